What follows belongs to an exercise in optimizing a design on an open flow for small area, a short achievable clock period and few clock cycles per item; a production flow would make more cautious choices. In this exercise RTL edits were held to simulation tests only and were not proved equivalent to the original. Runs are listed by start time; runs that overlapped did not see each other's results, and the first one shown may already differ from the original design. Not every run is shown, and edits may drop behaviour that the tests do not exercise. Power figures rest on the tool's default switching activity, not on a simulated workload.

==> flow/design.v <==
`timescale 1ns/1ps
module obb_decode (
    input  logic         clk,
    input  logic         rst,
    input  logic         wb_cyc,
    input  logic         wb_stb,
    input  logic         wb_we,
    input  logic [5:0]   wb_adr,
    input  logic [31:0]  wb_dat_i,
    output logic         wb_ack,
    output logic [31:0]  wb_dat_o,
    output logic         start,
    input  logic [3:0]   point_idx,
    output logic [29:0]  point,          
    output logic [143:0] axes,           
    input  logic [167:0] box,            
    input  logic         box_valid
);
    localparam int num_points = 16;
    localparam int num_axes   = 3;
    localparam logic [5:0] adr_point_base  = 6'h00;
    localparam logic [5:0] adr_axis_base   = 6'h10;
    localparam logic [5:0] adr_ctrl        = 6'h19;
    localparam logic [5:0] adr_status      = 6'h1A;
    localparam logic [5:0] adr_result_base = 6'h20;
    logic        ack;
    logic        busy;
    logic        done;
    logic        acc;
    logic        wr_ok;
    logic [5:0]  pt_off;
    logic [5:0]  ax_off;
    logic [5:0]  res_off;
    logic        in_pt;
    logic        in_ax;
    logic        in_res;
    logic [31:0] rdata;
    logic [29:0] point_mem [0:num_points-1];
    logic [15:0] axis_mem  [0:3*num_axes-1];
    logic [55:0] box_sel;
    assign acc   = wb_cyc && wb_stb && !ack;             
    assign wr_ok = acc && wb_we && !busy;                
    assign pt_off  = wb_adr - adr_point_base;
    assign ax_off  = wb_adr - adr_axis_base;
    assign res_off = wb_adr - adr_result_base;
    assign in_pt   = pt_off < num_points;
    assign in_ax   = ax_off < 3 * num_axes;
    assign in_res  = res_off < 2 * num_axes;
    always_ff @(posedge clk) begin
        if (rst) begin
            ack   <= 1'b0;
            start <= 1'b0;
            busy  <= 1'b0;
            done  <= 1'b0;
            for (int i = 0; i < num_points; i++) begin
                point_mem[i] <= '0;
            end
            for (int i = 0; i < 3 * num_axes; i++) begin
                axis_mem[i] <= '0;
            end
        end else begin
            ack   <= acc;
            start <= 1'b0;
            if (wr_ok && in_pt) begin
                point_mem[pt_off[3:0]] <= wb_dat_i[29:0];
            end
            if (wr_ok && in_ax) begin
                axis_mem[ax_off[3:0]] <= wb_dat_i[15:0];
            end
            if (wr_ok && wb_adr == adr_ctrl && wb_dat_i[0]) begin
                start <= 1'b1;
                busy  <= 1'b1;
                done  <= 1'b0;                           
            end else if (box_valid) begin
                busy <= 1'b0;
                done <= 1'b1;
            end
        end
    end
    always_comb begin
        for (int a = 0; a < num_axes; a++) begin
            axes[48*a +: 16]      = axis_mem[3*a];
            axes[48*a + 16 +: 16] = axis_mem[3*a+1];
            axes[48*a + 32 +: 16] = axis_mem[3*a+2];
        end
    end
    assign point = point_mem[point_idx];
    always_comb begin
        case (res_off[2:1])
            2'd0:    box_sel = box[55:0];
            2'd1:    box_sel = box[111:56];
            default: box_sel = box[167:112];
        endcase
    end
    always_comb begin
        rdata = '0;
        if (in_pt) begin
            rdata = {2'b00, point_mem[pt_off[3:0]]};
        end else if (in_ax) begin
            rdata = {{16{axis_mem[ax_off[3:0]][15]}}, axis_mem[ax_off[3:0]]};    
        end else if (wb_adr == adr_status) begin
            rdata[0] = busy && !box_valid;               
            rdata[1] = done || box_valid;
        end else if (in_res) begin
            if (res_off[0]) begin
                rdata = {{4{box_sel[27]}}, box_sel[27:0]};
            end else begin
                rdata = {{4{box_sel[55]}}, box_sel[55:28]};
            end
        end
    end
    assign wb_ack   = ack;
    assign wb_dat_o = rdata;
endmodule
`timescale 1ns/1ps
module obb_execute (
    input  logic         clk,
    input  logic         rst,
    input  logic         start,
    output logic [3:0]   point_idx,
    input  logic [29:0]  point,          
    input  logic [143:0] axes,           
    output logic [167:0] extents,        
    output logic         ext_valid
);
    localparam int num_points = 16;
    localparam int num_axes   = 3;
    logic               run;
    logic [3:0]         cnt;
    logic               s1_valid;
    logic               s1_first;
    logic               s1_last;
    logic signed [27:0] s1_proj [0:num_axes-1];
    logic signed [27:0] ext_min [0:num_axes-1];
    logic signed [27:0] ext_max [0:num_axes-1];
    logic signed [27:0] nxt_min [0:num_axes-1];
    logic signed [27:0] nxt_max [0:num_axes-1];
    always_ff @(posedge clk) begin
        if (rst) begin
            run      <= 1'b0;
            cnt      <= '0;
            s1_valid <= 1'b0;
            s1_first <= 1'b0;
            s1_last  <= 1'b0;
        end else begin
            if (start) begin
                run <= 1'b1;
                cnt <= '0;
            end else if (run) begin
                cnt <= cnt + 4'd1;
                if (cnt == num_points - 1) begin
                    run <= 1'b0;
                end
            end
            s1_valid <= run;
            s1_first <= run && cnt == 0;
            s1_last  <= run && cnt == num_points - 1;
        end
    end
    assign point_idx = cnt;
    always_ff @(posedge clk) begin
        for (int a = 0; a < num_axes; a++) begin
            s1_proj[a] <= $signed(point[9:0])   * $signed(axes[48*a +: 16])
                        + $signed(point[19:10]) * $signed(axes[48*a + 16 +: 16])
                        + $signed(point[29:20]) * $signed(axes[48*a + 32 +: 16]);
        end
    end
    always_comb begin
        for (int a = 0; a < num_axes; a++) begin
            if (s1_first) begin
                nxt_min[a] = s1_proj[a];                 
                nxt_max[a] = s1_proj[a];
            end else begin
                nxt_min[a] = ext_min[a];
                nxt_max[a] = ext_max[a];
                if (s1_proj[a] < ext_min[a]) begin
                    nxt_min[a] = s1_proj[a];
                end
                if (s1_proj[a] > ext_max[a]) begin
                    nxt_max[a] = s1_proj[a];
                end
            end
        end
    end
    always_ff @(posedge clk) begin
        if (s1_valid) begin
            for (int a = 0; a < num_axes; a++) begin
                ext_min[a] <= nxt_min[a];
                ext_max[a] <= nxt_max[a];
            end
        end
    end
    always_comb begin
        for (int a = 0; a < num_axes; a++) begin
            extents[56*a +: 56] = {nxt_min[a], nxt_max[a]};
        end
    end
    assign ext_valid = s1_last;
endmodule
`timescale 1ns/1ps
module obb_result (
    input  logic         clk,
    input  logic         rst,
    input  logic [167:0] extents,        
    input  logic         ext_valid,
    output logic [167:0] box,            
    output logic         box_valid
);
    localparam int num_axes = 3;
    logic signed [28:0] sum [0:num_axes-1];
    logic signed [28:0] dif [0:num_axes-1];
    always_comb begin
        for (int a = 0; a < num_axes; a++) begin
            sum[a] = $signed(extents[56*a + 28 +: 28]) + $signed(extents[56*a +: 28]);
            dif[a] = $signed(extents[56*a +: 28]) - $signed(extents[56*a + 28 +: 28]);
        end
    end
    always_ff @(posedge clk) begin
        if (rst) begin
            box_valid <= 1'b0;
            box       <= '0;
        end else begin
            box_valid <= ext_valid;
            if (ext_valid) begin
                for (int a = 0; a < num_axes; a++) begin
                    box[56*a + 28 +: 28] <= sum[a][28:1];      
                    box[56*a +: 28]      <= dif[a][28:1];
                end
            end
        end
    end
endmodule
`timescale 1ns/1ps
module obb_top (
    input  logic        clk,
    input  logic        rst,
    input  logic        wb_cyc,
    input  logic        wb_stb,
    input  logic        wb_we,
    input  logic [5:0]  wb_adr,
    input  logic [31:0] wb_dat_i,
    output logic        wb_ack,
    output logic [31:0] wb_dat_o
);
    logic         start;
    logic [3:0]   point_idx;
    logic [29:0]  point;
    logic [143:0] axes;
    logic [167:0] extents;
    logic         ext_valid;
    logic [167:0] box;
    logic         box_valid;
    obb_decode i_obb_decode (
        .clk       (clk),
        .rst       (rst),
        .wb_cyc    (wb_cyc),
        .wb_stb    (wb_stb),
        .wb_we     (wb_we),
        .wb_adr    (wb_adr),
        .wb_dat_i  (wb_dat_i),
        .wb_ack    (wb_ack),
        .wb_dat_o  (wb_dat_o),
        .start     (start),
        .point_idx (point_idx),
        .point     (point),
        .axes      (axes),
        .box       (box),
        .box_valid (box_valid)
    );
    obb_execute i_obb_execute (
        .clk       (clk),
        .rst       (rst),
        .start     (start),
        .point_idx (point_idx),
        .point     (point),
        .axes      (axes),
        .extents   (extents),
        .ext_valid (ext_valid)
    );
    obb_result i_obb_result (
        .clk       (clk),
        .rst       (rst),
        .extents   (extents),
        .ext_valid (ext_valid),
        .box       (box),
        .box_valid (box_valid)
    );
endmodule
==> flow/run.sh <==
#!/bin/bash
# synth_recipe.tcl (not shown) runs the flow's synth.tcl, then flattens the netlist and writes it again
# the make line also repeats each setting of config.mk as NAME=value (left out here)
make -C /OpenROAD-flow-scripts/flow DESIGN_CONFIG=/design/flow/config.mk WORK_HOME=/design/flow/orfs CLKGATE_MAP_FILE= SYNTH_SCRIPT=/design/flow/synth_recipe.tcl finish
==> flow/config.mk <==
export PLATFORM = sky130hd
export DESIGN_NAME = obb_top
export DESIGN_NICKNAME = obb_top
export VERILOG_FILES = /design/flow/design.v
export SDC_FILE = /design/flow/constraint.sdc
export NUM_CORES = 4
export LEC_CHECK = 0
export CAP_MARGIN = 20
export CORE_MARGIN = 2
export CORE_UTILIZATION = 40
export SLEW_MARGIN = 20
==> flow/constraint.sdc <==
create_clock -name core_clock -period 12.0 [get_ports {clk}]
set_input_delay 2.4000 -clock core_clock [delete_from_list [all_inputs] [get_ports {clk}]]
set_output_delay 2.4000 -clock core_clock [all_outputs]
set_load 0.01 [all_outputs]
==> results of run 1 <==
==> synthesized netlist by cell type, types with 28 or more instances <==
master / n
sky130_fd_sc_hd__a211oi_1: 88
sky130_fd_sc_hd__a21boi_0: 34
sky130_fd_sc_hd__a21o_1: 91
sky130_fd_sc_hd__a21oi_1: 346
sky130_fd_sc_hd__a31oi_1: 45
sky130_fd_sc_hd__and2_1: 1152
sky130_fd_sc_hd__and3_1: 33
sky130_fd_sc_hd__buf_1: 59
sky130_fd_sc_hd__clkbuf_1: 579
sky130_fd_sc_hd__dfxtp_1: 269
sky130_fd_sc_hd__edfxtp_1: 840
sky130_fd_sc_hd__fa_1: 1338
sky130_fd_sc_hd__ha_1: 958
sky130_fd_sc_hd__inv_1: 2203
sky130_fd_sc_hd__mux2_2: 113
sky130_fd_sc_hd__mux2i_1: 148
sky130_fd_sc_hd__mux4_2: 373
sky130_fd_sc_hd__nand2_1: 1050
sky130_fd_sc_hd__nand2b_1: 56
sky130_fd_sc_hd__nand3_1: 85
sky130_fd_sc_hd__nor2_1: 591
sky130_fd_sc_hd__nor2b_1: 57
sky130_fd_sc_hd__nor3_1: 129
sky130_fd_sc_hd__o21a_1: 40
sky130_fd_sc_hd__o21ai_0: 273
sky130_fd_sc_hd__o21bai_1: 44
sky130_fd_sc_hd__o22ai_1: 28
sky130_fd_sc_hd__or2_2: 85
sky130_fd_sc_hd__or3_1: 36
sky130_fd_sc_hd__xnor2_1: 324
sky130_fd_sc_hd__xor2_1: 96
==> worst min-delay path by stage <==
stage / startpoint / endpoint / slack (ps) / cells past startpoint
after floorplan: i_obb_result.box[82] / i_obb_result.box[82] / 420 / 2
after global placement: i_obb_result.box[82] / i_obb_result.box[82] / 430 / 2
after detailed placement: i_obb_result.box[82] / i_obb_result.box[82] / 440 / 2
after CTS: i_obb_result.box[130] / i_obb_result.box[130] / 460 / 2
after global routing: i_obb_result.box[3] / i_obb_result.box[3] / 490 / 2
final: i_obb_result.box[130] / i_obb_result.box[130] / 460 / 2
==> layout make-up <==
cell class	count	share of cell area
clock inverters	66	0.00659
repair buffers	243	0.0164
clock buffers	173	0.0289
well taps	3939	0.0381
multi-input cells	7987	0.609
diodes	12	0.000232
inverters	2205	0.0640
flip-flops and latches	1109	0.237
==> layer usage <==
layer  up-vias  track usage  wire length (um)
met1     42100        0.324            153000
met5         -            0                52
li1      38000            -                 -
met2      2791        0.369            158000
met3       520       0.0391             26200
met4         8       0.0877             15000
==> worst register-to-register path: cells and delay by family, from the launching register on <==
family,cells,cell delay (ps)
AOI/OAI and AO/OA,10,2180
DFF,1,720
xor gates and xnor gates,2,1450
buffers and inverters,6,760
and+or+nand+nor,3,700
adders and majority gates,8,3550
muxes,2,1460
==> cell families (layout without fill, tap and decap cells) <==
family,Yosys count,after routing,synth area share
flip-flops,1109,1109,0.256
multiplexers,634,634,0.0933
AO/OA/AOI/OAI,1217,1217,0.0657
AND/OR/NAND/NOR,3372,3372,0.141
other,1,60,0.0000314
buffers and inverters,2844,2687,0.0893
XOR/XNOR,420,420,0.0308
adder cells (fa/ha/maj),2296,2296,0.324
==> stage by stage <==
step	utilization	instance area, um^2	std cells	hold WS [ps]
2_1_floorplan	-	120000	11900	420
3_3_place_gp	0.420	125000	15500	429
3_5_place_dp	0.420	125000	15500	438
4_1_cts	0.435	129000	15700	456
5_1_grt	0.435	129000	15700	487
6_report	0.435	129000	15700	457
==> registers in the layout (all words and copies together) (netlist names), 4 cells and up, named ones only <==
name / cells
i_obb_execute.ext_max: 84
i_obb_decode.axis_mem: 192
i_obb_execute.s1_proj: 84
i_obb_decode.point_mem: 480
i_obb_execute.cnt: 4
i_obb_result.box: 168
i_obb_execute.ext_min: 84
==> cells in the final DEF (no fill, tap or decap), types with 88 or more instances in the layout <==
cell type and count:
sky130_fd_sc_hd__buf_4 163, sky130_fd_sc_hd__clkbuf_16 140, sky130_fd_sc_hd__xnor2_1 324, sky130_fd_sc_hd__xor2_1 96, sky130_fd_sc_hd__nor2_1 571, sky130_fd_sc_hd__nand2_1 1050
sky130_fd_sc_hd__a211oi_1 88, sky130_fd_sc_hd__inv_1 2201, sky130_fd_sc_hd__a21o_1 91, sky130_fd_sc_hd__dfxtp_1 263, sky130_fd_sc_hd__and2_1 1152, sky130_fd_sc_hd__mux2_2 113
sky130_fd_sc_hd__a21oi_1 345, sky130_fd_sc_hd__edfxtp_1 840, sky130_fd_sc_hd__mux2i_1 148, sky130_fd_sc_hd__ha_1 958, sky130_fd_sc_hd__o21ai_0 246, sky130_fd_sc_hd__mux4_2 373
sky130_fd_sc_hd__fa_1 1338, sky130_fd_sc_hd__nor3_1 128
==> reports/results.ini, run 1 <==
[floorplan]
die_h_um=551
ioPinCount=76
core_region_area_mm2=0.297
start_util=0.402
dieWidth_um=551
placementRows=200
design.die.area_mm2=0.303

[final_layout]
final_net_count=14000
register_area_mm2=0.0306
syn_to_final_growth_pct=8.16
multi_input_area_mm2=0.0788
fillers=28400
layout-drive-gt1-share=0.0876

[setup_path]
critPathSlowestCell=sky130_fd_sc_hd__xor2_1
worst-setup-path-type=reg2reg
endpoint_kind=flop
ff2ff_path_depth=31
timing.critical_path.slowest_cell_delay_ps=870
rrSetupSlack_ps=1010
cpMostUsedCell=sky130_fd_sc_hd__fa_1
critical_path.n_buffers_inverters=6
cp_top_family=adder cells
worst_r2r_endpoint=i_obb_execute.s1_proj[1][25]
endpoint=i_obb_execute.s1_proj[1][25]
timing.critical_path.arrival_ps=11630
cell_depth_of_the_worst_setup_path=31
crit_required_ps=12640
critPathMaxFanout=24
critical_path.startpoint_type=flop

[timing]
finalHoldViolCount=0
max_slew_margin=0.138
finClkSkew_ps=95.6
post-route-period-util=0.915
final_setup_margin_ps=1010
timing_max_transition_violations_final=0
setup_total_negative_slack_ps=0
unrepaired_setup_endpoints_after_global_routing=false
period_minus_slack_ps=10990
worst_slew_pin_slew_ps=1280
setup_violation_total_in_the_final_timing_report=0
achievable-frequency_mhz=91.0

[clock_tree]
cts_setup_buffers=0
ctsHtreeMaxLevel=4
cts_repair_resize_count=0
clock_path_buffers=3
numClockSinks=1109
number_of_buffers_inserted_for_hold_repair_after_clock_tree_synthesis=0
path_clk_slew_ps=60
cts-buffers-inserted=134
tritoncts_clock_tree=done
clockRootBuffer=sky130_fd_sc_hd__clkbuf_16
clk-insertion-delay-late_ps=840

[flow_run]
max_cap_viol_count=0

[global_route]
grtUsageTotal=0.234
global_route_wire_length_before_repair_um=533000
antenna_found_initial=32
grt_remaining_overflow=0
grt_pass1_vias=84000
grt_max_degree=109

[synth]
yosys.area.top_type=sky130_fd_sc_hd__fa_1
ranking_of_synthesized_cells_by_area=sky130_fd_sc_hd__fa_1 22%, sky130_fd_sc_hd__edfxtp_1 21%, sky130_fd_sc_hd__ha_1 10%
syn_inst=11900
yosys.area.top_type_share=0.224
synth-main-ff-cell=sky130_fd_sc_hd__edfxtp_1
synthesis.area_mm2=0.120
synth-warning-count=10
synth-edff-count=840
ys_seq_elements=1109
ys_async_sr_fraction=0
synth.avg_cell_area_um2=10.1
post_synth_num_cell_types=95
seq_area_frac_synth=0.256

[detailed_routing]
violation_count_after_the_first_detailed_routing_iteration=7173
routed_wirelength_um=352000
drcViolationCount=0
ant_nets=0
drt-pass1-iter-count=7
wl_per_cell_um=22.4
avgViaCountPerCell=5.30
routed-via-count=83400

[placement]
place.port_buffers=73
detailed_place_hpwl_um=263000
post_place_worst_slack_ps=1270
gp_routability_congestion=0.916

[outcome]
status=finished clean

[min_path]
min_path_type=reg2reg

Testbench counts, summed over its fixed seeds: cycles 7,424, jobs 128.
Power of run 1 is not shown: the default activity estimate is doubtful for this run.
==> inputs of run 2 (changes only) <==
==> flow/design.v (replaced) <==
`timescale 1ns/1ps
module obb_decode (
    input  logic         clk,
    input  logic         rst,
    input  logic         wb_cyc,
    input  logic         wb_stb,
    input  logic         wb_we,
    input  logic [5:0]   wb_adr,
    input  logic [31:0]  wb_dat_i,
    output logic         wb_ack,
    output logic [31:0]  wb_dat_o,
    output logic [479:0] pts,            
    output logic [143:0] axes,           
    output logic [2:0]   set,            
    input  logic [167:0] cache,          
    input  logic         fin             
);
    logic        ack;
    logic        busy;
    logic        done;
    logic        acc;
    logic        wr;
    logic        start;
    logic [31:0] wd;
    logic [31:0] rdata;
    logic [31:0] rdata_q;
    logic [29:0] pt  [0:15];
    logic [15:0] ax  [0:8];
    logic [27:0] pub [0:5];              
    assign acc   = wb_cyc && wb_stb && !ack;
    assign wr    = acc && wb_we && !busy;             
    assign start = wr && wb_adr == 6'h19 && wb_dat_i[0];
    assign wd    = rst ? 32'd0 : wb_dat_i;            
    always_ff @(posedge clk) begin
        for (int i = 0; i < 16; i++) begin
            if (rst || (wr && wb_adr == 6'(i))) begin
                pt[i] <= wd[29:0];
            end
        end
        for (int k = 0; k < 9; k++) begin
            if (rst || (wr && wb_adr == 6'(16 + k))) begin
                ax[k] <= wd[15:0];
            end
        end
    end
    always_comb begin
        for (int a = 0; a < 3; a++) begin
            set[a] = wr && (wb_adr[5:4] == 2'b00 ||
                            wb_adr == 6'(16 + 3*a) || wb_adr == 6'(17 + 3*a) || wb_adr == 6'(18 + 3*a));
        end
    end
    always_comb begin
        for (int i = 0; i < 16; i++) begin
            pts[30*i +: 30] = pt[i];
        end
        for (int a = 0; a < 3; a++) begin
            axes[48*a +: 48] = {ax[3*a+2], ax[3*a+1], ax[3*a]};
        end
    end
    always_ff @(posedge clk) begin
        if (rst) begin
            ack  <= 1'b0;
            busy <= 1'b0;
            done <= 1'b0;
        end else begin
            ack <= acc;
            if (start) begin
                busy <= 1'b1;
                done <= 1'b0;
            end else if (busy && fin) begin
                busy <= 1'b0;
                done <= 1'b1;
            end
        end
    end
    always_ff @(posedge clk) begin
        if (busy && fin) begin
            for (int a = 0; a < 3; a++) begin
                pub[2*a]   <= cache[56*a + 28 +: 28];
                pub[2*a+1] <= cache[56*a +: 28];
            end
        end
    end
    always_comb begin
        rdata = '0;
        case (wb_adr[5:4])
            2'b00: rdata = {2'b00, pt[wb_adr[3:0]]};
            2'b01: begin
                if (wb_adr[3:0] < 4'd9) begin
                    rdata = {{16{ax[wb_adr[3:0]][15]}}, ax[wb_adr[3:0]]};
                end else if (wb_adr[3:0] == 4'hA) begin
                    rdata[0] = busy && !fin;
                    rdata[1] = done || (busy && fin);
                end
            end
            2'b10: begin
                if (wb_adr[3:0] < 4'd6) begin
                    rdata = {{4{pub[wb_adr[2:0]][27]}}, pub[wb_adr[2:0]]};
                end
            end
            default: rdata = '0;
        endcase
    end
    always_ff @(posedge clk) begin
        rdata_q <= rdata;
    end
    assign wb_ack   = ack;
    assign wb_dat_o = rdata_q;
endmodule
`timescale 1ns/1ps
module obb_execute (
    input  logic         clk,
    input  logic         rst,
    input  logic [479:0] pts,            
    input  logic [143:0] axes,           
    input  logic [2:0]   set,            
    output logic [167:0] cache,          
    output logic         fin             
);
    localparam int NL = 3;                       
    localparam int NC = (16 + NL - 1) / NL;      
    localparam int IW = 3;                       
    logic [2:0]  dirty;
    logic [2:0]  pend;
    logic        rd_act;
    logic [1:0]  rd_ax;
    logic [IW-1:0] rd_idx;
    logic        rd_last;
    logic        abort;
    logic        pick;
    logic [1:0]  pick_ax;
    logic        s1_v, s1_first, s1_last;
    logic [1:0]  s1_ax;
    logic [29:0] s1_pt [0:NL-1];
    logic        s2_v, s2_first, s2_last;
    logic [1:0]  s2_ax;
    logic signed [27:0] s2_p [0:NL-1];
    logic        s3_last;
    logic [1:0]  s3_ax;
    logic signed [27:0] wmin, wmax;
    logic [55:0] cache_q [0:2];
    assign rd_last = rd_act && rd_idx == IW'(NC - 1);
    assign abort   = rd_act && set[rd_ax];           
    assign pend    = dirty | set;
    assign pick    = (!rd_act || rd_last || abort) && pend != 3'b000;
    assign pick_ax = pend[0] ? 2'd0 : pend[1] ? 2'd1 : 2'd2;
    always_ff @(posedge clk) begin
        if (rst) begin
            dirty  <= 3'b111;
            rd_act <= 1'b0;
            rd_ax  <= 2'd0;
            rd_idx <= '0;
        end else if (pick) begin
            dirty  <= pend & ~(3'b001 << pick_ax);
            rd_act <= 1'b1;
            rd_ax  <= pick_ax;
            rd_idx <= '0;
        end else begin
            dirty <= pend;
            if (rd_last) begin
                rd_act <= 1'b0;
            end
            rd_idx <= rd_idx + 1'b1;
        end
    end
    always_ff @(posedge clk) begin
        if (rst) begin
            s1_v <= 1'b0;
        end else begin
            s1_v <= rd_act && !abort;
        end
        s1_first <= rd_idx == '0;
        s1_last  <= rd_last;
        s1_ax    <= rd_ax;
        for (int j = 0; j < NL; j++) begin
            s1_pt[j] <= lane_pt[j];
        end
    end
    logic [29:0] lane_pt [0:NL-1];
    always_comb begin
        for (int j = 0; j < NL; j++) begin
            lane_pt[j] = pts[30*15 +: 30];
            for (int c = 0; c < NC; c++) begin
                if (rd_idx == IW'(c) && c * NL + j < 16) begin
                    lane_pt[j] = pts[30 * (c * NL + j) +: 30];
                end
            end
        end
    end
    logic [47:0] s1_axis;
    assign s1_axis = s1_ax == 2'd0 ? axes[47:0] : s1_ax == 2'd1 ? axes[95:48] : axes[143:96];
    for (genvar j = 0; j < NL; j++) begin : g_lane
        logic [27:0] sa, sb;
        obb_dot i_obb_dot (
            .x  (s1_pt[j][9:0]),
            .y  (s1_pt[j][19:10]),
            .z  (s1_pt[j][29:20]),
            .ax (s1_axis[15:0]),
            .ay (s1_axis[31:16]),
            .az (s1_axis[47:32]),
            .sa (sa),
            .sb (sb)
        );
        always_ff @(posedge clk) begin
            s2_p[j] <= sa + sb;
        end
    end
    always_ff @(posedge clk) begin
        if (rst) begin
            s2_v <= 1'b0;
        end else begin
            s2_v <= s1_v && !(abort && s1_ax == rd_ax);
        end
        s2_first <= s1_first;
        s2_last  <= s1_last;
        s2_ax    <= s1_ax;
    end
    logic signed [27:0] lo [0:NL-1];
    logic signed [27:0] hi [0:NL-1];
    always_comb begin
        if (s2_p[0] < s2_p[1]) begin
            lo[1] = s2_p[0];
            hi[1] = s2_p[1];
        end else begin
            lo[1] = s2_p[1];
            hi[1] = s2_p[0];
        end
        lo[0] = s2_p[0];
        hi[0] = s2_p[0];
        for (int j = 2; j < NL; j++) begin
            lo[j] = s2_p[j] < lo[j-1] ? s2_p[j] : lo[j-1];
            hi[j] = s2_p[j] > hi[j-1] ? s2_p[j] : hi[j-1];
        end
    end
    always_ff @(posedge clk) begin
        if (rst) begin
            s3_last <= 1'b0;
        end else begin
            s3_last <= s2_v && s2_last && !(abort && s2_ax == rd_ax);
        end
        s3_ax <= s2_ax;
        if (s2_v) begin
            if (s2_first || lo[NL-1] < wmin) begin
                wmin <= lo[NL-1];
            end
            if (s2_first || hi[NL-1] > wmax) begin
                wmax <= hi[NL-1];
            end
        end
    end
    logic signed [28:0] sum, dif;
    assign sum = wmax + wmin;
    assign dif = wmax - wmin;
    always_ff @(posedge clk) begin
        for (int a = 0; a < 3; a++) begin
            if (s3_last && s3_ax == 2'(a)) begin
                cache_q[a] <= {sum[28:1], dif[28:1]};    
            end
        end
    end
    always_comb begin
        for (int a = 0; a < 3; a++) begin
            cache[56*a +: 56] = cache_q[a];
        end
    end
    assign fin = dirty == 3'b000 && !rd_act && !s1_v && !s2_v && !s3_last;
endmodule
`timescale 1ns/1ps
module obb_dot (
    input  logic [9:0]  x,
    input  logic [9:0]  y,
    input  logic [9:0]  z,
    input  logic [15:0] ax,
    input  logic [15:0] ay,
    input  logic [15:0] az,
    output logic [27:0] sa,
    output logic [27:0] sb
);
    logic n_x0, o_x0, t_x0;
    logic [16:0] r_x0;
    logic p1_x0, n1_x0, p2_x0, n2_x0;
    logic cb_x0;
    logic n_x1, o_x1, t_x1;
    logic [16:0] r_x1;
    logic p1_x1, n1_x1, p2_x1, n2_x1;
    logic cb_x1;
    logic n_x2, o_x2, t_x2;
    logic [16:0] r_x2;
    logic p1_x2, n1_x2, p2_x2, n2_x2;
    logic cb_x2;
    logic n_x3, o_x3, t_x3;
    logic [16:0] r_x3;
    logic p1_x3, n1_x3, p2_x3, n2_x3;
    logic cb_x3;
    logic n_x4, o_x4, t_x4;
    logic [16:0] r_x4;
    logic p1_x4, n1_x4, p2_x4, n2_x4;
    logic cb_x4;
    logic n_y0, o_y0, t_y0;
    logic [16:0] r_y0;
    logic p1_y0, n1_y0, p2_y0, n2_y0;
    logic cb_y0;
    logic n_y1, o_y1, t_y1;
    logic [16:0] r_y1;
    logic p1_y1, n1_y1, p2_y1, n2_y1;
    logic cb_y1;
    logic n_y2, o_y2, t_y2;
    logic [16:0] r_y2;
    logic p1_y2, n1_y2, p2_y2, n2_y2;
    logic cb_y2;
    logic n_y3, o_y3, t_y3;
    logic [16:0] r_y3;
    logic p1_y3, n1_y3, p2_y3, n2_y3;
    logic cb_y3;
    logic n_y4, o_y4, t_y4;
    logic [16:0] r_y4;
    logic p1_y4, n1_y4, p2_y4, n2_y4;
    logic cb_y4;
    logic n_z0, o_z0, t_z0;
    logic [16:0] r_z0;
    logic p1_z0, n1_z0, p2_z0, n2_z0;
    logic cb_z0;
    logic n_z1, o_z1, t_z1;
    logic [16:0] r_z1;
    logic p1_z1, n1_z1, p2_z1, n2_z1;
    logic cb_z1;
    logic n_z2, o_z2, t_z2;
    logic [16:0] r_z2;
    logic p1_z2, n1_z2, p2_z2, n2_z2;
    logic cb_z2;
    logic n_z3, o_z3, t_z3;
    logic [16:0] r_z3;
    logic p1_z3, n1_z3, p2_z3, n2_z3;
    logic cb_z3;
    logic n_z4, o_z4, t_z4;
    logic [16:0] r_z4;
    logic p1_z4, n1_z4, p2_z4, n2_z4;
    logic cb_z4;
    logic s1, c2;
    logic s3, c4;
    logic s5, c6;
    logic s7, c8;
    logic s9, c10;
    logic s11, c12;
    logic s13, c14;
    logic s15, c16;
    logic s17, c18;
    logic s19, c20;
    logic s21, c22;
    logic s23, c24;
    logic s25, c26;
    logic s27, c28;
    logic s29, c30;
    logic s31, c32;
    logic s33, c34;
    logic s35, c36;
    logic s37, c38;
    logic s39, c40;
    logic s41, c42;
    logic s43, c44;
    logic s45, c46;
    logic s47, c48;
    logic s49, c50;
    logic s51, c52;
    logic s53, c54;
    logic s55, c56;
    logic s57, c58;
    logic s59, c60;
    logic s61, c62;
    logic s63, c64;
    logic s65, c66;
    logic s67, c68;
    logic s69, c70;
    logic s71, c72;
    logic s73, c74;
    logic s75, c76;
    logic s77, c78;
    logic s79, c80;
    logic s81, c82;
    logic s83, c84;
    logic s85, c86;
    logic s87, c88;
    logic s89, c90;
    logic s91, c92;
    logic s93, c94;
    logic s95, c96;
    logic s97, c98;
    logic s99, c100;
    logic s101, c102;
    logic s103, c104;
    logic s105, c106;
    logic s107, c108;
    logic s109, c110;
    logic s111, c112;
    logic s113, c114;
    logic s115, c116;
    logic s117, c118;
    logic s119, c120;
    logic s121, c122;
    logic s123, c124;
    logic s125, c126;
    logic s127, c128;
    logic s129, c130;
    logic s131, c132;
    logic s133, c134;
    logic s135, c136;
    logic s137, c138;
    logic s139, c140;
    logic s141, c142;
    logic s143, c144;
    logic s145, c146;
    logic s147, c148;
    logic s149, c150;
    logic s151, c152;
    logic s153, c154;
    logic s155, c156;
    logic s157, c158;
    logic s159, c160;
    logic s161, c162;
    logic s163, c164;
    logic s165, c166;
    logic s167, c168;
    logic s169, c170;
    logic s171, c172;
    logic s173, c174;
    logic s175, c176;
    logic s177, c178;
    logic s179, c180;
    logic s181, c182;
    logic s183, c184;
    logic s185, c186;
    logic s187, c188;
    logic s189, c190;
    logic s191, c192;
    logic s193, c194;
    logic s195, c196;
    logic s197, c198;
    logic s199, c200;
    logic s201, c202;
    logic s203, c204;
    logic s205, c206;
    logic s207, c208;
    logic s209, c210;
    logic s211, c212;
    logic s213, c214;
    logic s215, c216;
    logic s217, c218;
    logic s219, c220;
    logic s221, c222;
    logic s223, c224;
    logic s225, c226;
    logic s227, c228;
    logic s229, c230;
    logic s231, c232;
    logic s233, c234;
    logic s235, c236;
    logic s237, c238;
    logic s239, c240;
    logic s241, c242;
    logic s243, c244;
    logic s245, c246;
    logic s247, c248;
    logic s249, c250;
    logic s251, c252;
    logic s253, c254;
    logic s255, c256;
    logic s257, c258;
    logic s259, c260;
    logic s261, c262;
    logic s263, c264;
    logic s265, c266;
    logic s267, c268;
    logic s269, c270;
    logic s271, c272;
    logic s273, c274;
    logic s275, c276;
    logic s277, c278;
    logic s279, c280;
    logic s281, c282;
    logic s283, c284;
    logic s285, c286;
    logic s287, c288;
    logic s289, c290;
    logic s291, c292;
    logic s293, c294;
    logic s295, c296;
    logic s297, c298;
    logic s299, c300;
    logic s301, c302;
    logic s303, c304;
    logic s305, c306;
    logic s307, c308;
    logic s309, c310;
    logic s311, c312;
    logic s313, c314;
    logic s315, c316;
    logic s317, c318;
    logic s319, c320;
    logic s321, c322;
    logic s323, c324;
    logic s325, c326;
    logic s327, c328;
    logic s329, c330;
    logic s331, c332;
    logic s333, c334;
    logic s335, c336;
    logic s337, c338;
    logic s339, c340;
    logic s341, c342;
    logic s343, c344;
    logic s345, c346;
    logic s347, c348;
    logic s349, c350;
    logic s351, c352;
    logic s353, c354;
    logic s355, c356;
    logic s357, c358;
    logic s359, c360;
    logic s361, c362;
    logic s363, c364;
    logic s365, c366;
    logic s367, c368;
    logic s369, c370;
    logic s371, c372;
    logic s373, c374;
    logic s375, c376;
    logic s377, c378;
    logic s379, c380;
    logic s381, c382;
    logic s383, c384;
    logic s385, c386;
    logic s387, c388;
    logic s389, c390;
    logic s391, c392;
    logic s393, c394;
    logic s395, c396;
    logic s397, c398;
    logic s399, c400;
    logic s401, c402;
    logic s403, c404;
    logic s405, c406;
    logic s407, c408;
    logic s409, c410;
    logic s411, c412;
    logic s413, c414;
    logic s415, c416;
    logic s417, c418;
    logic s419, c420;
    logic s421, c422;
    logic s423, c424;
    logic s425, c426;
    logic s427, c428;
    logic s429, c430;
    logic s431, c432;
    logic s433, c434;
    logic s435, c436;
    logic s437, c438;
    logic s439, c440;
    logic s441, c442;
    logic s443, c444;
    logic s445, c446;
    logic s447, c448;
    logic s449, c450;
    logic s451, c452;
    logic s453, c454;
    logic s455, c456;
    logic s457, c458;
    logic s459, c460;
    logic s461, c462;
    logic s463, c464;
    logic s465, c466;
    logic s467, c468;
    logic s469, c470;
    assign n_x0 = x[1];
    assign o_x0 = x[0] ^ 1'b0;
    assign t_x0 = (x[1] & ~x[0] & ~1'b0) | (~x[1] & x[0] & 1'b0);
    assign p1_x0 = o_x0 & ~n_x0;
    assign n1_x0 = o_x0 & n_x0;
    assign p2_x0 = t_x0 & ~n_x0;
    assign n2_x0 = t_x0 & n_x0;
    assign r_x0 = ({17{p1_x0}} & {ax[15], ax}) | ({17{n1_x0}} & ~{ax[15], ax}) | ({17{p2_x0}} & {ax, 1'b0}) | ({17{n2_x0}} & ~{ax, 1'b0});
    assign cb_x0 = n1_x0 | n2_x0;
    assign n_x1 = x[3];
    assign o_x1 = x[2] ^ x[1];
    assign t_x1 = (x[3] & ~x[2] & ~x[1]) | (~x[3] & x[2] & x[1]);
    assign p1_x1 = o_x1 & ~n_x1;
    assign n1_x1 = o_x1 & n_x1;
    assign p2_x1 = t_x1 & ~n_x1;
    assign n2_x1 = t_x1 & n_x1;
    assign r_x1 = ({17{p1_x1}} & {ax[15], ax}) | ({17{n1_x1}} & ~{ax[15], ax}) | ({17{p2_x1}} & {ax, 1'b0}) | ({17{n2_x1}} & ~{ax, 1'b0});
    assign cb_x1 = n1_x1 | n2_x1;
    assign n_x2 = x[5];
    assign o_x2 = x[4] ^ x[3];
    assign t_x2 = (x[5] & ~x[4] & ~x[3]) | (~x[5] & x[4] & x[3]);
    assign p1_x2 = o_x2 & ~n_x2;
    assign n1_x2 = o_x2 & n_x2;
    assign p2_x2 = t_x2 & ~n_x2;
    assign n2_x2 = t_x2 & n_x2;
    assign r_x2 = ({17{p1_x2}} & {ax[15], ax}) | ({17{n1_x2}} & ~{ax[15], ax}) | ({17{p2_x2}} & {ax, 1'b0}) | ({17{n2_x2}} & ~{ax, 1'b0});
    assign cb_x2 = n1_x2 | n2_x2;
    assign n_x3 = x[7];
    assign o_x3 = x[6] ^ x[5];
    assign t_x3 = (x[7] & ~x[6] & ~x[5]) | (~x[7] & x[6] & x[5]);
    assign p1_x3 = o_x3 & ~n_x3;
    assign n1_x3 = o_x3 & n_x3;
    assign p2_x3 = t_x3 & ~n_x3;
    assign n2_x3 = t_x3 & n_x3;
    assign r_x3 = ({17{p1_x3}} & {ax[15], ax}) | ({17{n1_x3}} & ~{ax[15], ax}) | ({17{p2_x3}} & {ax, 1'b0}) | ({17{n2_x3}} & ~{ax, 1'b0});
    assign cb_x3 = n1_x3 | n2_x3;
    assign n_x4 = x[9];
    assign o_x4 = x[8] ^ x[7];
    assign t_x4 = (x[9] & ~x[8] & ~x[7]) | (~x[9] & x[8] & x[7]);
    assign p1_x4 = o_x4 & ~n_x4;
    assign n1_x4 = o_x4 & n_x4;
    assign p2_x4 = t_x4 & ~n_x4;
    assign n2_x4 = t_x4 & n_x4;
    assign r_x4 = ({17{p1_x4}} & {ax[15], ax}) | ({17{n1_x4}} & ~{ax[15], ax}) | ({17{p2_x4}} & {ax, 1'b0}) | ({17{n2_x4}} & ~{ax, 1'b0});
    assign cb_x4 = n1_x4 | n2_x4;
    assign n_y0 = y[1];
    assign o_y0 = y[0] ^ 1'b0;
    assign t_y0 = (y[1] & ~y[0] & ~1'b0) | (~y[1] & y[0] & 1'b0);
    assign p1_y0 = o_y0 & ~n_y0;
    assign n1_y0 = o_y0 & n_y0;
    assign p2_y0 = t_y0 & ~n_y0;
    assign n2_y0 = t_y0 & n_y0;
    assign r_y0 = ({17{p1_y0}} & {ay[15], ay}) | ({17{n1_y0}} & ~{ay[15], ay}) | ({17{p2_y0}} & {ay, 1'b0}) | ({17{n2_y0}} & ~{ay, 1'b0});
    assign cb_y0 = n1_y0 | n2_y0;
    assign n_y1 = y[3];
    assign o_y1 = y[2] ^ y[1];
    assign t_y1 = (y[3] & ~y[2] & ~y[1]) | (~y[3] & y[2] & y[1]);
    assign p1_y1 = o_y1 & ~n_y1;
    assign n1_y1 = o_y1 & n_y1;
    assign p2_y1 = t_y1 & ~n_y1;
    assign n2_y1 = t_y1 & n_y1;
    assign r_y1 = ({17{p1_y1}} & {ay[15], ay}) | ({17{n1_y1}} & ~{ay[15], ay}) | ({17{p2_y1}} & {ay, 1'b0}) | ({17{n2_y1}} & ~{ay, 1'b0});
    assign cb_y1 = n1_y1 | n2_y1;
    assign n_y2 = y[5];
    assign o_y2 = y[4] ^ y[3];
    assign t_y2 = (y[5] & ~y[4] & ~y[3]) | (~y[5] & y[4] & y[3]);
    assign p1_y2 = o_y2 & ~n_y2;
    assign n1_y2 = o_y2 & n_y2;
    assign p2_y2 = t_y2 & ~n_y2;
    assign n2_y2 = t_y2 & n_y2;
    assign r_y2 = ({17{p1_y2}} & {ay[15], ay}) | ({17{n1_y2}} & ~{ay[15], ay}) | ({17{p2_y2}} & {ay, 1'b0}) | ({17{n2_y2}} & ~{ay, 1'b0});
    assign cb_y2 = n1_y2 | n2_y2;
    assign n_y3 = y[7];
    assign o_y3 = y[6] ^ y[5];
    assign t_y3 = (y[7] & ~y[6] & ~y[5]) | (~y[7] & y[6] & y[5]);
    assign p1_y3 = o_y3 & ~n_y3;
    assign n1_y3 = o_y3 & n_y3;
    assign p2_y3 = t_y3 & ~n_y3;
    assign n2_y3 = t_y3 & n_y3;
    assign r_y3 = ({17{p1_y3}} & {ay[15], ay}) | ({17{n1_y3}} & ~{ay[15], ay}) | ({17{p2_y3}} & {ay, 1'b0}) | ({17{n2_y3}} & ~{ay, 1'b0});
    assign cb_y3 = n1_y3 | n2_y3;
    assign n_y4 = y[9];
    assign o_y4 = y[8] ^ y[7];
    assign t_y4 = (y[9] & ~y[8] & ~y[7]) | (~y[9] & y[8] & y[7]);
    assign p1_y4 = o_y4 & ~n_y4;
    assign n1_y4 = o_y4 & n_y4;
    assign p2_y4 = t_y4 & ~n_y4;
    assign n2_y4 = t_y4 & n_y4;
    assign r_y4 = ({17{p1_y4}} & {ay[15], ay}) | ({17{n1_y4}} & ~{ay[15], ay}) | ({17{p2_y4}} & {ay, 1'b0}) | ({17{n2_y4}} & ~{ay, 1'b0});
    assign cb_y4 = n1_y4 | n2_y4;
    assign n_z0 = z[1];
    assign o_z0 = z[0] ^ 1'b0;
    assign t_z0 = (z[1] & ~z[0] & ~1'b0) | (~z[1] & z[0] & 1'b0);
    assign p1_z0 = o_z0 & ~n_z0;
    assign n1_z0 = o_z0 & n_z0;
    assign p2_z0 = t_z0 & ~n_z0;
    assign n2_z0 = t_z0 & n_z0;
    assign r_z0 = ({17{p1_z0}} & {az[15], az}) | ({17{n1_z0}} & ~{az[15], az}) | ({17{p2_z0}} & {az, 1'b0}) | ({17{n2_z0}} & ~{az, 1'b0});
    assign cb_z0 = n1_z0 | n2_z0;
    assign n_z1 = z[3];
    assign o_z1 = z[2] ^ z[1];
    assign t_z1 = (z[3] & ~z[2] & ~z[1]) | (~z[3] & z[2] & z[1]);
    assign p1_z1 = o_z1 & ~n_z1;
    assign n1_z1 = o_z1 & n_z1;
    assign p2_z1 = t_z1 & ~n_z1;
    assign n2_z1 = t_z1 & n_z1;
    assign r_z1 = ({17{p1_z1}} & {az[15], az}) | ({17{n1_z1}} & ~{az[15], az}) | ({17{p2_z1}} & {az, 1'b0}) | ({17{n2_z1}} & ~{az, 1'b0});
    assign cb_z1 = n1_z1 | n2_z1;
    assign n_z2 = z[5];
    assign o_z2 = z[4] ^ z[3];
    assign t_z2 = (z[5] & ~z[4] & ~z[3]) | (~z[5] & z[4] & z[3]);
    assign p1_z2 = o_z2 & ~n_z2;
    assign n1_z2 = o_z2 & n_z2;
    assign p2_z2 = t_z2 & ~n_z2;
    assign n2_z2 = t_z2 & n_z2;
    assign r_z2 = ({17{p1_z2}} & {az[15], az}) | ({17{n1_z2}} & ~{az[15], az}) | ({17{p2_z2}} & {az, 1'b0}) | ({17{n2_z2}} & ~{az, 1'b0});
    assign cb_z2 = n1_z2 | n2_z2;
    assign n_z3 = z[7];
    assign o_z3 = z[6] ^ z[5];
    assign t_z3 = (z[7] & ~z[6] & ~z[5]) | (~z[7] & z[6] & z[5]);
    assign p1_z3 = o_z3 & ~n_z3;
    assign n1_z3 = o_z3 & n_z3;
    assign p2_z3 = t_z3 & ~n_z3;
    assign n2_z3 = t_z3 & n_z3;
    assign r_z3 = ({17{p1_z3}} & {az[15], az}) | ({17{n1_z3}} & ~{az[15], az}) | ({17{p2_z3}} & {az, 1'b0}) | ({17{n2_z3}} & ~{az, 1'b0});
    assign cb_z3 = n1_z3 | n2_z3;
    assign n_z4 = z[9];
    assign o_z4 = z[8] ^ z[7];
    assign t_z4 = (z[9] & ~z[8] & ~z[7]) | (~z[9] & z[8] & z[7]);
    assign p1_z4 = o_z4 & ~n_z4;
    assign n1_z4 = o_z4 & n_z4;
    assign p2_z4 = t_z4 & ~n_z4;
    assign n2_z4 = t_z4 & n_z4;
    assign r_z4 = ({17{p1_z4}} & {az[15], az}) | ({17{n1_z4}} & ~{az[15], az}) | ({17{p2_z4}} & {az, 1'b0}) | ({17{n2_z4}} & ~{az, 1'b0});
    assign cb_z4 = n1_z4 | n2_z4;
    assign s1 = r_x0[6] ^ r_x1[4] ^ r_x2[2];
    assign c2 = (r_x0[6] & r_x1[4]) | (r_x0[6] & r_x2[2]) | (r_x1[4] & r_x2[2]);
    assign s3 = r_x0[8] ^ r_x1[6] ^ r_x2[4];
    assign c4 = (r_x0[8] & r_x1[6]) | (r_x0[8] & r_x2[4]) | (r_x1[6] & r_x2[4]);
    assign s5 = r_x3[2] ^ r_x4[0] ^ cb_x4;
    assign c6 = (r_x3[2] & r_x4[0]) | (r_x3[2] & cb_x4) | (r_x4[0] & cb_x4);
    assign s7 = r_y0[8] ^ r_y1[6];
    assign c8 = r_y0[8] & r_y1[6];
    assign s9 = r_x0[9] ^ r_x1[7] ^ r_x2[5];
    assign c10 = (r_x0[9] & r_x1[7]) | (r_x0[9] & r_x2[5]) | (r_x1[7] & r_x2[5]);
    assign s11 = r_x3[3] ^ r_x4[1] ^ r_y0[9];
    assign c12 = (r_x3[3] & r_x4[1]) | (r_x3[3] & r_y0[9]) | (r_x4[1] & r_y0[9]);
    assign s13 = r_y1[7] ^ r_y2[5];
    assign c14 = r_y1[7] & r_y2[5];
    assign s15 = r_x0[10] ^ r_x1[8] ^ r_x2[6];
    assign c16 = (r_x0[10] & r_x1[8]) | (r_x0[10] & r_x2[6]) | (r_x1[8] & r_x2[6]);
    assign s17 = r_x3[4] ^ r_x4[2] ^ r_y0[10];
    assign c18 = (r_x3[4] & r_x4[2]) | (r_x3[4] & r_y0[10]) | (r_x4[2] & r_y0[10]);
    assign s19 = r_y1[8] ^ r_y2[6];
    assign c20 = r_y1[8] & r_y2[6];
    assign s21 = r_x0[11] ^ r_x1[9] ^ r_x2[7];
    assign c22 = (r_x0[11] & r_x1[9]) | (r_x0[11] & r_x2[7]) | (r_x1[9] & r_x2[7]);
    assign s23 = r_x3[5] ^ r_x4[3] ^ r_y0[11];
    assign c24 = (r_x3[5] & r_x4[3]) | (r_x3[5] & r_y0[11]) | (r_x4[3] & r_y0[11]);
    assign s25 = r_y1[9] ^ r_y2[7];
    assign c26 = r_y1[9] & r_y2[7];
    assign s27 = r_x0[12] ^ r_x1[10] ^ r_x2[8];
    assign c28 = (r_x0[12] & r_x1[10]) | (r_x0[12] & r_x2[8]) | (r_x1[10] & r_x2[8]);
    assign s29 = r_x3[6] ^ r_x4[4] ^ r_y0[12];
    assign c30 = (r_x3[6] & r_x4[4]) | (r_x3[6] & r_y0[12]) | (r_x4[4] & r_y0[12]);
    assign s31 = r_y1[10] ^ r_y2[8];
    assign c32 = r_y1[10] & r_y2[8];
    assign s33 = r_x0[13] ^ r_x1[11] ^ r_x2[9];
    assign c34 = (r_x0[13] & r_x1[11]) | (r_x0[13] & r_x2[9]) | (r_x1[11] & r_x2[9]);
    assign s35 = r_x3[7] ^ r_x4[5] ^ r_y0[13];
    assign c36 = (r_x3[7] & r_x4[5]) | (r_x3[7] & r_y0[13]) | (r_x4[5] & r_y0[13]);
    assign s37 = r_y1[11] ^ r_y2[9];
    assign c38 = r_y1[11] & r_y2[9];
    assign s39 = r_x0[14] ^ r_x1[12] ^ r_x2[10];
    assign c40 = (r_x0[14] & r_x1[12]) | (r_x0[14] & r_x2[10]) | (r_x1[12] & r_x2[10]);
    assign s41 = r_x3[8] ^ r_x4[6] ^ r_y0[14];
    assign c42 = (r_x3[8] & r_x4[6]) | (r_x3[8] & r_y0[14]) | (r_x4[6] & r_y0[14]);
    assign s43 = r_y1[12] ^ r_y2[10];
    assign c44 = r_y1[12] & r_y2[10];
    assign s45 = r_x0[15] ^ r_x1[13] ^ r_x2[11];
    assign c46 = (r_x0[15] & r_x1[13]) | (r_x0[15] & r_x2[11]) | (r_x1[13] & r_x2[11]);
    assign s47 = r_x3[9] ^ r_x4[7] ^ r_y0[15];
    assign c48 = (r_x3[9] & r_x4[7]) | (r_x3[9] & r_y0[15]) | (r_x4[7] & r_y0[15]);
    assign s49 = r_y1[13] ^ r_y2[11];
    assign c50 = r_y1[13] & r_y2[11];
    assign s51 = ~r_x0[16] ^ r_x1[14] ^ r_x2[12];
    assign c52 = (~r_x0[16] & r_x1[14]) | (~r_x0[16] & r_x2[12]) | (r_x1[14] & r_x2[12]);
    assign s53 = r_x3[10] ^ r_x4[8] ^ ~r_y0[16];
    assign c54 = (r_x3[10] & r_x4[8]) | (r_x3[10] & ~r_y0[16]) | (r_x4[8] & ~r_y0[16]);
    assign s55 = r_y1[14] ^ r_y2[12] ^ r_y3[10];
    assign c56 = (r_y1[14] & r_y2[12]) | (r_y1[14] & r_y3[10]) | (r_y2[12] & r_y3[10]);
    assign s57 = r_x1[15] ^ r_x2[13] ^ r_x3[11];
    assign c58 = (r_x1[15] & r_x2[13]) | (r_x1[15] & r_x3[11]) | (r_x2[13] & r_x3[11]);
    assign s59 = r_x0[4] ^ r_x1[2] ^ r_x2[0];
    assign c60 = (r_x0[4] & r_x1[2]) | (r_x0[4] & r_x2[0]) | (r_x1[2] & r_x2[0]);
    assign s61 = cb_x2 ^ r_y0[4];
    assign c62 = cb_x2 & r_y0[4];
    assign s63 = r_x0[5] ^ r_x1[3] ^ r_x2[1];
    assign c64 = (r_x0[5] & r_x1[3]) | (r_x0[5] & r_x2[1]) | (r_x1[3] & r_x2[1]);
    assign s65 = r_x3[0] ^ cb_x3 ^ r_y0[6];
    assign c66 = (r_x3[0] & cb_x3) | (r_x3[0] & r_y0[6]) | (cb_x3 & r_y0[6]);
    assign s67 = r_y1[4] ^ r_y2[2] ^ r_y3[0];
    assign c68 = (r_y1[4] & r_y2[2]) | (r_y1[4] & r_y3[0]) | (r_y2[2] & r_y3[0]);
    assign s69 = cb_y3 ^ r_z0[6];
    assign c70 = cb_y3 & r_z0[6];
    assign s71 = r_x0[7] ^ r_x1[5] ^ r_x2[3];
    assign c72 = (r_x0[7] & r_x1[5]) | (r_x0[7] & r_x2[3]) | (r_x1[5] & r_x2[3]);
    assign s73 = r_x3[1] ^ r_y0[7] ^ r_y1[5];
    assign c74 = (r_x3[1] & r_y0[7]) | (r_x3[1] & r_y1[5]) | (r_y0[7] & r_y1[5]);
    assign s75 = r_y2[3] ^ r_y3[1] ^ r_z0[7];
    assign c76 = (r_y2[3] & r_y3[1]) | (r_y2[3] & r_z0[7]) | (r_y3[1] & r_z0[7]);
    assign s77 = r_z1[5] ^ r_z2[3];
    assign c78 = r_z1[5] & r_z2[3];
    assign s79 = r_y2[4] ^ r_y3[2] ^ r_y4[0];
    assign c80 = (r_y2[4] & r_y3[2]) | (r_y2[4] & r_y4[0]) | (r_y3[2] & r_y4[0]);
    assign s81 = cb_y4 ^ r_z0[8] ^ r_z1[6];
    assign c82 = (cb_y4 & r_z0[8]) | (cb_y4 & r_z1[6]) | (r_z0[8] & r_z1[6]);
    assign s83 = r_z2[4] ^ r_z3[2] ^ r_z4[0];
    assign c84 = (r_z2[4] & r_z3[2]) | (r_z2[4] & r_z4[0]) | (r_z3[2] & r_z4[0]);
    assign s85 = cb_z4 ^ s3 ^ s5;
    assign c86 = (cb_z4 & s3) | (cb_z4 & s5) | (s3 & s5);
    assign s87 = r_y3[3] ^ r_y4[1] ^ r_z0[9];
    assign c88 = (r_y3[3] & r_y4[1]) | (r_y3[3] & r_z0[9]) | (r_y4[1] & r_z0[9]);
    assign s89 = r_z1[7] ^ r_z2[5] ^ r_z3[3];
    assign c90 = (r_z1[7] & r_z2[5]) | (r_z1[7] & r_z3[3]) | (r_z2[5] & r_z3[3]);
    assign s91 = r_z4[1] ^ s9 ^ s11;
    assign c92 = (r_z4[1] & s9) | (r_z4[1] & s11) | (s9 & s11);
    assign s93 = s13 ^ c4 ^ c6;
    assign c94 = (s13 & c4) | (s13 & c6) | (c4 & c6);
    assign s95 = r_y3[4] ^ r_y4[2] ^ r_z0[10];
    assign c96 = (r_y3[4] & r_y4[2]) | (r_y3[4] & r_z0[10]) | (r_y4[2] & r_z0[10]);
    assign s97 = r_z1[8] ^ r_z2[6] ^ r_z3[4];
    assign c98 = (r_z1[8] & r_z2[6]) | (r_z1[8] & r_z3[4]) | (r_z2[6] & r_z3[4]);
    assign s99 = r_z4[2] ^ s15 ^ s17;
    assign c100 = (r_z4[2] & s15) | (r_z4[2] & s17) | (s15 & s17);
    assign s101 = s19 ^ c10 ^ c12;
    assign c102 = (s19 & c10) | (s19 & c12) | (c10 & c12);
    assign s103 = r_y3[5] ^ r_y4[3] ^ r_z0[11];
    assign c104 = (r_y3[5] & r_y4[3]) | (r_y3[5] & r_z0[11]) | (r_y4[3] & r_z0[11]);
    assign s105 = r_z1[9] ^ r_z2[7] ^ r_z3[5];
    assign c106 = (r_z1[9] & r_z2[7]) | (r_z1[9] & r_z3[5]) | (r_z2[7] & r_z3[5]);
    assign s107 = r_z4[3] ^ s21 ^ s23;
    assign c108 = (r_z4[3] & s21) | (r_z4[3] & s23) | (s21 & s23);
    assign s109 = s25 ^ c16 ^ c18;
    assign c110 = (s25 & c16) | (s25 & c18) | (c16 & c18);
    assign s111 = r_y3[6] ^ r_y4[4] ^ r_z0[12];
    assign c112 = (r_y3[6] & r_y4[4]) | (r_y3[6] & r_z0[12]) | (r_y4[4] & r_z0[12]);
    assign s113 = r_z1[10] ^ r_z2[8] ^ r_z3[6];
    assign c114 = (r_z1[10] & r_z2[8]) | (r_z1[10] & r_z3[6]) | (r_z2[8] & r_z3[6]);
    assign s115 = r_z4[4] ^ s27 ^ s29;
    assign c116 = (r_z4[4] & s27) | (r_z4[4] & s29) | (s27 & s29);
    assign s117 = s31 ^ c22 ^ c24;
    assign c118 = (s31 & c22) | (s31 & c24) | (c22 & c24);
    assign s119 = r_y3[7] ^ r_y4[5] ^ r_z0[13];
    assign c120 = (r_y3[7] & r_y4[5]) | (r_y3[7] & r_z0[13]) | (r_y4[5] & r_z0[13]);
    assign s121 = r_z1[11] ^ r_z2[9] ^ r_z3[7];
    assign c122 = (r_z1[11] & r_z2[9]) | (r_z1[11] & r_z3[7]) | (r_z2[9] & r_z3[7]);
    assign s123 = r_z4[5] ^ s33 ^ s35;
    assign c124 = (r_z4[5] & s33) | (r_z4[5] & s35) | (s33 & s35);
    assign s125 = s37 ^ c28 ^ c30;
    assign c126 = (s37 & c28) | (s37 & c30) | (c28 & c30);
    assign s127 = r_y3[8] ^ r_y4[6] ^ r_z0[14];
    assign c128 = (r_y3[8] & r_y4[6]) | (r_y3[8] & r_z0[14]) | (r_y4[6] & r_z0[14]);
    assign s129 = r_z1[12] ^ r_z2[10] ^ r_z3[8];
    assign c130 = (r_z1[12] & r_z2[10]) | (r_z1[12] & r_z3[8]) | (r_z2[10] & r_z3[8]);
    assign s131 = r_z4[6] ^ s39 ^ s41;
    assign c132 = (r_z4[6] & s39) | (r_z4[6] & s41) | (s39 & s41);
    assign s133 = s43 ^ c34 ^ c36;
    assign c134 = (s43 & c34) | (s43 & c36) | (c34 & c36);
    assign s135 = r_y3[9] ^ r_y4[7] ^ r_z0[15];
    assign c136 = (r_y3[9] & r_y4[7]) | (r_y3[9] & r_z0[15]) | (r_y4[7] & r_z0[15]);
    assign s137 = r_z1[13] ^ r_z2[11] ^ r_z3[9];
    assign c138 = (r_z1[13] & r_z2[11]) | (r_z1[13] & r_z3[9]) | (r_z2[11] & r_z3[9]);
    assign s139 = r_z4[7] ^ s45 ^ s47;
    assign c140 = (r_z4[7] & s45) | (r_z4[7] & s47) | (s45 & s47);
    assign s141 = s49 ^ c40 ^ c42;
    assign c142 = (s49 & c40) | (s49 & c42) | (c40 & c42);
    assign s143 = r_y4[8] ^ ~r_z0[16] ^ r_z1[14];
    assign c144 = (r_y4[8] & ~r_z0[16]) | (r_y4[8] & r_z1[14]) | (~r_z0[16] & r_z1[14]);
    assign s145 = r_z2[12] ^ r_z3[10] ^ r_z4[8];
    assign c146 = (r_z2[12] & r_z3[10]) | (r_z2[12] & r_z4[8]) | (r_z3[10] & r_z4[8]);
    assign s147 = 1'b1 ^ s51 ^ s53;
    assign c148 = (1'b1 & s51) | (1'b1 & s53) | (s51 & s53);
    assign s149 = s55 ^ c46 ^ c48;
    assign c150 = (s55 & c46) | (s55 & c48) | (c46 & c48);
    assign s151 = r_x4[9] ^ r_y1[15] ^ r_y2[13];
    assign c152 = (r_x4[9] & r_y1[15]) | (r_x4[9] & r_y2[13]) | (r_y1[15] & r_y2[13]);
    assign s153 = r_y3[11] ^ r_y4[9] ^ r_z1[15];
    assign c154 = (r_y3[11] & r_y4[9]) | (r_y3[11] & r_z1[15]) | (r_y4[9] & r_z1[15]);
    assign s155 = r_z2[13] ^ r_z3[11] ^ r_z4[9];
    assign c156 = (r_z2[13] & r_z3[11]) | (r_z2[13] & r_z4[9]) | (r_z3[11] & r_z4[9]);
    assign s157 = s57 ^ c52 ^ c54;
    assign c158 = (s57 & c52) | (s57 & c54) | (c52 & c54);
    assign s159 = ~r_x1[16] ^ r_x2[14] ^ r_x3[12];
    assign c160 = (~r_x1[16] & r_x2[14]) | (~r_x1[16] & r_x3[12]) | (r_x2[14] & r_x3[12]);
    assign s161 = r_x4[10] ^ ~r_y1[16] ^ r_y2[14];
    assign c162 = (r_x4[10] & ~r_y1[16]) | (r_x4[10] & r_y2[14]) | (~r_y1[16] & r_y2[14]);
    assign s163 = r_y3[12] ^ r_y4[10] ^ ~r_z1[16];
    assign c164 = (r_y3[12] & r_y4[10]) | (r_y3[12] & ~r_z1[16]) | (r_y4[10] & ~r_z1[16]);
    assign s165 = r_z2[14] ^ r_z3[12] ^ r_z4[10];
    assign c166 = (r_z2[14] & r_z3[12]) | (r_z2[14] & r_z4[10]) | (r_z3[12] & r_z4[10]);
    assign s167 = r_x2[15] ^ r_x3[13] ^ r_x4[11];
    assign c168 = (r_x2[15] & r_x3[13]) | (r_x2[15] & r_x4[11]) | (r_x3[13] & r_x4[11]);
    assign s169 = r_y2[15] ^ r_y3[13] ^ r_y4[11];
    assign c170 = (r_y2[15] & r_y3[13]) | (r_y2[15] & r_y4[11]) | (r_y3[13] & r_y4[11]);
    assign s171 = ~r_x2[16] ^ r_x3[14] ^ r_x4[12];
    assign c172 = (~r_x2[16] & r_x3[14]) | (~r_x2[16] & r_x4[12]) | (r_x3[14] & r_x4[12]);
    assign s173 = r_x0[2] ^ r_x1[0] ^ cb_x1;
    assign c174 = (r_x0[2] & r_x1[0]) | (r_x0[2] & cb_x1) | (r_x1[0] & cb_x1);
    assign s175 = r_y0[2] ^ r_y1[0];
    assign c176 = r_y0[2] & r_y1[0];
    assign s177 = r_x0[3] ^ r_x1[1] ^ r_y0[3];
    assign c178 = (r_x0[3] & r_x1[1]) | (r_x0[3] & r_y0[3]) | (r_x1[1] & r_y0[3]);
    assign s179 = r_y1[2] ^ r_y2[0] ^ cb_y2;
    assign c180 = (r_y1[2] & r_y2[0]) | (r_y1[2] & cb_y2) | (r_y2[0] & cb_y2);
    assign s181 = r_z0[4] ^ r_z1[2] ^ r_z2[0];
    assign c182 = (r_z0[4] & r_z1[2]) | (r_z0[4] & r_z2[0]) | (r_z1[2] & r_z2[0]);
    assign s183 = r_y0[5] ^ r_y1[3] ^ r_y2[1];
    assign c184 = (r_y0[5] & r_y1[3]) | (r_y0[5] & r_y2[1]) | (r_y1[3] & r_y2[1]);
    assign s185 = r_z0[5] ^ r_z1[3] ^ r_z2[1];
    assign c186 = (r_z0[5] & r_z1[3]) | (r_z0[5] & r_z2[1]) | (r_z1[3] & r_z2[1]);
    assign s187 = s63 ^ c60;
    assign c188 = s63 & c60;
    assign s189 = r_z1[4] ^ r_z2[2] ^ r_z3[0];
    assign c190 = (r_z1[4] & r_z2[2]) | (r_z1[4] & r_z3[0]) | (r_z2[2] & r_z3[0]);
    assign s191 = cb_z3 ^ s1 ^ s65;
    assign c192 = (cb_z3 & s1) | (cb_z3 & s65) | (s1 & s65);
    assign s193 = s67 ^ s69 ^ c64;
    assign c194 = (s67 & s69) | (s67 & c64) | (s69 & c64);
    assign s195 = r_z3[1] ^ c2 ^ s71;
    assign c196 = (r_z3[1] & c2) | (r_z3[1] & s71) | (c2 & s71);
    assign s197 = s73 ^ s75 ^ s77;
    assign c198 = (s73 & s75) | (s73 & s77) | (s75 & s77);
    assign s199 = c66 ^ c68 ^ c70;
    assign c200 = (c66 & c68) | (c66 & c70) | (c68 & c70);
    assign s201 = s7 ^ s79 ^ s81;
    assign c202 = (s7 & s79) | (s7 & s81) | (s79 & s81);
    assign s203 = s83 ^ s85 ^ c72;
    assign c204 = (s83 & s85) | (s83 & c72) | (s85 & c72);
    assign s205 = c74 ^ c76 ^ c78;
    assign c206 = (c74 & c76) | (c74 & c78) | (c76 & c78);
    assign s207 = c8 ^ s87 ^ s89;
    assign c208 = (c8 & s87) | (c8 & s89) | (s87 & s89);
    assign s209 = s91 ^ s93 ^ c80;
    assign c210 = (s91 & s93) | (s91 & c80) | (s93 & c80);
    assign s211 = c82 ^ c84 ^ c86;
    assign c212 = (c82 & c84) | (c82 & c86) | (c84 & c86);
    assign s213 = c14 ^ s95 ^ s97;
    assign c214 = (c14 & s95) | (c14 & s97) | (s95 & s97);
    assign s215 = s99 ^ s101 ^ c88;
    assign c216 = (s99 & s101) | (s99 & c88) | (s101 & c88);
    assign s217 = c90 ^ c92 ^ c94;
    assign c218 = (c90 & c92) | (c90 & c94) | (c92 & c94);
    assign s219 = c20 ^ s103 ^ s105;
    assign c220 = (c20 & s103) | (c20 & s105) | (s103 & s105);
    assign s221 = s107 ^ s109 ^ c96;
    assign c222 = (s107 & s109) | (s107 & c96) | (s109 & c96);
    assign s223 = c98 ^ c100 ^ c102;
    assign c224 = (c98 & c100) | (c98 & c102) | (c100 & c102);
    assign s225 = c26 ^ s111 ^ s113;
    assign c226 = (c26 & s111) | (c26 & s113) | (s111 & s113);
    assign s227 = s115 ^ s117 ^ c104;
    assign c228 = (s115 & s117) | (s115 & c104) | (s117 & c104);
    assign s229 = c106 ^ c108 ^ c110;
    assign c230 = (c106 & c108) | (c106 & c110) | (c108 & c110);
    assign s231 = c32 ^ s119 ^ s121;
    assign c232 = (c32 & s119) | (c32 & s121) | (s119 & s121);
    assign s233 = s123 ^ s125 ^ c112;
    assign c234 = (s123 & s125) | (s123 & c112) | (s125 & c112);
    assign s235 = c114 ^ c116 ^ c118;
    assign c236 = (c114 & c116) | (c114 & c118) | (c116 & c118);
    assign s237 = c38 ^ s127 ^ s129;
    assign c238 = (c38 & s127) | (c38 & s129) | (s127 & s129);
    assign s239 = s131 ^ s133 ^ c120;
    assign c240 = (s131 & s133) | (s131 & c120) | (s133 & c120);
    assign s241 = c122 ^ c124 ^ c126;
    assign c242 = (c122 & c124) | (c122 & c126) | (c124 & c126);
    assign s243 = c44 ^ s135 ^ s137;
    assign c244 = (c44 & s135) | (c44 & s137) | (s135 & s137);
    assign s245 = s139 ^ s141 ^ c128;
    assign c246 = (s139 & s141) | (s139 & c128) | (s141 & c128);
    assign s247 = c130 ^ c132 ^ c134;
    assign c248 = (c130 & c132) | (c130 & c134) | (c132 & c134);
    assign s249 = c50 ^ s143 ^ s145;
    assign c250 = (c50 & s143) | (c50 & s145) | (s143 & s145);
    assign s251 = s147 ^ s149 ^ c136;
    assign c252 = (s147 & s149) | (s147 & c136) | (s149 & c136);
    assign s253 = c138 ^ c140 ^ c142;
    assign c254 = (c138 & c140) | (c138 & c142) | (c140 & c142);
    assign s255 = c56 ^ s151 ^ s153;
    assign c256 = (c56 & s151) | (c56 & s153) | (s151 & s153);
    assign s257 = s155 ^ s157 ^ c144;
    assign c258 = (s155 & s157) | (s155 & c144) | (s157 & c144);
    assign s259 = c146 ^ c148 ^ c150;
    assign c260 = (c146 & c148) | (c146 & c150) | (c148 & c150);
    assign s261 = c58 ^ s159 ^ s161;
    assign c262 = (c58 & s159) | (c58 & s161) | (s159 & s161);
    assign s263 = s163 ^ s165 ^ c152;
    assign c264 = (s163 & s165) | (s163 & c152) | (s165 & c152);
    assign s265 = c154 ^ c156 ^ c158;
    assign c266 = (c154 & c156) | (c154 & c158) | (c156 & c158);
    assign s267 = r_z2[15] ^ r_z3[13] ^ r_z4[11];
    assign c268 = (r_z2[15] & r_z3[13]) | (r_z2[15] & r_z4[11]) | (r_z3[13] & r_z4[11]);
    assign s269 = s167 ^ s169 ^ c160;
    assign c270 = (s167 & s169) | (s167 & c160) | (s169 & c160);
    assign s271 = c162 ^ c164 ^ c166;
    assign c272 = (c162 & c164) | (c162 & c166) | (c164 & c166);
    assign s273 = ~r_y2[16] ^ r_y3[14] ^ r_y4[12];
    assign c274 = (~r_y2[16] & r_y3[14]) | (~r_y2[16] & r_y4[12]) | (r_y3[14] & r_y4[12]);
    assign s275 = ~r_z2[16] ^ r_z3[14] ^ r_z4[12];
    assign c276 = (~r_z2[16] & r_z3[14]) | (~r_z2[16] & r_z4[12]) | (r_z3[14] & r_z4[12]);
    assign s277 = s171 ^ c168 ^ c170;
    assign c278 = (s171 & c168) | (s171 & c170) | (c168 & c170);
    assign s279 = r_x3[15] ^ r_x4[13] ^ r_y3[15];
    assign c280 = (r_x3[15] & r_x4[13]) | (r_x3[15] & r_y3[15]) | (r_x4[13] & r_y3[15]);
    assign s281 = r_y4[13] ^ r_z3[15] ^ r_z4[13];
    assign c282 = (r_y4[13] & r_z3[15]) | (r_y4[13] & r_z4[13]) | (r_z3[15] & r_z4[13]);
    assign s283 = ~r_x3[16] ^ r_x4[14] ^ ~r_y3[16];
    assign c284 = (~r_x3[16] & r_x4[14]) | (~r_x3[16] & ~r_y3[16]) | (r_x4[14] & ~r_y3[16]);
    assign s285 = r_x0[0] ^ cb_x0 ^ r_y0[0];
    assign c286 = (r_x0[0] & cb_x0) | (r_x0[0] & r_y0[0]) | (cb_x0 & r_y0[0]);
    assign s287 = cb_y1 ^ r_z0[2] ^ r_z1[0];
    assign c288 = (cb_y1 & r_z0[2]) | (cb_y1 & r_z1[0]) | (r_z0[2] & r_z1[0]);
    assign s289 = r_y1[1] ^ r_z0[3] ^ r_z1[1];
    assign c290 = (r_y1[1] & r_z0[3]) | (r_y1[1] & r_z1[1]) | (r_z0[3] & r_z1[1]);
    assign s291 = s177 ^ c174;
    assign c292 = s177 & c174;
    assign s293 = cb_z2 ^ s59 ^ s61;
    assign c294 = (cb_z2 & s59) | (cb_z2 & s61) | (s59 & s61);
    assign s295 = s179 ^ s181 ^ c178;
    assign c296 = (s179 & s181) | (s179 & c178) | (s181 & c178);
    assign s297 = c62 ^ s183 ^ s185;
    assign c298 = (c62 & s183) | (c62 & s185) | (s183 & s185);
    assign s299 = s187 ^ c180 ^ c182;
    assign c300 = (s187 & c180) | (s187 & c182) | (c180 & c182);
    assign s301 = s189 ^ s191 ^ s193;
    assign c302 = (s189 & s191) | (s189 & s193) | (s191 & s193);
    assign s303 = c184 ^ c186 ^ c188;
    assign c304 = (c184 & c186) | (c184 & c188) | (c186 & c188);
    assign s305 = s195 ^ s197 ^ s199;
    assign c306 = (s195 & s197) | (s195 & s199) | (s197 & s199);
    assign s307 = c190 ^ c192 ^ c194;
    assign c308 = (c190 & c192) | (c190 & c194) | (c192 & c194);
    assign s309 = s201 ^ s203 ^ s205;
    assign c310 = (s201 & s203) | (s201 & s205) | (s203 & s205);
    assign s311 = c196 ^ c198 ^ c200;
    assign c312 = (c196 & c198) | (c196 & c200) | (c198 & c200);
    assign s313 = s207 ^ s209 ^ s211;
    assign c314 = (s207 & s209) | (s207 & s211) | (s209 & s211);
    assign s315 = c202 ^ c204 ^ c206;
    assign c316 = (c202 & c204) | (c202 & c206) | (c204 & c206);
    assign s317 = s213 ^ s215 ^ s217;
    assign c318 = (s213 & s215) | (s213 & s217) | (s215 & s217);
    assign s319 = c208 ^ c210 ^ c212;
    assign c320 = (c208 & c210) | (c208 & c212) | (c210 & c212);
    assign s321 = s219 ^ s221 ^ s223;
    assign c322 = (s219 & s221) | (s219 & s223) | (s221 & s223);
    assign s323 = c214 ^ c216 ^ c218;
    assign c324 = (c214 & c216) | (c214 & c218) | (c216 & c218);
    assign s325 = s225 ^ s227 ^ s229;
    assign c326 = (s225 & s227) | (s225 & s229) | (s227 & s229);
    assign s327 = c220 ^ c222 ^ c224;
    assign c328 = (c220 & c222) | (c220 & c224) | (c222 & c224);
    assign s329 = s231 ^ s233 ^ s235;
    assign c330 = (s231 & s233) | (s231 & s235) | (s233 & s235);
    assign s331 = c226 ^ c228 ^ c230;
    assign c332 = (c226 & c228) | (c226 & c230) | (c228 & c230);
    assign s333 = s237 ^ s239 ^ s241;
    assign c334 = (s237 & s239) | (s237 & s241) | (s239 & s241);
    assign s335 = c232 ^ c234 ^ c236;
    assign c336 = (c232 & c234) | (c232 & c236) | (c234 & c236);
    assign s337 = s243 ^ s245 ^ s247;
    assign c338 = (s243 & s245) | (s243 & s247) | (s245 & s247);
    assign s339 = c238 ^ c240 ^ c242;
    assign c340 = (c238 & c240) | (c238 & c242) | (c240 & c242);
    assign s341 = s249 ^ s251 ^ s253;
    assign c342 = (s249 & s251) | (s249 & s253) | (s251 & s253);
    assign s343 = c244 ^ c246 ^ c248;
    assign c344 = (c244 & c246) | (c244 & c248) | (c246 & c248);
    assign s345 = s255 ^ s257 ^ s259;
    assign c346 = (s255 & s257) | (s255 & s259) | (s257 & s259);
    assign s347 = c250 ^ c252 ^ c254;
    assign c348 = (c250 & c252) | (c250 & c254) | (c252 & c254);
    assign s349 = s261 ^ s263 ^ s265;
    assign c350 = (s261 & s263) | (s261 & s265) | (s263 & s265);
    assign s351 = c256 ^ c258 ^ c260;
    assign c352 = (c256 & c258) | (c256 & c260) | (c258 & c260);
    assign s353 = s267 ^ s269 ^ s271;
    assign c354 = (s267 & s269) | (s267 & s271) | (s269 & s271);
    assign s355 = c262 ^ c264 ^ c266;
    assign c356 = (c262 & c264) | (c262 & c266) | (c264 & c266);
    assign s357 = s273 ^ s275 ^ s277;
    assign c358 = (s273 & s275) | (s273 & s277) | (s275 & s277);
    assign s359 = c268 ^ c270 ^ c272;
    assign c360 = (c268 & c270) | (c268 & c272) | (c270 & c272);
    assign s361 = c172 ^ s279 ^ s281;
    assign c362 = (c172 & s279) | (c172 & s281) | (s279 & s281);
    assign s363 = c274 ^ c276 ^ c278;
    assign c364 = (c274 & c276) | (c274 & c278) | (c276 & c278);
    assign s365 = r_y4[14] ^ ~r_z3[16] ^ r_z4[14];
    assign c366 = (r_y4[14] & ~r_z3[16]) | (r_y4[14] & r_z4[14]) | (~r_z3[16] & r_z4[14]);
    assign s367 = s283 ^ c280 ^ c282;
    assign c368 = (s283 & c280) | (s283 & c282) | (c280 & c282);
    assign s369 = r_x4[15] ^ r_y4[15] ^ r_z4[15];
    assign c370 = (r_x4[15] & r_y4[15]) | (r_x4[15] & r_z4[15]) | (r_y4[15] & r_z4[15]);
    assign s371 = cb_y0 ^ r_z0[0];
    assign c372 = cb_y0 & r_z0[0];
    assign s373 = r_x0[1] ^ r_y0[1] ^ r_z0[1];
    assign c374 = (r_x0[1] & r_y0[1]) | (r_x0[1] & r_z0[1]) | (r_y0[1] & r_z0[1]);
    assign s375 = cb_z1 ^ s173 ^ s175;
    assign c376 = (cb_z1 & s173) | (cb_z1 & s175) | (s173 & s175);
    assign s377 = c176 ^ s289 ^ s291;
    assign c378 = (c176 & s289) | (c176 & s291) | (s289 & s291);
    assign s379 = s293 ^ s295 ^ c290;
    assign c380 = (s293 & s295) | (s293 & c290) | (s295 & c290);
    assign s381 = s297 ^ s299 ^ c294;
    assign c382 = (s297 & s299) | (s297 & c294) | (s299 & c294);
    assign s383 = s301 ^ s303 ^ c298;
    assign c384 = (s301 & s303) | (s301 & c298) | (s303 & c298);
    assign s385 = s305 ^ s307 ^ c302;
    assign c386 = (s305 & s307) | (s305 & c302) | (s307 & c302);
    assign s387 = s309 ^ s311 ^ c306;
    assign c388 = (s309 & s311) | (s309 & c306) | (s311 & c306);
    assign s389 = s313 ^ s315 ^ c310;
    assign c390 = (s313 & s315) | (s313 & c310) | (s315 & c310);
    assign s391 = s317 ^ s319 ^ c314;
    assign c392 = (s317 & s319) | (s317 & c314) | (s319 & c314);
    assign s393 = s321 ^ s323 ^ c318;
    assign c394 = (s321 & s323) | (s321 & c318) | (s323 & c318);
    assign s395 = s325 ^ s327 ^ c322;
    assign c396 = (s325 & s327) | (s325 & c322) | (s327 & c322);
    assign s397 = s329 ^ s331 ^ c326;
    assign c398 = (s329 & s331) | (s329 & c326) | (s331 & c326);
    assign s399 = s333 ^ s335 ^ c330;
    assign c400 = (s333 & s335) | (s333 & c330) | (s335 & c330);
    assign s401 = s337 ^ s339 ^ c334;
    assign c402 = (s337 & s339) | (s337 & c334) | (s339 & c334);
    assign s403 = s341 ^ s343 ^ c338;
    assign c404 = (s341 & s343) | (s341 & c338) | (s343 & c338);
    assign s405 = s345 ^ s347 ^ c342;
    assign c406 = (s345 & s347) | (s345 & c342) | (s347 & c342);
    assign s407 = s349 ^ s351 ^ c346;
    assign c408 = (s349 & s351) | (s349 & c346) | (s351 & c346);
    assign s409 = s353 ^ s355 ^ c350;
    assign c410 = (s353 & s355) | (s353 & c350) | (s355 & c350);
    assign s411 = s357 ^ s359 ^ c354;
    assign c412 = (s357 & s359) | (s357 & c354) | (s359 & c354);
    assign s413 = s361 ^ s363 ^ c358;
    assign c414 = (s361 & s363) | (s361 & c358) | (s363 & c358);
    assign s415 = s365 ^ s367 ^ c362;
    assign c416 = (s365 & s367) | (s365 & c362) | (s367 & c362);
    assign s417 = c284 ^ s369 ^ c366;
    assign c418 = (c284 & s369) | (c284 & c366) | (s369 & c366);
    assign s419 = ~r_x4[16] ^ ~r_y4[16] ^ ~r_z4[16];
    assign c420 = (~r_x4[16] & ~r_y4[16]) | (~r_x4[16] & ~r_z4[16]) | (~r_y4[16] & ~r_z4[16]);
    assign s421 = cb_z0 ^ s285;
    assign c422 = cb_z0 & s285;
    assign s423 = c286 ^ s373 ^ c372;
    assign c424 = (c286 & s373) | (c286 & c372) | (s373 & c372);
    assign s425 = s287 ^ s375 ^ c374;
    assign c426 = (s287 & s375) | (s287 & c374) | (s375 & c374);
    assign s427 = c288 ^ s377 ^ c376;
    assign c428 = (c288 & s377) | (c288 & c376) | (s377 & c376);
    assign s429 = c292 ^ s379 ^ c378;
    assign c430 = (c292 & s379) | (c292 & c378) | (s379 & c378);
    assign s431 = c296 ^ s381 ^ c380;
    assign c432 = (c296 & s381) | (c296 & c380) | (s381 & c380);
    assign s433 = c300 ^ s383 ^ c382;
    assign c434 = (c300 & s383) | (c300 & c382) | (s383 & c382);
    assign s435 = c304 ^ s385 ^ c384;
    assign c436 = (c304 & s385) | (c304 & c384) | (s385 & c384);
    assign s437 = c308 ^ s387 ^ c386;
    assign c438 = (c308 & s387) | (c308 & c386) | (s387 & c386);
    assign s439 = c312 ^ s389 ^ c388;
    assign c440 = (c312 & s389) | (c312 & c388) | (s389 & c388);
    assign s441 = c316 ^ s391 ^ c390;
    assign c442 = (c316 & s391) | (c316 & c390) | (s391 & c390);
    assign s443 = c320 ^ s393 ^ c392;
    assign c444 = (c320 & s393) | (c320 & c392) | (s393 & c392);
    assign s445 = c324 ^ s395 ^ c394;
    assign c446 = (c324 & s395) | (c324 & c394) | (s395 & c394);
    assign s447 = c328 ^ s397 ^ c396;
    assign c448 = (c328 & s397) | (c328 & c396) | (s397 & c396);
    assign s449 = c332 ^ s399 ^ c398;
    assign c450 = (c332 & s399) | (c332 & c398) | (s399 & c398);
    assign s451 = c336 ^ s401 ^ c400;
    assign c452 = (c336 & s401) | (c336 & c400) | (s401 & c400);
    assign s453 = c340 ^ s403 ^ c402;
    assign c454 = (c340 & s403) | (c340 & c402) | (s403 & c402);
    assign s455 = c344 ^ s405 ^ c404;
    assign c456 = (c344 & s405) | (c344 & c404) | (s405 & c404);
    assign s457 = c348 ^ s407 ^ c406;
    assign c458 = (c348 & s407) | (c348 & c406) | (s407 & c406);
    assign s459 = c352 ^ s409 ^ c408;
    assign c460 = (c352 & s409) | (c352 & c408) | (s409 & c408);
    assign s461 = c356 ^ s411 ^ c410;
    assign c462 = (c356 & s411) | (c356 & c410) | (s411 & c410);
    assign s463 = c360 ^ s413 ^ c412;
    assign c464 = (c360 & s413) | (c360 & c412) | (s413 & c412);
    assign s465 = c364 ^ s415 ^ c414;
    assign c466 = (c364 & s415) | (c364 & c414) | (s415 & c414);
    assign s467 = c368 ^ s417 ^ c416;
    assign c468 = (c368 & s417) | (c368 & c416) | (s417 & c416);
    assign s469 = c370 ^ s419 ^ c418;
    assign c470 = (c370 & s419) | (c370 & c418) | (s419 & c418);
    assign sa = {1'b1, 1'b1, c420, s469, s467, s465, s463, s461, s459, s457, s455, s453, s451, s449, s447, s445, s443, s441, s439, s437, s435, s433, s431, s429, s427, s425, s423, s371};
    assign sb = {1'b0, 1'b0, c470, c468, c466, c464, c462, c460, c458, c456, c454, c452, c450, c448, c446, c444, c442, c440, c438, c436, c434, c432, c430, c428, c426, c424, c422, s421};
endmodule
`timescale 1ns/1ps
module obb_top (
    input  logic        clk,
    input  logic        rst,
    input  logic        wb_cyc,
    input  logic        wb_stb,
    input  logic        wb_we,
    input  logic [5:0]  wb_adr,
    input  logic [31:0] wb_dat_i,
    output logic        wb_ack,
    output logic [31:0] wb_dat_o
);
    logic [479:0] pts;
    logic [143:0] axes;
    logic [2:0]   set;
    logic [167:0] cache;
    logic         fin;
    obb_decode i_obb_decode (
        .clk      (clk),
        .rst      (rst),
        .wb_cyc   (wb_cyc),
        .wb_stb   (wb_stb),
        .wb_we    (wb_we),
        .wb_adr   (wb_adr),
        .wb_dat_i (wb_dat_i),
        .wb_ack   (wb_ack),
        .wb_dat_o (wb_dat_o),
        .pts      (pts),
        .axes     (axes),
        .set      (set),
        .cache    (cache),
        .fin      (fin)
    );
    obb_execute i_obb_execute (
        .clk   (clk),
        .rst   (rst),
        .pts   (pts),
        .axes  (axes),
        .set   (set),
        .cache (cache),
        .fin   (fin)
    );
endmodule
==> reports/results.ini, run 2 <==
[final_layout]
fillers=21700
layout-drive-gt1-share=0.0824
regMostFlops=i_obb_decode.pt
final_net_count=9937
layout.cells.non_filler=12100
syn_to_final_growth_pct=10.4
post-route-util=0.443
layout_common_cells=1,016 x sky130_fd_sc_hd__edfxtp_1, 823 x sky130_fd_sc_hd__inv_1, 730 x sky130_fd_sc_hd__nor2_1
largest_register_ffs=480
layout_commonest_cell=sky130_fd_sc_hd__edfxtp_1
top_regs=i_obb_decode.pt: 480 flops, i_obb_decode.pub: 168 flops, i_obb_execute.cache_q: 168 flops

[clock_tree]
clock_path_buffers=3
cts_repair_resize_count=0
tritoncts_clock_tree=done
ctsHtreeMaxLevel=4
cts_setup_buffers=0
number_of_buffers_inserted_for_hold_repair_after_clock_tree_synthesis=0
cts-buffers-inserted=138
path_clk_slew_ps=60
numClockSinks=1246
clk-insertion-delay-late_ps=870
clockRootBuffer=sky130_fd_sc_hd__clkbuf_16

[global_route]
global_route_wire_length_before_repair_um=539000
grt_max_degree=145
antenna_found_initial=62
grtUsageTotal=0.321
grt_remaining_overflow=0
grt_pass1_vias=73100

[detailed_routing]
wl_per_cell_um=31.7
routed-via-count=75800
routed_wirelength_um=383000
drcViolationCount=0
ant_nets=0
avgViaCountPerCell=6.27
violation_count_after_the_first_detailed_routing_iteration=10700
drt-pass1-iter-count=7

[timing]
setup_total_negative_slack_ps=0
period_minus_slack_ps=9620
setup_violation_total_in_the_final_timing_report=0
post-route-period-util=0.801
finClkSkew_ps=84.0
finalHoldViolCount=0
unrepaired_setup_endpoints_after_global_routing=false
achievable-frequency_mhz=104
max_slew_margin=0.0825
worst_slew_pin_slew_ps=1360
timing_max_transition_violations_final=0

[synth]
synthesis.area_mm2=0.0924
synth-main-ff-cell=sky130_fd_sc_hd__edfxtp_1
synth-edff-count=1016
syn_inst=9167
synth.most_common_cell=sky130_fd_sc_hd__edfxtp_1
post_synth_num_cell_types=81
synth-warning-count=21
synth_top_cells_by_count=1,016 x sky130_fd_sc_hd__edfxtp_1, 825 x sky130_fd_sc_hd__inv_1, 744 x sky130_fd_sc_hd__nor2_1, 683 x sky130_fd_sc_hd__a21oi_1, 659 x sky130_fd_sc_hd__fa_1
synth.avg_cell_area_um2=10.1
ranking_of_synthesized_cells_by_area=sky130_fd_sc_hd__edfxtp_1 33%, sky130_fd_sc_hd__fa_1 14%, sky130_fd_sc_hd__dfxtp_1 5.0%
yosys.area.top_type=sky130_fd_sc_hd__edfxtp_1
ys_async_sr_fraction=0
ys_seq_elements=1246
yosys.area.top_type_share=0.330
seq_area_frac_synth=0.380

[setup_path]
timing.critical_path.arrival_ps=10260
crit_required_ps=12640
worst-setup-path-type=reg2reg
critical_path.startpoint_type=flop
critPathMaxFanout=21
endpoint_kind=flop

[floorplan]
die_h_um=485
ioPinCount=76
placementRows=176
dieWidth_um=485
core_region_area_mm2=0.230
design.die.area_mm2=0.235
start_util=0.402

[placement]
detailed_place_hpwl_um=277000
dpl.cell_count=11800
place.port_buffers=73
gp_routability_congestion=0.996

[flow_run]
max_cap_viol_count=0

[outcome]
status=finished clean

[min_path]
min_path_type=reg2reg

[run 2: path summary, 6_finish.rpt]
path / startpoint / endpoint / slack, ps / cells after the start
max: i_obb_execute.s1_ax[0] / i_obb_execute.s2_p[0][27] / 2380 / 26
min: i_obb_execute.s1_last / i_obb_execute.s2_last / 330 / 0
max reg2reg: i_obb_execute.s1_ax[0] / i_obb_execute.s2_p[0][27] / 2380 / 26
min reg2reg: i_obb_execute.s1_last / i_obb_execute.s2_last / 330 / 0
[run 2: final cells by class]
class	instances	area [um^2]	area share
Sequential cell	1246	35100	0.344
Multi-Input combinational cell	6315	52100	0.511
Clock inverter	72	902	0.00885
Inverter	830	3120	0.0306
Timing Repair Buffer	379	3070	0.0301
Antenna cell	34	85.1	0.000834
Clock buffer	183	3770	0.0369
Tap cell	3026	3790	0.0371
[run 2: critical path, cell delays in order, from the launching register on]
cell and delay (ps):
sky130_fd_sc_hd__dfxtp_2 760, sky130_fd_sc_hd__buf_4 480, sky130_fd_sc_hd__mux2i_1 240, sky130_fd_sc_hd__nor2_1 90, sky130_fd_sc_hd__a21oi_4 740, sky130_fd_sc_hd__buf_4 390
sky130_fd_sc_hd__xor2_1 180, sky130_fd_sc_hd__o221ai_1 170, sky130_fd_sc_hd__fa_1 520, sky130_fd_sc_hd__fa_1 520, sky130_fd_sc_hd__inv_1 50, sky130_fd_sc_hd__fa_1 500
sky130_fd_sc_hd__inv_1 50, sky130_fd_sc_hd__fa_1 430, sky130_fd_sc_hd__fa_1 550, sky130_fd_sc_hd__fa_1 700, sky130_fd_sc_hd__ha_1 340, sky130_fd_sc_hd__and3_1 230
sky130_fd_sc_hd__a221o_1 320, sky130_fd_sc_hd__a21oi_1 170, sky130_fd_sc_hd__o21ai_0 180, sky130_fd_sc_hd__a21oi_1 200, sky130_fd_sc_hd__o21ai_0 160, sky130_fd_sc_hd__a21oi_1 200
sky130_fd_sc_hd__o21bai_1 140, sky130_fd_sc_hd__a311o_1 420, sky130_fd_sc_hd__a21oi_1 640
[run 2: metrics by stage]
step                hold WS (ps)  instance area, um^2  setup WS [ps]
floorplan                    310                92400           3330
global placement             317                97100           2720
detailed placement           320                97100           2650
CTS                          327               102000           2550
global route                 345               102000           1960
finish                       325               102000           2380
[run 2: cells by family (layout without fill, tap and decap cells)]
family	after synthesis	in the layout	share of synthesized area
compound gates	2476	2476	0.185
simple gates	1937	1937	0.0925
buf+inv	1606	1464	0.0658
flops	1246	1246	0.380
fa+ha+maj	984	984	0.187
xor+xnor	752	752	0.0715
mux	166	166	0.0181
other cells	0	34	0
[run 2: metal layers]
| layer | up-vias | part of all wire | track usage |
|---|---|---|---|
| li1 | 32000 | - | - |
| met1 | 37500 | 0.37 | 0.408 |
| met2 | 5094 | 0.41 | 0.450 |
| met3 | 1197 | 0.13 | 0.106 |
| met4 | 26 | 0.091 | 0.243 |
| met5 | - | 0.00047 | 0 |
Testbench counts for the RTL of run 2, summed over its fixed seeds: cycles 6,144, jobs 128.
Power of run 2 is not shown: default switching activity piles up to over one toggle a cycle in this logic, so the estimate is an artifact.
==> inputs of run 3 (changes only) <==
--- a/flow/design.v
+++ b/flow/design.v
@@ -15,5 +15,11 @@
     input  logic [167:0] cache,          
-    input  logic         fin             
+    input  logic         fin,            
+    output logic         bus_pt,         
+    output logic [2:0]   bus_idx,
+    input  logic [59:0]  lane_pt         
 );
     logic        ack;
+    logic        slow;                   
+    logic [4:0]  radr;                   
+    logic [31:0] sdata;
     logic        busy;
@@ -29,3 +35,3 @@
     logic [27:0] pub [0:5];              
-    assign acc   = wb_cyc && wb_stb && !ack;
+    assign acc   = wb_cyc && wb_stb && !ack && !slow;
     assign wr    = acc && wb_we && !busy;             
@@ -62,2 +68,3 @@
             ack  <= 1'b0;
+            slow <= 1'b0;
             busy <= 1'b0;
@@ -65,3 +72,4 @@
         end else begin
-            ack <= acc;
+            slow <= acc && !wb_we && wb_adr < 6'h19;
+            ack  <= (acc && !(!wb_we && wb_adr < 6'h19)) || slow;
             if (start) begin
@@ -83,24 +91,26 @@
     end
+    always_ff @(posedge clk) begin
+        radr <= wb_adr[4:0];
+    end
+    assign bus_pt  = slow && !radr[4];
+    assign bus_idx = radr[2:0];
+    always_comb begin
+        sdata = '0;
+        if (!radr[4]) begin
+            sdata = {2'b00, radr[3] ? lane_pt[59:30] : lane_pt[29:0]};
+        end else if (radr[3:0] < 4'd9) begin
+            sdata = {{16{ax[radr[3:0]][15]}}, ax[radr[3:0]]};
+        end
+    end
     always_comb begin
         rdata = '0;
-        case (wb_adr[5:4])
-            2'b00: rdata = {2'b00, pt[wb_adr[3:0]]};
-            2'b01: begin
-                if (wb_adr[3:0] < 4'd9) begin
-                    rdata = {{16{ax[wb_adr[3:0]][15]}}, ax[wb_adr[3:0]]};
-                end else if (wb_adr[3:0] == 4'hA) begin
-                    rdata[0] = busy && !fin;
-                    rdata[1] = done || (busy && fin);
-                end
-            end
-            2'b10: begin
-                if (wb_adr[3:0] < 4'd6) begin
-                    rdata = {{4{pub[wb_adr[2:0]][27]}}, pub[wb_adr[2:0]]};
-                end
-            end
-            default: rdata = '0;
-        endcase
+        if (wb_adr == 6'h1A) begin
+            rdata[0] = busy && !fin;
+            rdata[1] = done || (busy && fin);
+        end else if (wb_adr[5:3] == 3'b100 && wb_adr[2:1] != 2'b11) begin
+            rdata = {{4{pub[wb_adr[2:0]][27]}}, pub[wb_adr[2:0]]};
+        end
     end
     always_ff @(posedge clk) begin
-        rdata_q <= rdata;
+        rdata_q <= slow ? sdata : rdata;
     end
@@ -117,5 +127,8 @@
     output logic [167:0] cache,          
-    output logic         fin             
+    output logic         fin,            
+    input  logic         bus_pt,         
+    input  logic [2:0]   bus_idx,
+    output logic [59:0]  lane_pt         
 );
-    localparam int NL = 3;                       
+    localparam int NL = 2;                       
     localparam int NC = (16 + NL - 1) / NL;      
@@ -134,10 +147,5 @@
     logic [29:0] s1_pt [0:NL-1];
-    logic        s2_v, s2_first, s2_last;
-    logic [1:0]  s2_ax;
-    logic signed [27:0] s2_p [0:NL-1];
-    logic        s3_last;
-    logic [1:0]  s3_ax;
     logic signed [27:0] wmin, wmax;
     logic [55:0] cache_q [0:2];
-    assign rd_last = rd_act && rd_idx == IW'(NC - 1);
+    assign rd_last = rd_act && rd_idx == IW'(NC - 1) && !bus_pt;
     assign abort   = rd_act && set[rd_ax];           
@@ -162,3 +170,5 @@
             end
-            rd_idx <= rd_idx + 1'b1;
+            if (!bus_pt) begin
+                rd_idx <= rd_idx + 1'b1;
+            end
         end
@@ -169,3 +179,3 @@
         end else begin
-            s1_v <= rd_act && !abort;
+            s1_v <= rd_act && !abort && !bus_pt;
         end
@@ -174,13 +184,13 @@
         s1_ax    <= rd_ax;
-        for (int j = 0; j < NL; j++) begin
-            s1_pt[j] <= lane_pt[j];
-        end
+        s1_pt[0] <= lane_pt[29:0];
+        s1_pt[1] <= lane_pt[59:30];
     end
-    logic [29:0] lane_pt [0:NL-1];
+    logic [2:0] sel;
+    assign sel = bus_pt ? bus_idx : rd_idx;
     always_comb begin
-        for (int j = 0; j < NL; j++) begin
-            lane_pt[j] = pts[30*15 +: 30];
-            for (int c = 0; c < NC; c++) begin
-                if (rd_idx == IW'(c) && c * NL + j < 16) begin
-                    lane_pt[j] = pts[30 * (c * NL + j) +: 30];
+        for (int j = 0; j < 2; j++) begin
+            lane_pt[30*j +: 30] = '0;
+            for (int c = 0; c < 8; c++) begin
+                if (sel == 3'(c)) begin
+                    lane_pt[30*j +: 30] = pts[30 * (8*j + c) +: 30];
                 end
@@ -191,2 +201,6 @@
     assign s1_axis = s1_ax == 2'd0 ? axes[47:0] : s1_ax == 2'd1 ? axes[95:48] : axes[143:96];
+    logic        s2_v, s2_first, s2_last;
+    logic [1:0]  s2_ax;
+    logic [27:0] s2_sa [0:NL-1];
+    logic [27:0] s2_sb [0:NL-1];
     for (genvar j = 0; j < NL; j++) begin : g_lane
@@ -204,3 +218,4 @@
         always_ff @(posedge clk) begin
-            s2_p[j] <= sa + sb;
+            s2_sa[j] <= sa;
+            s2_sb[j] <= sb;
         end
@@ -217,32 +232,40 @@
     end
-    logic signed [27:0] lo [0:NL-1];
-    logic signed [27:0] hi [0:NL-1];
-    always_comb begin
-        if (s2_p[0] < s2_p[1]) begin
-            lo[1] = s2_p[0];
-            hi[1] = s2_p[1];
+    logic signed [27:0] p0, p1;
+    logic        s3_v, s3_first, s3_last;
+    logic [1:0]  s3_ax;
+    logic signed [27:0] s3_lo, s3_hi;
+    assign p0 = s2_sa[0] + s2_sb[0];
+    assign p1 = s2_sa[1] + s2_sb[1];
+    always_ff @(posedge clk) begin
+        if (rst) begin
+            s3_v <= 1'b0;
         end else begin
-            lo[1] = s2_p[1];
-            hi[1] = s2_p[0];
+            s3_v <= s2_v && !(abort && s2_ax == rd_ax);
         end
-        lo[0] = s2_p[0];
-        hi[0] = s2_p[0];
-        for (int j = 2; j < NL; j++) begin
-            lo[j] = s2_p[j] < lo[j-1] ? s2_p[j] : lo[j-1];
-            hi[j] = s2_p[j] > hi[j-1] ? s2_p[j] : hi[j-1];
+        s3_first <= s2_first;
+        s3_last  <= s2_last;
+        s3_ax    <= s2_ax;
+        if (p0 < p1) begin
+            s3_lo <= p0;
+            s3_hi <= p1;
+        end else begin
+            s3_lo <= p1;
+            s3_hi <= p0;
         end
     end
+    logic        s4_last;
+    logic [1:0]  s4_ax;
     always_ff @(posedge clk) begin
         if (rst) begin
-            s3_last <= 1'b0;
+            s4_last <= 1'b0;
         end else begin
-            s3_last <= s2_v && s2_last && !(abort && s2_ax == rd_ax);
+            s4_last <= s3_v && s3_last && !(abort && s3_ax == rd_ax);
         end
-        s3_ax <= s2_ax;
-        if (s2_v) begin
-            if (s2_first || lo[NL-1] < wmin) begin
-                wmin <= lo[NL-1];
+        s4_ax <= s3_ax;
+        if (s3_v) begin
+            if (s3_first || s3_lo < wmin) begin
+                wmin <= s3_lo;
             end
-            if (s2_first || hi[NL-1] > wmax) begin
-                wmax <= hi[NL-1];
+            if (s3_first || s3_hi > wmax) begin
+                wmax <= s3_hi;
             end
@@ -255,3 +278,3 @@
         for (int a = 0; a < 3; a++) begin
-            if (s3_last && s3_ax == 2'(a)) begin
+            if (s4_last && s4_ax == 2'(a)) begin
                 cache_q[a] <= {sum[28:1], dif[28:1]};    
@@ -265,3 +288,3 @@
     end
-    assign fin = dirty == 3'b000 && !rd_act && !s1_v && !s2_v && !s3_last;
+    assign fin = dirty == 3'b000 && !rd_act && !s1_v && !s2_v && !s3_v && !s4_last;
 endmodule
@@ -1198,2 +1221,5 @@
     logic         fin;
+    logic         bus_pt;
+    logic [2:0]   bus_idx;
+    logic [59:0]  lane_pt;
     obb_decode i_obb_decode (
@@ -1212,3 +1238,6 @@
         .cache    (cache),
-        .fin      (fin)
+        .fin      (fin),
+        .bus_pt   (bus_pt),
+        .bus_idx  (bus_idx),
+        .lane_pt  (lane_pt)
     );
@@ -1221,3 +1250,6 @@
         .cache (cache),
-        .fin   (fin)
+        .fin     (fin),
+        .bus_pt  (bus_pt),
+        .bus_idx (bus_idx),
+        .lane_pt (lane_pt)
     );
==> reports/results.ini, run 3 <==
[synth]
post_synth_num_cell_types=101
post_synth_xor_area_fraction=0.0640
synthesis.area_mm2=0.0767
synth_simple_gate_area_frac=0.0866
synthAdderAreaFrac=0.152
ys_async_sr_fraction=0
synth_comb_area_leader=adder cells
share_of_the_synthesized_area_in_compound_gates_ao_oa_aoi_oai=0.143
synth-warning-count=13
synth-edff-count=1016
syn_inst=6854
synth-main-ff-cell=sky130_fd_sc_hd__edfxtp_1
synth.mux.area_fraction=0.0266
yosys.area.top_type_share=0.398
synth.avg_cell_area_um2=11.2
synth_top_cells_by_count=1,016 x sky130_fd_sc_hd__edfxtp_1, 645 x sky130_fd_sc_hd__nand2_1, 518 x sky130_fd_sc_hd__inv_1, 440 x sky130_fd_sc_hd__fa_1, 420 x sky130_fd_sc_hd__a21oi_1
synth.most_common_cell=sky130_fd_sc_hd__edfxtp_1
yosys.area.top_type=sky130_fd_sc_hd__edfxtp_1
ys_seq_elements=1303
seq_area_frac_synth=0.473
ranking_of_synthesized_cells_by_area=sky130_fd_sc_hd__edfxtp_1 40%, sky130_fd_sc_hd__fa_1 11%, sky130_fd_sc_hd__dfxtp_1 7.5%

[floorplan]
ioPinCount=76
core_region_area_mm2=0.190
die_h_um=442
dieWidth_um=442
placementRows=160
design.die.area_mm2=0.195
start_util=0.403

[setup_path]
endpoint_kind=flop
crit_required_ps=12640
r2r-start=i_obb_execute.s1_ax[1]
worst-setup-path-type=reg2reg
cp-startpoint=i_obb_execute.s1_ax[1]
critPathMaxFanout=66
timing.critical_path.arrival_ps=7050
critical_path.startpoint_type=flop

[timing]
timing_max_transition_violations_final=0
setup_violation_total_in_the_final_timing_report=0
unrepaired_setup_endpoints_after_global_routing=false
achievable-frequency_mhz=156
period_minus_slack_ps=6420
worst_hold_slack_ps=327
finalHoldViolCount=0
worst_slew_pin_slew_ps=1140
max_slew_margin=0.219
setup_total_negative_slack_ps=0
finClkSkew_ps=58.9
post-route-period-util=0.535

[placement]
place.port_buffers=73
detailed_place_hpwl_um=171000
place_area_mm2=0.0802
gp_routability_congestion=0.933

[clock_tree]
cts-buffers-inserted=141
numClockSinks=1303
path_clk_slew_ps=60
clockRootBuffer=sky130_fd_sc_hd__clkbuf_16
clock_path_buffers=3
number_of_buffers_inserted_for_hold_repair_after_clock_tree_synthesis=0
ctsHtreeMaxLevel=4
tritoncts_clock_tree=done
clk-insertion-delay-late_ps=820
cts_setup_buffers=0
cts_repair_resize_count=0

[detailed_routing]
routed-via-count=54500
ant_nets=0
avgViaCountPerCell=5.84
wl_per_cell_um=26.6
drcViolationCount=0
drt-pass1-iter-count=6
routed_wirelength_um=249000
violation_count_after_the_first_detailed_routing_iteration=6368

[final_layout]
post-route-util=0.446
final_net_count=7418
largest_register_ffs=480
layout_common_cells=1,016 x sky130_fd_sc_hd__edfxtp_1, 645 x sky130_fd_sc_hd__nand2_1, 518 x sky130_fd_sc_hd__inv_1
layout-drive-gt1-share=0.0898
design_area_mm2=0.0849
top_regs=i_obb_decode.pt: 480 flops, i_obb_decode.pub: 168 flops, i_obb_execute.cache_q: 168 flops
syn_to_final_growth_pct=10.7
regMostFlops=i_obb_decode.pt
layout_commonest_cell=sky130_fd_sc_hd__edfxtp_1

[global_route]
grtUsageTotal=0.249
antenna_found_initial=12
grt_pass1_vias=53000
global_route_wire_length_before_repair_um=359000
grt_remaining_overflow=0
grt_max_degree=126

[min_path]
min_path_type=reg2reg
hold_startpoint=i_obb_execute.s2_last

[outcome]
status=finished clean

[flow_run]
max_cap_viol_count=0

run 3: changes by cell type in the layout (fill, tap and decap cells not counted), moves of 150 or more:
cell | before | now
sky130_fd_sc_hd__o221ai_1 | 375 | 172
sky130_fd_sc_hd__fa_1 | 659 | 440
sky130_fd_sc_hd__inv_1 | 823 | 518
sky130_fd_sc_hd__a21oi_1 | 639 | 394
sky130_fd_sc_hd__nor2_1 | 730 | 415
sky130_fd_sc_hd__o21ai_0 | 321 | 171
run 3: path summary, 6_finish.rpt:
path	slack (ps)	depth (start not counted)	end
setup / recovery	5580	16	i_obb_execute.s2_sa[0][9]
hold / removal	330	0	i_obb_execute.s3_last
hold reg to reg	330	0	i_obb_execute.s3_last
setup reg to reg	5580	16	i_obb_execute.s2_sa[0][9]
run 3: per-layer routing:
metal,up-vias,track usage,part of all wire
li1,24000,-,-
met1,27200,0.334,0.41
met2,2775,0.391,0.45
met3,587,0.0476,0.090
met4,4,0.115,0.050
met5,-,0,0.00011
run 3: stage by stage:
| step | setup slack [ps] | instances |
|---|---|---|
| 2_1_floorplan | 6740 | 6854 |
| 3_3_place_gp | 5690 | 9076 |
| 3_5_place_dp | 5620 | 9078 |
| 4_1_cts | 5580 | 9334 |
| 5_1_grt | 5290 | 9334 |
| 6_report | 5580 | 9336 |
run 3: layout make-up:
class | count | area, um^2
Fill cell | 17400 | 106000
Multi-Input combinational cell | 4486 | 36800
Sequential cell | 1303 | 36300
Clock buffer | 184 | 3810
Tap cell | 2511 | 3140
Timing Repair Buffer | 255 | 2110
Inverter | 523 | 1960
Clock inverter | 72 | 788
Antenna cell | 2 | 5.00
run 3: logic make-up (layout without fill, tap and decap cells):
kind of cell / Yosys count / after routing
mux: 196 / 196
compound gates: 1564 / 1564
simple gates: 1502 / 1502
other cells: 0 / 2
fa+ha+maj: 665 / 665
flops: 1303 / 1303
xor+xnor: 559 / 559
buf+inv: 1065 / 1034
run 3: worst max-delay path, cell delays in order, from the launching register on:
cell and delay (ps):
sky130_fd_sc_hd__dfxtp_4 740, sky130_fd_sc_hd__buf_4 910, sky130_fd_sc_hd__nor2_1 140, sky130_fd_sc_hd__a21oi_2 150
sky130_fd_sc_hd__buf_4 440, sky130_fd_sc_hd__nand2b_1 200, sky130_fd_sc_hd__o211ai_1 100, sky130_fd_sc_hd__o21a_1 150
sky130_fd_sc_hd__fa_1 530, sky130_fd_sc_hd__inv_1 70, sky130_fd_sc_hd__fa_1 500, sky130_fd_sc_hd__inv_1 70
sky130_fd_sc_hd__fa_1 590, sky130_fd_sc_hd__fa_1 470, sky130_fd_sc_hd__fa_1 560, sky130_fd_sc_hd__inv_1 60
sky130_fd_sc_hd__fa_1 440
Testbench counts for the RTL of run 3, summed over its fixed seeds: cycles 7,168, jobs 128.
Power of run 3 is not shown: the default activity estimate is doubtful for this run.
==> inputs of run 4 (changes only) <==
--- a/flow/design.v
+++ b/flow/design.v
@@ -104,13 +104,24 @@
     end
+    logic       sel_st;
+    logic       sel_res;
+    logic [27:0] res;
+    assign sel_st  = wb_adr == 6'h1A;
+    assign sel_res = wb_adr[5:3] == 3'b100 && wb_adr[2:1] != 2'b11;
     always_comb begin
-        rdata = '0;
-        if (wb_adr == 6'h1A) begin
-            rdata[0] = busy && !fin;
-            rdata[1] = done || (busy && fin);
-        end else if (wb_adr[5:3] == 3'b100 && wb_adr[2:1] != 2'b11) begin
-            rdata = {{4{pub[wb_adr[2:0]][27]}}, pub[wb_adr[2:0]]};
-        end
+        case (wb_adr[2:0])
+            3'd0:    res = pub[0];
+            3'd1:    res = pub[1];
+            3'd2:    res = pub[2];
+            3'd3:    res = pub[3];
+            3'd4:    res = pub[4];
+            default: res = pub[5];
+        endcase
+    end
+    always_comb begin
+        rdata    = sel_res ? {{4{res[27]}}, res} : 32'd0;
+        rdata[0] = rdata[0] || (sel_st && busy && !fin);
+        rdata[1] = rdata[1] || (sel_st && (done || (busy && fin)));
     end
     always_ff @(posedge clk) begin
-        rdata_q <= slow ? sdata : rdata;
+        rdata_q <= rdata | (slow ? sdata : 32'd0);
     end
@@ -147,2 +158,12 @@
     logic [29:0] s1_pt [0:NL-1];
+    logic [47:0] s1_axis;
+    logic        s2_v, s2_first, s2_last;
+    logic [1:0]  s2_ax;
+    logic [27:0] s2_sa [0:NL-1];
+    logic [27:0] s2_sb [0:NL-1];
+    logic        s3_v, s3_first, s3_last;
+    logic [1:0]  s3_ax;
+    logic signed [27:0] s3_p [0:NL-1];
+    logic        s4_last;
+    logic [1:0]  s4_ax;
     logic signed [27:0] wmin, wmax;
@@ -179,6 +200,6 @@
         end else begin
-            s1_v <= rd_act && !abort && !bus_pt;
+            s1_v <= rd_act && !bus_pt;
         end
         s1_first <= rd_idx == '0;
-        s1_last  <= rd_last;
+        s1_last  <= rd_idx == IW'(NC - 1);
         s1_ax    <= rd_ax;
@@ -186,2 +207,3 @@
         s1_pt[1] <= lane_pt[59:30];
+        s1_axis  <= rd_ax == 2'd0 ? axes[47:0] : rd_ax == 2'd1 ? axes[95:48] : axes[143:96];
     end
@@ -199,8 +221,2 @@
     end
-    logic [47:0] s1_axis;
-    assign s1_axis = s1_ax == 2'd0 ? axes[47:0] : s1_ax == 2'd1 ? axes[95:48] : axes[143:96];
-    logic        s2_v, s2_first, s2_last;
-    logic [1:0]  s2_ax;
-    logic [27:0] s2_sa [0:NL-1];
-    logic [27:0] s2_sb [0:NL-1];
     for (genvar j = 0; j < NL; j++) begin : g_lane
@@ -226,3 +242,3 @@
         end else begin
-            s2_v <= s1_v && !(abort && s1_ax == rd_ax);
+            s2_v <= s1_v;
         end
@@ -232,8 +248,2 @@
     end
-    logic signed [27:0] p0, p1;
-    logic        s3_v, s3_first, s3_last;
-    logic [1:0]  s3_ax;
-    logic signed [27:0] s3_lo, s3_hi;
-    assign p0 = s2_sa[0] + s2_sb[0];
-    assign p1 = s2_sa[1] + s2_sb[1];
     always_ff @(posedge clk) begin
@@ -242,3 +252,3 @@
         end else begin
-            s3_v <= s2_v && !(abort && s2_ax == rd_ax);
+            s3_v <= s2_v;
         end
@@ -247,12 +257,11 @@
         s3_ax    <= s2_ax;
-        if (p0 < p1) begin
-            s3_lo <= p0;
-            s3_hi <= p1;
-        end else begin
-            s3_lo <= p1;
-            s3_hi <= p0;
-        end
+        s3_p[0]  <= s2_sa[0] + s2_sb[0];
+        s3_p[1]  <= s2_sa[1] + s2_sb[1];
     end
-    logic        s4_last;
-    logic [1:0]  s4_ax;
+    logic c01, l0, l1, g0, g1;
+    assign c01 = s3_p[0] < s3_p[1];
+    assign l0  = s3_p[0] < wmin;
+    assign l1  = s3_p[1] < wmin;
+    assign g0  = s3_p[0] > wmax;
+    assign g1  = s3_p[1] > wmax;
     always_ff @(posedge clk) begin
@@ -261,12 +270,10 @@
         end else begin
-            s4_last <= s3_v && s3_last && !(abort && s3_ax == rd_ax);
+            s4_last <= s3_v && s3_last;
         end
         s4_ax <= s3_ax;
-        if (s3_v) begin
-            if (s3_first || s3_lo < wmin) begin
-                wmin <= s3_lo;
-            end
-            if (s3_first || s3_hi > wmax) begin
-                wmax <= s3_hi;
-            end
+        if (s3_v && (s3_first || (c01 ? l0 : l1))) begin
+            wmin <= c01 ? s3_p[0] : s3_p[1];
+        end
+        if (s3_v && (s3_first || (c01 ? g1 : g0))) begin
+            wmax <= c01 ? s3_p[1] : s3_p[0];
         end
==> reports/results.ini, run 4 <==
[synth]
yosys.area.top_type_share=0.390
synth_top_cells_by_count=1,016 x sky130_fd_sc_hd__edfxtp_1, 569 x sky130_fd_sc_hd__nand2_1, 519 x sky130_fd_sc_hd__nor2_1, 513 x sky130_fd_sc_hd__inv_1, 440 x sky130_fd_sc_hd__fa_1
ys_async_sr_fraction=0
synthesis.area_mm2=0.0782
synth.most_common_cell=sky130_fd_sc_hd__edfxtp_1
synth_simple_gate_area_frac=0.0832
post_synth_num_cell_types=88
synth.mux.area_fraction=0.0434
synth_comb_area_leader=adder cells
synthAdderAreaFrac=0.157
yosys.area.top_type=sky130_fd_sc_hd__edfxtp_1
syn_inst=6838
synth-edff-count=1016
ys_seq_elements=1351
seq_area_frac_synth=0.476
synth-warning-count=15
synth.avg_cell_area_um2=11.4
synth-main-ff-cell=sky130_fd_sc_hd__edfxtp_1
share_of_the_synthesized_area_in_compound_gates_ao_oa_aoi_oai=0.128
post_synth_xor_area_fraction=0.0613
ranking_of_synthesized_cells_by_area=sky130_fd_sc_hd__edfxtp_1 39%, sky130_fd_sc_hd__fa_1 11%, sky130_fd_sc_hd__dfxtp_1 8.6%

[detailed_routing]
ant_nets=0
drcViolationCount=0
wl_met3_um=19200
avgViaCountPerCell=5.79
detail_route.wirelength.met1_um=102000
wl_met2_um=112000
drt-pass1-iter-count=8
violation_count_after_the_first_detailed_routing_iteration=6281
routed-via-count=54500
routed_wirelength_um=248000
wl_per_cell_um=26.3
highest_metal_layer_with_signal_wires=met5

[global_route]
antenna_found_initial=7
global_route_wire_length_before_repair_um=362000
grt_max_degree=99
grt_remaining_overflow=0
grtUsageTotal=0.248
grt_pass1_vias=53200

[clock_tree]
clk-insertion-delay-late_ps=810
clock_path_buffers=3
numClockSinks=1351
cts-buffers-inserted=147
ctsHtreeMaxLevel=4
number_of_buffers_inserted_for_hold_repair_after_clock_tree_synthesis=0
cts_setup_buffers=0
clockRootBuffer=sky130_fd_sc_hd__clkbuf_16
tritoncts_clock_tree=done
cts_repair_resize_count=0
path_clk_slew_ps=60

[final_layout]
layout_commonest_cell=sky130_fd_sc_hd__edfxtp_1
final_net_count=7516
multi_input_area_mm2=0.0373
layout.cells.non_filler=9416
layout_common_cells=1,016 x sky130_fd_sc_hd__edfxtp_1, 569 x sky130_fd_sc_hd__nand2_1, 513 x sky130_fd_sc_hd__inv_1
fillers=17800
layout-drive-gt1-share=0.0914
regMostFlops=i_obb_decode.pt
syn_to_final_growth_pct=10.8
post-route-util=0.445
register_area_mm2=0.0372
top_regs=i_obb_decode.pt: 480 flops, i_obb_decode.pub: 168 flops, i_obb_execute.cache_q: 168 flops
largest_register_ffs=480

[floorplan]
design.die.area_mm2=0.199
start_util=0.402
ioPinCount=76
die_h_um=446
core_region_area_mm2=0.195
placementRows=162
dieWidth_um=446

[timing]
worst_hold_slack_ps=326
finalHoldViolCount=0
post-route-period-util=0.475
achievable-frequency_mhz=175
unrepaired_setup_endpoints_after_global_routing=false
max_slew_margin=0.174
timing_max_transition_violations_final=0
worst_slew_pin_slew_ps=1230
setup_violation_total_in_the_final_timing_report=0
finClkSkew_ps=51.6
setup_total_negative_slack_ps=0
period_minus_slack_ps=5710

[placement]
detailed_place_hpwl_um=173000
place.port_buffers=73
gp_routability_congestion=0.939
dpl.cell_count=9145

[min_path]
min_path_type=reg2reg
min_delay_path_depth=0

[setup_path]
worst-setup-path-type=reg2reg
timing.critical_path.arrival_ps=6320
critical_path.startpoint_type=flop
endpoint_kind=flop
ff2ff_path_depth=12
crit_required_ps=12610
critPathMaxFanout=20

[outcome]
status=finished clean

[flow_run]
max_cap_viol_count=0

-- run 4: cell types whose count changed in the layout (fill, tap and decap cells not counted), moves of 81 or more --
| cell | previous run | this run |
|---|---|---|
| sky130_fd_sc_hd__o21ai_0 | 171 | 318 |
| sky130_fd_sc_hd__a21oi_1 | 394 | 251 |
| sky130_fd_sc_hd__a221oi_1 | 213 | 93 |
| sky130_fd_sc_hd__o221ai_1 | 172 | 55 |
| sky130_fd_sc_hd__a211oi_1 | 17 | 120 |
| sky130_fd_sc_hd__nor2_1 | 415 | 508 |
| sky130_fd_sc_hd__xnor2_1 | 336 | 255 |
-- run 4: cells by family (layout without fill, tap and decap cells) --
logic type / after synthesis / count (layout)
and+or+nand+nor: 1496 / 1496
buffers and inverters: 1018 / 1052
AOI/OAI and AO/OA: 1476 / 1476
other: 0 / 2
adders and majority gates: 720 / 720
xor gates and xnor gates: 547 / 547
DFF: 1351 / 1351
muxes: 230 / 230
-- run 4: worst max-delay path: stages (launching register included) --
cell	delay (ps)
sky130_fd_sc_hd__dfxtp_1	1040
sky130_fd_sc_hd__nand2_1	650
sky130_fd_sc_hd__o22ai_1	380
sky130_fd_sc_hd__a21oi_1	100
sky130_fd_sc_hd__fa_1	530
sky130_fd_sc_hd__inv_1	50
sky130_fd_sc_hd__fa_1	470
sky130_fd_sc_hd__inv_1	60
sky130_fd_sc_hd__fa_1	550
sky130_fd_sc_hd__fa_1	480
sky130_fd_sc_hd__fa_1	560
sky130_fd_sc_hd__inv_1	60
sky130_fd_sc_hd__fa_1	570
-- run 4: cell type report --
| cell class | count | share of cell area |
|---|---|---|
| Multi-Input combinational cell | 4469 | 0.430 |
| Sequential cell | 1351 | 0.430 |
| Clock buffer | 189 | 0.0463 |
| Tap cell | 2542 | 0.0367 |
| Timing Repair Buffer | 268 | 0.0251 |
| Inverter | 516 | 0.0224 |
| Clock inverter | 79 | 0.00935 |
| Antenna cell | 2 | 0.0000578 |
-- run 4: path summary, 6_finish.rpt --
check	to	start	slack (ps)
worst min register to register	i_obb_execute.s2_first	i_obb_execute.s1_first	330
worst max-delay path	i_obb_execute.s2_sa[1][14]	i_obb_execute.s1_pt[1][9]	6290
worst max register to register	i_obb_execute.s2_sa[1][14]	i_obb_execute.s1_pt[1][9]	6290
worst min-delay path	i_obb_execute.s2_first	i_obb_execute.s1_first	330
-- run 4: routing by layer --
metal  up-vias  track usage
li1      24100            -
met1     27400        0.335
met3       484       0.0393
met5         -            0
met4         2        0.132
met2      2519        0.383
-- run 4: per-stage QoR --
| stage | instance area (um^2) | setup WS (ps) |
|---|---|---|
| after floorplan | 78200 | 6660 |
| after global placement | 81700 | 6270 |
| after detailed placement | 81800 | 6260 |
| after CTS | 86600 | 6280 |
| after global routing | 86600 | 6080 |
| final | 86600 | 6290 |
Testbench counts for the RTL of run 4, summed over its fixed seeds: cycles 7,168, jobs 128.
Power of run 4 is not shown: the default activity estimate is doubtful for this run.
==> inputs of run 5 (changes only) <==
==> flow/design.v (replaced) <==
`timescale 1ns/1ps
module obb_decode (
    input  logic         clk,
    input  logic         rst,
    input  logic         wb_cyc,
    input  logic         wb_stb,
    input  logic         wb_we,
    input  logic [5:0]   wb_adr,
    input  logic [31:0]  wb_dat_i,
    output logic         wb_ack,
    output logic [31:0]  wb_dat_o,
    output logic [479:0] pts,            
    output logic [143:0] axes,           
    output logic [2:0]   set,            
    input  logic [167:0] cache,          
    input  logic         fin,            
    output logic         bus_pt,         
    output logic [2:0]   bus_idx,
    input  logic [59:0]  lane_pt         
);
    logic        ack;
    logic        slow;                   
    logic [4:0]  radr;                   
    logic [31:0] sdata;
    logic        busy;
    logic        done;
    logic        acc;
    logic        wr;
    logic        start;
    logic [31:0] wd;
    logic [31:0] rdata;
    logic [31:0] rdata_q;
    logic [29:0] pt  [0:15];
    logic [15:0] ax  [0:8];
    logic [27:0] pub [0:5];              
    assign acc   = wb_cyc && wb_stb && !ack && !slow;
    assign wr    = acc && wb_we && !busy;             
    assign start = wr && wb_adr == 6'h19 && wb_dat_i[0];
    assign wd    = rst ? 32'd0 : wb_dat_i;            
    always_ff @(posedge clk) begin
        for (int i = 0; i < 16; i++) begin
            if (rst || (wr && wb_adr == 6'(i))) begin
                pt[i] <= wd[29:0];
            end
        end
        for (int k = 0; k < 9; k++) begin
            if (rst || (wr && wb_adr == 6'(16 + k))) begin
                ax[k] <= wd[15:0];
            end
        end
    end
    always_comb begin
        for (int a = 0; a < 3; a++) begin
            set[a] = wr && (wb_adr[5:4] == 2'b00 ||
                            wb_adr == 6'(16 + 3*a) || wb_adr == 6'(17 + 3*a) || wb_adr == 6'(18 + 3*a));
        end
    end
    always_comb begin
        for (int i = 0; i < 16; i++) begin
            pts[30*i +: 30] = pt[i];
        end
        for (int a = 0; a < 3; a++) begin
            axes[48*a +: 48] = {ax[3*a+2], ax[3*a+1], ax[3*a]};
        end
    end
    always_ff @(posedge clk) begin
        if (rst) begin
            ack  <= 1'b0;
            slow <= 1'b0;
            busy <= 1'b0;
            done <= 1'b0;
        end else begin
            slow <= acc && !wb_we && wb_adr < 6'h19;
            ack  <= (acc && !(!wb_we && wb_adr < 6'h19)) || slow;
            if (start) begin
                busy <= 1'b1;
                done <= 1'b0;
            end else if (busy && fin) begin
                busy <= 1'b0;
                done <= 1'b1;
            end
        end
    end
    always_ff @(posedge clk) begin
        if (busy && fin) begin
            for (int a = 0; a < 3; a++) begin
                pub[2*a]   <= cache[56*a + 28 +: 28];
                pub[2*a+1] <= cache[56*a +: 28];
            end
        end
    end
    always_ff @(posedge clk) begin
        radr <= wb_adr[4:0];
    end
    assign bus_pt  = slow && !radr[4];
    assign bus_idx = radr[2:0];
    always_comb begin
        sdata = '0;
        if (!radr[4]) begin
            sdata = {2'b00, radr[3] ? lane_pt[59:30] : lane_pt[29:0]};
        end else if (radr[3:0] < 4'd9) begin
            sdata = {{16{ax[radr[3:0]][15]}}, ax[radr[3:0]]};
        end
    end
    logic       sel_st;
    logic       sel_res;
    logic [27:0] res;
    assign sel_st  = wb_adr == 6'h1A;
    assign sel_res = wb_adr[5:3] == 3'b100 && wb_adr[2:1] != 2'b11;
    always_comb begin
        case (wb_adr[2:0])
            3'd0:    res = pub[0];
            3'd1:    res = pub[1];
            3'd2:    res = pub[2];
            3'd3:    res = pub[3];
            3'd4:    res = pub[4];
            default: res = pub[5];
        endcase
    end
    always_comb begin
        rdata    = sel_res ? {{4{res[27]}}, res} : 32'd0;
        rdata[0] = rdata[0] || (sel_st && busy && !fin);
        rdata[1] = rdata[1] || (sel_st && (done || (busy && fin)));
    end
    always_ff @(posedge clk) begin
        rdata_q <= rdata | (slow ? sdata : 32'd0);
    end
    assign wb_ack   = ack;
    assign wb_dat_o = rdata_q;
endmodule
`timescale 1ns/1ps
module obb_execute (
    input  logic         clk,
    input  logic         rst,
    input  logic [479:0] pts,            
    input  logic [143:0] axes,           
    input  logic [2:0]   set,            
    output logic [167:0] cache,          
    output logic         fin,            
    input  logic         bus_pt,         
    input  logic [2:0]   bus_idx,
    output logic [59:0]  lane_pt         
);
    localparam int NL = 2;                       
    localparam int NC = (16 + NL - 1) / NL;      
    localparam int IW = 3;                       
    logic [2:0]  dirty;
    logic [2:0]  pend;
    logic        rd_act;
    logic [1:0]  rd_ax;
    logic [IW-1:0] rd_idx;
    logic        rd_last;
    logic        abort;
    logic        pick;
    logic [1:0]  pick_ax;
    logic        s1_v, s1_first, s1_last;
    logic [1:0]  s1_ax;
    logic [44:0] s1_dg [0:NL-1];         
    logic [47:0] s1_axis;
    logic [53:0] s1_t;                   
    logic        s2_v, s2_first, s2_last;
    logic [1:0]  s2_ax;
    logic [83:0] s2_cs [0:NL-1];         
    logic        s3_v, s3_first, s3_last;
    logic [1:0]  s3_ax;
    logic signed [27:0] s3_p [0:NL-1];
    logic        s4_last;
    logic [1:0]  s4_ax;
    logic signed [27:0] wmin, wmax;
    logic [55:0] cache_q [0:2];
    assign rd_last = rd_act && rd_idx == IW'(NC - 1) && !bus_pt;
    assign abort   = rd_act && set[rd_ax];           
    assign pend    = dirty | set;
    assign pick    = (!rd_act || rd_last || abort) && pend != 3'b000;
    assign pick_ax = pend[0] ? 2'd0 : pend[1] ? 2'd1 : 2'd2;
    always_ff @(posedge clk) begin
        if (rst) begin
            dirty  <= 3'b111;
            rd_act <= 1'b0;
            rd_ax  <= 2'd0;
            rd_idx <= '0;
        end else if (pick) begin
            dirty  <= pend & ~(3'b001 << pick_ax);
            rd_act <= 1'b1;
            rd_ax  <= pick_ax;
            rd_idx <= '0;
        end else begin
            dirty <= pend;
            if (rd_last) begin
                rd_act <= 1'b0;
            end
            if (!bus_pt) begin
                rd_idx <= rd_idx + 1'b1;
            end
        end
    end
    always_ff @(posedge clk) begin
        if (rst) begin
            s1_v <= 1'b0;
        end else begin
            s1_v <= rd_act && !bus_pt;
        end
        s1_first <= rd_idx == '0;
        s1_last  <= rd_idx == IW'(NC - 1);
        s1_ax    <= rd_ax;
        s1_dg[0] <= {digits(lane_pt[29:20]), digits(lane_pt[19:10]), digits(lane_pt[9:0])};
        s1_dg[1] <= {digits(lane_pt[59:50]), digits(lane_pt[49:40]), digits(lane_pt[39:30])};
        s1_axis  <= axis;
        for (int c = 0; c < 3; c++) begin
            s1_t[18*c +: 18] <= {{2{axis[16*c+15]}}, axis[16*c +: 16]} + {axis[16*c+15], axis[16*c +: 16], 1'b0};
        end
    end
    logic [47:0] axis;
    assign axis = rd_ax == 2'd0 ? axes[47:0] : rd_ax == 2'd1 ? axes[95:48] : axes[143:96];
    function automatic logic [14:0] digits(input logic [9:0] v);
        logic [4:0] e1, e2, e3;
        for (int j = 0; j < 4; j++) begin
            e1[j] = !v[2*j+1] && v[2*j];
            e2[j] = v[2*j+1] && !v[2*j];
            e3[j] = v[2*j+1] && v[2*j];
        end
        e1[4] = !v[9] && v[8];
        e2[4] = v[9] && v[8];
        e3[4] = v[9] && !v[8];
        digits = {e3, e2, e1};
    endfunction
    logic [2:0] sel;
    assign sel = bus_pt ? bus_idx : rd_idx;
    always_comb begin
        for (int j = 0; j < 2; j++) begin
            lane_pt[30*j +: 30] = '0;
            for (int c = 0; c < 8; c++) begin
                if (sel == 3'(c)) begin
                    lane_pt[30*j +: 30] = pts[30 * (8*j + c) +: 30];
                end
            end
        end
    end
    for (genvar j = 0; j < NL; j++) begin : g_lane
        logic [83:0] cs;
        obb_dot i_obb_dot (
            .xs1 (s1_dg[j][4:0]),
            .xs2 (s1_dg[j][9:5]),
            .xs3 (s1_dg[j][14:10]),
            .ys1 (s1_dg[j][19:15]),
            .ys2 (s1_dg[j][24:20]),
            .ys3 (s1_dg[j][29:25]),
            .zs1 (s1_dg[j][34:30]),
            .zs2 (s1_dg[j][39:35]),
            .zs3 (s1_dg[j][44:40]),
            .ax  (s1_axis[15:0]),
            .ay  (s1_axis[31:16]),
            .az  (s1_axis[47:32]),
            .tx  (s1_t[17:0]),
            .ty  (s1_t[35:18]),
            .tz  (s1_t[53:36]),
            .s   (cs)
        );
        always_ff @(posedge clk) begin
            s2_cs[j] <= cs;
        end
    end
    always_ff @(posedge clk) begin
        if (rst) begin
            s2_v <= 1'b0;
        end else begin
            s2_v <= s1_v;
        end
        s2_first <= s1_first;
        s2_last  <= s1_last;
        s2_ax    <= s1_ax;
    end
    always_ff @(posedge clk) begin
        if (rst) begin
            s3_v <= 1'b0;
        end else begin
            s3_v <= s2_v;
        end
        s3_first <= s2_first;
        s3_last  <= s2_last;
        s3_ax    <= s2_ax;
        s3_p[0]  <= s2_cs[0][27:0] + s2_cs[0][55:28] + s2_cs[0][83:56];
        s3_p[1]  <= s2_cs[1][27:0] + s2_cs[1][55:28] + s2_cs[1][83:56];
    end
    logic c01, l0, l1, g0, g1;
    assign c01 = s3_p[0] < s3_p[1];
    assign l0  = s3_p[0] < wmin;
    assign l1  = s3_p[1] < wmin;
    assign g0  = s3_p[0] > wmax;
    assign g1  = s3_p[1] > wmax;
    always_ff @(posedge clk) begin
        if (rst) begin
            s4_last <= 1'b0;
        end else begin
            s4_last <= s3_v && s3_last;
        end
        s4_ax <= s3_ax;
        if (s3_v && (s3_first || (c01 ? l0 : l1))) begin
            wmin <= c01 ? s3_p[0] : s3_p[1];
        end
        if (s3_v && (s3_first || (c01 ? g1 : g0))) begin
            wmax <= c01 ? s3_p[1] : s3_p[0];
        end
    end
    logic signed [28:0] sum, dif;
    assign sum = wmax + wmin;
    assign dif = wmax - wmin;
    always_ff @(posedge clk) begin
        for (int a = 0; a < 3; a++) begin
            if (s4_last && s4_ax == 2'(a)) begin
                cache_q[a] <= {sum[28:1], dif[28:1]};    
            end
        end
    end
    always_comb begin
        for (int a = 0; a < 3; a++) begin
            cache[56*a +: 56] = cache_q[a];
        end
    end
    assign fin = dirty == 3'b000 && !rd_act && !s1_v && !s2_v && !s3_v && !s4_last;
endmodule
`timescale 1ns/1ps
module obb_dot (
    input  logic [4:0]  xs1,
    input  logic [4:0]  xs2,
    input  logic [4:0]  xs3,
    input  logic [4:0]  ys1,
    input  logic [4:0]  ys2,
    input  logic [4:0]  ys3,
    input  logic [4:0]  zs1,
    input  logic [4:0]  zs2,
    input  logic [4:0]  zs3,
    input  logic [15:0] ax,
    input  logic [15:0] ay,
    input  logic [15:0] az,
    input  logic [17:0] tx,
    input  logic [17:0] ty,
    input  logic [17:0] tz,
    output logic [83:0] s
);
    logic [15:0] nax;
    logic [17:0] r_x0;
    logic [17:0] r_x1;
    logic [17:0] r_x2;
    logic [17:0] r_x3;
    logic [16:0] r_x4;
    logic [15:0] nay;
    logic [17:0] r_y0;
    logic [17:0] r_y1;
    logic [17:0] r_y2;
    logic [17:0] r_y3;
    logic [16:0] r_y4;
    logic [15:0] naz;
    logic [17:0] r_z0;
    logic [17:0] r_z1;
    logic [17:0] r_z2;
    logic [17:0] r_z3;
    logic [16:0] r_z4;
    logic s1, c2;
    logic s3, c4;
    logic s5, c6;
    logic s7, c8;
    logic s9, c10;
    logic s11, c12;
    logic s13, c14;
    logic s15, c16;
    logic s17, c18;
    logic s19, c20;
    logic s21, c22;
    logic s23, c24;
    logic s25, c26;
    logic s27, c28;
    logic s29, c30;
    logic s31, c32;
    logic s33, c34;
    logic s35, c36;
    logic s37, c38;
    logic s39, c40;
    logic s41, c42;
    logic s43, c44;
    logic s45, c46;
    logic s47, c48;
    logic s49, c50;
    logic s51, c52;
    logic s53, c54;
    logic s55, c56;
    logic s57, c58;
    logic s59, c60;
    logic s61, c62;
    logic s63, c64;
    logic s65, c66;
    logic s67, c68;
    logic s69, c70;
    logic s71, c72;
    logic s73, c74;
    logic s75, c76;
    logic s77, c78;
    logic s79, c80;
    logic s81, c82;
    logic s83, c84;
    logic s85, c86;
    logic s87, c88;
    logic s89, c90;
    logic s91, c92;
    logic s93, c94;
    logic s95, c96;
    logic s97, c98;
    logic s99, c100;
    logic s101, c102;
    logic s103, c104;
    logic s105, c106;
    logic s107, c108;
    logic s109, c110;
    logic s111, c112;
    logic s113, c114;
    logic s115, c116;
    logic s117, c118;
    logic s119, c120;
    logic s121, c122;
    logic s123, c124;
    logic s125, c126;
    logic s127, c128;
    logic s129, c130;
    logic s131, c132;
    logic s133, c134;
    logic s135, c136;
    logic s137, c138;
    logic s139, c140;
    logic s141, c142;
    logic s143, c144;
    logic s145, c146;
    logic s147, c148;
    logic s149, c150;
    logic s151, c152;
    logic s153, c154;
    logic s155, c156;
    logic s157, c158;
    logic s159, c160;
    logic s161, c162;
    logic s163, c164;
    logic s165, c166;
    logic s167, c168;
    logic s169, c170;
    logic s171, c172;
    logic s173, c174;
    logic s175, c176;
    logic s177, c178;
    logic s179, c180;
    logic s181, c182;
    logic s183, c184;
    logic s185, c186;
    logic s187, c188;
    logic s189, c190;
    logic s191, c192;
    logic s193, c194;
    logic s195, c196;
    logic s197, c198;
    logic s199, c200;
    logic s201, c202;
    logic s203, c204;
    logic s205, c206;
    logic s207, c208;
    logic s209, c210;
    logic s211, c212;
    logic s213, c214;
    logic s215, c216;
    logic s217, c218;
    logic s219, c220;
    logic s221, c222;
    logic s223, c224;
    logic s225, c226;
    logic s227, c228;
    logic s229, c230;
    logic s231, c232;
    logic s233, c234;
    logic s235, c236;
    logic s237, c238;
    logic s239, c240;
    logic s241, c242;
    logic s243, c244;
    logic s245, c246;
    logic s247, c248;
    logic s249, c250;
    logic s251, c252;
    logic s253, c254;
    logic s255, c256;
    logic s257, c258;
    logic s259, c260;
    logic s261, c262;
    logic s263, c264;
    logic s265, c266;
    logic s267, c268;
    logic s269, c270;
    logic s271, c272;
    logic s273, c274;
    logic s275, c276;
    logic s277, c278;
    logic s279, c280;
    logic s281, c282;
    logic s283, c284;
    logic s285, c286;
    logic s287, c288;
    logic s289, c290;
    logic s291, c292;
    logic s293, c294;
    logic s295, c296;
    logic s297, c298;
    logic s299, c300;
    logic s301, c302;
    logic s303, c304;
    logic s305, c306;
    logic s307, c308;
    logic s309, c310;
    logic s311, c312;
    logic s313, c314;
    logic s315, c316;
    logic s317, c318;
    logic s319, c320;
    logic s321, c322;
    logic s323, c324;
    logic s325, c326;
    logic s327, c328;
    logic s329, c330;
    logic s331, c332;
    logic s333, c334;
    logic s335, c336;
    logic s337, c338;
    logic s339, c340;
    logic s341, c342;
    logic s343, c344;
    logic s345, c346;
    logic s347, c348;
    logic s349, c350;
    logic s351, c352;
    logic s353, c354;
    logic s355, c356;
    logic s357, c358;
    logic s359, c360;
    logic s361, c362;
    logic s363, c364;
    logic s365, c366;
    logic s367, c368;
    logic s369, c370;
    logic s371, c372;
    logic s373, c374;
    logic s375, c376;
    logic s377, c378;
    logic s379, c380;
    logic s381, c382;
    logic s383, c384;
    logic s385, c386;
    logic s387, c388;
    logic s389, c390;
    logic s391, c392;
    logic s393, c394;
    logic s395, c396;
    logic s397, c398;
    logic s399, c400;
    logic s401, c402;
    logic s403, c404;
    logic s405, c406;
    logic s407, c408;
    logic s409, c410;
    logic s411, c412;
    logic s413, c414;
    logic s415, c416;
    logic s417, c418;
    logic s419, c420;
    logic s421, c422;
    logic s423, c424;
    assign nax = ~ax;
    assign r_x0 = ({18{xs1[0]}} & {{2{ax[15]}}, ax}) | ({18{xs2[0]}} & {ax[15], ax, 1'b0}) | ({18{xs3[0]}} & tx);
    assign r_x1 = ({18{xs1[1]}} & {{2{ax[15]}}, ax}) | ({18{xs2[1]}} & {ax[15], ax, 1'b0}) | ({18{xs3[1]}} & tx);
    assign r_x2 = ({18{xs1[2]}} & {{2{ax[15]}}, ax}) | ({18{xs2[2]}} & {ax[15], ax, 1'b0}) | ({18{xs3[2]}} & tx);
    assign r_x3 = ({18{xs1[3]}} & {{2{ax[15]}}, ax}) | ({18{xs2[3]}} & {ax[15], ax, 1'b0}) | ({18{xs3[3]}} & tx);
    assign r_x4 = ({17{xs1[4]}} & {ax[15], ax}) | ({17{xs2[4]}} & {nax[15], nax}) | ({17{xs3[4]}} & {nax, 1'b1});
    assign nay = ~ay;
    assign r_y0 = ({18{ys1[0]}} & {{2{ay[15]}}, ay}) | ({18{ys2[0]}} & {ay[15], ay, 1'b0}) | ({18{ys3[0]}} & ty);
    assign r_y1 = ({18{ys1[1]}} & {{2{ay[15]}}, ay}) | ({18{ys2[1]}} & {ay[15], ay, 1'b0}) | ({18{ys3[1]}} & ty);
    assign r_y2 = ({18{ys1[2]}} & {{2{ay[15]}}, ay}) | ({18{ys2[2]}} & {ay[15], ay, 1'b0}) | ({18{ys3[2]}} & ty);
    assign r_y3 = ({18{ys1[3]}} & {{2{ay[15]}}, ay}) | ({18{ys2[3]}} & {ay[15], ay, 1'b0}) | ({18{ys3[3]}} & ty);
    assign r_y4 = ({17{ys1[4]}} & {ay[15], ay}) | ({17{ys2[4]}} & {nay[15], nay}) | ({17{ys3[4]}} & {nay, 1'b1});
    assign naz = ~az;
    assign r_z0 = ({18{zs1[0]}} & {{2{az[15]}}, az}) | ({18{zs2[0]}} & {az[15], az, 1'b0}) | ({18{zs3[0]}} & tz);
    assign r_z1 = ({18{zs1[1]}} & {{2{az[15]}}, az}) | ({18{zs2[1]}} & {az[15], az, 1'b0}) | ({18{zs3[1]}} & tz);
    assign r_z2 = ({18{zs1[2]}} & {{2{az[15]}}, az}) | ({18{zs2[2]}} & {az[15], az, 1'b0}) | ({18{zs3[2]}} & tz);
    assign r_z3 = ({18{zs1[3]}} & {{2{az[15]}}, az}) | ({18{zs2[3]}} & {az[15], az, 1'b0}) | ({18{zs3[3]}} & tz);
    assign r_z4 = ({17{zs1[4]}} & {az[15], az}) | ({17{zs2[4]}} & {naz[15], naz}) | ({17{zs3[4]}} & {naz, 1'b1});
    assign s1 = r_x0[8] ^ r_x1[6] ^ r_x2[4];
    assign c2 = (r_x0[8] & r_x1[6]) | (r_x0[8] & r_x2[4]) | (r_x1[6] & r_x2[4]);
    assign s3 = r_x3[2] ^ r_x4[0] ^ (xs2[4] | xs3[4]);
    assign c4 = (r_x3[2] & r_x4[0]) | (r_x3[2] & (xs2[4] | xs3[4])) | (r_x4[0] & (xs2[4] | xs3[4]));
    assign s5 = r_y0[8] ^ r_y1[6];
    assign c6 = r_y0[8] & r_y1[6];
    assign s7 = r_x0[9] ^ r_x1[7] ^ r_x2[5];
    assign c8 = (r_x0[9] & r_x1[7]) | (r_x0[9] & r_x2[5]) | (r_x1[7] & r_x2[5]);
    assign s9 = r_x3[3] ^ r_x4[1] ^ r_y0[9];
    assign c10 = (r_x3[3] & r_x4[1]) | (r_x3[3] & r_y0[9]) | (r_x4[1] & r_y0[9]);
    assign s11 = r_y1[7] ^ r_y2[5];
    assign c12 = r_y1[7] & r_y2[5];
    assign s13 = r_x0[10] ^ r_x1[8] ^ r_x2[6];
    assign c14 = (r_x0[10] & r_x1[8]) | (r_x0[10] & r_x2[6]) | (r_x1[8] & r_x2[6]);
    assign s15 = r_x3[4] ^ r_x4[2] ^ r_y0[10];
    assign c16 = (r_x3[4] & r_x4[2]) | (r_x3[4] & r_y0[10]) | (r_x4[2] & r_y0[10]);
    assign s17 = r_y1[8] ^ r_y2[6];
    assign c18 = r_y1[8] & r_y2[6];
    assign s19 = r_x0[11] ^ r_x1[9] ^ r_x2[7];
    assign c20 = (r_x0[11] & r_x1[9]) | (r_x0[11] & r_x2[7]) | (r_x1[9] & r_x2[7]);
    assign s21 = r_x3[5] ^ r_x4[3] ^ r_y0[11];
    assign c22 = (r_x3[5] & r_x4[3]) | (r_x3[5] & r_y0[11]) | (r_x4[3] & r_y0[11]);
    assign s23 = r_y1[9] ^ r_y2[7];
    assign c24 = r_y1[9] & r_y2[7];
    assign s25 = r_x0[12] ^ r_x1[10] ^ r_x2[8];
    assign c26 = (r_x0[12] & r_x1[10]) | (r_x0[12] & r_x2[8]) | (r_x1[10] & r_x2[8]);
    assign s27 = r_x3[6] ^ r_x4[4] ^ r_y0[12];
    assign c28 = (r_x3[6] & r_x4[4]) | (r_x3[6] & r_y0[12]) | (r_x4[4] & r_y0[12]);
    assign s29 = r_y1[10] ^ r_y2[8];
    assign c30 = r_y1[10] & r_y2[8];
    assign s31 = r_x0[13] ^ r_x1[11] ^ r_x2[9];
    assign c32 = (r_x0[13] & r_x1[11]) | (r_x0[13] & r_x2[9]) | (r_x1[11] & r_x2[9]);
    assign s33 = r_x3[7] ^ r_x4[5] ^ r_y0[13];
    assign c34 = (r_x3[7] & r_x4[5]) | (r_x3[7] & r_y0[13]) | (r_x4[5] & r_y0[13]);
    assign s35 = r_y1[11] ^ r_y2[9];
    assign c36 = r_y1[11] & r_y2[9];
    assign s37 = r_x0[14] ^ r_x1[12] ^ r_x2[10];
    assign c38 = (r_x0[14] & r_x1[12]) | (r_x0[14] & r_x2[10]) | (r_x1[12] & r_x2[10]);
    assign s39 = r_x3[8] ^ r_x4[6] ^ r_y0[14];
    assign c40 = (r_x3[8] & r_x4[6]) | (r_x3[8] & r_y0[14]) | (r_x4[6] & r_y0[14]);
    assign s41 = r_y1[12] ^ r_y2[10];
    assign c42 = r_y1[12] & r_y2[10];
    assign s43 = r_x0[15] ^ r_x1[13] ^ r_x2[11];
    assign c44 = (r_x0[15] & r_x1[13]) | (r_x0[15] & r_x2[11]) | (r_x1[13] & r_x2[11]);
    assign s45 = r_x3[9] ^ r_x4[7] ^ r_y0[15];
    assign c46 = (r_x3[9] & r_x4[7]) | (r_x3[9] & r_y0[15]) | (r_x4[7] & r_y0[15]);
    assign s47 = r_y1[13] ^ r_y2[11];
    assign c48 = r_y1[13] & r_y2[11];
    assign s49 = r_x0[16] ^ r_x1[14] ^ r_x2[12];
    assign c50 = (r_x0[16] & r_x1[14]) | (r_x0[16] & r_x2[12]) | (r_x1[14] & r_x2[12]);
    assign s51 = r_x3[10] ^ r_x4[8] ^ r_y0[16];
    assign c52 = (r_x3[10] & r_x4[8]) | (r_x3[10] & r_y0[16]) | (r_x4[8] & r_y0[16]);
    assign s53 = r_y1[14] ^ r_y2[12];
    assign c54 = r_y1[14] & r_y2[12];
    assign s55 = ~r_x0[17] ^ r_x1[15] ^ r_x2[13];
    assign c56 = (~r_x0[17] & r_x1[15]) | (~r_x0[17] & r_x2[13]) | (r_x1[15] & r_x2[13]);
    assign s57 = r_x3[11] ^ r_x4[9] ^ ~r_y0[17];
    assign c58 = (r_x3[11] & r_x4[9]) | (r_x3[11] & ~r_y0[17]) | (r_x4[9] & ~r_y0[17]);
    assign s59 = r_y1[15] ^ r_y2[13] ^ r_y3[11];
    assign c60 = (r_y1[15] & r_y2[13]) | (r_y1[15] & r_y3[11]) | (r_y2[13] & r_y3[11]);
    assign s61 = r_x1[16] ^ r_x2[14] ^ r_x3[12];
    assign c62 = (r_x1[16] & r_x2[14]) | (r_x1[16] & r_x3[12]) | (r_x2[14] & r_x3[12]);
    assign s63 = r_x0[6] ^ r_x1[4] ^ r_x2[2];
    assign c64 = (r_x0[6] & r_x1[4]) | (r_x0[6] & r_x2[2]) | (r_x1[4] & r_x2[2]);
    assign s65 = r_x3[0] ^ r_y0[6];
    assign c66 = r_x3[0] & r_y0[6];
    assign s67 = r_x0[7] ^ r_x1[5] ^ r_x2[3];
    assign c68 = (r_x0[7] & r_x1[5]) | (r_x0[7] & r_x2[3]) | (r_x1[5] & r_x2[3]);
    assign s69 = r_x3[1] ^ r_y0[7] ^ r_y1[5];
    assign c70 = (r_x3[1] & r_y0[7]) | (r_x3[1] & r_y1[5]) | (r_y0[7] & r_y1[5]);
    assign s71 = r_y2[3] ^ r_y3[1];
    assign c72 = r_y2[3] & r_y3[1];
    assign s73 = r_y2[4] ^ r_y3[2] ^ r_y4[0];
    assign c74 = (r_y2[4] & r_y3[2]) | (r_y2[4] & r_y4[0]) | (r_y3[2] & r_y4[0]);
    assign s75 = (ys2[4] | ys3[4]) ^ r_z0[8] ^ r_z1[6];
    assign c76 = ((ys2[4] | ys3[4]) & r_z0[8]) | ((ys2[4] | ys3[4]) & r_z1[6]) | (r_z0[8] & r_z1[6]);
    assign s77 = r_z2[4] ^ r_z3[2] ^ r_z4[0];
    assign c78 = (r_z2[4] & r_z3[2]) | (r_z2[4] & r_z4[0]) | (r_z3[2] & r_z4[0]);
    assign s79 = (zs2[4] | zs3[4]) ^ s1;
    assign c80 = (zs2[4] | zs3[4]) & s1;
    assign s81 = r_y3[3] ^ r_y4[1] ^ r_z0[9];
    assign c82 = (r_y3[3] & r_y4[1]) | (r_y3[3] & r_z0[9]) | (r_y4[1] & r_z0[9]);
    assign s83 = r_z1[7] ^ r_z2[5] ^ r_z3[3];
    assign c84 = (r_z1[7] & r_z2[5]) | (r_z1[7] & r_z3[3]) | (r_z2[5] & r_z3[3]);
    assign s85 = r_z4[1] ^ s7 ^ s9;
    assign c86 = (r_z4[1] & s7) | (r_z4[1] & s9) | (s7 & s9);
    assign s87 = s11 ^ c2 ^ c4;
    assign c88 = (s11 & c2) | (s11 & c4) | (c2 & c4);
    assign s89 = r_y3[4] ^ r_y4[2] ^ r_z0[10];
    assign c90 = (r_y3[4] & r_y4[2]) | (r_y3[4] & r_z0[10]) | (r_y4[2] & r_z0[10]);
    assign s91 = r_z1[8] ^ r_z2[6] ^ r_z3[4];
    assign c92 = (r_z1[8] & r_z2[6]) | (r_z1[8] & r_z3[4]) | (r_z2[6] & r_z3[4]);
    assign s93 = r_z4[2] ^ s13 ^ s15;
    assign c94 = (r_z4[2] & s13) | (r_z4[2] & s15) | (s13 & s15);
    assign s95 = s17 ^ c8 ^ c10;
    assign c96 = (s17 & c8) | (s17 & c10) | (c8 & c10);
    assign s97 = r_y3[5] ^ r_y4[3] ^ r_z0[11];
    assign c98 = (r_y3[5] & r_y4[3]) | (r_y3[5] & r_z0[11]) | (r_y4[3] & r_z0[11]);
    assign s99 = r_z1[9] ^ r_z2[7] ^ r_z3[5];
    assign c100 = (r_z1[9] & r_z2[7]) | (r_z1[9] & r_z3[5]) | (r_z2[7] & r_z3[5]);
    assign s101 = r_z4[3] ^ s19 ^ s21;
    assign c102 = (r_z4[3] & s19) | (r_z4[3] & s21) | (s19 & s21);
    assign s103 = s23 ^ c14 ^ c16;
    assign c104 = (s23 & c14) | (s23 & c16) | (c14 & c16);
    assign s105 = r_y3[6] ^ r_y4[4] ^ r_z0[12];
    assign c106 = (r_y3[6] & r_y4[4]) | (r_y3[6] & r_z0[12]) | (r_y4[4] & r_z0[12]);
    assign s107 = r_z1[10] ^ r_z2[8] ^ r_z3[6];
    assign c108 = (r_z1[10] & r_z2[8]) | (r_z1[10] & r_z3[6]) | (r_z2[8] & r_z3[6]);
    assign s109 = r_z4[4] ^ s25 ^ s27;
    assign c110 = (r_z4[4] & s25) | (r_z4[4] & s27) | (s25 & s27);
    assign s111 = s29 ^ c20 ^ c22;
    assign c112 = (s29 & c20) | (s29 & c22) | (c20 & c22);
    assign s113 = r_y3[7] ^ r_y4[5] ^ r_z0[13];
    assign c114 = (r_y3[7] & r_y4[5]) | (r_y3[7] & r_z0[13]) | (r_y4[5] & r_z0[13]);
    assign s115 = r_z1[11] ^ r_z2[9] ^ r_z3[7];
    assign c116 = (r_z1[11] & r_z2[9]) | (r_z1[11] & r_z3[7]) | (r_z2[9] & r_z3[7]);
    assign s117 = r_z4[5] ^ s31 ^ s33;
    assign c118 = (r_z4[5] & s31) | (r_z4[5] & s33) | (s31 & s33);
    assign s119 = s35 ^ c26 ^ c28;
    assign c120 = (s35 & c26) | (s35 & c28) | (c26 & c28);
    assign s121 = r_y3[8] ^ r_y4[6] ^ r_z0[14];
    assign c122 = (r_y3[8] & r_y4[6]) | (r_y3[8] & r_z0[14]) | (r_y4[6] & r_z0[14]);
    assign s123 = r_z1[12] ^ r_z2[10] ^ r_z3[8];
    assign c124 = (r_z1[12] & r_z2[10]) | (r_z1[12] & r_z3[8]) | (r_z2[10] & r_z3[8]);
    assign s125 = r_z4[6] ^ s37 ^ s39;
    assign c126 = (r_z4[6] & s37) | (r_z4[6] & s39) | (s37 & s39);
    assign s127 = s41 ^ c32 ^ c34;
    assign c128 = (s41 & c32) | (s41 & c34) | (c32 & c34);
    assign s129 = r_y3[9] ^ r_y4[7] ^ r_z0[15];
    assign c130 = (r_y3[9] & r_y4[7]) | (r_y3[9] & r_z0[15]) | (r_y4[7] & r_z0[15]);
    assign s131 = r_z1[13] ^ r_z2[11] ^ r_z3[9];
    assign c132 = (r_z1[13] & r_z2[11]) | (r_z1[13] & r_z3[9]) | (r_z2[11] & r_z3[9]);
    assign s133 = r_z4[7] ^ s43 ^ s45;
    assign c134 = (r_z4[7] & s43) | (r_z4[7] & s45) | (s43 & s45);
    assign s135 = s47 ^ c38 ^ c40;
    assign c136 = (s47 & c38) | (s47 & c40) | (c38 & c40);
    assign s137 = r_y3[10] ^ r_y4[8] ^ r_z0[16];
    assign c138 = (r_y3[10] & r_y4[8]) | (r_y3[10] & r_z0[16]) | (r_y4[8] & r_z0[16]);
    assign s139 = r_z1[14] ^ r_z2[12] ^ r_z3[10];
    assign c140 = (r_z1[14] & r_z2[12]) | (r_z1[14] & r_z3[10]) | (r_z2[12] & r_z3[10]);
    assign s141 = r_z4[8] ^ s49 ^ s51;
    assign c142 = (r_z4[8] & s49) | (r_z4[8] & s51) | (s49 & s51);
    assign s143 = s53 ^ c44 ^ c46;
    assign c144 = (s53 & c44) | (s53 & c46) | (c44 & c46);
    assign s145 = r_y4[9] ^ ~r_z0[17] ^ r_z1[15];
    assign c146 = (r_y4[9] & ~r_z0[17]) | (r_y4[9] & r_z1[15]) | (~r_z0[17] & r_z1[15]);
    assign s147 = r_z2[13] ^ r_z3[11] ^ r_z4[9];
    assign c148 = (r_z2[13] & r_z3[11]) | (r_z2[13] & r_z4[9]) | (r_z3[11] & r_z4[9]);
    assign s149 = 1'b1 ^ s55 ^ s57;
    assign c150 = (1'b1 & s55) | (1'b1 & s57) | (s55 & s57);
    assign s151 = s59 ^ c50 ^ c52;
    assign c152 = (s59 & c50) | (s59 & c52) | (c50 & c52);
    assign s153 = r_x4[10] ^ r_y1[16] ^ r_y2[14];
    assign c154 = (r_x4[10] & r_y1[16]) | (r_x4[10] & r_y2[14]) | (r_y1[16] & r_y2[14]);
    assign s155 = r_y3[12] ^ r_y4[10] ^ r_z1[16];
    assign c156 = (r_y3[12] & r_y4[10]) | (r_y3[12] & r_z1[16]) | (r_y4[10] & r_z1[16]);
    assign s157 = r_z2[14] ^ r_z3[12] ^ r_z4[10];
    assign c158 = (r_z2[14] & r_z3[12]) | (r_z2[14] & r_z4[10]) | (r_z3[12] & r_z4[10]);
    assign s159 = s61 ^ c56 ^ c58;
    assign c160 = (s61 & c56) | (s61 & c58) | (c56 & c58);
    assign s161 = ~r_x1[17] ^ r_x2[15] ^ r_x3[13];
    assign c162 = (~r_x1[17] & r_x2[15]) | (~r_x1[17] & r_x3[13]) | (r_x2[15] & r_x3[13]);
    assign s163 = r_x4[11] ^ ~r_y1[17] ^ r_y2[15];
    assign c164 = (r_x4[11] & ~r_y1[17]) | (r_x4[11] & r_y2[15]) | (~r_y1[17] & r_y2[15]);
    assign s165 = r_y3[13] ^ r_y4[11] ^ ~r_z1[17];
    assign c166 = (r_y3[13] & r_y4[11]) | (r_y3[13] & ~r_z1[17]) | (r_y4[11] & ~r_z1[17]);
    assign s167 = r_z2[15] ^ r_z3[13] ^ r_z4[11];
    assign c168 = (r_z2[15] & r_z3[13]) | (r_z2[15] & r_z4[11]) | (r_z3[13] & r_z4[11]);
    assign s169 = r_x2[16] ^ r_x3[14] ^ r_x4[12];
    assign c170 = (r_x2[16] & r_x3[14]) | (r_x2[16] & r_x4[12]) | (r_x3[14] & r_x4[12]);
    assign s171 = r_y2[16] ^ r_y3[14] ^ r_y4[12];
    assign c172 = (r_y2[16] & r_y3[14]) | (r_y2[16] & r_y4[12]) | (r_y3[14] & r_y4[12]);
    assign s173 = ~r_x2[17] ^ r_x3[15] ^ r_x4[13];
    assign c174 = (~r_x2[17] & r_x3[15]) | (~r_x2[17] & r_x4[13]) | (r_x3[15] & r_x4[13]);
    assign s175 = r_x0[4] ^ r_x1[2] ^ r_x2[0];
    assign c176 = (r_x0[4] & r_x1[2]) | (r_x0[4] & r_x2[0]) | (r_x1[2] & r_x2[0]);
    assign s177 = r_y0[4] ^ r_y1[2];
    assign c178 = r_y0[4] & r_y1[2];
    assign s179 = r_x0[5] ^ r_x1[3] ^ r_x2[1];
    assign c180 = (r_x0[5] & r_x1[3]) | (r_x0[5] & r_x2[1]) | (r_x1[3] & r_x2[1]);
    assign s181 = r_y0[5] ^ r_y1[3] ^ r_y2[1];
    assign c182 = (r_y0[5] & r_y1[3]) | (r_y0[5] & r_y2[1]) | (r_y1[3] & r_y2[1]);
    assign s183 = r_z0[5] ^ r_z1[3];
    assign c184 = r_z0[5] & r_z1[3];
    assign s185 = r_y1[4] ^ r_y2[2] ^ r_y3[0];
    assign c186 = (r_y1[4] & r_y2[2]) | (r_y1[4] & r_y3[0]) | (r_y2[2] & r_y3[0]);
    assign s187 = r_z0[6] ^ r_z1[4] ^ r_z2[2];
    assign c188 = (r_z0[6] & r_z1[4]) | (r_z0[6] & r_z2[2]) | (r_z1[4] & r_z2[2]);
    assign s189 = r_z3[0] ^ s63 ^ s65;
    assign c190 = (r_z3[0] & s63) | (r_z3[0] & s65) | (s63 & s65);
    assign s191 = r_z0[7] ^ r_z1[5] ^ r_z2[3];
    assign c192 = (r_z0[7] & r_z1[5]) | (r_z0[7] & r_z2[3]) | (r_z1[5] & r_z2[3]);
    assign s193 = r_z3[1] ^ s67 ^ s69;
    assign c194 = (r_z3[1] & s67) | (r_z3[1] & s69) | (s67 & s69);
    assign s195 = s71 ^ c64 ^ c66;
    assign c196 = (s71 & c64) | (s71 & c66) | (c64 & c66);
    assign s197 = s3 ^ s5 ^ s73;
    assign c198 = (s3 & s5) | (s3 & s73) | (s5 & s73);
    assign s199 = s75 ^ s77 ^ s79;
    assign c200 = (s75 & s77) | (s75 & s79) | (s77 & s79);
    assign s201 = c68 ^ c70 ^ c72;
    assign c202 = (c68 & c70) | (c68 & c72) | (c70 & c72);
    assign s203 = c6 ^ s81 ^ s83;
    assign c204 = (c6 & s81) | (c6 & s83) | (s81 & s83);
    assign s205 = s85 ^ s87 ^ c74;
    assign c206 = (s85 & s87) | (s85 & c74) | (s87 & c74);
    assign s207 = c76 ^ c78 ^ c80;
    assign c208 = (c76 & c78) | (c76 & c80) | (c78 & c80);
    assign s209 = c12 ^ s89 ^ s91;
    assign c210 = (c12 & s89) | (c12 & s91) | (s89 & s91);
    assign s211 = s93 ^ s95 ^ c82;
    assign c212 = (s93 & s95) | (s93 & c82) | (s95 & c82);
    assign s213 = c84 ^ c86 ^ c88;
    assign c214 = (c84 & c86) | (c84 & c88) | (c86 & c88);
    assign s215 = c18 ^ s97 ^ s99;
    assign c216 = (c18 & s97) | (c18 & s99) | (s97 & s99);
    assign s217 = s101 ^ s103 ^ c90;
    assign c218 = (s101 & s103) | (s101 & c90) | (s103 & c90);
    assign s219 = c92 ^ c94 ^ c96;
    assign c220 = (c92 & c94) | (c92 & c96) | (c94 & c96);
    assign s221 = c24 ^ s105 ^ s107;
    assign c222 = (c24 & s105) | (c24 & s107) | (s105 & s107);
    assign s223 = s109 ^ s111 ^ c98;
    assign c224 = (s109 & s111) | (s109 & c98) | (s111 & c98);
    assign s225 = c100 ^ c102 ^ c104;
    assign c226 = (c100 & c102) | (c100 & c104) | (c102 & c104);
    assign s227 = c30 ^ s113 ^ s115;
    assign c228 = (c30 & s113) | (c30 & s115) | (s113 & s115);
    assign s229 = s117 ^ s119 ^ c106;
    assign c230 = (s117 & s119) | (s117 & c106) | (s119 & c106);
    assign s231 = c108 ^ c110 ^ c112;
    assign c232 = (c108 & c110) | (c108 & c112) | (c110 & c112);
    assign s233 = c36 ^ s121 ^ s123;
    assign c234 = (c36 & s121) | (c36 & s123) | (s121 & s123);
    assign s235 = s125 ^ s127 ^ c114;
    assign c236 = (s125 & s127) | (s125 & c114) | (s127 & c114);
    assign s237 = c116 ^ c118 ^ c120;
    assign c238 = (c116 & c118) | (c116 & c120) | (c118 & c120);
    assign s239 = c42 ^ s129 ^ s131;
    assign c240 = (c42 & s129) | (c42 & s131) | (s129 & s131);
    assign s241 = s133 ^ s135 ^ c122;
    assign c242 = (s133 & s135) | (s133 & c122) | (s135 & c122);
    assign s243 = c124 ^ c126 ^ c128;
    assign c244 = (c124 & c126) | (c124 & c128) | (c126 & c128);
    assign s245 = c48 ^ s137 ^ s139;
    assign c246 = (c48 & s137) | (c48 & s139) | (s137 & s139);
    assign s247 = s141 ^ s143 ^ c130;
    assign c248 = (s141 & s143) | (s141 & c130) | (s143 & c130);
    assign s249 = c132 ^ c134 ^ c136;
    assign c250 = (c132 & c134) | (c132 & c136) | (c134 & c136);
    assign s251 = c54 ^ s145 ^ s147;
    assign c252 = (c54 & s145) | (c54 & s147) | (s145 & s147);
    assign s253 = s149 ^ s151 ^ c138;
    assign c254 = (s149 & s151) | (s149 & c138) | (s151 & c138);
    assign s255 = c140 ^ c142 ^ c144;
    assign c256 = (c140 & c142) | (c140 & c144) | (c142 & c144);
    assign s257 = c60 ^ s153 ^ s155;
    assign c258 = (c60 & s153) | (c60 & s155) | (s153 & s155);
    assign s259 = s157 ^ s159 ^ c146;
    assign c260 = (s157 & s159) | (s157 & c146) | (s159 & c146);
    assign s261 = c148 ^ c150 ^ c152;
    assign c262 = (c148 & c150) | (c148 & c152) | (c150 & c152);
    assign s263 = c62 ^ s161 ^ s163;
    assign c264 = (c62 & s161) | (c62 & s163) | (s161 & s163);
    assign s265 = s165 ^ s167 ^ c154;
    assign c266 = (s165 & s167) | (s165 & c154) | (s167 & c154);
    assign s267 = c156 ^ c158 ^ c160;
    assign c268 = (c156 & c158) | (c156 & c160) | (c158 & c160);
    assign s269 = r_z2[16] ^ r_z3[14] ^ r_z4[12];
    assign c270 = (r_z2[16] & r_z3[14]) | (r_z2[16] & r_z4[12]) | (r_z3[14] & r_z4[12]);
    assign s271 = s169 ^ s171 ^ c162;
    assign c272 = (s169 & s171) | (s169 & c162) | (s171 & c162);
    assign s273 = c164 ^ c166 ^ c168;
    assign c274 = (c164 & c166) | (c164 & c168) | (c166 & c168);
    assign s275 = ~r_y2[17] ^ r_y3[15] ^ r_y4[13];
    assign c276 = (~r_y2[17] & r_y3[15]) | (~r_y2[17] & r_y4[13]) | (r_y3[15] & r_y4[13]);
    assign s277 = ~r_z2[17] ^ r_z3[15] ^ r_z4[13];
    assign c278 = (~r_z2[17] & r_z3[15]) | (~r_z2[17] & r_z4[13]) | (r_z3[15] & r_z4[13]);
    assign s279 = s173 ^ c170 ^ c172;
    assign c280 = (s173 & c170) | (s173 & c172) | (c170 & c172);
    assign s281 = r_x3[16] ^ r_x4[14] ^ r_y3[16];
    assign c282 = (r_x3[16] & r_x4[14]) | (r_x3[16] & r_y3[16]) | (r_x4[14] & r_y3[16]);
    assign s283 = r_y4[14] ^ r_z3[16] ^ r_z4[14];
    assign c284 = (r_y4[14] & r_z3[16]) | (r_y4[14] & r_z4[14]) | (r_z3[16] & r_z4[14]);
    assign s285 = ~r_x3[17] ^ r_x4[15] ^ ~r_y3[17];
    assign c286 = (~r_x3[17] & r_x4[15]) | (~r_x3[17] & ~r_y3[17]) | (r_x4[15] & ~r_y3[17]);
    assign s287 = r_x0[2] ^ r_x1[0] ^ r_y0[2];
    assign c288 = (r_x0[2] & r_x1[0]) | (r_x0[2] & r_y0[2]) | (r_x1[0] & r_y0[2]);
    assign s289 = r_x0[3] ^ r_x1[1] ^ r_y0[3];
    assign c290 = (r_x0[3] & r_x1[1]) | (r_x0[3] & r_y0[3]) | (r_x1[1] & r_y0[3]);
    assign s291 = r_y1[1] ^ r_z0[3];
    assign c292 = r_y1[1] & r_z0[3];
    assign s293 = r_y2[0] ^ r_z0[4] ^ r_z1[2];
    assign c294 = (r_y2[0] & r_z0[4]) | (r_y2[0] & r_z1[2]) | (r_z0[4] & r_z1[2]);
    assign s295 = r_z2[0] ^ s175 ^ s177;
    assign c296 = (r_z2[0] & s175) | (r_z2[0] & s177) | (s175 & s177);
    assign s297 = r_z2[1] ^ s179 ^ s181;
    assign c298 = (r_z2[1] & s179) | (r_z2[1] & s181) | (s179 & s181);
    assign s299 = s183 ^ c176 ^ c178;
    assign c300 = (s183 & c176) | (s183 & c178) | (c176 & c178);
    assign s301 = s185 ^ s187 ^ s189;
    assign c302 = (s185 & s187) | (s185 & s189) | (s187 & s189);
    assign s303 = c180 ^ c182 ^ c184;
    assign c304 = (c180 & c182) | (c180 & c184) | (c182 & c184);
    assign s305 = s191 ^ s193 ^ s195;
    assign c306 = (s191 & s193) | (s191 & s195) | (s193 & s195);
    assign s307 = c186 ^ c188 ^ c190;
    assign c308 = (c186 & c188) | (c186 & c190) | (c188 & c190);
    assign s309 = s197 ^ s199 ^ s201;
    assign c310 = (s197 & s199) | (s197 & s201) | (s199 & s201);
    assign s311 = c192 ^ c194 ^ c196;
    assign c312 = (c192 & c194) | (c192 & c196) | (c194 & c196);
    assign s313 = s203 ^ s205 ^ s207;
    assign c314 = (s203 & s205) | (s203 & s207) | (s205 & s207);
    assign s315 = c198 ^ c200 ^ c202;
    assign c316 = (c198 & c200) | (c198 & c202) | (c200 & c202);
    assign s317 = s209 ^ s211 ^ s213;
    assign c318 = (s209 & s211) | (s209 & s213) | (s211 & s213);
    assign s319 = c204 ^ c206 ^ c208;
    assign c320 = (c204 & c206) | (c204 & c208) | (c206 & c208);
    assign s321 = s215 ^ s217 ^ s219;
    assign c322 = (s215 & s217) | (s215 & s219) | (s217 & s219);
    assign s323 = c210 ^ c212 ^ c214;
    assign c324 = (c210 & c212) | (c210 & c214) | (c212 & c214);
    assign s325 = s221 ^ s223 ^ s225;
    assign c326 = (s221 & s223) | (s221 & s225) | (s223 & s225);
    assign s327 = c216 ^ c218 ^ c220;
    assign c328 = (c216 & c218) | (c216 & c220) | (c218 & c220);
    assign s329 = s227 ^ s229 ^ s231;
    assign c330 = (s227 & s229) | (s227 & s231) | (s229 & s231);
    assign s331 = c222 ^ c224 ^ c226;
    assign c332 = (c222 & c224) | (c222 & c226) | (c224 & c226);
    assign s333 = s233 ^ s235 ^ s237;
    assign c334 = (s233 & s235) | (s233 & s237) | (s235 & s237);
    assign s335 = c228 ^ c230 ^ c232;
    assign c336 = (c228 & c230) | (c228 & c232) | (c230 & c232);
    assign s337 = s239 ^ s241 ^ s243;
    assign c338 = (s239 & s241) | (s239 & s243) | (s241 & s243);
    assign s339 = c234 ^ c236 ^ c238;
    assign c340 = (c234 & c236) | (c234 & c238) | (c236 & c238);
    assign s341 = s245 ^ s247 ^ s249;
    assign c342 = (s245 & s247) | (s245 & s249) | (s247 & s249);
    assign s343 = c240 ^ c242 ^ c244;
    assign c344 = (c240 & c242) | (c240 & c244) | (c242 & c244);
    assign s345 = s251 ^ s253 ^ s255;
    assign c346 = (s251 & s253) | (s251 & s255) | (s253 & s255);
    assign s347 = c246 ^ c248 ^ c250;
    assign c348 = (c246 & c248) | (c246 & c250) | (c248 & c250);
    assign s349 = s257 ^ s259 ^ s261;
    assign c350 = (s257 & s259) | (s257 & s261) | (s259 & s261);
    assign s351 = c252 ^ c254 ^ c256;
    assign c352 = (c252 & c254) | (c252 & c256) | (c254 & c256);
    assign s353 = s263 ^ s265 ^ s267;
    assign c354 = (s263 & s265) | (s263 & s267) | (s265 & s267);
    assign s355 = c258 ^ c260 ^ c262;
    assign c356 = (c258 & c260) | (c258 & c262) | (c260 & c262);
    assign s357 = s269 ^ s271 ^ s273;
    assign c358 = (s269 & s271) | (s269 & s273) | (s271 & s273);
    assign s359 = c264 ^ c266 ^ c268;
    assign c360 = (c264 & c266) | (c264 & c268) | (c266 & c268);
    assign s361 = s275 ^ s277 ^ s279;
    assign c362 = (s275 & s277) | (s275 & s279) | (s277 & s279);
    assign s363 = c270 ^ c272 ^ c274;
    assign c364 = (c270 & c272) | (c270 & c274) | (c272 & c274);
    assign s365 = c174 ^ s281 ^ s283;
    assign c366 = (c174 & s281) | (c174 & s283) | (s281 & s283);
    assign s367 = c276 ^ c278 ^ c280;
    assign c368 = (c276 & c278) | (c276 & c280) | (c278 & c280);
    assign s369 = r_y4[15] ^ ~r_z3[17] ^ r_z4[15];
    assign c370 = (r_y4[15] & ~r_z3[17]) | (r_y4[15] & r_z4[15]) | (~r_z3[17] & r_z4[15]);
    assign s371 = s285 ^ c282 ^ c284;
    assign c372 = (s285 & c282) | (s285 & c284) | (c282 & c284);
    assign s373 = ~r_x4[16] ^ ~r_y4[16] ^ ~r_z4[16];
    assign c374 = (~r_x4[16] & ~r_y4[16]) | (~r_x4[16] & ~r_z4[16]) | (~r_y4[16] & ~r_z4[16]);
    assign s375 = 1'b1 ^ c286;
    assign c376 = 1'b1 & c286;
    assign s377 = r_y1[0] ^ r_z0[2];
    assign c378 = r_y1[0] & r_z0[2];
    assign s379 = r_z1[1] ^ s289 ^ s291;
    assign c380 = (r_z1[1] & s289) | (r_z1[1] & s291) | (s289 & s291);
    assign s381 = s293 ^ s295 ^ c290;
    assign c382 = (s293 & s295) | (s293 & c290) | (s295 & c290);
    assign s383 = s297 ^ s299 ^ c294;
    assign c384 = (s297 & s299) | (s297 & c294) | (s299 & c294);
    assign s385 = s301 ^ s303 ^ c298;
    assign c386 = (s301 & s303) | (s301 & c298) | (s303 & c298);
    assign s387 = s305 ^ s307 ^ c302;
    assign c388 = (s305 & s307) | (s305 & c302) | (s307 & c302);
    assign s389 = s309 ^ s311 ^ c306;
    assign c390 = (s309 & s311) | (s309 & c306) | (s311 & c306);
    assign s391 = s313 ^ s315 ^ c310;
    assign c392 = (s313 & s315) | (s313 & c310) | (s315 & c310);
    assign s393 = s317 ^ s319 ^ c314;
    assign c394 = (s317 & s319) | (s317 & c314) | (s319 & c314);
    assign s395 = s321 ^ s323 ^ c318;
    assign c396 = (s321 & s323) | (s321 & c318) | (s323 & c318);
    assign s397 = s325 ^ s327 ^ c322;
    assign c398 = (s325 & s327) | (s325 & c322) | (s327 & c322);
    assign s399 = s329 ^ s331 ^ c326;
    assign c400 = (s329 & s331) | (s329 & c326) | (s331 & c326);
    assign s401 = s333 ^ s335 ^ c330;
    assign c402 = (s333 & s335) | (s333 & c330) | (s335 & c330);
    assign s403 = s337 ^ s339 ^ c334;
    assign c404 = (s337 & s339) | (s337 & c334) | (s339 & c334);
    assign s405 = s341 ^ s343 ^ c338;
    assign c406 = (s341 & s343) | (s341 & c338) | (s343 & c338);
    assign s407 = s345 ^ s347 ^ c342;
    assign c408 = (s345 & s347) | (s345 & c342) | (s347 & c342);
    assign s409 = s349 ^ s351 ^ c346;
    assign c410 = (s349 & s351) | (s349 & c346) | (s351 & c346);
    assign s411 = s353 ^ s355 ^ c350;
    assign c412 = (s353 & s355) | (s353 & c350) | (s355 & c350);
    assign s413 = s357 ^ s359 ^ c354;
    assign c414 = (s357 & s359) | (s357 & c354) | (s359 & c354);
    assign s415 = s361 ^ s363 ^ c358;
    assign c416 = (s361 & s363) | (s361 & c358) | (s363 & c358);
    assign s417 = s365 ^ s367 ^ c362;
    assign c418 = (s365 & s367) | (s365 & c362) | (s367 & c362);
    assign s419 = s369 ^ s371 ^ c366;
    assign c420 = (s369 & s371) | (s369 & c366) | (s371 & c366);
    assign s421 = s373 ^ s375 ^ c370;
    assign c422 = (s373 & s375) | (s373 & c370) | (s375 & c370);
    assign s423 = 1'b1 ^ c374;
    assign c424 = 1'b1 & c374;
    assign s[27:0] = {1'b1, c424, c376, c372, c368, c364, c360, c356, c352, c348, c344, c340, c336, c332, c328, c324, c320, c316, c312, c308, c304, c300, c296, c292, c288, r_z1[0], r_x0[1], r_x0[0]};
    assign s[55:28] = {1'b0, 1'b0, s423, s421, s419, s417, s415, s413, s411, s409, s407, s405, s403, s401, s399, s397, s395, s393, s391, s389, s387, s385, s383, s381, s379, s287, r_y0[1], r_y0[0]};
    assign s[83:56] = {1'b0, 1'b0, c422, c420, c418, c416, c414, c412, c410, c408, c406, c404, c402, c400, c398, c396, c394, c392, c390, c388, c386, c384, c382, c380, c378, s377, r_z0[1], r_z0[0]};
endmodule
`timescale 1ns/1ps
module obb_top (
    input  logic        clk,
    input  logic        rst,
    input  logic        wb_cyc,
    input  logic        wb_stb,
    input  logic        wb_we,
    input  logic [5:0]  wb_adr,
    input  logic [31:0] wb_dat_i,
    output logic        wb_ack,
    output logic [31:0] wb_dat_o
);
    logic [479:0] pts;
    logic [143:0] axes;
    logic [2:0]   set;
    logic [167:0] cache;
    logic         fin;
    logic         bus_pt;
    logic [2:0]   bus_idx;
    logic [59:0]  lane_pt;
    obb_decode i_obb_decode (
        .clk      (clk),
        .rst      (rst),
        .wb_cyc   (wb_cyc),
        .wb_stb   (wb_stb),
        .wb_we    (wb_we),
        .wb_adr   (wb_adr),
        .wb_dat_i (wb_dat_i),
        .wb_ack   (wb_ack),
        .wb_dat_o (wb_dat_o),
        .pts      (pts),
        .axes     (axes),
        .set      (set),
        .cache    (cache),
        .fin      (fin),
        .bus_pt   (bus_pt),
        .bus_idx  (bus_idx),
        .lane_pt  (lane_pt)
    );
    obb_execute i_obb_execute (
        .clk   (clk),
        .rst   (rst),
        .pts   (pts),
        .axes  (axes),
        .set   (set),
        .cache (cache),
        .fin     (fin),
        .bus_pt  (bus_pt),
        .bus_idx (bus_idx),
        .lane_pt (lane_pt)
    );
endmodule
==> reports/results.ini, run 5 <==
[floorplan]
ioPinCount=76
start_util=0.402
dieWidth_um=446
core_region_area_mm2=0.195
die_h_um=446
design.die.area_mm2=0.199
placementRows=162

[setup_path]
timing.critical_path.arrival_ps=6260
critical_path.startpoint_type=flop
r2r-start=i_obb_decode.radr[4]
timing.critical_path.slowest_cell_delay_ps=910
critPathMaxFanout=37
endpoint_kind=flop
worst-setup-path-type=reg2reg
path_cells=buf_4 -> nor2b_2 -> mux2_4 -> buf_4 -> buf_4 -> a311oi_1 -> o22ai_1 -> mux2i_1 -> o21ai_0 -> o21ai_0
critPathSlowestCell=sky130_fd_sc_hd__o22ai_1
worst_r2r_endpoint=i_obb_decode.rdata_q[24]
cpMostUsedCell=sky130_fd_sc_hd__buf_4
ff2ff_path_depth=10
crit_required_ps=12630
rrSetupSlack_ps=6370

[clock_tree]
clockRootBuffer=sky130_fd_sc_hd__clkbuf_16
path_clk_slew_ps=60
clk-insertion-delay-late_ps=820
cts-buffers-inserted=160
tritoncts_clock_tree=done
numClockSinks=1483
cts_setup_buffers=0
clock_path_buffers=3
ctsHtreeMaxLevel=4
cts_repair_resize_count=0
number_of_buffers_inserted_for_hold_repair_after_clock_tree_synthesis=0

[power]
irDropWorstVdd_mv=0.253
p_int_mw=14.9
pwr_density_cell_mw_per_mm2=298
leakage_power_nw=34.6
comb_power_share=0.512
power_switching_share=0.426
power.switching_mw=11.1
clock_power_share=0.194
pwr-share-seq=0.294
fin_total_pwr_mw=26.0

[timing]
post-route-period-util=0.469
max_slew_margin=0.168
period_minus_slack_ps=5630
unrepaired_setup_endpoints_after_global_routing=false
finalHoldViolCount=0
worst_hold_slack_ps=327
worst_slew_pin_slew_ps=1240
setup_total_negative_slack_ps=0
setup_violation_total_in_the_final_timing_report=0
finClkSkew_ps=46.9
timing_max_transition_violations_final=0
achievable-frequency_mhz=178

[placement]
detailed_place_hpwl_um=180000
place.port_buffers=73
dpl.cell_count=8903
gp_routability_congestion=0.983

[detailed_routing]
drt-pass1-iter-count=15
routed_wirelength_um=253000
violation_count_after_the_first_detailed_routing_iteration=8556
avgViaCountPerCell=5.91
routed-via-count=54400
drcViolationCount=0
wl_per_cell_um=27.5
ant_nets=0

[synth]
synthesis.area_mm2=0.0783
ys_seq_elements=1483
synth.most_common_cell=sky130_fd_sc_hd__edfxtp_1
synth.avg_cell_area_um2=11.8
synth-edff-count=1016
yosys.area.top_type=sky130_fd_sc_hd__edfxtp_1
synth_top_cells_by_count=1,016 x sky130_fd_sc_hd__edfxtp_1, 786 x sky130_fd_sc_hd__inv_1, 572 x sky130_fd_sc_hd__nand2_1, 467 x sky130_fd_sc_hd__dfxtp_1, 445 x sky130_fd_sc_hd__fa_1
ys_async_sr_fraction=0
yosys.area.top_type_share=0.390
seq_area_frac_synth=0.509
ranking_of_synthesized_cells_by_area=sky130_fd_sc_hd__edfxtp_1 39%, sky130_fd_sc_hd__dfxtp_1 12%, sky130_fd_sc_hd__fa_1 11%
synth-warning-count=13
syn_inst=6633
post_synth_num_cell_types=99
synth-main-ff-cell=sky130_fd_sc_hd__edfxtp_1

[global_route]
antenna_found_initial=9
global_route_wire_length_before_repair_um=366000
grt_remaining_overflow=0
grt_pass1_vias=53200
grtUsageTotal=0.250
grt_max_degree=102

[final_layout]
final_net_count=7339
layout-drive-gt1-share=0.0869
layout.cells.non_filler=9206
layout_common_cells=1,016 x sky130_fd_sc_hd__edfxtp_1, 786 x sky130_fd_sc_hd__inv_1, 572 x sky130_fd_sc_hd__nand2_1
largest_register_ffs=480
syn_to_final_growth_pct=11.2
top_regs=i_obb_decode.pt: 480 flops, i_obb_decode.pub: 168 flops, i_obb_execute.cache_q: 168 flops
layout_commonest_cell=sky130_fd_sc_hd__edfxtp_1
post-route-util=0.447
regMostFlops=i_obb_decode.pt

[flow_run]
max_cap_viol_count=0

[min_path]
hold_startpoint=i_obb_execute.s1_last
timing.hold.worst_endpoint=i_obb_execute.s2_last
min_delay_path_depth=0
min_path_type=reg2reg

[outcome]
status=finished clean

## run 5: cell types whose count changed after synthesis, sizes merged, moves of 53 or more
| cell | change |
|---|---|
| a211oi | -105 |
| a221o | -53 |
| a222oi | +357 |
| a22oi | -95 |
| a311oi | +70 |
| dfxtp | +132 |
| inv | +273 |
| mux4 | -61 |
| nor2 | -273 |
| xnor2 | -166 |
| xor2 | -256 |
## run 5: cell type report
cell class                 instances  area, um^2
tap                             2542        3180
clock buffer                     211        4420
sequential                      1483       39900
inverter                         788        2960
antenna                            3        7.51
clock inverter                    86         986
fill                           17800      108000
timing repair buffer             224        1880
multi-input combinational       3869       33700
## run 5: power by group through the flow
stage / clock [mW] / combinational [mW] / sequential (mW)
6_report: 5.03 / 13.3 / 7.64
5_1_grt: 5.31 / 14.8 / 7.69
4_1_cts: 5.11 / 13.2 / 7.60
3_5_place_dp: 0 / 13.1 / 7.71
3_3_place_gp: 0 / 12.9 / 7.69
2_1_floorplan: 0 / 8.60 / 6.99
## run 5: logic make-up after synthesis
| logic type | share of synthesized area |
|---|---|
| compound gates | 0.146 |
| buf+inv | 0.0641 |
| flops | 0.509 |
| simple gates | 0.0715 |
| fa+ha+maj | 0.166 |
| mux | 0.0294 |
| xor+xnor | 0.0140 |
## run 5: per-layer routing
metal / track usage / vias up / share of wire
li1: - / 23800 / -
met1: 0.330 / 27000 / 0.40
met2: 0.398 / 3092 / 0.46
met3: 0.0540 / 573 / 0.10
met4: 0.106 / 2 / 0.047
met5: 0 / - / 0.000051
## run 5: worst max path at each step
stage | startpoint | end | slack [ps] | cells after the start
6_report | i_obb_decode.radr[4] | i_obb_decode.rdata_q[24] | 6370 | 10
5_1_grt | i_obb_decode.radr[4] | i_obb_decode.rdata_q[24] | 6200 | 10
4_1_cts | i_obb_decode.radr[4] | i_obb_decode.rdata_q[24] | 6500 | 9
3_5_place_dp | wb_stb | i_obb_decode.pt[5][3] | 5980 | 7
3_3_place_gp | wb_stb | i_obb_decode.pt[5][0] | 6030 | 7
2_1_floorplan | wb_adr[0] | i_obb_decode.pt[13][0] | 6430 | 6
## run 5: critical path, delay by kind of cell, from the launching register on
kind | cells | cell delay (ps)
buffers and inverters | 3 | 1350
AOI/OAI and AO/OA | 4 | 2150
DFF | 1 | 300
and+or+nand+nor | 1 | 570
muxes | 2 | 940
## run 5: per-stage QoR
step	area (um^2)	setup WS, ps
floorplan	78300	6430
global placement	81500	6030
detailed placement	81500	5980
CTS	87000	6500
global route	87000	6200
finish	87000	6370
Testbench counts for the RTL of run 5, summed over its fixed seeds: cycles 7,168, jobs 128.
==> inputs of run 6 (changes only) <==
--- a/flow/design.v
+++ b/flow/design.v
@@ -15,3 +15,3 @@
     input  logic [167:0] cache,          
-    input  logic         fin,            
+    input  logic         fin_e,          
     output logic         bus_pt,         
@@ -21,2 +21,3 @@
     logic        ack;
+    logic        fin;
     logic        slow;                   
@@ -36,2 +37,3 @@
     assign acc   = wb_cyc && wb_stb && !ack && !slow;
+    assign fin   = fin_e && !pw;
     assign wr    = acc && wb_we && !busy;             
@@ -39,6 +41,18 @@
     assign wd    = rst ? 32'd0 : wb_dat_i;            
+    logic        pw;
+    logic [3:0]  pw_adr;
+    logic [29:0] pw_dat;
+    always_ff @(posedge clk) begin
+        if (rst) begin
+            pw <= 1'b0;
+        end else begin
+            pw <= wr && wb_adr[5:4] == 2'b00;
+        end
+        pw_adr <= wb_adr[3:0];
+        pw_dat <= wb_dat_i[29:0];
+    end
     always_ff @(posedge clk) begin
         for (int i = 0; i < 16; i++) begin
-            if (rst || (wr && wb_adr == 6'(i))) begin
-                pt[i] <= wd[29:0];
+            if (rst || (pw && pw_adr == 4'(i))) begin
+                pt[i] <= rst ? 30'd0 : pw_dat;
             end
@@ -53,4 +67,4 @@
         for (int a = 0; a < 3; a++) begin
-            set[a] = wr && (wb_adr[5:4] == 2'b00 ||
-                            wb_adr == 6'(16 + 3*a) || wb_adr == 6'(17 + 3*a) || wb_adr == 6'(18 + 3*a));
+            set[a] = pw || (wr && (wb_adr == 6'(16 + 3*a) || wb_adr == 6'(17 + 3*a) ||
+                                   wb_adr == 6'(18 + 3*a)));
         end
@@ -83,4 +97,12 @@
     end
+    logic pub_ld;
+    always_ff @(posedge clk) begin
+        if (rst) begin
+            pub_ld <= 1'b0;
+        end else begin
+            pub_ld <= busy && fin;
+        end
+    end
     always_ff @(posedge clk) begin
-        if (busy && fin) begin
+        if (pub_ld) begin
             for (int a = 0; a < 3; a++) begin
@@ -104,19 +126,13 @@
     end
-    logic       sel_st;
-    logic       sel_res;
-    logic [27:0] res;
-    assign sel_st  = wb_adr == 6'h1A;
-    assign sel_res = wb_adr[5:3] == 3'b100 && wb_adr[2:1] != 2'b11;
+    logic [5:0]  hit;                    
+    logic        sel_st;
+    assign sel_st = wb_adr == 6'h1A;
     always_comb begin
-        case (wb_adr[2:0])
-            3'd0:    res = pub[0];
-            3'd1:    res = pub[1];
-            3'd2:    res = pub[2];
-            3'd3:    res = pub[3];
-            3'd4:    res = pub[4];
-            default: res = pub[5];
-        endcase
-    end
-    always_comb begin
-        rdata    = sel_res ? {{4{res[27]}}, res} : 32'd0;
+        for (int w = 0; w < 6; w++) begin
+            hit[w] = wb_adr == 6'(32 + w);
+        end
+        rdata = '0;
+        for (int w = 0; w < 6; w++) begin
+            rdata = rdata | ({32{hit[w]}} & {{4{pub[w][27]}}, pub[w]});
+        end
         rdata[0] = rdata[0] || (sel_st && busy && !fin);
@@ -1050,3 +1066,3 @@
         .cache    (cache),
-        .fin      (fin),
+        .fin_e    (fin),
         .bus_pt   (bus_pt),
==> reports/results.ini, run 6 <==
[outcome]
status=finished clean

[setup_path]
critical_path.n_buffers_inverters=1
timing.critical_path.slowest_cell_delay_ps=930
critPathMaxFanout=32
cp_top_family=compound AO/OA/AOI/OAI gates
critPathSlowestCell=sky130_fd_sc_hd__o21ai_0
endpoint_kind=flop
crit_required_ps=12700
critical_path.startpoint_type=flop
worst-setup-path-type=reg2reg
cpMostUsedCell=sky130_fd_sc_hd__o21ai_0
path_cells=buf_4 -> mux2i_1 -> o21ai_0 -> ha_1 -> a21o_1 -> a21oi_1 -> o21bai_1 -> o311ai_0 -> nand3_1 -> o41ai_1 -> o21a_1 -> o21ai_0
timing.critical_path.arrival_ps=5850

[floorplan]
dieWidth_um=447
ioPinCount=76
placementRows=162
core_region_area_mm2=0.195
die_h_um=447
start_util=0.403
design.die.area_mm2=0.200

[min_path]
min_path_type=reg2reg

[final_layout]
layout.cells.non_filler=8960
layout-drive-gt1-share=0.0976
largest_register_ffs=480
syn_to_final_growth_pct=11.1
layout_commonest_cell=sky130_fd_sc_hd__edfxtp_1
regMostFlops=i_obb_decode.pt
final_net_count=7007
layout_common_cells=1,016 x sky130_fd_sc_hd__edfxtp_1, 762 x sky130_fd_sc_hd__inv_1, 492 x sky130_fd_sc_hd__dfxtp_1
top_regs=i_obb_decode.pt: 480 flops, i_obb_decode.pub: 168 flops, i_obb_execute.cache_q: 168 flops
post-route-util=0.448

[clock_tree]
cts-buffers-inserted=159
cts_setup_buffers=0
numClockSinks=1515
tritoncts_clock_tree=done
clock_path_buffers=3
cts_repair_resize_count=0
number_of_buffers_inserted_for_hold_repair_after_clock_tree_synthesis=0
ctsHtreeMaxLevel=4
clockRootBuffer=sky130_fd_sc_hd__clkbuf_16
path_clk_slew_ps=60
clk-insertion-delay-late_ps=850

[timing]
finalHoldViolCount=0
timing_max_transition_violations_final=0
setup_total_negative_slack_ps=0
unrepaired_setup_endpoints_after_global_routing=false
post-route-period-util=0.429
finClkSkew_ps=69.4
worst_slew_pin_slew_ps=1330
period_minus_slack_ps=5150
worst_hold_slack_ps=325
max_slew_margin=0.111
achievable-frequency_mhz=194
setup_violation_total_in_the_final_timing_report=0

[synth]
synth.avg_cell_area_um2=12.5
ys_async_sr_fraction=0
synth-main-ff-cell=sky130_fd_sc_hd__edfxtp_1
yosys.area.top_type=sky130_fd_sc_hd__edfxtp_1
yosys.area.top_type_share=0.388
synth_top_cells_by_count=1,016 x sky130_fd_sc_hd__edfxtp_1, 762 x sky130_fd_sc_hd__inv_1, 499 x sky130_fd_sc_hd__dfxtp_1, 445 x sky130_fd_sc_hd__fa_1, 374 x sky130_fd_sc_hd__clkbuf_1
syn_inst=6299
ranking_of_synthesized_cells_by_area=sky130_fd_sc_hd__edfxtp_1 39%, sky130_fd_sc_hd__dfxtp_1 13%, sky130_fd_sc_hd__fa_1 11%
ys_seq_elements=1515
synth-warning-count=13
seq_area_frac_synth=0.515
post_synth_num_cell_types=96
synth-edff-count=1016
synth.most_common_cell=sky130_fd_sc_hd__edfxtp_1
synthesis.area_mm2=0.0787

[placement]
place.port_buffers=73
dpl.cell_count=8655
detailed_place_hpwl_um=189000
gp_routability_congestion=0.988

[detailed_routing]
drcViolationCount=0
ant_nets=0
drt-pass1-iter-count=17
routed-via-count=53700
wl_per_cell_um=29.7
violation_count_after_the_first_detailed_routing_iteration=9037
avgViaCountPerCell=5.99
routed_wirelength_um=266000

[flow_run]
max_cap_viol_count=0

[global_route]
grt_pass1_vias=52300
global_route_wire_length_before_repair_um=377000
grt_remaining_overflow=0
grt_max_degree=101
antenna_found_initial=12
grtUsageTotal=0.263

## run 6: changes by cell type in the layout (fill, tap and decap cells not counted), moves of 40 or more
cell                       before  now
sky130_fd_sc_hd__nand2_1      572  273
sky130_fd_sc_hd__a311oi_1      76    2
sky130_fd_sc_hd__a22oi_1       38  101
sky130_fd_sc_hd__a21oi_1      245  188
sky130_fd_sc_hd__mux4_2        20   75
sky130_fd_sc_hd__o21ai_0      316  261
sky130_fd_sc_hd__o22ai_1       70   24
sky130_fd_sc_hd__nor2b_1       94  135
sky130_fd_sc_hd__and3_1        58   18
## run 6: kinds of logic after synthesis
kind of cell | share of synthesized area
buffers and inverters | 0.0604
adder cells (fa/ha/maj) | 0.165
AO/OA/AOI/OAI | 0.141
flip-flops | 0.515
AND/OR/NAND/NOR | 0.0581
XOR/XNOR | 0.0138
multiplexers | 0.0473
## run 6: worst register-to-register path: stages, from the launching register on
cell	delay, ps
sky130_fd_sc_hd__dfxtp_2	800
sky130_fd_sc_hd__buf_4	670
sky130_fd_sc_hd__mux2i_1	210
sky130_fd_sc_hd__o21ai_0	930
sky130_fd_sc_hd__ha_1	390
sky130_fd_sc_hd__a21o_1	180
sky130_fd_sc_hd__a21oi_1	220
sky130_fd_sc_hd__o21bai_1	140
sky130_fd_sc_hd__o311ai_0	370
sky130_fd_sc_hd__nand3_1	170
sky130_fd_sc_hd__o41ai_1	560
sky130_fd_sc_hd__o21a_1	260
sky130_fd_sc_hd__o21ai_0	100
## run 6: cell type report
class                   instances  area (um^2)
diodes                          5         12.5
inverters                     764         2870
clock inverters                75          781
well taps                    2624         3280
multi-input cells            3560        33700
clock buffers                 223         4540
repair buffers                194         1650
flip-flops and latches       1515        40500
fillers                     17600       108000
## run 6: stage by stage
stage / setup WS (ps) / cell area (um^2)
after floorplan: 7010 / 78700
after global placement: 6720 / 82000
final: 6850 / 87400
after detailed placement: 6690 / 82000
after global routing: 6700 / 87400
after CTS: 7030 / 87300
## run 6: path summary, 6_finish.rpt
| check | from | to | slack [ps] | cells after the start |
|---|---|---|---|---|
| max | i_obb_execute.rd_ax[0] | i_obb_execute.s1_t[52] | 6850 | 12 |
| min | i_obb_execute.s1_ax[0] | i_obb_execute.s2_ax[0] | 330 | 0 |
| max reg2reg | i_obb_execute.rd_ax[0] | i_obb_execute.s1_t[52] | 6850 | 12 |
| min reg2reg | i_obb_execute.s1_ax[0] | i_obb_execute.s2_ax[0] | 330 | 0 |
## run 6: per-layer routing
layer	track usage	vias up	share of wire
li1	-	22900	-
met1	0.353	27300	0.41
met2	0.396	2971	0.44
met3	0.0676	519	0.10
met4	0.122	12	0.051
met5	0	-	0.00036
Testbench counts for the RTL of run 6, summed over its fixed seeds: cycles 7,168, jobs 128.
Power of run 6 is not shown: the default activity estimate is doubtful for this run.
==> inputs of run 7 (changes only) <==
--- a/flow/design.v
+++ b/flow/design.v
@@ -21,2 +21,3 @@
     logic        ack;
+    logic        sel_st;
     logic        fin;
@@ -38,2 +39,3 @@
     assign fin   = fin_e && !pw;
+    assign sel_st = wb_adr == 6'h1A;
     assign wr    = acc && wb_we && !busy;             
@@ -87,3 +89,4 @@
             slow <= acc && !wb_we && wb_adr < 6'h19;
-            ack  <= (acc && !(!wb_we && wb_adr < 6'h19)) || slow;
+            ack  <= (acc && !(!wb_we && wb_adr < 6'h19) && !(!wb_we && sel_st && busy && !fin)) ||
+                    slow;
             if (start) begin
@@ -127,4 +130,2 @@
     logic [5:0]  hit;                    
-    logic        sel_st;
-    assign sel_st = wb_adr == 6'h1A;
     always_comb begin
@@ -335,3 +336,3 @@
     end
-    assign fin = dirty == 3'b000 && !rd_act && !s1_v && !s2_v && !s3_v && !s4_last;
+    assign fin = dirty == 3'b000 && !rd_act && !s1_v && !s2_v && !s3_v;
 endmodule
==> reports/results.ini, run 7 <==
[synth]
share_of_the_synthesized_area_in_compound_gates_ao_oa_aoi_oai=0.141
ranking_of_synthesized_cells_by_area=sky130_fd_sc_hd__edfxtp_1 39%, sky130_fd_sc_hd__dfxtp_1 13%, sky130_fd_sc_hd__fa_1 11%
synth.mux.area_fraction=0.0420
synth_simple_gate_area_frac=0.0624
synth-warning-count=13
synth_top_cells_by_count=1,016 x sky130_fd_sc_hd__edfxtp_1, 767 x sky130_fd_sc_hd__inv_1, 499 x sky130_fd_sc_hd__dfxtp_1, 445 x sky130_fd_sc_hd__fa_1, 370 x sky130_fd_sc_hd__clkbuf_1
post_synth_num_cell_types=98
ys_async_sr_fraction=0
yosys.area.top_type=sky130_fd_sc_hd__edfxtp_1
yosys.area.top_type_share=0.387
synth.most_common_cell=sky130_fd_sc_hd__edfxtp_1
synth-main-ff-cell=sky130_fd_sc_hd__edfxtp_1
synth_comb_area_leader=adder cells
synth.avg_cell_area_um2=12.3
synthesis.area_mm2=0.0788
synthAdderAreaFrac=0.165
syn_inst=6389
ys_seq_elements=1515
seq_area_frac_synth=0.514
post_synth_xor_area_fraction=0.0137
synth-edff-count=1016

[floorplan]
dieWidth_um=448
design.die.area_mm2=0.200
die_h_um=448
placementRows=162
ioPinCount=76
start_util=0.403
core_region_area_mm2=0.195

[timing]
worst_slew_pin_slew_ps=1200
unrepaired_setup_endpoints_after_global_routing=false
finClkSkew_ps=64.7
achievable-frequency_mhz=192
setup_total_negative_slack_ps=0
setup_violation_total_in_the_final_timing_report=0
period_minus_slack_ps=5200
post-route-period-util=0.433
finalHoldViolCount=0
max_slew_margin=0.185
timing_max_transition_violations_final=0

[final_layout]
syn_to_final_growth_pct=11.3
layout-drive-gt1-share=0.0941
layout_commonest_cell=sky130_fd_sc_hd__edfxtp_1
layout.cells.non_filler=9048
multi_input_area_mm2=0.0337
largest_register_ffs=480
final_net_count=7095
top_regs=i_obb_decode.pt: 480 flops, i_obb_decode.pub: 168 flops, i_obb_execute.cache_q: 168 flops
layout_common_cells=1,016 x sky130_fd_sc_hd__edfxtp_1, 766 x sky130_fd_sc_hd__inv_1, 496 x sky130_fd_sc_hd__dfxtp_1
register_area_mm2=0.0405
fillers=17700
regMostFlops=i_obb_decode.pt

[global_route]
grt_remaining_overflow=0
grt_max_degree=119
grtUsageTotal=0.253
grt_pass1_vias=52900
antenna_found_initial=13
global_route_wire_length_before_repair_um=369000

[clock_tree]
cts_repair_resize_count=0
clock_path_buffers=3
clk-insertion-delay-late_ps=830
cts-buffers-inserted=160
numClockSinks=1515
clockRootBuffer=sky130_fd_sc_hd__clkbuf_16
tritoncts_clock_tree=done
number_of_buffers_inserted_for_hold_repair_after_clock_tree_synthesis=0
path_clk_slew_ps=60
cts_setup_buffers=0
ctsHtreeMaxLevel=4

[detailed_routing]
routed_wirelength_um=257000
violation_count_after_the_first_detailed_routing_iteration=9737
ant_nets=0
avgViaCountPerCell=5.94
routed-via-count=53700
drt-pass1-iter-count=20
wl_per_cell_um=28.4
drcViolationCount=0

[setup_path]
endpoint_kind=flop
worst_r2r_endpoint=i_obb_decode.rdata_q[8]
critPathMaxFanout=41
timing.critical_path.arrival_ps=5870
worst-setup-path-type=reg2reg
critical_path.startpoint_type=flop
cp-startpoint=i_obb_decode.slow
ff2ff_path_depth=10
crit_required_ps=12660
endpoint=i_obb_decode.rdata_q[8]
rrSetupSlack_ps=6800
r2r-start=i_obb_decode.slow

[flow_run]
max_cap_viol_count=0

[outcome]
status=finished clean

[placement]
detailed_place_hpwl_um=182000
dpl.cell_count=8740
gp_routability_congestion=0.975
place.port_buffers=73

[min_path]
min_delay_path_depth=0
min_path_type=reg2reg

run 7: cell count changes after synthesis, sizes merged, moves of 16 or more:
cell	delta
a211oi	+27
nor2b	-24
a21o	-21
a211o	+18
nand4	-17
a21oi	+26
nor2	+16
nand2	+74
nand2b	-16
run 7: cell families (layout without fill, tap and decap cells):
| group | after synthesis | after routing |
|---|---|---|
| xor gates and xnor gates | 123 | 123 |
| buffers and inverters | 1232 | 1262 |
| adders and majority gates | 770 | 770 |
| other | 0 | 5 |
| AOI/OAI and AO/OA | 1483 | 1483 |
| DFF | 1515 | 1515 |
| and+or+nand+nor | 1028 | 1028 |
| muxes | 238 | 238 |
run 7: worst min-delay path by stage:
stage | start | end | slack (ps)
finish | i_obb_execute.s2_first | i_obb_execute.s3_first | 320
global route | i_obb_execute.s1_ax[0] | i_obb_execute.s2_ax[0] | 330
CTS | i_obb_execute.s1_ax[0] | i_obb_execute.s2_ax[0] | 330
detailed placement | i_obb_execute.s2_ax[1] | i_obb_execute.s3_ax[1] | 310
global placement | i_obb_execute.s3_ax[1] | i_obb_execute.s4_ax[1] | 310
floorplan | i_obb_execute.s1_ax[0] | i_obb_execute.s2_ax[0] | 310
run 7: cell type report:
cell class,count,area share
diodes,5,0.000143
clock buffers,224,0.0526
clock inverters,75,0.0122
inverters,769,0.0329
multi-input cells,3642,0.384
flip-flops and latches,1515,0.462
well taps,2624,0.0374
repair buffers,194,0.0188
run 7: worst max-delay path, stage by stage, from the launching register on:
cell                      delay (ps)
sky130_fd_sc_hd__dfxtp_1         330
sky130_fd_sc_hd__nor2b_4         600
sky130_fd_sc_hd__mux2i_4         340
sky130_fd_sc_hd__buf_4           600
sky130_fd_sc_hd__buf_4           680
sky130_fd_sc_hd__mux4_2          620
sky130_fd_sc_hd__nand2_1          80
sky130_fd_sc_hd__a21oi_1         300
sky130_fd_sc_hd__mux2_2          390
sky130_fd_sc_hd__o22ai_1         850
sky130_fd_sc_hd__nand3_1         150
run 7: stage by stage:
step	hold WS [ps]	instance area [um^2]	util	worst slack [ps]
CTS	327	87600	0.448	6860
global placement	310	81900	0.419	6250
finish	318	87700	0.449	6800
global route	328	87700	0.449	6610
floorplan	310	78800	-	6210
detailed placement	315	81900	0.419	6220
run 7: metal layers:
layer	routed length, um	up-vias	global-route usage	share of wire
met1	102000	26900	0.332	0.40
met5	25	-	0	0.000097
li1	-	23200	-	-
met2	115000	3082	0.393	0.45
met4	13800	4	0.122	0.054
met3	26000	567	0.0627	0.10
Testbench counts for the RTL of run 7, summed over its fixed seeds: cycles 6,912, jobs 128.
Power of run 7 is not shown: the default activity estimate is doubtful for this run.
==> inputs of run 8 (changes only) <==
--- a/flow/design.v
+++ b/flow/design.v
@@ -24,2 +24,4 @@
     logic        slow;                   
+    logic        slow2;                  
+    logic [31:0] sdata_q;
     logic [4:0]  radr;                   
@@ -37,3 +39,3 @@
     logic [27:0] pub [0:5];              
-    assign acc   = wb_cyc && wb_stb && !ack && !slow;
+    assign acc   = wb_cyc && wb_stb && !ack && !slow && !slow2;
     assign fin   = fin_e && !pw;
@@ -84,9 +86,11 @@
             ack  <= 1'b0;
-            slow <= 1'b0;
-            busy <= 1'b0;
+            slow  <= 1'b0;
+            slow2 <= 1'b0;
+            busy  <= 1'b0;
             done <= 1'b0;
         end else begin
-            slow <= acc && !wb_we && wb_adr < 6'h19;
+            slow  <= acc && !wb_we && wb_adr < 6'h19;
+            slow2 <= slow;
             ack  <= (acc && !(!wb_we && wb_adr < 6'h19) && !(!wb_we && sel_st && busy && !fin)) ||
-                    slow;
+                    slow2;
             if (start) begin
@@ -142,3 +146,4 @@
     always_ff @(posedge clk) begin
-        rdata_q <= rdata | (slow ? sdata : 32'd0);
+        sdata_q <= sdata;
+        rdata_q <= rdata | (slow2 ? sdata_q : 32'd0);
     end
@@ -167,2 +172,3 @@
     logic [1:0]  rd_ax;
+    logic [2:0]  rd_axo;                 
     logic [IW-1:0] rd_idx;
@@ -197,2 +203,3 @@
             rd_ax  <= 2'd0;
+            rd_axo <= 3'b001;
             rd_idx <= '0;
@@ -202,2 +209,3 @@
             rd_ax  <= pick_ax;
+            rd_axo <= 3'b001 << pick_ax;
             rd_idx <= '0;
@@ -230,3 +238,4 @@
     logic [47:0] axis;
-    assign axis = rd_ax == 2'd0 ? axes[47:0] : rd_ax == 2'd1 ? axes[95:48] : axes[143:96];
+    assign axis = ({48{rd_axo[0]}} & axes[47:0]) | ({48{rd_axo[1]}} & axes[95:48]) |
+                  ({48{rd_axo[2]}} & axes[143:96]);
     function automatic logic [14:0] digits(input logic [9:0] v);
==> flow/flow/run.sh (new file) <==
#!/bin/bash
# The standard layout, with timing repair aiming at a slack of 7.7 ns on the design's 12 ns clock:
# the tools then work on the paths that set the achieved period instead of stopping at 12 ns.
set -euo pipefail
bash standard.sh SETUP_SLACK_MARGIN=7.7 finish > make_finish.log 2>&1
==> flow/standard.sh (new file) <==
#!/bin/bash
# synth_recipe.tcl (not shown) runs the flow's synth.tcl, then flattens the netlist and writes it again
# the make line also repeats each setting of config.mk as NAME=value (left out here)
make -C /OpenROAD-flow-scripts/flow DESIGN_CONFIG=/design/flow/config.mk WORK_HOME=/design/flow/orfs CLKGATE_MAP_FILE= SYNTH_SCRIPT=/design/flow/synth_recipe.tcl "${@:-finish}"
--- a/flow/config.mk
+++ b/flow/config.mk
@@ -9,3 +9,3 @@
 export CORE_MARGIN = 2
-export CORE_UTILIZATION = 40
+export CORE_UTILIZATION = 30
 export SLEW_MARGIN = 20
removed: flow/run.sh
==> reports/results.ini, run 8 <==
[outcome]
status=finished clean

[final_layout]
largest_register_ffs=480
layout-drive-gt1-share=0.0927
syn_to_final_growth_pct=13.1
fillers=25700
multi_input_area_mm2=0.0333
layout_common_cells=1,016 x sky130_fd_sc_hd__edfxtp_1, 810 x sky130_fd_sc_hd__inv_1, 510 x sky130_fd_sc_hd__dfxtp_1
regMostFlops=i_obb_decode.pt
top_regs=i_obb_decode.pt: 480 flops, i_obb_decode.pub: 168 flops, i_obb_execute.cache_q: 168 flops
post-route-util=0.341
layout.cells.non_filler=10000
final_net_count=7161
layout_commonest_cell=sky130_fd_sc_hd__edfxtp_1
register_area_mm2=0.0412
design_area_mm2=0.0894

[floorplan]
start_util=0.301
design.die.area_mm2=0.267
ioPinCount=76
core_region_area_mm2=0.262
placementRows=188
die_h_um=517
dieWidth_um=517

[setup_path]
r2r-start=i_obb_execute.s1_axis[10]
critical_path.startpoint_type=primary input
ff2ff_path_depth=7
endpoint_kind=flop
rrSetupSlack_ps=7760
worst_r2r_endpoint=i_obb_execute.s2_cs[1][44]
cp-startpoint=wb_cyc
timing.critical_path.arrival_ps=4720
worst-setup-path-type=in2reg
endpoint=i_obb_decode.ax[6][4]
crit_required_ps=12450
critPathMaxFanout=16

[synth]
synthesis.area_mm2=0.0790
ranking_of_synthesized_cells_by_area=sky130_fd_sc_hd__edfxtp_1 39%, sky130_fd_sc_hd__dfxtp_1 14%, sky130_fd_sc_hd__fa_1 11%
synth-warning-count=13
yosys.area.top_type_share=0.386
seq_area_frac_synth=0.521
ys_seq_elements=1549
syn_inst=6466
synth-edff-count=1016
yosys.area.top_type=sky130_fd_sc_hd__edfxtp_1
synth.most_common_cell=sky130_fd_sc_hd__edfxtp_1
post_synth_num_cell_types=92
synth-main-ff-cell=sky130_fd_sc_hd__edfxtp_1
synth_top_cells_by_count=1,016 x sky130_fd_sc_hd__edfxtp_1, 810 x sky130_fd_sc_hd__inv_1, 533 x sky130_fd_sc_hd__dfxtp_1, 445 x sky130_fd_sc_hd__fa_1, 424 x sky130_fd_sc_hd__a222oi_1
synth.avg_cell_area_um2=12.2
ys_async_sr_fraction=0

[global_route]
grt_remaining_overflow=0
global_route_wire_length_before_repair_um=382000
grt_pass1_vias=53400
groute.layer.met3.usage=0.0575
grtUsageTotal=0.196
grt_max_degree=95
use_met2=0.295
globalRouteMet1Util=0.261
antenna_found_initial=14
grt_most_used_layer=met2

[clock_tree]
clk-insertion-delay-late_ps=860
numClockSinks=1549
ctsHtreeMaxLevel=4
cts-buffers-inserted=161
tritoncts_clock_tree=done
clock_path_buffers=3
number_of_buffers_inserted_for_hold_repair_after_clock_tree_synthesis=0
clockRootBuffer=sky130_fd_sc_hd__clkbuf_16
path_clk_slew_ps=60

[power]
leakage_power_nw=34.8
pwr_density_cell_mw_per_mm2=273
irDropWorstVdd_mv=0.216

[placement]
dpl.cell_count=9685
detailed_place_hpwl_um=190000
place_area_mm2=0.0833
place.port_buffers=73
gp_routability_congestion=0.963

[min_path]
min_path_type=reg2reg
min_delay_path_depth=0

[timing]
worst_slew_pin_slew_ps=1270
timing_max_transition_violations_final=0
finClkSkew_ps=82.2
post-route-period-util=0.355
unrepaired_setup_endpoints_after_global_routing=true
worst_hold_slack_ps=325
achievable-frequency_mhz=234
setup_violation_total_in_the_final_timing_report=0
setup_total_negative_slack_ps=0
max_slew_margin=0.154
finalHoldViolCount=0
period_minus_slack_ps=4270

[detailed_routing]
drt-pass1-iter-count=22
wl_per_cell_um=26.8
avgViaCountPerCell=5.49
routed_wirelength_um=268000
ant_nets=0
violation_count_after_the_first_detailed_routing_iteration=9388
drcViolationCount=0
routed-via-count=54900

[flow_run]
max_cap_viol_count=0

==> run 8: cell types whose count changed in the layout (fill, tap and decap cells not counted), sizes merged, moves of 25 or more <==
cell    change
dfxtp      +34
a21o       +41
nand3      -33
a211oi     -29
mux4       -56
a221o      +39
a221oi     +31
mux2i      -25
nand2      -79
nor2       -27
inv        +46
a21oi      +77
a222oi     +56
==> run 8: report_power, final <==
group	total, mW	internal (mW)	leakage (nW)	switching, mW
sequential	7.96	6.78	14.2	1.18
clock	5.16	2.93	2.67	2.22
combinational	11.3	4.55	18.0	6.76
total	24.4	14.3	34.8	10.2
==> run 8: worst max-delay path: stages <==
cell	delay, ps
sky130_fd_sc_hd__clkdlybuf4s50_1	520
sky130_fd_sc_hd__nor4b_4	260
sky130_fd_sc_hd__nand4b_1	220
sky130_fd_sc_hd__nor4b_4	400
sky130_fd_sc_hd__buf_4	170
sky130_fd_sc_hd__nand2_1	130
sky130_fd_sc_hd__o21bai_2	200
sky130_fd_sc_hd__buf_4	360
==> run 8: routing by layer <==
| layer | wire length, um | up-vias |
|---|---|---|
| met5 | 34 | - |
| li1 | - | 23500 |
| met1 | 108000 | 27500 |
| met3 | 31000 | 555 |
| met4 | 12100 | 6 |
| met2 | 116000 | 3326 |
==> run 8: final cells by class <==
| cell class | instances | area share |
|---|---|---|
| Timing Repair Buffer | 205 | 0.0205 |
| Antenna cell | 3 | 0.0000840 |
| Clock buffer | 224 | 0.0513 |
| Multi-Input combinational cell | 3621 | 0.373 |
| Inverter | 810 | 0.0340 |
| Sequential cell | 1549 | 0.461 |
| Tap cell | 3515 | 0.0492 |
| Clock inverter | 76 | 0.0108 |
==> run 8: timing repair <==
item                                    4_1_cts  5_1_grt
resized for setup                            55       23
setup buffers                                 3        7
pin swaps                                     2        6
endpoints found under the setup margin      316      111
gates cloned                                  1        0
==> run 8: cell families (layout without fill, tap and decap cells) <==
kind of cell	Yosys count	after routing	synth area share
other	0	3	0
and+or+nand+nor	884	885	0.0547
muxes	176	176	0.0251
DFF	1549	1549	0.521
AOI/OAI and AO/OA	1659	1659	0.157
adders and majority gates	770	770	0.164
xor gates and xnor gates	131	131	0.0145
buffers and inverters	1297	1315	0.0626
==> run 8: stage by stage <==
| stage | total power, mW | setup WS [ps] |
|---|---|---|
| finish | 24.4 | 7730 |
| CTS | 24.3 | 7690 |
| floorplan | 14.5 | 7410 |
| global placement | 19.0 | 5930 |
| global route | 26.0 | 7690 |
| detailed placement | 19.1 | 5930 |
==> run 8: worst min-delay path by stage <==
| stage | from | end | slack [ps] |
|---|---|---|---|
| final | i_obb_execute.s1_ax[0] | i_obb_execute.s2_ax[0] | 320 |
| after global routing | i_obb_execute.s3_ax[0] | i_obb_execute.s4_ax[0] | 330 |
| after CTS | i_obb_execute.s1_ax[0] | i_obb_execute.s2_ax[0] | 320 |
| after detailed placement | i_obb_execute.s1_ax[0] | i_obb_execute.s2_ax[0] | 310 |
| after global placement | i_obb_execute.s3_ax[0] | i_obb_execute.s4_ax[0] | 310 |
| after floorplan | i_obb_execute.s1_ax[0] | i_obb_execute.s2_ax[0] | 310 |
Testbench counts for the RTL of run 8, summed over its fixed seeds: cycles 6,912, jobs 128.
==> inputs of run 9 (changes only) <==
==> flow/run.sh (new file) <==
#!/bin/bash
# synth_recipe.tcl (not shown) runs the flow's synth.tcl, then flattens the netlist and writes it again
# the make line also repeats each setting of config.mk as NAME=value (left out here)
make -C /OpenROAD-flow-scripts/flow DESIGN_CONFIG=/design/flow/config.mk WORK_HOME=/design/flow/orfs CLKGATE_MAP_FILE= SYNTH_SCRIPT=/design/flow/synth_recipe.tcl finish
removed: flow/flow/run.sh
removed: flow/standard.sh
==> reports/results.ini, run 9 <==
[detailed_routing]
drt-pass1-iter-count=15
routed-via-count=54700
avgViaCountPerCell=5.47
violation_count_after_the_first_detailed_routing_iteration=9637
wl_per_cell_um=27.2
routed_wirelength_um=272000
ant_nets=0
drcViolationCount=0

[global_route]
groute.layer.met3.usage=0.0487
grt_pass1_vias=53100
grtUsageTotal=0.199
use_met2=0.303
grt_remaining_overflow=0
global_route_wire_length_before_repair_um=388000
grt_most_used_layer=met2
grt_max_degree=134
antenna_found_initial=24
globalRouteMet1Util=0.271

[clock_tree]
cts-buffers-inserted=163
clock_path_buffers=3
clk-insertion-delay-late_ps=840
path_clk_slew_ps=60
ctsHtreeMaxLevel=4
number_of_buffers_inserted_for_hold_repair_after_clock_tree_synthesis=0
tritoncts_clock_tree=done
cts_setup_buffers=0
cts_repair_resize_count=0
numClockSinks=1549
clockRootBuffer=sky130_fd_sc_hd__clkbuf_16

[synth]
synthesis.area_mm2=0.0790
ys_seq_elements=1549
synth-warning-count=13
yosys.area.top_type_share=0.386
synth.most_common_cell=sky130_fd_sc_hd__edfxtp_1
yosys.area.top_type=sky130_fd_sc_hd__edfxtp_1
syn_inst=6466
post_synth_num_cell_types=92
synth-main-ff-cell=sky130_fd_sc_hd__edfxtp_1
synth-edff-count=1016
synth_top_cells_by_count=1,016 x sky130_fd_sc_hd__edfxtp_1, 810 x sky130_fd_sc_hd__inv_1, 533 x sky130_fd_sc_hd__dfxtp_1, 445 x sky130_fd_sc_hd__fa_1, 424 x sky130_fd_sc_hd__a222oi_1
synth.avg_cell_area_um2=12.2
seq_area_frac_synth=0.521
ranking_of_synthesized_cells_by_area=sky130_fd_sc_hd__edfxtp_1 39%, sky130_fd_sc_hd__dfxtp_1 14%, sky130_fd_sc_hd__fa_1 11%
ys_async_sr_fraction=0

[final_layout]
regMostFlops=i_obb_decode.pt
fillers=25700
syn_to_final_growth_pct=12.8
largest_register_ffs=480
layout_common_cells=1,016 x sky130_fd_sc_hd__edfxtp_1, 810 x sky130_fd_sc_hd__inv_1, 527 x sky130_fd_sc_hd__dfxtp_1
layout_commonest_cell=sky130_fd_sc_hd__edfxtp_1
post-route-util=0.340
layout-drive-gt1-share=0.0860
final_net_count=7162
layout.cells.non_filler=10000
top_regs=i_obb_decode.pt: 480 flops, i_obb_decode.pub: 168 flops, i_obb_execute.cache_q: 168 flops

[setup_path]
cp_top_family=compound AO/OA/AOI/OAI gates
endpoint_kind=flop
critical_path.n_buffers_inverters=2
critPathSlowestCell=sky130_fd_sc_hd__nor2b_2
crit_required_ps=12660
worst-setup-path-type=reg2reg
timing.critical_path.slowest_cell_delay_ps=750
timing.critical_path.arrival_ps=5820
critPathMaxFanout=58
path_cells=nor2b_2 -> mux2_4 -> buf_4 -> buf_4 -> mux2_2 -> a221oi_1 -> a31oi_1 -> a21oi_1 -> o21ai_0 -> mux2i_1 -> o21ai_0
critical_path.startpoint_type=flop

[power]
leakage_power_nw=34.7
irDropWorstVdd_mv=0.176
pwr_density_cell_mw_per_mm2=278

[floorplan]
placementRows=188
ioPinCount=76
die_h_um=517
core_region_area_mm2=0.262
dieWidth_um=517
design.die.area_mm2=0.267
start_util=0.301

[placement]
detailed_place_hpwl_um=195000
place.port_buffers=73
gp_routability_congestion=0.984
dpl.cell_count=9696

[flow_run]
max_cap_viol_count=0

[timing]
achievable-frequency_mhz=194
timing_max_transition_violations_final=0
period_minus_slack_ps=5160
finalHoldViolCount=0
setup_violation_total_in_the_final_timing_report=0
post-route-period-util=0.430
worst_slew_pin_slew_ps=1280
unrepaired_setup_endpoints_after_global_routing=false
setup_total_negative_slack_ps=0
finClkSkew_ps=62.4
max_slew_margin=0.147
worst_hold_slack_ps=327

[outcome]
status=finished clean

[min_path]
min_path_type=reg2reg

==> run 9: cell counts after synthesis <==
Identical to the previous run, type by type.
==> run 9: routing by layer <==
metal	routed length (um)	vias up	share of wire
li1	-	23500	-
met1	112000	27500	0.41
met2	119000	3161	0.44
met3	29200	490	0.11
met4	12100	18	0.044
met5	115	-	0.00042
==> run 9: final timing paths <==
kind,startpoint,endpoint,slack (ps),depth (start not counted)
max reg2reg,i_obb_decode.slow,i_obb_decode.sdata_q[19],6840,11
max,i_obb_decode.slow,i_obb_decode.sdata_q[19],6840,11
min,i_obb_execute.s3_ax[1],i_obb_execute.s4_ax[1],330,0
min reg2reg,i_obb_execute.s3_ax[1],i_obb_execute.s4_ax[1],330,0
==> run 9: stage by stage <==
| step | setup slack [ps] | total power, mW | cell area, um^2 |
|---|---|---|---|
| 3_5_place_dp | 6170 | 19.5 | 83500 |
| 5_1_grt | 6630 | 26.4 | 89100 |
| 6_report | 6840 | 24.8 | 89100 |
| 3_3_place_gp | 6220 | 19.4 | 83400 |
| 2_1_floorplan | 7050 | 14.5 | 79000 |
| 4_1_cts | 6880 | 24.7 | 89000 |
==> run 9: cells by family after synthesis <==
group	after synthesis	synth area share
AOI/OAI and AO/OA	1659	0.157
xor gates and xnor gates	131	0.0145
adders and majority gates	770	0.164
buffers and inverters	1297	0.0626
DFF	1549	0.521
muxes	176	0.0251
and+or+nand+nor	884	0.0547
==> run 9: where the power goes <==
group	internal, mW	switching, mW	total [mW]
clock	2.97	2.22	5.19
combinational	4.63	7.07	11.7
sequential	6.78	1.13	7.91
total	14.4	10.4	24.8
==> run 9: cell type report <==
class                      count  area, um^2  share of cell area
antenna                        3        7.51           0.0000843
clock inverter                77         960              0.0108
tap                         3515        4400              0.0494
sequential                  1549       41200               0.462
timing repair buffer         205        1770              0.0198
inverter                     810        3040              0.0341
multi-input combinational   3620       33100               0.372
clock buffer                 226        4590              0.0516
==> run 9: worst reg2reg max path, stage by stage (launching register included) <==
cell and delay (ps):
sky130_fd_sc_hd__dfxtp_1 390, sky130_fd_sc_hd__nor2b_2 750, sky130_fd_sc_hd__mux2_4 610, sky130_fd_sc_hd__buf_4 550, sky130_fd_sc_hd__buf_4 750, sky130_fd_sc_hd__mux2_2 330, sky130_fd_sc_hd__a221oi_1 70, sky130_fd_sc_hd__a31oi_1 170
sky130_fd_sc_hd__a21oi_1 50, sky130_fd_sc_hd__o21ai_0 640, sky130_fd_sc_hd__mux2i_1 150, sky130_fd_sc_hd__o21ai_0 530
==> inputs of run 10 (changes only) <==
==> flow/flow/run.sh (new file) <==
#!/bin/bash
# The standard layout, with timing repair aiming at a slack of 8.1 ns on the design's 12 ns clock:
# the tools then work on the paths that set the achieved period instead of stopping at 12 ns.
set -euo pipefail
bash standard.sh SETUP_SLACK_MARGIN=8.1 finish > make_finish.log 2>&1
==> flow/standard.sh (new file) <==
#!/bin/bash
# synth_recipe.tcl (not shown) runs the flow's synth.tcl, then flattens the netlist and writes it again
# the make line also repeats each setting of config.mk as NAME=value (left out here)
make -C /OpenROAD-flow-scripts/flow DESIGN_CONFIG=/design/flow/config.mk WORK_HOME=/design/flow/orfs CLKGATE_MAP_FILE= SYNTH_SCRIPT=/design/flow/synth_recipe.tcl "${@:-finish}"
removed: flow/run.sh
==> reports/results.ini, run 10 <==
[clock_tree]
numClockSinks=1549
ctsHtreeMaxLevel=4
cts-buffers-inserted=160
tritoncts_clock_tree=done
clockRootBuffer=sky130_fd_sc_hd__clkbuf_16
path_clk_slew_ps=60
clk-insertion-delay-late_ps=820
clock_path_buffers=3

[final_layout]
top_regs=i_obb_decode.pt: 480 flops, i_obb_decode.pub: 168 flops, i_obb_execute.cache_q: 168 flops
layout_common_cells=1,016 x sky130_fd_sc_hd__edfxtp_1, 808 x sky130_fd_sc_hd__inv_1, 445 x sky130_fd_sc_hd__dfxtp_1
layout-drive-gt1-share=0.117
syn_to_final_growth_pct=14.1
final_net_count=7200
fillers=25600
design_area_mm2=0.0901
layout.cells.non_filler=10000
layout_commonest_cell=sky130_fd_sc_hd__edfxtp_1
regMostFlops=i_obb_decode.pt
largest_register_ffs=480

[min_path]
min_path_type=reg2reg
hold_startpoint=i_obb_execute.s1_ax[0]

[synth]
yosys.area.top_type=sky130_fd_sc_hd__edfxtp_1
ys_async_sr_fraction=0
seq_area_frac_synth=0.521
yosys.area.top_type_share=0.386
synth-edff-count=1016
ys_seq_elements=1549
synthesis.area_mm2=0.0790
synth_top_cells_by_count=1,016 x sky130_fd_sc_hd__edfxtp_1, 810 x sky130_fd_sc_hd__inv_1, 533 x sky130_fd_sc_hd__dfxtp_1, 445 x sky130_fd_sc_hd__fa_1, 424 x sky130_fd_sc_hd__a222oi_1
synth.most_common_cell=sky130_fd_sc_hd__edfxtp_1
syn_inst=6466
synth-warning-count=13
post_synth_num_cell_types=92
synth-main-ff-cell=sky130_fd_sc_hd__edfxtp_1
ranking_of_synthesized_cells_by_area=sky130_fd_sc_hd__edfxtp_1 39%, sky130_fd_sc_hd__dfxtp_1 14%, sky130_fd_sc_hd__fa_1 11%
synth.avg_cell_area_um2=12.2

[timing]
setup_total_negative_slack_ps=0
unrepaired_setup_endpoints_after_global_routing=true
post-route-period-util=0.325
worst_slew_pin_slew_ps=1190
worst_hold_slack_ps=327
achievable-frequency_mhz=257
max_slew_margin=0.204
setup_violation_total_in_the_final_timing_report=0
period_minus_slack_ps=3900
finClkSkew_ps=56.9
timing_max_transition_violations_final=0
finalHoldViolCount=0

[placement]
place.port_buffers=73
gp_routability_congestion=0.986
detailed_place_hpwl_um=191000
place_area_mm2=0.0835
dpl.cell_count=9693

[detailed_routing]
avgViaCountPerCell=5.51
routed_wirelength_um=274000
drt-pass1-iter-count=17
ant_nets=0
routed-via-count=55300
violation_count_after_the_first_detailed_routing_iteration=9599
drcViolationCount=0
wl_per_cell_um=27.2

[global_route]
grt_most_used_layer=met2
grt_pass1_vias=54400
groute.layer.met3.usage=0.0616
antenna_found_initial=24
use_met2=0.299
grt_max_degree=92
grtUsageTotal=0.199
grt_remaining_overflow=0
globalRouteMet1Util=0.268
global_route_wire_length_before_repair_um=389000

[power]
leakage_power_nw=35.1
pwr_density_cell_mw_per_mm2=274
fin_total_pwr_mw=24.7
irDropWorstVdd_mv=0.217

[setup_path]
crit_required_ps=12680
critPathSlowestCell=sky130_fd_sc_hd__a222oi_1
endpoint_kind=flop
timing.critical_path.slowest_cell_delay_ps=790
critPathMaxFanout=49
critical_path.startpoint_type=flop
r2r-start=i_obb_execute.rd_axo[1]
cp-startpoint=i_obb_execute.rd_axo[1]
path_cells=buf_12 -> a222oi_1 -> inv_1 -> buf_4 -> ha_1 -> a21o_1 -> a21oi_2 -> nand2b_1 -> a21oi_1 -> a41o_1 -> or4_4 -> o311ai_4 -> o21a_1 -> o21ai_0
worst-setup-path-type=reg2reg
timing.critical_path.arrival_ps=4570

[outcome]
status=finished clean

[floorplan]
die_h_um=517
ioPinCount=76
dieWidth_um=517
start_util=0.301
design.die.area_mm2=0.267
core_region_area_mm2=0.262
placementRows=188

[flow_run]
max_cap_viol_count=0

[run 10: cell counts after synthesis]
Identical to the previous run, type by type.
[run 10: where the power goes]
| part | internal, mW | leakage, nW | switching (mW) |
|---|---|---|---|
| clock | 3.01 | 2.67 | 2.18 |
| combinational | 4.56 | 18.3 | 6.97 |
| sequential | 6.79 | 14.2 | 1.15 |
| total | 14.4 | 35.1 | 10.3 |
[run 10: path summary, 6_finish.rpt]
| check | end | slack, ps | cells past startpoint |
|---|---|---|---|
| max | i_obb_execute.s1_t[52] | 8100 | 14 |
| min | i_obb_execute.s2_ax[0] | 330 | 0 |
| max reg2reg | i_obb_execute.s1_t[52] | 8100 | 14 |
| min reg2reg | i_obb_execute.s2_ax[0] | 330 | 0 |
[run 10: kinds of logic (layout without fill, tap and decap cells)]
kind of cell	count (synthesis)	in the layout	share of synthesized area
muxes	176	176	0.0251
xor gates and xnor gates	131	131	0.0145
buffers and inverters	1297	1352	0.0626
and+or+nand+nor	884	885	0.0547
adders and majority gates	770	770	0.164
DFF	1549	1549	0.521
other	0	4	0
AOI/OAI and AO/OA	1659	1661	0.157
[run 10: stage by stage]
stage	setup WS, ps	utilization
after floorplan	7450	-
after global placement	6010	0.319
after detailed placement	6060	0.319
after CTS	8100	0.342
after global routing	8070	0.344
final	8100	0.344
[run 10: timing repair]
item / in CTS / in global routing
pin swaps: 17 / 27
cloned: 3 / 2
setup endpoints to repair: 793 / 368
setup buffers: 26 / 12
hold buffers: 0 / 0
resized for setup: 200 / 127
[run 10: area by class of cell]
class | count | area, um^2 | area share
Tap cell | 3515 | 4400 | 0.0488
Inverter | 810 | 3040 | 0.0338
Timing Repair Buffer | 242 | 2180 | 0.0242
Antenna cell | 4 | 10.0 | 0.000111
Sequential cell | 1549 | 41400 | 0.459
Clock buffer | 222 | 4560 | 0.0507
Timing Repair inverter | 1 | 5.00 | 0.0000555
Clock inverter | 77 | 981 | 0.0109
Multi-Input combinational cell | 3623 | 33600 | 0.372
[run 10: worst max-delay path, delay by kind of cell (launching register included)]
kind                       cells  cell delay (ps)
DFF                            1              330
and+or+nand+nor                2              590
buffers and inverters          3              510
AOI/OAI and AO/OA              8             1950
adders and majority gates      1              290
[run 10: per-layer routing]
layer,vias up,part of all wire
li1,23600,-
met1,27800,0.40
met2,3384,0.43
met3,566,0.12
met4,8,0.043
met5,-,0.00019

[port drivers added, routing unchanged]
Ports are ideal in the flow. The routed layouts listed here were re-timed in OpenROAD.
Step 1, drivers: a clkbuf_16 drives clk and a buf_2 each remaining input, both assumed.
Step 2 also shifts input and output timing later by t, the mid clock arrival at the registers, as if the neighbouring blocks saw the same clock.
Slacks: ideal ports / drivers / drivers and shift; pairs: ideal ports / drivers.
run	t, ns	setup slack, ns	clock arrival spread, ns
run 1	0.880	1.014 / 1.014 / 1.014	0.099 / 0.100
run 2	0.920	2.383 / 2.383 / 2.383	0.089 / 0.089
run 3	0.877	5.584 / 5.584 / 5.584	0.061 / 0.061
run 4	0.873	6.295 / 6.295 / 6.204	0.056 / 0.057
run 5	0.883	6.367 / 6.367 / 5.913	0.053 / 0.053
run 6	0.905	6.851 / 6.851 / 6.706	0.074 / 0.075
run 7	0.881	6.798 / 6.798 / 6.089	0.066 / 0.066
run 8	0.902	7.734 / 7.658 / 6.892	0.085 / 0.085
run 9	0.891	6.836 / 6.836 / 6.144	0.071 / 0.071
run 10	0.883	8.103 / 8.055 / 7.314	0.057 / 0.057
After both steps setup and hold are still met in every run listed. The setup slack of run 8, which loses most, moves by -0.076 ns with the drivers and by -0.842 ns with both steps.
